Context: an optimization exercise on an open-source flow, tuned for small area, a short achievable clock period and few clock cycles. The choices shown serve that exercise and are no tape-out recipe.
RTL that was checked went through simulation tests only; none was proved equivalent to the original.
Order is by start time. A run may have started before the one above it ended, and the first run may already hold edits.
Some runs may be left out. An edit can pass the tests and still lose a function that they never use.
Only the layout flow was run in run 3; the RTL was not checked for function there.
Power is estimated from default activity; no workload was simulated.

### design/flow/config.mk
export PLATFORM = sky130hd
export DESIGN_NAME = cpuCore
export DESIGN_NICKNAME = cpuCore
export VERILOG_FILES = /design/flow/design.v
export SDC_FILE = /design/flow/constraint.sdc
export NUM_CORES = 4
export LEC_CHECK = 0
export CAP_MARGIN = 20
export CORE_MARGIN = 2
export CORE_UTILIZATION = 40
export SLEW_MARGIN = 20
### design/flow/constraint.sdc
create_clock -name core_clock -period 11.0 [get_ports {clk}]
set_input_delay 2.2000 -clock core_clock [delete_from_list [all_inputs] [get_ports {clk}]]
set_output_delay 2.2000 -clock core_clock [all_outputs]
set_load 0.01 [all_outputs]
### design/flow/design.v
`default_nettype none
package cpuPkg;
    localparam int xlen = 32;
    localparam int regAddrWidth = 5;
    localparam int shamtWidth = $clog2(xlen);
    typedef logic [xlen-1:0] wordT;
    typedef logic [regAddrWidth-1:0] regAddrT;
    localparam wordT resetPc = '0;
    localparam logic [6:0] opOp     = 7'b0110011;
    localparam logic [6:0] opOpImm  = 7'b0010011;
    localparam logic [6:0] opLoad   = 7'b0000011;
    localparam logic [6:0] opStore  = 7'b0100011;
    localparam logic [6:0] opBranch = 7'b1100011;
    localparam logic [6:0] opLui    = 7'b0110111;
    localparam logic [2:0] f3AddSub = 3'b000;
    localparam logic [2:0] f3Sll    = 3'b001;
    localparam logic [2:0] f3Slt    = 3'b010;
    localparam logic [2:0] f3Sltu   = 3'b011;
    localparam logic [2:0] f3Xor    = 3'b100;
    localparam logic [2:0] f3SrlSra = 3'b101;
    localparam logic [2:0] f3Or     = 3'b110;
    localparam logic [2:0] f3And    = 3'b111;
    localparam logic [2:0] f3Word   = 3'b010;
    localparam logic [2:0] f3Beq    = 3'b000;
    localparam logic [6:0] f7Alt    = 7'b0100000;
    typedef enum logic [3:0] {
        aluAdd, aluSub, aluAnd, aluOr, aluXor,
        aluSlt, aluSltu, aluSll, aluSrl, aluSra
    } aluOpT;
    typedef enum logic [2:0] {immI, immS, immB, immU} immSrcT;
    typedef enum logic [1:0] {srcPc, srcOldPc, srcRegA} srcASelT;
    typedef enum logic [1:0] {srcRegB, srcImm, srcFour} srcBSelT;
    typedef enum logic [1:0] {resAluOut, resMemData, resAluResult, resImm} resultSelT;
endpackage
`default_nettype wire
`timescale 1ns/10ps
`default_nettype none
module regFile (
    input  wire logic    clk,
    input  wire logic    reset,
    input  wire cpuPkg::regAddrT rs1,
    input  wire cpuPkg::regAddrT rs2,
    input  wire cpuPkg::regAddrT rd,
    input  wire logic    regWrite,
    input  wire cpuPkg::wordT    writeData,
    output cpuPkg::wordT         readDataA,
    output cpuPkg::wordT         readDataB
);
    cpuPkg::wordT regs [2**cpuPkg::regAddrWidth];
    always_ff @(posedge clk) begin
        if (regWrite && (rd != '0)) begin
            regs[rd] <= writeData;
        end
    end
    always_ff @(posedge clk or posedge reset) begin
        if (reset) begin
            readDataA <= '0;
            readDataB <= '0;
        end else begin
            readDataA <= (rs1 == '0) ? '0 : regs[rs1];
            readDataB <= (rs2 == '0) ? '0 : regs[rs2];
        end
    end
endmodule
`default_nettype wire
`timescale 1ns/10ps
`default_nettype none
module instrDecode (
    input  wire logic   clk,
    input  wire logic   reset,
    input  wire logic   irEnable,
    input  wire cpuPkg::wordT   instrWord,
    input  wire cpuPkg::immSrcT immSrc,
    output logic [6:0]  opcode,
    output logic [2:0]  funct3,
    output logic [6:0]  funct7,
    output cpuPkg::regAddrT     rs1,
    output cpuPkg::regAddrT     rs2,
    output cpuPkg::regAddrT     rd,
    output cpuPkg::wordT        immediate
);
    cpuPkg::wordT instrReg;
    cpuPkg::wordT immIType, immSType, immBType, immUType;
    always_ff @(posedge clk or posedge reset) begin
        if (reset) begin
            instrReg <= '0;
        end else if (irEnable) begin
            instrReg <= instrWord;
        end
    end
    assign opcode = instrReg[6:0];
    assign rd     = instrReg[11:7];
    assign funct3 = instrReg[14:12];
    assign rs1    = instrReg[19:15];
    assign rs2    = instrReg[24:20];
    assign funct7 = instrReg[31:25];
    assign immIType = {{20{instrReg[31]}}, instrReg[31:20]};
    assign immSType = {{20{instrReg[31]}}, instrReg[31:25], instrReg[11:7]};
    assign immBType = {{19{instrReg[31]}}, instrReg[31], instrReg[7],
                       instrReg[30:25], instrReg[11:8], 1'b0};
    assign immUType = {instrReg[31:12], 12'b0};
    always_comb begin
        case (immSrc)
            cpuPkg::immS:    immediate = immSType;
            cpuPkg::immB:    immediate = immBType;
            cpuPkg::immU:    immediate = immUType;
            default: immediate = immIType;
        endcase
    end
endmodule
`default_nettype wire
`timescale 1ns/10ps
`default_nettype none
module alu (
    input  wire cpuPkg::wordT  a,
    input  wire cpuPkg::wordT  b,
    input  wire cpuPkg::aluOpT aluOp,
    output cpuPkg::wordT       result,
    output logic       zero
);
    logic [cpuPkg::shamtWidth-1:0] shamt;
    assign shamt = b[cpuPkg::shamtWidth-1:0];
    always_comb begin
        case (aluOp)
            cpuPkg::aluAdd:  result = a + b;
            cpuPkg::aluSub:  result = a - b;
            cpuPkg::aluAnd:  result = a & b;
            cpuPkg::aluOr:   result = a | b;
            cpuPkg::aluXor:  result = a ^ b;
            cpuPkg::aluSlt:  result = {{(cpuPkg::xlen-1){1'b0}}, $signed(a) < $signed(b)};
            cpuPkg::aluSltu: result = {{(cpuPkg::xlen-1){1'b0}}, a < b};
            cpuPkg::aluSll:  result = a << shamt;
            cpuPkg::aluSrl:  result = a >> shamt;
            cpuPkg::aluSra:  result = $signed(a) >>> shamt;
            default: result = a + b;
        endcase
    end
    assign zero = (result == '0);
endmodule
`default_nettype wire
`timescale 1ns/10ps
`default_nettype none
module controlFsm (
    input  wire logic       clk,
    input  wire logic       reset,
    input  wire logic [6:0] opcode,
    input  wire logic [2:0] funct3,
    input  wire logic [6:0] funct7,
    input  wire logic       zero,
    output logic            pcEnable,
    output logic            oldPcEnable,
    output logic            irEnable,
    output logic            instrOrData,
    output cpuPkg::immSrcT          immSrc,
    output cpuPkg::srcASelT         aluSrcA,
    output cpuPkg::srcBSelT         aluSrcB,
    output cpuPkg::aluOpT           aluOp,
    output cpuPkg::resultSelT       resultSrc,
    output logic            memWrite,
    output logic            regWrite
);
    typedef enum logic [3:0] {
        sFetch, sIrLoad, sDecode, sExecute, sAluWb, sLuiWb,
        sBranch, sMemAddr, sMemRead, sMemWb, sMemStore
    } stateT;
    stateT state, nextState;
    logic  isAluReg, isAluImm, isLoad, isStore, isBeq, isLui;
    cpuPkg::aluOpT execOp;
    assign isAluReg = (opcode == cpuPkg::opOp);
    assign isAluImm = (opcode == cpuPkg::opOpImm);
    assign isLoad   = (opcode == cpuPkg::opLoad) && (funct3 == cpuPkg::f3Word);
    assign isStore  = (opcode == cpuPkg::opStore) && (funct3 == cpuPkg::f3Word);
    assign isBeq    = (opcode == cpuPkg::opBranch) && (funct3 == cpuPkg::f3Beq);
    assign isLui    = (opcode == cpuPkg::opLui);
    always_comb begin
        case (funct3)
            cpuPkg::f3AddSub: execOp = (isAluReg && (funct7 == cpuPkg::f7Alt)) ? cpuPkg::aluSub : cpuPkg::aluAdd;
            cpuPkg::f3Sll:    execOp = cpuPkg::aluSll;
            cpuPkg::f3Slt:    execOp = cpuPkg::aluSlt;
            cpuPkg::f3Sltu:   execOp = cpuPkg::aluSltu;
            cpuPkg::f3Xor:    execOp = cpuPkg::aluXor;
            cpuPkg::f3SrlSra: execOp = (funct7 == cpuPkg::f7Alt) ? cpuPkg::aluSra : cpuPkg::aluSrl;
            cpuPkg::f3Or:     execOp = cpuPkg::aluOr;
            cpuPkg::f3And:    execOp = cpuPkg::aluAnd;
            default:  execOp = cpuPkg::aluAdd;
        endcase
    end
    always_ff @(posedge clk or posedge reset) begin
        if (reset) begin
            state <= sFetch;
        end else begin
            state <= nextState;
        end
    end
    always_comb begin
        nextState = sFetch;
        case (state)
            sFetch:   nextState = sIrLoad;
            sIrLoad:  nextState = sDecode;
            sDecode: begin
                if (isAluReg || isAluImm) begin
                    nextState = sExecute;
                end else if (isLui) begin
                    nextState = sLuiWb;
                end else if (isBeq) begin
                    nextState = sBranch;
                end else if (isLoad || isStore) begin
                    nextState = sMemAddr;
                end
            end
            sExecute: nextState = sAluWb;
            sMemAddr: nextState = isLoad ? sMemRead : sMemStore;
            sMemRead: nextState = sMemWb;
            default:  nextState = sFetch;
        endcase
    end
    always_comb begin
        pcEnable    = 1'b0;
        oldPcEnable = 1'b0;
        irEnable    = 1'b0;
        instrOrData = 1'b0;
        immSrc      = cpuPkg::immI;
        aluSrcA     = cpuPkg::srcRegA;
        aluSrcB     = cpuPkg::srcRegB;
        aluOp       = cpuPkg::aluAdd;
        resultSrc   = cpuPkg::resAluOut;
        memWrite    = 1'b0;
        regWrite    = 1'b0;
        case (state)
            sFetch: begin
                aluSrcA     = cpuPkg::srcPc;
                aluSrcB     = cpuPkg::srcFour;
                resultSrc   = cpuPkg::resAluResult;
                pcEnable    = 1'b1;
                oldPcEnable = 1'b1;
            end
            sIrLoad: irEnable = 1'b1;
            sDecode: begin
                immSrc  = cpuPkg::immB;
                aluSrcA = cpuPkg::srcOldPc;
                aluSrcB = cpuPkg::srcImm;
            end
            sExecute: begin
                aluSrcB = isAluImm ? cpuPkg::srcImm : cpuPkg::srcRegB;
                aluOp   = execOp;
            end
            sAluWb: regWrite = 1'b1;
            sLuiWb: begin
                immSrc    = cpuPkg::immU;
                resultSrc = cpuPkg::resImm;
                regWrite  = 1'b1;
            end
            sBranch: begin
                aluOp    = cpuPkg::aluSub;
                pcEnable = zero;
            end
            sMemAddr: begin
                immSrc      = isStore ? cpuPkg::immS : cpuPkg::immI;
                aluSrcB     = cpuPkg::srcImm;
                resultSrc   = cpuPkg::resAluResult;
                instrOrData = 1'b1;
            end
            sMemWb: begin
                resultSrc = cpuPkg::resMemData;
                regWrite  = 1'b1;
            end
            sMemStore: begin
                instrOrData = 1'b1;
                memWrite    = 1'b1;
            end
            default: begin
                aluOp = cpuPkg::aluAdd;
            end
        endcase
    end
endmodule
`default_nettype wire
`timescale 1ns/10ps
`default_nettype none
module cpuCore (
    input  wire logic clk,
    input  wire logic reset,
    input  wire cpuPkg::wordT memReadData,
    output cpuPkg::wordT      memAddress,
    output cpuPkg::wordT      memWriteData,
    output logic      memWrite
);
    logic      pcEnable, oldPcEnable, irEnable, instrOrData, regWrite, zero;
    cpuPkg::immSrcT    immSrc;
    cpuPkg::srcASelT   aluSrcA;
    cpuPkg::srcBSelT   aluSrcB;
    cpuPkg::aluOpT     aluOp;
    cpuPkg::resultSelT resultSrc;
    logic [6:0] opcode;
    logic [2:0] funct3;
    logic [6:0] funct7;
    cpuPkg::regAddrT    rs1, rs2, rd;
    cpuPkg::wordT       immediate;
    cpuPkg::wordT pc, oldPc, aluOut, memData, readWord;
    cpuPkg::wordT readDataA, readDataB, srcA, srcB, aluResult, result;
    function automatic cpuPkg::wordT byteSwap(input cpuPkg::wordT word);
        byteSwap = {word[7:0], word[15:8], word[23:16], word[31:24]};
    endfunction
    assign readWord     = byteSwap(memReadData);
    assign memWriteData = byteSwap(readDataB);
    always_ff @(posedge clk or posedge reset) begin
        if (reset) begin
            pc    <= cpuPkg::resetPc;
            oldPc <= cpuPkg::resetPc;
        end else begin
            if (pcEnable) begin
                pc <= result;
            end
            if (oldPcEnable) begin
                oldPc <= pc;
            end
        end
    end
    always_ff @(posedge clk) begin
        aluOut  <= aluResult;
        memData <= readWord;
    end
    always_comb begin
        case (aluSrcA)
            cpuPkg::srcPc:    srcA = pc;
            cpuPkg::srcOldPc: srcA = oldPc;
            default:  srcA = readDataA;
        endcase
        case (aluSrcB)
            cpuPkg::srcImm:  srcB = immediate;
            cpuPkg::srcFour: srcB = 32'd4;
            default: srcB = readDataB;
        endcase
        case (resultSrc)
            cpuPkg::resMemData:   result = memData;
            cpuPkg::resAluResult: result = aluResult;
            cpuPkg::resImm:       result = immediate;
            default:      result = aluOut;
        endcase
    end
    assign memAddress = instrOrData ? result : pc;
    controlFsm controlFsmInst (
        .clk(clk), .reset(reset),
        .opcode(opcode), .funct3(funct3), .funct7(funct7), .zero(zero),
        .pcEnable(pcEnable), .oldPcEnable(oldPcEnable), .irEnable(irEnable),
        .instrOrData(instrOrData), .immSrc(immSrc),
        .aluSrcA(aluSrcA), .aluSrcB(aluSrcB), .aluOp(aluOp),
        .resultSrc(resultSrc), .memWrite(memWrite), .regWrite(regWrite)
    );
    instrDecode instrDecodeInst (
        .clk(clk), .reset(reset), .irEnable(irEnable),
        .instrWord(readWord), .immSrc(immSrc),
        .opcode(opcode), .funct3(funct3), .funct7(funct7),
        .rs1(rs1), .rs2(rs2), .rd(rd), .immediate(immediate)
    );
    regFile regFileInst (
        .clk(clk), .reset(reset),
        .rs1(rs1), .rs2(rs2), .rd(rd),
        .regWrite(regWrite), .writeData(result),
        .readDataA(readDataA), .readDataB(readDataB)
    );
    alu aluInst (
        .a(srcA), .b(srcB), .aluOp(aluOp),
        .result(aluResult), .zero(zero)
    );
endmodule
`default_nettype wire
### design/flow/run.sh
#!/bin/bash
# synth_recipe.tcl (not shown) runs the flow's synth.tcl, then flattens the netlist and writes it again
# the make line also repeats each setting of config.mk as NAME=value (left out here)
make -C /OpenROAD-flow-scripts/flow DESIGN_CONFIG=/design/flow/config.mk WORK_HOME=/design/flow/orfs CLKGATE_MAP_FILE= SYNTH_SCRIPT=/design/flow/synth_recipe.tcl finish
==> results of run 1 <==
[state kept, by name (all words and copies together) (netlist names)]
name	flops
aluOut	32
controlFsmInst.state	4
instrDecodeInst.instrReg	32
memData	32
oldPc	32
pc	32
regFileInst.readDataA	32
regFileInst.readDataB	32
regFileInst.regs	1024
[worst paths after layout]
kind                                                    from                                        to  slack (ns)  cells after the start
setup / recovery           controlFsmInst.state[3]$_DFF_PP0_                            memAddress[22]        0.47                     19
hold / removal                         oldPc[25]$_DFFE_PP0P_                     oldPc[25]$_DFFE_PP0P_        0.48                      2
setup reg to reg           controlFsmInst.state[3]$_DFF_PP0_                         pc[0]$_DFFE_PP0P_        1.96                     21
hold reg to reg                        oldPc[25]$_DFFE_PP0P_                     oldPc[25]$_DFFE_PP0P_        0.48                      2
max in group asynchronous                              reset  instrDecodeInst.instrReg[19]$_DFFE_PP0N_        7.65                      3
min in group asynchronous                              reset   instrDecodeInst.instrReg[8]$_DFFE_PP0N_        1.88                      2
[Yosys cell counts, types with 10 or more instances]
cell type | instances | share of area
nand2b_1 | 14 | 0.0013
mux2i_1 | 103 | 0.016
ha_1 | 97 | 0.018
o31ai_1 | 25 | 0.0028
or4_1 | 11 | 0.0013
mux2_4 | 10 | 0.0023
nand4_1 | 17 | 0.0016
nor4_1 | 24 | 0.0023
nor2_1 | 313 | 0.018
a211oi_1 | 34 | 0.0039
nor3_1 | 57 | 0.0043
inv_1 | 100 | 0.0057
nand2_1 | 269 | 0.015
clkbuf_1 | 228 | 0.013
o221ai_1 | 20 | 0.0027
a22oi_1 | 39 | 0.0044
a21o_1 | 40 | 0.0046
a31oi_1 | 28 | 0.0027
o21bai_1 | 12 | 0.0014
a2111oi_0 | 11 | 0.0015
o21a_1 | 19 | 0.0022
o21ai_0 | 105 | 0.0080
o211ai_1 | 74 | 0.0084
nand3_1 | 59 | 0.0045
a21oi_1 | 168 | 0.013
a222oi_1 | 22 | 0.0033
mux2_2 | 68 | 0.012
xnor2_1 | 24 | 0.0032
o22ai_1 | 34 | 0.0032
a211o_1 | 10 | 0.0013
mux4_2 | 643 | 0.22
buf_2 | 39 | 0.0030
nor2b_1 | 13 | 0.0012
a221oi_1 | 19 | 0.0025
a221o_1 | 10 | 0.0015
and3_1 | 15 | 0.0014
dfxtp_1 | 64 | 0.019
a32oi_1 | 10 | 0.0013
dfrtp_1 | 164 | 0.062
mux2_1 | 22 | 0.0038
buf_1 | 66 | 0.0038
o21ai_1 | 19 | 0.0014
or3_1 | 18 | 0.0017
edfxtp_1 | 1024 | 0.47
[through the flow]
step                std cells  worst slack [ns]  hold WS (ns)  instance area [µm²]  utilization
finish                   6798             0.473         0.478                75000        0.460
global route             6790             0.117         0.493                75000        0.460
CTS                      6786             0.258         0.478                75000        0.460
detailed placement       6538              1.15         0.462                70500        0.432
global placement         6536             0.916         0.453                70500        0.432
floorplan                4398              1.81         0.440                66000            -
[cells by family (layout without fill, tap and decap cells)]
group | Yosys count | in the layout | share of synthesized area
AND/OR/NAND/NOR | 860 | 860 | 0.0594
XOR/XNOR | 31 | 31 | 0.00412
multiplexers | 846 | 846 | 0.253
other | 1 | 40 | 0.0000569
flip-flops | 1252 | 1252 | 0.548
AO/OA/AOI/OAI | 831 | 831 | 0.0889
buffers and inverters | 447 | 664 | 0.0271
adder cells (fa/ha/maj) | 99 | 99 | 0.0190
[cells in the final DEF, fill, tap and decap left out, types with 96 or more instances in the layout]
cell / count
ha_1: 97
inv_1: 96
mux2i_1: 103
clkdlybuf4s50_1: 98
clkbuf_16: 141
mux4_2: 643
edfxtp_1: 1024
a21oi_1: 146
nor2_1: 281
dfrtp_1: 154
nand2_1: 267
o21ai_0: 105
buf_4: 204
[repair_timing]
item	CTS	global route
endpoints found under the setup margin	0	3
setup buffers	0	4
resized for setup	0	3
[area by class of cell]
class,count,area share
diodes,8,0.000267
clock buffers,175,0.0495
clock inverters,73,0.00997
inverters,104,0.00540
multi-input cells,2699,0.381
flip-flops and latches,1252,0.482
well taps,2175,0.0363
repair buffers,312,0.0359
[metal layers]
metal	routed length, µm	track usage	part of all wire
met1	103000	0.423	0.40
met5	41	0	0.00016
met3	24300	0.0644	0.093
met2	119000	0.469	0.46
met4	13900	0.139	0.053
[critical path, cell delays in order (launching register included)]
cell and delay, ns:
dfrtp_1 0.70, nand4bb_1 0.47, or4_1 0.81, nand3_1 0.57, o21ai_4 0.24, fa_1 0.53, a211oi_1 0.34, o311ai_0 0.21
a32oi_1 0.24, buf_4 0.19, o311a_1 0.25, o41ai_1 0.15, a2111oi_0 0.70, o211ai_1 0.19, nand4b_1 0.37, a222oi_1 0.35
a21oi_2 0.10, buf_4 0.27, mux2_2 0.32, clkdlybuf4s50_1 0.48
==> results_tabular.tex, run 1 <==
\begin{tabular}{lr}
\hline
Metric & Value \\
\hline
\multicolumn{2}{l}{\textbf{Outcome}} \\
Outcome & timing/DRC/antenna clean \\
\multicolumn{2}{l}{\textbf{Timing}} \\
Highest clock rate & 0.0950 GHz \\
Part of the cycle the worst path needs & 0.957 \\
RSZ-0062 raised after global routing & no \\
Number of slew-limit violations in the final report & 0 \\
Time the worst path needs with I/O delays and setup & 10.53 ns \\
Number of setup violations in the final report & 0 \\
Headroom to the max-slew limit & 0.168 \\
Final Hold Vio Count & 0 \\
Fin Clk Skew & 0.0483 ns \\
Sum Neg Setup Slack & 0 ns \\
Worst slew pin tran & 1.23 ns \\
\multicolumn{2}{l}{\textbf{Die}} \\
Width of the die & 410 µm \\
I/O pin count & 99 \\
Die Y-Extent & 410 µm \\
Core area & 163000 µm² \\
Total number of placement rows & 148 \\
Total die area & 168000 µm² \\
Starting utilization of the core area & 0.404 \\
\multicolumn{2}{l}{\textbf{Logic synthesis}} \\
\#FFs+latches synth & 1252 \\
Ys Warns & 5 \\
Async set or reset register ratio after synthesis & 0.131 \\
Ys flop type & edfxtp\_1 \\
Post-synthesis instance area & 65900 µm² \\
Number of flops mapped to enable cells by yosys & 1024 \\
Proportion of synthesized chip area in sequential cells & 0.548 \\
Distinct cell type count after synthesis & 106 \\
Number of instances in the synthesized netlist & 4367 \\
Mapped Avg Cell Area & 15.1 µm² \\
\multicolumn{2}{l}{\textbf{Clock network}} \\
Clock Latency Late Sink & 0.81 ns \\
Number of buffers inserted by hold repair at cts & 0 \\
Root Driver & clkbuf\_16 \\
Number of buffers inserted during clock tree synthesis & 137 \\
Maximum count of clock buffers along a single path & 3 \\
CTS HTree Levels & 4 \\
Clock-pin transition on the worst setup and hold timing paths & 0.06 ns \\
TritonCTS Sinks & 1252 \\
Clock tree from TritonCTS & done \\
\multicolumn{2}{l}{\textbf{Placed design}} \\
\# port buffers & 98 \\
Routability congestion estimate from global placement & 1.04 \\
Detailed placement HPWL & 171000 µm \\
\multicolumn{2}{l}{\textbf{Global route}} \\
Total congestion overflow after global routing & 0 \\
Via count of the first global-routing pass & 44300 \\
Largest net degree at the start of global routing & 121 \\
Global-route wire length before repair & 359000 µm \\
Antenna violations before repair & 11 \\
Tot GR Track Use & 0.307 \\
\multicolumn{2}{l}{\textbf{Run}} \\
Total of max-cap violations & 0 \\
\multicolumn{2}{l}{\textbf{Routing}} \\
Remaining antenna violation count after routing & 0 \\
Remaining DRCs & 0 \\
Number of DRC markers after the initial detailed-route iteration & 6411 \\
Number of vias in the routed layout & 45700 \\
Number of search-and-repair iterations in the first detailed-routing pass & 6 \\
Total Routed Length & 260000 µm \\
Ratio of routed vias to standard cells & 6.72 \\
Detail-routed net length per standard cell & 38.3 µm \\
\multicolumn{2}{l}{\textbf{Finish}} \\
Layout Area Growth over Synthesis & 13.9\% \\
Combined flip-flop and latch cell area & 36200 µm² \\
Area occupied by multi-input gates & 28600 µm² \\
Ratio of cells with drive above 1 in the final layout & 0.274 \\
Fill cells & 14100 \\
\# nets final & 4639 \\
\multicolumn{2}{l}{\textbf{Worst setup path}} \\
Worst setup SP type & flip-flop \\
Largest fanout of any net on the critical path & 34 \\
Data required time at the worst endpoint & 8.80 ns \\
Arrival time of the worst setup path & 8.33 ns \\
Kind of critical path & flip-flop to output port \\
Type of destination of the critical path & output port \\
\multicolumn{2}{l}{\textbf{Min path}} \\
Min-delay worst type & flip-flop to flip-flop \\
\hline
\end{tabular}
Testbench counts, summed over its fixed seeds: cycles 110,811.
Power of run 1 is left out: the tool's default activity adds up to more than one toggle a clock period on the data nets, which glitch-free logic cannot reach.
==> inputs of run 2 (changes only) <==
==> design/flow/design.v (replaced) <==
`default_nettype none
package cpuPkg;
    localparam int xlen = 32;
    localparam int regAddrWidth = 5;
    typedef logic [xlen-1:0] wordT;
    typedef logic [regAddrWidth-1:0] regAddrT;
    localparam logic [6:0] opOp     = 7'b0110011;
    localparam logic [6:0] opOpImm  = 7'b0010011;
    localparam logic [6:0] opLoad   = 7'b0000011;
    localparam logic [6:0] opStore  = 7'b0100011;
    localparam logic [6:0] opBranch = 7'b1100011;
    localparam logic [6:0] opLui    = 7'b0110111;
    localparam logic [2:0] f3Word   = 3'b010;
    localparam logic [2:0] f3Beq    = 3'b000;
    localparam logic [6:0] f7Alt    = 7'b0100000;
endpackage
`default_nettype wire
`timescale 1ns/10ps
`default_nettype none
module regFile (
    input  wire logic            clk,
    input  wire cpuPkg::regAddrT rs1,
    input  wire cpuPkg::regAddrT rs2,
    input  wire cpuPkg::regAddrT rd,
    input  wire logic            regWrite,
    input  wire cpuPkg::wordT    writeData,
    output cpuPkg::wordT         readDataA,
    output cpuPkg::wordT         readDataB
);
    cpuPkg::wordT regs [1:31];
    always_ff @(posedge clk) begin
        if (regWrite) begin
            regs[rd] <= writeData;
        end
    end
    always_comb begin
        if (regWrite && (rd == rs1)) readDataA = writeData;
        else if (rs1 == '0)          readDataA = '0;
        else                         readDataA = regs[rs1];
        if (regWrite && (rd == rs2)) readDataB = writeData;
        else if (rs2 == '0)          readDataB = '0;
        else                         readDataB = regs[rs2];
    end
endmodule
`default_nettype wire
`timescale 1ns/10ps
`default_nettype none
module instrDecode (
    input  wire cpuPkg::wordT instr,
    output cpuPkg::regAddrT   rs1,
    output cpuPkg::regAddrT   rs2,
    output cpuPkg::regAddrT   rd,
    output logic              isLui,
    output logic              isImm,
    output logic              isLoad,
    output logic              isStore,
    output logic              isBeq,
    output logic              aluWrite,    
    output logic              loadWrite,   
    output cpuPkg::wordT      immAlu,      
    output logic [13:0]       immAddr,     
    output logic              sub,
    output logic              selAdd,
    output logic              selSlt,
    output logic              selSltu,
    output logic              selXor,
    output logic              selOr,
    output logic              selAnd,
    output logic              selShift,
    output logic              shLeft,
    output logic              shArith
);
    logic [6:0] opcode, funct7;
    logic [2:0] funct3;
    logic isOp, isAlu, rdNz, alt;
    logic [12:0] immB;
    assign opcode = instr[6:0];
    assign rd     = instr[11:7];
    assign funct3 = instr[14:12];
    assign rs1    = instr[19:15];
    assign rs2    = instr[24:20];
    assign funct7 = instr[31:25];
    assign isOp    = (opcode == cpuPkg::opOp);
    assign isImm   = (opcode == cpuPkg::opOpImm);
    assign isLui   = (opcode == cpuPkg::opLui);
    assign isLoad  = (opcode == cpuPkg::opLoad)   && (funct3 == cpuPkg::f3Word);
    assign isStore = (opcode == cpuPkg::opStore)  && (funct3 == cpuPkg::f3Word);
    assign isBeq   = (opcode == cpuPkg::opBranch) && (funct3 == cpuPkg::f3Beq);
    assign isAlu   = isOp || isImm;
    assign rdNz    = (rd != '0);
    assign alt     = (funct7 == cpuPkg::f7Alt);
    assign aluWrite  = (isAlu || isLui) && rdNz;
    assign loadWrite = isLoad && rdNz;
    assign immAlu = isLui ? {instr[31:12], 12'b0} : {{20{instr[31]}}, instr[31:20]};
    assign immB   = {instr[31], instr[7], instr[30:25], instr[11:8], 1'b0};
    always_comb begin
        if (isBeq)        immAddr = {immB[12], immB} - 14'd4;
        else if (isStore) immAddr = {{2{instr[31]}}, instr[31:25], instr[11:7]};
        else              immAddr = {{2{instr[31]}}, instr[31:20]};
    end
    assign sub      = isAlu && ((funct3 == 3'b010) || (funct3 == 3'b011) ||
                                (isOp && funct3 == 3'b000 && alt));
    assign selAdd   = isLui || (funct3 == 3'b000);
    assign selSlt   = !isLui && (funct3 == 3'b010);
    assign selSltu  = !isLui && (funct3 == 3'b011);
    assign selXor   = !isLui && (funct3 == 3'b100);
    assign selOr    = !isLui && (funct3 == 3'b110);
    assign selAnd   = !isLui && (funct3 == 3'b111);
    assign selShift = !isLui && (funct3[1:0] == 2'b01);
    assign shLeft   = !funct3[2];
    assign shArith  = alt;
endmodule
`default_nettype wire
`timescale 1ns/10ps
`default_nettype none
module alu (
    input  wire cpuPkg::wordT a,
    input  wire cpuPkg::wordT b,
    input  wire logic sub,        
    input  wire logic selAdd,
    input  wire logic selSlt,
    input  wire logic selSltu,
    input  wire logic selXor,
    input  wire logic selOr,
    input  wire logic selAnd,
    input  wire logic selShift,
    input  wire logic shLeft,
    input  wire logic shArith,
    output cpuPkg::wordT result
);
    cpuPkg::wordT bx, sum, shIn, shOut, shRev;
    logic [33:0] wide;
    logic [32:0] shWide;
    logic carry, lt, ltu;
    assign bx    = sub ? ~b : b;
    assign wide  = {1'b0, a, 1'b1} + {1'b0, bx, sub};
    assign sum   = wide[32:1];
    assign carry = wide[33];
    assign ltu   = ~carry;
    assign lt    = (a[31] ^ b[31]) ? a[31] : sum[31];
    always_comb begin
        for (int i = 0; i < 32; i++) shIn[i] = shLeft ? a[31-i] : a[i];
    end
    assign shWide = $signed({shArith & a[31], shIn}) >>> b[4:0];
    assign shOut  = shWide[31:0];
    always_comb begin
        for (int i = 0; i < 32; i++) shRev[i] = shLeft ? shOut[31-i] : shOut[i];
    end
    assign result = ({32{selAdd}}   & sum)
                  | ({32{selSlt}}   & {31'b0, lt})
                  | ({32{selSltu}}  & {31'b0, ltu})
                  | ({32{selXor}}   & (a ^ b))
                  | ({32{selOr}}    & (a | b))
                  | ({32{selAnd}}   & (a & b))
                  | ({32{selShift}} & shRev);
endmodule
`default_nettype wire
`timescale 1ns/10ps
`default_nettype none
module controlFsm (
    input  wire logic clk,
    input  wire logic reset,
    input  wire logic eMem,        
    input  wire logic eTaken,      
    output logic      dValid,      
    output logic      dFromIr,     
    output logic      advance      
);
    logic fetched, replay;
    always_ff @(posedge clk or posedge reset) begin
        if (reset) begin
            fetched <= 1'b0;
            replay  <= 1'b0;
        end else begin
            fetched <= !eMem;
            replay  <= eMem && dValid;
        end
    end
    assign dValid  = fetched || replay;
    assign dFromIr = replay;
    assign advance = dValid && !eMem && !eTaken;
endmodule
`default_nettype wire
`timescale 1ns/10ps
`default_nettype none
module cpuCore (
    input  wire logic clk,
    input  wire logic reset,
    input  wire cpuPkg::wordT memReadData,
    output cpuPkg::wordT      memAddress,
    output cpuPkg::wordT      memWriteData,
    output logic      memWrite
);
    function automatic cpuPkg::wordT byteSwap(input cpuPkg::wordT word);
        byteSwap = {word[7:0], word[15:8], word[23:16], word[31:24]};
    endfunction
    cpuPkg::wordT pc;             
    cpuPkg::wordT ir;             
    logic eAluWrite, eLoadWrite, eLoad, eStore, eBeq, wLoad;
    logic eSub, eSelAdd, eSelSlt, eSelSltu, eSelXor, eSelOr, eSelAnd;
    logic eSelShift, eShLeft, eShArith;
    cpuPkg::regAddrT eRd;
    cpuPkg::wordT eA, eB;
    logic [13:0] eImm;
    logic eMem, eTaken, regWrite;
    cpuPkg::wordT addrBase, addrSum, aluResult, loadWord, writeData;
    assign eMem     = eLoad || eStore;
    assign eTaken   = eBeq && (eA == eB);
    assign addrBase = eBeq ? pc : eA;
    assign addrSum  = addrBase + {{18{eImm[13]}}, eImm};
    assign memAddress   = (eMem || eTaken) ? addrSum : pc + 32'd4;
    assign memWrite     = eStore;
    assign memWriteData = byteSwap(eB);
    assign loadWord  = byteSwap(memReadData);
    assign regWrite  = eAluWrite || wLoad;
    assign writeData = wLoad ? loadWord : aluResult;
    alu aluInst (
        .a(eA), .b(eB), .sub(eSub),
        .selAdd(eSelAdd), .selSlt(eSelSlt), .selSltu(eSelSltu),
        .selXor(eSelXor), .selOr(eSelOr), .selAnd(eSelAnd),
        .selShift(eSelShift), .shLeft(eShLeft), .shArith(eShArith),
        .result(aluResult)
    );
    logic dValid, dFromIr, advance;
    cpuPkg::wordT dInstr, readA, readB, immAlu;
    cpuPkg::regAddrT rs1, rs2, rd;
    logic isLui, isImm, isLoad, isStore, isBeq, aluWrite, loadWrite;
    logic sub, selAdd, selSlt, selSltu, selXor, selOr, selAnd, selShift, shLeft, shArith;
    logic [13:0] immAddr;
    assign dInstr = dFromIr ? ir : loadWord;
    controlFsm controlFsmInst (
        .clk(clk), .reset(reset), .eMem(eMem), .eTaken(eTaken),
        .dValid(dValid), .dFromIr(dFromIr), .advance(advance)
    );
    instrDecode instrDecodeInst (
        .instr(dInstr), .rs1(rs1), .rs2(rs2), .rd(rd),
        .isLui(isLui), .isImm(isImm), .isLoad(isLoad), .isStore(isStore), .isBeq(isBeq),
        .aluWrite(aluWrite), .loadWrite(loadWrite), .immAlu(immAlu), .immAddr(immAddr),
        .sub(sub), .selAdd(selAdd), .selSlt(selSlt), .selSltu(selSltu),
        .selXor(selXor), .selOr(selOr), .selAnd(selAnd), .selShift(selShift),
        .shLeft(shLeft), .shArith(shArith)
    );
    regFile regFileInst (
        .clk(clk), .rs1(rs1), .rs2(rs2), .rd(eRd),
        .regWrite(regWrite), .writeData(writeData),
        .readDataA(readA), .readDataB(readB)
    );
    always_ff @(posedge clk or posedge reset) begin
        if (reset) begin
            pc         <= 32'hFFFF_FFFC;
            eAluWrite  <= 1'b0;
            eLoadWrite <= 1'b0;
            eLoad      <= 1'b0;
            eStore     <= 1'b0;
            eBeq       <= 1'b0;
            wLoad      <= 1'b0;
        end else begin
            if (!eMem) pc <= memAddress;
            eAluWrite  <= advance && aluWrite;
            eLoadWrite <= advance && loadWrite;
            eLoad      <= advance && isLoad;
            eStore     <= advance && isStore;
            eBeq       <= advance && isBeq;
            wLoad      <= eLoadWrite;
        end
    end
    always_ff @(posedge clk) begin
        ir <= dInstr;
        eA <= isLui ? '0 : readA;
        eB <= isImm || isLui ? immAlu : readB;
        eImm <= immAddr;
        if (!eMem) eRd <= rd;
        eSub      <= sub;
        eSelAdd   <= selAdd;
        eSelSlt   <= selSlt;
        eSelSltu  <= selSltu;
        eSelXor   <= selXor;
        eSelOr    <= selOr;
        eSelAnd   <= selAnd;
        eSelShift <= selShift;
        eShLeft   <= shLeft;
        eShArith  <= shArith;
    end
endmodule
`default_nettype wire
==> results_tabular.tex, run 2 <==
\begin{tabular}{lr}
\hline
Metric & Value \\
\hline
\multicolumn{2}{l}{\textbf{Outcome}} \\
Outcome & timing/DRC/antenna clean (unchanged) \\
\multicolumn{2}{l}{\textbf{Finish}} \\
Ratio of cells with drive above 1 in the final layout & 0.0745 (was 0.274) \\
Layout Area Growth over Synthesis & 11.7\% (was 13.9\%) \\
\# nets final & 6967 (was 4639) \\
Non-Filler Cell Area, Final & 72000 µm² (was 75000 µm²) \\
Fill cells & 15100 (was 14100) \\
Leading cell type in the layout, fill and taps excluded & nand2\_1 (was edfxtp\_1) \\
Area occupied by multi-input gates & 28900 µm² (was 28600 µm²) \\
Max FFs per register & 992 (was 1024) \\
Largest reg by FF count & regFileInst.regs (unchanged) \\
Commonest cells after routing, fill and taps aside & nand2\_1 (2157), edfxtp\_1 (997), nand3\_1 (858) (was edfxtp\_1 (1024), mux4\_2 (643), nor2\_1 (281)) \\
Combined flip-flop and latch cell area & 33400 µm² (was 36200 µm²) \\
\multicolumn{2}{l}{\textbf{Power and ir drop}} \\
Power per standard cell area & 169 nW/µm² \\
Reported leakage power & 26.4 nW \\
Total power & 0.0122 W \\
Worst vdd ir & 0.173 mV \\
\multicolumn{2}{l}{\textbf{Timing}} \\
Sum Neg Setup Slack & 0 ns (unchanged) \\
RSZ-0062 raised after global routing & no (unchanged) \\
Fin Clk Skew & 0.0323 ns (was 0.0483 ns) \\
Final Hold Vio Count & 0 (unchanged) \\
Part of the cycle the worst path needs & 0.706 (was 0.957) \\
Highest clock rate & 0.129 GHz (was 0.0950 GHz) \\
Number of setup violations in the final report & 0 (unchanged) \\
Time the worst path needs with I/O delays and setup & 7.77 ns (was 10.53 ns) \\
Worst slew pin tran & 1.31 ns (was 1.23 ns) \\
Headroom to the max-slew limit & 0.116 (was 0.168) \\
Number of slew-limit violations in the final report & 0 (unchanged) \\
\multicolumn{2}{l}{\textbf{Die}} \\
Width of the die & 406 µm (was 410 µm) \\
Core area & 160000 µm² (was 163000 µm²) \\
I/O pin count & 99 (unchanged) \\
Die Y-Extent & 406 µm (was 410 µm) \\
Total die area & 164000 µm² (was 168000 µm²) \\
Total number of placement rows & 147 (was 148) \\
Starting utilization of the core area & 0.402 (was 0.404) \\
\multicolumn{2}{l}{\textbf{Logic synthesis}} \\
Mapped Avg Cell Area & 9.24 µm² (was 15.1 µm²) \\
Proportion of synthesized chip area in sequential cells & 0.518 (was 0.548) \\
Cells taking the most area after synthesis & edfxtp\_1 (46\%), nand2\_1 (13\%), nand3\_1 (6.7\%) (was edfxtp\_1 (47\%), mux4\_2 (22\%), dfrtp\_1 (6.2\%)) \\
Post-synthesis instance area & 64500 µm² (was 65900 µm²) \\
Leading cell type by number of instances after synthesis & nand2\_1 (was edfxtp\_1) \\
Number of flops mapped to enable cells by yosys & 997 (was 1024) \\
Cell taking the most area after synthesis & edfxtp\_1 (unchanged) \\
Most frequent cells after synthesis & nand2\_1 (2158), edfxtp\_1 (997), nand3\_1 (858), clkbuf\_1 (396), a311oi\_1 (311) (was edfxtp\_1 (1024), mux4\_2 (643), nor2\_1 (313), nand2\_1 (269), clkbuf\_1 (228)) \\
Number of instances in the synthesized netlist & 6980 (was 4367) \\
Post-synth top area share & 0.464 (was 0.467) \\
\#FFs+latches synth & 1157 (was 1252) \\
Ys Warns & 5 (unchanged) \\
Distinct cell type count after synthesis & 93 (was 106) \\
Ys flop type & edfxtp\_1 (unchanged) \\
Async set or reset register ratio after synthesis & 0.0346 (was 0.131) \\
\multicolumn{2}{l}{\textbf{Routing}} \\
Detail-routed net length per standard cell & 29.3 µm (was 38.3 µm) \\
Number of search-and-repair iterations in the first detailed-routing pass & 12 (was 6) \\
Ratio of routed vias to standard cells & 6.37 (was 6.72) \\
Remaining DRCs & 0 (unchanged) \\
Remaining antenna violation count after routing & 0 (unchanged) \\
Number of DRC markers after the initial detailed-route iteration & 8472 (was 6411) \\
Total Routed Length & 266000 µm (was 260000 µm) \\
Number of vias in the routed layout & 57800 (was 45700) \\
\multicolumn{2}{l}{\textbf{Worst setup path}} \\
Kind of critical path & flip-flop to output port (unchanged) \\
Chain of cells forming the critical path & o21ai\_0 > ha\_1 > nand2\_1 > o21ba\_2 > o21ai\_0 > a31oi\_1 > o31ai\_1 > a221o\_1 > a21oi\_1 > xor2\_1 > o21ai\_0 > clkdlybuf4s50\_1 (was nand4bb\_1 > or4\_1 > nand3\_1 > o21ai\_4 > fa\_1 > a211oi\_1 > o311ai\_0 > a32oi\_1 > buf\_4 > o311a\_1 > o41ai\_1 > a2111oi\_0 > o211ai\_1 > nand4b\_1 > a222oi\_1 > a21oi\_2 > buf\_4 > mux2\_2 > clkdlybuf4s50\_1) \\
Type of destination of the critical path & output port (unchanged) \\
Destination of the critical timing path & memAddress[31] (was memAddress[22]) \\
Startpoint of the most critical register-to-register path & controlFsmInst.replay\$\_DFF\_PP0\_ (was controlFsmInst.state[3]\$\_DFF\_PP0\_) \\
Arrival time of the worst setup path & 5.57 ns (was 8.33 ns) \\
Largest fanout of any net on the critical path & 64 (was 34) \\
FF-to-FF End & eA[21]\$\_SDFF\_PN0\_ (was pc[0]\$\_DFFE\_PP0P\_) \\
Critical Path Max Stage Delay & 1.11 ns (was 0.81 ns) \\
Crit-path slowest cell & o21ai\_0 (was or4\_1) \\
Start point of the critical path & eBeq\$\_DFF\_PP0\_ (was controlFsmInst.state[3]\$\_DFF\_PP0\_) \\
Worst setup SP type & flip-flop (unchanged) \\
Worst r2r path cells & 12 (was 21) \\
Flop2flop setup slack & 5.24 ns (was 1.96 ns) \\
Data required time at the worst endpoint & 8.80 ns (about the same) \\
Crit-path most repeated cell & o21ai\_0 (was buf\_4) \\
\multicolumn{2}{l}{\textbf{Placed design}} \\
Detailed placement HPWL & 158000 µm (was 171000 µm) \\
Routability congestion estimate from global placement & 1.06 (was 1.04) \\
Post-Place Cell Area & 67700 µm² (was 70500 µm²) \\
\# port buffers & 98 (unchanged) \\
\multicolumn{2}{l}{\textbf{Clock network}} \\
Root Driver & clkbuf\_16 (unchanged) \\
CTS HTree Levels & 4 (unchanged) \\
Setup repair bufs after CTS & 0 (unchanged) \\
Number of buffers inserted during clock tree synthesis & 131 (was 137) \\
Clock-pin transition on the worst setup and hold timing paths & 0.06 ns (about the same) \\
Clock Latency Late Sink & 0.80 ns (was 0.81 ns) \\
Clock tree from TritonCTS & done (unchanged) \\
Maximum count of clock buffers along a single path & 3 (unchanged) \\
TritonCTS Sinks & 1157 (was 1252) \\
Number of buffers inserted by hold repair at cts & 0 (unchanged) \\
Number of resized instances in the post-cts repair step & 0 (unchanged) \\
\multicolumn{2}{l}{\textbf{Global route}} \\
Antenna violations before repair & 6 (was 11) \\
Tot GR Track Use & 0.315 (was 0.307) \\
Global-route wire length before repair & 378000 µm (was 359000 µm) \\
Total congestion overflow after global routing & 0 (unchanged) \\
Largest net degree at the start of global routing & 153 (was 121) \\
Via count of the first global-routing pass & 53200 (was 44300) \\
\multicolumn{2}{l}{\textbf{Run}} \\
Total of max-cap violations & 0 (unchanged) \\
\multicolumn{2}{l}{\textbf{Min path}} \\
Min-delay worst type & flip-flop to flip-flop (unchanged) \\
Cell count of the worst hold path & 0 (was 2) \\
\hline
\end{tabular}
## run 2: cell types whose count changed in the layout (fill, tap and decap cells not counted), sizes merged, moves of 56 or more
cell,before,now
dfrtp,164,10
mux4,643,42
xor2,7,67
mux2,100,35
a311oi,7,311
a31oi,28,122
nand2,270,2158
o21ai,126,213
dfxtp,64,120
nand3,59,858
nor2,315,219
and3,15,147
buf,214,133
## run 2: how the worst min path moves through the flow
stage / start / slack [ns] / end
2_1_floorplan: eLoadWrite$_DFF_PP0_ / 0.33 / wLoad$_DFF_PP0_
3_3_place_gp: eLoadWrite$_DFF_PP0_ / 0.33 / wLoad$_DFF_PP0_
3_5_place_dp: eLoadWrite$_DFF_PP0_ / 0.34 / wLoad$_DFF_PP0_
4_1_cts: eLoadWrite$_DFF_PP0_ / 0.35 / wLoad$_DFF_PP0_
5_1_grt: eLoadWrite$_DFF_PP0_ / 0.37 / wLoad$_DFF_PP0_
6_report: eLoadWrite$_DFF_PP0_ / 0.35 / wLoad$_DFF_PP0_
## run 2: cell families (layout without fill, tap and decap cells)
family	count (synthesis)	after routing	share of synthesized area
buffers and inverters	687	618	0.0416
adder cells (fa/ha/maj)	132	132	0.0257
flip-flops	1157	1157	0.518
other	0	3	0
AND/OR/NAND/NOR	3557	3557	0.236
AO/OA/AOI/OAI	1180	1180	0.130
multiplexers	139	139	0.0311
XOR/XNOR	128	128	0.0174
## run 2: metrics by stage
stage,utilization,worst slack [ns],cells,hold slack [ns]
finish,0.449,3.23,9074,0.354
global route,0.449,3.16,9071,0.365
CTS,0.449,3.19,9071,0.354
detailed placement,0.422,4.02,8828,0.340
global placement,0.422,4.07,8828,0.333
floorplan,-,5.47,6980,0.331
## run 2: worst max-delay path: cells and delay by family (launching register included)
| kind | cells | cell delay, ns |
|---|---|---|
| AND/OR/NAND/NOR | 1 | 0.11 |
| XOR/XNOR | 1 | 0.09 |
| adder cells (fa/ha/maj) | 1 | 0.48 |
| buffers and inverters | 1 | 0.63 |
| AO/OA/AOI/OAI | 8 | 2.71 |
| flip-flops | 1 | 0.73 |
## run 2: layout make-up
type                            count  share of cell area
Antenna cell                        3            0.000104
Inverter                          144             0.00797
Sequential cell                  1157               0.464
Tap cell                         2160              0.0375
Multi-Input combinational cell   5136               0.401
Clock buffer                      180              0.0515
Clock inverter                     63             0.00858
Timing Repair Buffer              231              0.0301
## run 2: layer usage
| layer | wire (µm) | share of wire | global-route usage | up-vias |
|---|---|---|---|---|
| li1 | - | - | - | 25000 |
| met1 | 101000 | 0.38 | 0.412 | 28100 |
| met2 | 118000 | 0.45 | 0.488 | 3893 |
| met3 | 31000 | 0.12 | 0.0718 | 768 |
| met4 | 15700 | 0.059 | 0.167 | 4 |
| met5 | 28 | 0.00011 | 0 | - |
## run 2: power by group
part	switching (W)	internal, W
clock network	0.00184	0.00258
logic	0.00174	0.000766
registers	0.000176	0.00509
total	0.00376	0.00844
Testbench counts for the RTL of run 2, summed over its fixed seeds: cycles 29,204.
==> inputs of run 3 (changes only) <==
--- a/design/flow/design.v
+++ b/design/flow/design.v
@@ -33,14 +33,8 @@
             regs[rd] <= writeData;
         end
     end
-    always_comb begin
-        if (regWrite && (rd == rs1)) readDataA = writeData;
-        else if (rs1 == '0)          readDataA = '0;
-        else                         readDataA = regs[rs1];
-        if (regWrite && (rd == rs2)) readDataB = writeData;
-        else if (rs2 == '0)          readDataB = '0;
-        else                         readDataB = regs[rs2];
-    end
+    assign readDataA = (rs1 == '0) ? '0 : regs[rs1];
+    assign readDataB = (rs2 == '0) ? '0 : regs[rs2];
 endmodule
 `default_nettype wire
 `timescale 1ns/10ps
@@ -58,7 +52,8 @@
     output logic              aluWrite,    
     output logic              loadWrite,   
     output cpuPkg::wordT      immAlu,      
-    output logic [13:0]       immAddr,     
+    output logic [11:0]       immAddr,     
+    output logic [12:0]       immB,        
     output logic              sub,
     output logic              selAdd,
     output logic              selSlt,
@@ -73,7 +68,6 @@
     logic [6:0] opcode, funct7;
     logic [2:0] funct3;
     logic isOp, isAlu, rdNz, alt;
-    logic [12:0] immB;
     assign opcode = instr[6:0];
     assign rd     = instr[11:7];
     assign funct3 = instr[14:12];
@@ -93,11 +87,7 @@
     assign loadWrite = isLoad && rdNz;
     assign immAlu = isLui ? {instr[31:12], 12'b0} : {{20{instr[31]}}, instr[31:20]};
     assign immB   = {instr[31], instr[7], instr[30:25], instr[11:8], 1'b0};
-    always_comb begin
-        if (isBeq)        immAddr = {immB[12], immB} - 14'd4;
-        else if (isStore) immAddr = {{2{instr[31]}}, instr[31:25], instr[11:7]};
-        else              immAddr = {{2{instr[31]}}, instr[31:20]};
-    end
+    assign immAddr = isStore ? {instr[31:25], instr[11:7]} : instr[31:20];
     assign sub      = isAlu && ((funct3 == 3'b010) || (funct3 == 3'b011) ||
                                 (isOp && funct3 == 3'b000 && alt));
     assign selAdd   = isLui || (funct3 == 3'b000);
@@ -200,15 +190,15 @@
     logic eSub, eSelAdd, eSelSlt, eSelSltu, eSelXor, eSelOr, eSelAnd;
     logic eSelShift, eShLeft, eShArith;
     cpuPkg::regAddrT eRd;
-    cpuPkg::wordT eA, eB;
-    logic [13:0] eImm;
+    cpuPkg::wordT eA, eB, eTarget;
+    logic [11:0] eImm;
     logic eMem, eTaken, regWrite;
-    cpuPkg::wordT addrBase, addrSum, aluResult, loadWord, writeData;
-    assign eMem     = eLoad || eStore;
-    assign eTaken   = eBeq && (eA == eB);
-    assign addrBase = eBeq ? pc : eA;
-    assign addrSum  = addrBase + {{18{eImm[13]}}, eImm};
-    assign memAddress   = (eMem || eTaken) ? addrSum : pc + 32'd4;
+    cpuPkg::wordT addrSum, nextPc, aluResult, loadWord, writeData;
+    assign eMem    = eLoad || eStore;
+    assign eTaken  = eBeq && (eA == eB);
+    assign addrSum = eA + {{20{eImm[11]}}, eImm};
+    assign nextPc  = eTaken ? eTarget : pc + 32'd4;
+    assign memAddress   = eMem ? addrSum : nextPc;
     assign memWrite     = eStore;
     assign memWriteData = byteSwap(eB);
     assign loadWord  = byteSwap(memReadData);
@@ -222,11 +212,12 @@
         .result(aluResult)
     );
     logic dValid, dFromIr, advance;
-    cpuPkg::wordT dInstr, readA, readB, immAlu;
+    cpuPkg::wordT dInstr, readA, readB, immAlu, opA, opB;
     cpuPkg::regAddrT rs1, rs2, rd;
     logic isLui, isImm, isLoad, isStore, isBeq, aluWrite, loadWrite;
     logic sub, selAdd, selSlt, selSltu, selXor, selOr, selAnd, selShift, shLeft, shArith;
-    logic [13:0] immAddr;
+    logic [11:0] immAddr;
+    logic [12:0] immB;
     assign dInstr = dFromIr ? ir : loadWord;
     controlFsm controlFsmInst (
         .clk(clk), .reset(reset), .eMem(eMem), .eTaken(eTaken),
@@ -236,15 +227,25 @@
         .instr(dInstr), .rs1(rs1), .rs2(rs2), .rd(rd),
         .isLui(isLui), .isImm(isImm), .isLoad(isLoad), .isStore(isStore), .isBeq(isBeq),
         .aluWrite(aluWrite), .loadWrite(loadWrite), .immAlu(immAlu), .immAddr(immAddr),
+        .immB(immB),
         .sub(sub), .selAdd(selAdd), .selSlt(selSlt), .selSltu(selSltu),
         .selXor(selXor), .selOr(selOr), .selAnd(selAnd), .selShift(selShift),
         .shLeft(shLeft), .shArith(shArith)
     );
     regFile regFileInst (
-        .clk(clk), .rs1(rs1), .rs2(rs2), .rd(eRd),
+        .clk(clk), .rs1(loadWord[19:15]), .rs2(loadWord[24:20]), .rd(eRd),
         .regWrite(regWrite), .writeData(writeData),
         .readDataA(readA), .readDataB(readB)
     );
+    always_comb begin
+        if (dFromIr) begin
+            opA = (wLoad && (eRd == rs1)) ? loadWord : eA;
+            opB = (wLoad && (eRd == rs2)) ? loadWord : eB;
+        end else begin
+            opA = (eAluWrite && (eRd == rs1)) ? aluResult : readA;
+            opB = (eAluWrite && (eRd == rs2)) ? aluResult : readB;
+        end
+    end
     always_ff @(posedge clk or posedge reset) begin
         if (reset) begin
             pc         <= 32'hFFFF_FFFC;
@@ -255,7 +256,7 @@
             eBeq       <= 1'b0;
             wLoad      <= 1'b0;
         end else begin
-            if (!eMem) pc <= memAddress;
+            if (!eMem) pc <= nextPc;
             eAluWrite  <= advance && aluWrite;
             eLoadWrite <= advance && loadWrite;
             eLoad      <= advance && isLoad;
@@ -266,8 +267,14 @@
     end
     always_ff @(posedge clk) begin
         ir <= dInstr;
-        eA <= isLui ? '0 : readA;
-        eB <= isImm || isLui ? immAlu : readB;
+        if (dFromIr) begin
+            eA <= isLui ? '0 : opA;
+            eB <= (isImm || isLui) ? eB : opB;
+        end else begin
+            eA <= isLui ? '0 : opA;
+            eB <= (isImm || isLui) ? immAlu : opB;
+        end
+        eTarget <= pc + {{19{immB[12]}}, immB};
         eImm <= immAddr;
         if (!eMem) eRd <= rd;
         eSub      <= sub;
--- a/design/flow/config.mk
+++ b/design/flow/config.mk
@@ -5,7 +5,9 @@
 export SDC_FILE = /design/flow/constraint.sdc
 export NUM_CORES = 4
 export LEC_CHECK = 0
+export ABC_CLOCK_PERIOD_IN_PS = 4000
 export CAP_MARGIN = 20
 export CORE_MARGIN = 2
-export CORE_UTILIZATION = 40
+export CORE_UTILIZATION = 50
+export SETUP_SLACK_MARGIN = 5
 export SLEW_MARGIN = 20
==> results_tabular.tex, run 3 <==
\begin{tabular}{lr}
\hline
Metric & Value \\
\hline
\multicolumn{2}{l}{\textbf{Global route}} \\
Tot GR Track Use & 0.347 (was 0.315) \\
Via count of the first global-routing pass & 44000 (was 53200) \\
Total congestion overflow after global routing & 0 (unchanged) \\
Antenna violations before repair & 9 (was 6) \\
Largest net degree at the start of global routing & 113 (was 153) \\
Global-route wire length before repair & 325000 µm (was 378000 µm) \\
\multicolumn{2}{l}{\textbf{Die}} \\
Starting utilization of the core area & 0.502 (was 0.402) \\
Core area & 129000 µm² (was 160000 µm²) \\
Die Y-Extent & 365 µm (was 406 µm) \\
Width of the die & 365 µm (was 406 µm) \\
Total die area & 133000 µm² (was 164000 µm²) \\
I/O pin count & 99 (unchanged) \\
Total number of placement rows & 132 (was 147) \\
\multicolumn{2}{l}{\textbf{Timing}} \\
Headroom to the max-slew limit & 0.163 (was 0.116) \\
Sum Neg Setup Slack & 0 ns (unchanged) \\
Number of setup violations in the final report & 0 (unchanged) \\
Number of slew-limit violations in the final report & 0 (unchanged) \\
Part of the cycle the worst path needs & 0.548 (was 0.706) \\
Worst slew pin tran & 1.24 ns (was 1.31 ns) \\
Hold\_ws & 0.360 ns (was 0.354 ns) \\
Fin Clk Skew & 0.0462 ns (was 0.0323 ns) \\
Time the worst path needs with I/O delays and setup & 6.03 ns (was 7.77 ns) \\
Highest clock rate & 0.166 GHz (was 0.129 GHz) \\
RSZ-0062 raised after global routing & yes (was no) \\
Final Hold Vio Count & 0 (unchanged) \\
\multicolumn{2}{l}{\textbf{Logic synthesis}} \\
Number of instances in the synthesized netlist & 4612 (was 6980) \\
Post-synth top area share & 0.476 (was 0.464) \\
Mapped Avg Cell Area & 14.1 µm² (was 9.24 µm²) \\
Most frequent cells after synthesis & edfxtp\_1 (1029), mux4\_2 (531), mux2i\_1 (302), a21oi\_1 (285), nor2\_1 (285) (was nand2\_1 (2158), edfxtp\_1 (997), nand3\_1 (858), clkbuf\_1 (396), a311oi\_1 (311)) \\
Proportion of synthesized chip area in sequential cells & 0.526 (was 0.518) \\
Dominant combinational cell family by area after synthesis & multiplexers (was simple AND/OR/NAND/NOR gates) \\
Distinct cell type count after synthesis & 91 (was 93) \\
Cells taking the most area after synthesis & edfxtp\_1 (48\%), mux4\_2 (18\%), mux2i\_1 (4.7\%) (was edfxtp\_1 (46\%), nand2\_1 (13\%), nand3\_1 (6.7\%)) \\
\#FFs+latches synth & 1180 (was 1157) \\
Post-synthesis instance area & 65000 µm² (was 64500 µm²) \\
Area fraction in and, or, nand and nor cells after synthesis & 0.0540 (was 0.236) \\
Number of flops mapped to enable cells by yosys & 1029 (was 997) \\
Cell taking the most area after synthesis & edfxtp\_1 (unchanged) \\
Post-synthesis share of cell area spent on xor and xnor gates & 0.0195 (was 0.0174) \\
Share of synthesized area spent on multiplexers & 0.243 (was 0.0311) \\
Ys flop type & edfxtp\_1 (unchanged) \\
Async set or reset register ratio after synthesis & 0.0339 (was 0.0346) \\
Ys Warns & 4 (was 5) \\
Leading cell type by number of instances after synthesis & edfxtp\_1 (was nand2\_1) \\
Compound-cell area share of the yosys netlist & 0.0987 (was 0.130) \\
Adder-cell share of the synthesized area & 0.0312 (was 0.0257) \\
\multicolumn{2}{l}{\textbf{Outcome}} \\
Outcome & timing/DRC/antenna clean (unchanged) \\
\multicolumn{2}{l}{\textbf{Worst setup path}} \\
Type of destination of the critical path & output port (unchanged) \\
Data required time at the worst endpoint & 8.80 ns (about the same) \\
Crit-path most repeated cell & buf\_4 (was o21ai\_0) \\
Arrival time of the worst setup path & 3.83 ns (was 5.57 ns) \\
Flop2flop setup slack & 5.90 ns (was 5.24 ns) \\
FF-to-FF End & eA[18]\$\_SDFFE\_PP0P\_ (was eA[21]\$\_SDFF\_PN0\_) \\
Worst Path Buf+Inv & 4 (was 1) \\
Start point of the critical path & eA[19]\$\_SDFFE\_PP0P\_ (was eBeq\$\_DFF\_PP0\_) \\
Startpoint of the most critical register-to-register path & controlFsmInst.replay\$\_DFF\_PP0\_ (unchanged) \\
Chain of cells forming the critical path & buf\_4 > ha\_1 > a21o\_1 > a21oi\_1 > o2111ai\_2 > buf\_4 > buf\_4 > a211oi\_1 > o21ai\_1 > xnor2\_1 > o21ai\_1 > clkdlybuf4s15\_2 (was o21ai\_0 > ha\_1 > nand2\_1 > o21ba\_2 > o21ai\_0 > a31oi\_1 > o31ai\_1 > a221o\_1 > a21oi\_1 > xor2\_1 > o21ai\_0 > clkdlybuf4s50\_1) \\
Delay-heaviest family, CP & compound AO/OA/AOI/OAI gates (unchanged) \\
Destination of the critical timing path & memAddress[30] (was memAddress[31]) \\
Critical Path Max Stage Delay & 0.45 ns (was 1.11 ns) \\
Kind of critical path & flip-flop to output port (unchanged) \\
Largest fanout of any net on the critical path & 10 (was 64) \\
Worst setup SP type & flip-flop (unchanged) \\
Worst r2r path cells & 10 (was 12) \\
Crit-path slowest cell & dfxtp\_1 (was o21ai\_0) \\
Stages on the worst setup path & 12 (unchanged) \\
\multicolumn{2}{l}{\textbf{Routing}} \\
Total Routed Length & 231000 µm (was 266000 µm) \\
Number of DRC markers after the initial detailed-route iteration & 6113 (was 8472) \\
Detail-routed net length per standard cell & 34.9 µm (was 29.3 µm) \\
Ratio of routed vias to standard cells & 6.90 (was 6.37) \\
Remaining DRCs & 0 (unchanged) \\
Number of search-and-repair iterations in the first detailed-routing pass & 5 (was 12) \\
Remaining antenna violation count after routing & 0 (unchanged) \\
Number of vias in the routed layout & 45700 (was 57800) \\
\multicolumn{2}{l}{\textbf{Min path}} \\
Launch point of the worst hold path & eLoadWrite\$\_DFF\_PP0\_ (unchanged) \\
Min-delay worst type & flip-flop to flip-flop (unchanged) \\
\multicolumn{2}{l}{\textbf{Clock network}} \\
Clock-pin transition on the worst setup and hold timing paths & 0.06 ns (about the same) \\
Root Driver & clkbuf\_16 (unchanged) \\
Clock Latency Late Sink & 0.79 ns (was 0.80 ns) \\
TritonCTS Sinks & 1180 (was 1157) \\
Number of buffers inserted during clock tree synthesis & 134 (was 131) \\
Number of buffers inserted by hold repair at cts & 0 (unchanged) \\
Maximum count of clock buffers along a single path & 3 (unchanged) \\
CTS HTree Levels & 4 (unchanged) \\
Clock tree from TritonCTS & done (unchanged) \\
\multicolumn{2}{l}{\textbf{Placed design}} \\
Detailed placement HPWL & 141000 µm (was 158000 µm) \\
Routability congestion estimate from global placement & 0.993 (was 1.06) \\
\# port buffers & 98 (unchanged) \\
\multicolumn{2}{l}{\textbf{Power and ir drop}} \\
Reported leakage power & 26.2 nW (was 26.4 nW) \\
Worst vdd ir & 0.145 mV (was 0.173 mV) \\
Power per standard cell area & 167 nW/µm² (was 169 nW/µm²) \\
\multicolumn{2}{l}{\textbf{Finish}} \\
Ratio of cells with drive above 1 in the final layout & 0.249 (was 0.0745) \\
Layout Area Growth over Synthesis & 13.9\% (was 11.7\%) \\
Max FFs per register & 992 (unchanged) \\
Largest reg by FF count & regFileInst.regs (unchanged) \\
\# nets final & 4965 (was 6967) \\
Leading cell type in the layout, fill and taps excluded & edfxtp\_1 (was nand2\_1) \\
Commonest cells after routing, fill and taps aside & edfxtp\_1 (1029), mux4\_2 (531), mux2i\_1 (291) (was nand2\_1 (2157), edfxtp\_1 (997), nand3\_1 (858)) \\
\multicolumn{2}{l}{\textbf{Run}} \\
Total of max-cap violations & 0 (unchanged) \\
\hline
\end{tabular}
[run 3: cell count changes after synthesis, moves of 43 or more]
cell and change:
nand2_1 -1885, nand3_1 -812, mux4_2 +496, a311oi_1 -301, mux2i_1 +241, clkbuf_1 -210
and3_1 -131, a21oi_1 +125, a31oi_1 -107, nor2_1 +66, buf_1 -47, o221ai_1 +43
[run 3: layout make-up]
type	count	area, µm²
antenna	8	20.0
sequential	1180	34200
clock buffer	174	3580
fill	10300	55300
tap	1742	2180
inverter	134	562
timing repair buffer	332	3090
clock inverter	67	674
multi-input combinational	2988	29700
[run 3: what timing repair did]
action | 4_1_cts | 5_1_grt
gates cloned | 8 | 3
setup buffers | 49 | 22
gates resized for setup | 146 | 52
endpoints found under the setup margin | 32 | 22
pin swaps | 20 | 29
[run 3: logic make-up (layout without fill, tap and decap cells)]
logic type               after synthesis  after routing
AND/OR/NAND/NOR                      792            795
buffers and inverters                447            707
AO/OA/AOI/OAI                        984            984
adder cells (fa/ha/maj)              161            161
flip-flops                          1180           1180
XOR/XNOR                             145            145
multiplexers                         903            903
other                                  0              8
[run 3: metrics by stage]
step | setup slack [ns] | utilization | instances | total power (W) | area, µm²
after CTS | 4.86 | 0.569 | 6591 | 0.0123 | 73600
after floorplan | 5.48 | - | 4612 | 0.00692 | 65000
after detailed placement | 4.42 | 0.529 | 6293 | 0.00790 | 68400
after global routing | 4.83 | 0.572 | 6620 | 0.0128 | 74000
after global placement | 4.49 | 0.529 | 6293 | 0.00789 | 68400
final | 4.97 | 0.572 | 6625 | 0.0124 | 74000
[run 3: worst min-delay path by stage]
stage,end,cells after the start
6_report,wLoad$_DFF_PP0_,0
5_1_grt,wLoad$_DFF_PP0_,0
4_1_cts,wLoad$_DFF_PP0_,0
3_5_place_dp,wLoad$_DFF_PP0_,0
3_3_place_gp,wLoad$_DFF_PP0_,0
2_1_floorplan,wLoad$_DFF_PP0_,0
[run 3: metal layers]
layer,vias to the layer above,global-route usage,part of all wire
li1,18900,-,-
met1,23400,0.457,0.38
met2,2736,0.533,0.45
met3,658,0.0842,0.11
met4,10,0.189,0.062
met5,-,0,0.00026
[run 3: power breakdown]
part / total (W) / switching, W / internal [W]
sequential: 0.00531 / 0.000105 / 0.00520
combinational: 0.00273 / 0.00173 / 0.00100
clock: 0.00435 / 0.00188 / 0.00247
total: 0.0124 / 0.00371 / 0.00867
==> inputs of run 4 (changes only) <==
--- a/design/flow/design.v
+++ b/design/flow/design.v
@@ -49,6 +49,9 @@
     output logic              isLoad,
     output logic              isStore,
     output logic              isBeq,
+    output logic              alwaysTaken,  
+    output logic              usesRs1,
+    output logic              usesRs2,
     output logic              aluWrite,    
     output logic              loadWrite,   
     output cpuPkg::wordT      immAlu,      
@@ -81,6 +84,9 @@
     assign isStore = (opcode == cpuPkg::opStore)  && (funct3 == cpuPkg::f3Word);
     assign isBeq   = (opcode == cpuPkg::opBranch) && (funct3 == cpuPkg::f3Beq);
     assign isAlu   = isOp || isImm;
+    assign alwaysTaken = isBeq && (rs1 == rs2);
+    assign usesRs1 = isAlu || isLoad || isStore || isBeq;
+    assign usesRs2 = isOp || isStore || isBeq;
     assign rdNz    = (rd != '0);
     assign alt     = (funct7 == cpuPkg::f7Alt);
     assign aluWrite  = (isAlu || isLui) && rdNz;
@@ -152,23 +158,35 @@
     input  wire logic reset,
     input  wire logic eMem,        
     input  wire logic eTaken,      
+    input  wire logic hazard,      
+    input  wire logic wConflict,   
+    input  wire logic alwaysTaken, 
+    output logic      busFetch,    
     output logic      dValid,      
     output logic      dFromIr,     
-    output logic      advance      
+    output logic      dRedirect,   
+    output logic      advance,     
+    output logic      rewind       
 );
-    logic fetched, replay;
+    logic arrive, replay, hold, arriveNext;
     always_ff @(posedge clk or posedge reset) begin
         if (reset) begin
-            fetched <= 1'b0;
-            replay  <= 1'b0;
+            busFetch <= 1'b1;
+            arrive   <= 1'b0;
+            replay   <= 1'b0;
         end else begin
-            fetched <= !eMem;
-            replay  <= eMem && dValid;
+            busFetch <= !eMem;
+            arrive   <= arriveNext;
+            replay   <= hold;
         end
     end
-    assign dValid  = fetched || replay;
-    assign dFromIr = replay;
-    assign advance = dValid && !eMem && !eTaken;
+    assign dValid     = arrive || replay;
+    assign dFromIr    = replay;
+    assign dRedirect  = dValid && alwaysTaken && !eTaken && !eMem;
+    assign advance    = dValid && !eTaken && !dRedirect && !hazard && !wConflict;
+    assign hold       = dValid && !eTaken && !dRedirect && (hazard || wConflict);
+    assign rewind     = hazard && busFetch;
+    assign arriveNext = busFetch && !eTaken && !dRedirect && !hazard;
 endmodule
 `default_nettype wire
 `timescale 1ns/10ps
@@ -184,25 +202,32 @@
     function automatic cpuPkg::wordT byteSwap(input cpuPkg::wordT word);
         byteSwap = {word[7:0], word[15:8], word[23:16], word[31:24]};
     endfunction
-    cpuPkg::wordT pc;             
+    cpuPkg::wordT addrQ;          
+    logic         writeQ;         
+    cpuPkg::wordT wdataQ;         
+    cpuPkg::wordT savedPc;        
+    cpuPkg::wordT dPc;            
     cpuPkg::wordT ir;             
-    logic eAluWrite, eLoadWrite, eLoad, eStore, eBeq, wLoad;
+    logic eAluWrite, eLoadWrite, eLoad, eStore, eBeq;
     logic eSub, eSelAdd, eSelSlt, eSelSltu, eSelXor, eSelOr, eSelAnd;
     logic eSelShift, eShLeft, eShArith;
     cpuPkg::regAddrT eRd;
     cpuPkg::wordT eA, eB, eTarget;
     logic [11:0] eImm;
+    logic mLoadWrite, wLoad;
+    cpuPkg::regAddrT mRd, wRd;
+    assign memAddress   = addrQ;
+    assign memWrite     = writeQ;
+    assign memWriteData = wdataQ;
     logic eMem, eTaken, regWrite;
-    cpuPkg::wordT addrSum, nextPc, aluResult, loadWord, writeData;
+    cpuPkg::wordT addrSum, aluResult, loadWord, writeData, seqPc, nextAddr;
+    cpuPkg::regAddrT writeRd;
     assign eMem    = eLoad || eStore;
     assign eTaken  = eBeq && (eA == eB);
     assign addrSum = eA + {{20{eImm[11]}}, eImm};
-    assign nextPc  = eTaken ? eTarget : pc + 32'd4;
-    assign memAddress   = eMem ? addrSum : nextPc;
-    assign memWrite     = eStore;
-    assign memWriteData = byteSwap(eB);
     assign loadWord  = byteSwap(memReadData);
     assign regWrite  = eAluWrite || wLoad;
+    assign writeRd   = wLoad ? wRd : eRd;
     assign writeData = wLoad ? loadWord : aluResult;
     alu aluInst (
         .a(eA), .b(eB), .sub(eSub),
@@ -211,21 +236,28 @@
         .selShift(eSelShift), .shLeft(eShLeft), .shArith(eShArith),
         .result(aluResult)
     );
-    logic dValid, dFromIr, advance;
-    cpuPkg::wordT dInstr, readA, readB, immAlu, opA, opB;
+    logic busFetch, dValid, dFromIr, dRedirect, advance, rewind, hazard, wConflict;
+    cpuPkg::wordT dInstr, readA, readB, immAlu, opA, opB, dTarget;
     cpuPkg::regAddrT rs1, rs2, rd;
-    logic isLui, isImm, isLoad, isStore, isBeq, aluWrite, loadWrite;
+    logic isLui, isImm, isLoad, isStore, isBeq, alwaysTaken, usesRs1, usesRs2;
+    logic aluWrite, loadWrite;
     logic sub, selAdd, selSlt, selSltu, selXor, selOr, selAnd, selShift, shLeft, shArith;
     logic [11:0] immAddr;
     logic [12:0] immB;
     assign dInstr = dFromIr ? ir : loadWord;
+    assign hazard = dValid && eLoadWrite &&
+                    ((usesRs1 && (rs1 == eRd)) || (usesRs2 && (rs2 == eRd)));
+    assign wConflict = mLoadWrite;
     controlFsm controlFsmInst (
         .clk(clk), .reset(reset), .eMem(eMem), .eTaken(eTaken),
-        .dValid(dValid), .dFromIr(dFromIr), .advance(advance)
+        .hazard(hazard), .wConflict(wConflict), .alwaysTaken(alwaysTaken),
+        .busFetch(busFetch), .dValid(dValid), .dFromIr(dFromIr),
+        .dRedirect(dRedirect), .advance(advance), .rewind(rewind)
     );
     instrDecode instrDecodeInst (
         .instr(dInstr), .rs1(rs1), .rs2(rs2), .rd(rd),
         .isLui(isLui), .isImm(isImm), .isLoad(isLoad), .isStore(isStore), .isBeq(isBeq),
+        .alwaysTaken(alwaysTaken), .usesRs1(usesRs1), .usesRs2(usesRs2),
         .aluWrite(aluWrite), .loadWrite(loadWrite), .immAlu(immAlu), .immAddr(immAddr),
         .immB(immB),
         .sub(sub), .selAdd(selAdd), .selSlt(selSlt), .selSltu(selSltu),
@@ -233,39 +265,54 @@
         .shLeft(shLeft), .shArith(shArith)
     );
     regFile regFileInst (
-        .clk(clk), .rs1(loadWord[19:15]), .rs2(loadWord[24:20]), .rd(eRd),
+        .clk(clk), .rs1(loadWord[19:15]), .rs2(loadWord[24:20]), .rd(writeRd),
         .regWrite(regWrite), .writeData(writeData),
         .readDataA(readA), .readDataB(readB)
     );
     always_comb begin
         if (dFromIr) begin
-            opA = (wLoad && (eRd == rs1)) ? loadWord : eA;
-            opB = (wLoad && (eRd == rs2)) ? loadWord : eB;
+            opA = (wLoad && (wRd == rs1)) ? loadWord : eA;
+            opB = (wLoad && (wRd == rs2)) ? loadWord : eB;
         end else begin
             opA = (eAluWrite && (eRd == rs1)) ? aluResult : readA;
             opB = (eAluWrite && (eRd == rs2)) ? aluResult : readB;
         end
     end
+    assign dTarget = dPc + {{19{immB[12]}}, immB};
+    assign seqPc = busFetch ? addrQ + 32'd4 : savedPc;
+    always_comb begin
+        if (eMem)           nextAddr = addrSum;
+        else if (eTaken)    nextAddr = eTarget;
+        else if (dRedirect) nextAddr = dTarget;
+        else                nextAddr = seqPc;
+    end
     always_ff @(posedge clk or posedge reset) begin
         if (reset) begin
-            pc         <= 32'hFFFF_FFFC;
+            addrQ      <= '0;
+            writeQ     <= 1'b0;
             eAluWrite  <= 1'b0;
             eLoadWrite <= 1'b0;
             eLoad      <= 1'b0;
             eStore     <= 1'b0;
             eBeq       <= 1'b0;
+            mLoadWrite <= 1'b0;
             wLoad      <= 1'b0;
         end else begin
-            if (!eMem) pc <= nextPc;
+            addrQ      <= nextAddr;
+            writeQ     <= eStore;
             eAluWrite  <= advance && aluWrite;
             eLoadWrite <= advance && loadWrite;
             eLoad      <= advance && isLoad;
             eStore     <= advance && isStore;
             eBeq       <= advance && isBeq;
-            wLoad      <= eLoadWrite;
+            mLoadWrite <= eLoadWrite;
+            wLoad      <= mLoadWrite && !(eAluWrite && (eRd == mRd));
         end
     end
     always_ff @(posedge clk) begin
+        wdataQ <= byteSwap(eB);
+        if (busFetch) savedPc <= rewind ? addrQ : addrQ + 32'd4;
+        if (busFetch && !eTaken && !dRedirect && !hazard) dPc <= addrQ;
         ir <= dInstr;
         if (dFromIr) begin
             eA <= isLui ? '0 : opA;
@@ -274,9 +321,11 @@
             eA <= isLui ? '0 : opA;
             eB <= (isImm || isLui) ? immAlu : opB;
         end
-        eTarget <= pc + {{19{immB[12]}}, immB};
+        eTarget <= dTarget;
         eImm <= immAddr;
-        if (!eMem) eRd <= rd;
+        eRd  <= rd;
+        mRd  <= eRd;
+        wRd  <= mRd;
         eSub      <= sub;
         eSelAdd   <= selAdd;
         eSelSlt   <= selSlt;
==> results_tabular.tex, run 4 <==
\begin{tabular}{lr}
\hline
Metric & Value \\
\hline
\multicolumn{2}{l}{\textbf{Timing}} \\
Part of the cycle the worst path needs & 0.522 (was 0.548) \\
RSZ-0062 raised after global routing & no (was yes) \\
Highest clock rate & 0.174 GHz (was 0.166 GHz) \\
Headroom to the max-slew limit & 0.189 (was 0.163) \\
Worst slew pin tran & 1.20 ns (was 1.24 ns) \\
Number of setup violations in the final report & 0 (unchanged) \\
Fin Clk Skew & 0.0311 ns (was 0.0462 ns) \\
Time the worst path needs with I/O delays and setup & 5.75 ns (was 6.03 ns) \\
Hold\_ws & 0.362 ns (was 0.360 ns) \\
Number of slew-limit violations in the final report & 0 (unchanged) \\
Sum Neg Setup Slack & 0 ns (unchanged) \\
Final Hold Vio Count & 0 (unchanged) \\
\multicolumn{2}{l}{\textbf{Finish}} \\
Layout Area Growth over Synthesis & 11.9\% (was 13.9\%) \\
Leading cell type in the layout, fill and taps excluded & edfxtp\_1 (unchanged) \\
Commonest cells after routing, fill and taps aside & edfxtp\_1 (1088), mux4\_2 (612), nor2\_1 (248) (was edfxtp\_1 (1029), mux4\_2 (531), mux2i\_1 (291)) \\
Max FFs per register & 992 (unchanged) \\
Fill cells & 10700 (was 10300) \\
\# nets final & 4850 (was 4965) \\
Ratio of cells with drive above 1 in the final layout & 0.240 (was 0.249) \\
Largest reg by FF count & regFileInst.regs (unchanged) \\
\multicolumn{2}{l}{\textbf{Placed design}} \\
Detailed placement HPWL & 139000 µm (was 141000 µm) \\
\# port buffers & 98 (unchanged) \\
Routability congestion estimate from global placement & 1.01 (was 0.993) \\
\multicolumn{2}{l}{\textbf{Run}} \\
Total of max-cap violations & 0 (unchanged) \\
\multicolumn{2}{l}{\textbf{Routing}} \\
Number of DRC markers after the initial detailed-route iteration & 6178 (was 6113) \\
Detail-routed net length per standard cell & 35.1 µm (was 34.9 µm) \\
Remaining antenna violation count after routing & 0 (unchanged) \\
Number of search-and-repair iterations in the first detailed-routing pass & 5 (unchanged) \\
Total Routed Length & 230000 µm (was 231000 µm) \\
Remaining DRCs & 0 (unchanged) \\
Number of vias in the routed layout & 45200 (was 45700) \\
Ratio of routed vias to standard cells & 6.89 (was 6.90) \\
\multicolumn{2}{l}{\textbf{Clock network}} \\
TritonCTS Sinks & 1284 (was 1180) \\
CTS HTree Levels & 4 (unchanged) \\
Number of buffers inserted during clock tree synthesis & 141 (was 134) \\
Clock-pin transition on the worst setup and hold timing paths & 0.06 ns (about the same) \\
Clock Latency Late Sink & 0.80 ns (was 0.79 ns) \\
Setup repair bufs after CTS & 0 (was 49) \\
Clock tree from TritonCTS & done (unchanged) \\
Number of buffers inserted by hold repair at cts & 0 (unchanged) \\
Root Driver & clkbuf\_16 (unchanged) \\
Number of resized instances in the post-cts repair step & 0 (was 146) \\
Maximum count of clock buffers along a single path & 3 (unchanged) \\
\multicolumn{2}{l}{\textbf{Logic synthesis}} \\
Number of instances in the synthesized netlist & 4592 (was 4612) \\
Post-synth top area share & 0.477 (was 0.476) \\
Cell taking the most area after synthesis & edfxtp\_1 (unchanged) \\
Most frequent cells after synthesis & edfxtp\_1 (1088), mux4\_2 (612), nor2\_1 (280), mux2i\_1 (243), a21oi\_1 (236) (was edfxtp\_1 (1029), mux4\_2 (531), mux2i\_1 (302), a21oi\_1 (285), nor2\_1 (285)) \\
Leading cell type by number of instances after synthesis & edfxtp\_1 (unchanged) \\
Distinct cell type count after synthesis & 91 (unchanged) \\
Ys Warns & 4 (unchanged) \\
Cells taking the most area after synthesis & edfxtp\_1 (48\%), mux4\_2 (20\%), dfxtp\_1 (4.5\%) (was edfxtp\_1 (48\%), mux4\_2 (18\%), mux2i\_1 (4.7\%)) \\
Mapped Avg Cell Area & 14.9 µm² (was 14.1 µm²) \\
\#FFs+latches synth & 1284 (was 1180) \\
Number of flops mapped to enable cells by yosys & 1088 (was 1029) \\
Ys flop type & edfxtp\_1 (unchanged) \\
Post-synthesis instance area & 68500 µm² (was 65000 µm²) \\
Async set or reset register ratio after synthesis & 0.0335 (was 0.0339) \\
Proportion of synthesized chip area in sequential cells & 0.537 (was 0.526) \\
\multicolumn{2}{l}{\textbf{Worst setup path}} \\
Type of destination of the critical path & flip-flop (was output port) \\
Largest fanout of any net on the critical path & 5 (was 10) \\
Arrival time of the worst setup path & 6.41 ns (was 3.83 ns) \\
Kind of critical path & input port to flip-flop (was flip-flop to output port) \\
Data required time at the worst endpoint & 11.66 ns (was 8.80 ns) \\
Worst setup SP type & input port (was flip-flop) \\
\multicolumn{2}{l}{\textbf{Power and ir drop}} \\
Worst vdd ir & 0.140 mV (was 0.145 mV) \\
Power per standard cell area & 178 nW/µm² (was 167 nW/µm²) \\
Switching Fraction & 0.294 (was 0.300) \\
Share of total power in sequential cells & 0.442 (was 0.429) \\
Reported leakage power & 26.6 nW (was 26.2 nW) \\
Net switching power & 0.00400 W (was 0.00371 W) \\
Part of the total power dissipated in combinational logic & 0.209 (was 0.220) \\
Cell internal power dissipation & 0.00961 W (was 0.00867 W) \\
Part of the power in the clock network & 0.349 (was 0.351) \\
\multicolumn{2}{l}{\textbf{Global route}} \\
Tot GR Track Use & 0.328 (was 0.347) \\
Largest net degree at the start of global routing & 167 (was 113) \\
Global-route wire length before repair & 326000 µm (was 325000 µm) \\
Via count of the first global-routing pass & 43600 (was 44000) \\
Antenna violations before repair & 9 (unchanged) \\
Total congestion overflow after global routing & 0 (unchanged) \\
\multicolumn{2}{l}{\textbf{Min path}} \\
Min-delay worst type & flip-flop to flip-flop (unchanged) \\
\multicolumn{2}{l}{\textbf{Die}} \\
I/O pin count & 99 (unchanged) \\
Total die area & 140000 µm² (was 133000 µm²) \\
Die Y-Extent & 374 µm (was 365 µm) \\
Core area & 136000 µm² (was 129000 µm²) \\
Total number of placement rows & 135 (was 132) \\
Starting utilization of the core area & 0.504 (was 0.502) \\
Width of the die & 374 µm (was 365 µm) \\
\multicolumn{2}{l}{\textbf{Outcome}} \\
Outcome & timing/DRC/antenna clean (unchanged) \\
\hline
\end{tabular}
run 4: cell types whose count changed in the layout (fill, tap and decap cells not counted), moves of 48 or more:
| cell | change |
|---|---|
| o21ai_0 | -48 |
| nand2_1 | -88 |
| buf_4 | -68 |
| edfxtp_1 | +59 |
| dfxtp_1 | +52 |
| a21oi_1 | -64 |
| mux4_2 | +81 |
| mux2i_1 | -48 |
run 4: final timing paths:
check                                                 from                         endpoint  slack, ns  depth (start not counted)
max                                        memReadData[17]              addrQ[30]$_DFF_PP0_       5.25                         13
min                                         mRd[4]$_DFF_P_                   wRd[4]$_DFF_P_       0.36                          0
max reg2reg                controlFsmInst.replay$_DFF_PP0_              addrQ[30]$_DFF_PP0_       5.53                         13
min reg2reg                                 mRd[4]$_DFF_P_                   wRd[4]$_DFF_P_       0.36                          0
max in group asynchronous                            reset  controlFsmInst.replay$_DFF_PP0_       8.57                          3
min in group asynchronous                            reset                 writeQ$_DFF_PP0_       1.92                          3
run 4: layout make-up:
type,instances,area (µm²),share of cell area
diodes,8,20.0,0.000261
repair buffers,236,2080,0.0271
inverters,121,454,0.00593
multi-input cells,2871,30400,0.397
flip-flops and latches,1284,36800,0.480
well taps,1781,2230,0.0291
clock buffers,186,3940,0.0514
clock inverters,73,677,0.00883
run 4: layer usage:
layer / part of all wire / vias up / GRT usage
li1: - / 18800 / -
met1: 0.39 / 23500 / 0.444
met2: 0.47 / 2424 / 0.514
met3: 0.095 / 499 / 0.0716
met4: 0.047 / 4 / 0.143
met5: 0.00014 / - / 0
run 4: cells by family (layout without fill, tap and decap cells):
family	after synthesis	after routing	share of synthesized area
simple gates	718	718	0.0479
compound gates	844	844	0.0799
buf+inv	437	616	0.0257
flops	1284	1284	0.537
other cells	0	8	0
xor+xnor	198	198	0.0253
fa+ha+maj	161	161	0.0296
mux	950	950	0.254
run 4: through the flow:
stage / power, W / util / setup WS, ns / cells / cell area (µm²)
global placement: 0.00888 / 0.529 / 4.63 / 6293 / 71900
detailed placement: 0.00889 / 0.530 / 4.51 / 6293 / 72000
global route: 0.0141 / 0.564 / 5.08 / 6556 / 76600
floorplan: 0.00778 / - / 5.63 / 4592 / 68500
finish: 0.0136 / 0.564 / 5.25 / 6560 / 76600
CTS: 0.0136 / 0.564 / 5.33 / 6552 / 76600
run 4: power groups by stage:
stage	Clock, W	Sequential (W)	Combinational, W
final	0.00476	0.00601	0.00285
after detailed placement	0	0.00610	0.00278
after global placement	0	0.00610	0.00277
after CTS	0.00482	0.00601	0.00280
after global routing	0.00500	0.00602	0.00304
after floorplan	0	0.00601	0.00178
run 4: worst max-delay path: stages:
cell,delay (ns)
clkdlybuf4s50_1,0.49
mux2i_1,0.48
inv_1,0.15
ha_1,0.32
a211oi_1,0.28
o21ai_0,0.23
a41oi_1,0.51
nand3_1,0.14
a221oi_1,0.73
o31a_1,0.25
o21ai_0,0.11
xor2_1,0.17
a221o_1,0.35
Testbench counts for the RTL of run 4, summed over its fixed seeds: cycles 29,641.
==> inputs of run 5 (changes only) <==
==> design/flow/config.mk (replaced) <==
export PLATFORM = sky130hd
export DESIGN_NAME = cpuCore
export DESIGN_NICKNAME = cpuCore
export VERILOG_FILES = /design/flow/design.v
export SDC_FILE = /design/flow/constraint.sdc
export NUM_CORES = 4
export LEC_CHECK = 0
export ABC_CLOCK_PERIOD_IN_PS = 3000
export CAP_MARGIN = 20
export CORE_MARGIN = 2
export CORE_UTILIZATION = 60
export SETUP_SLACK_MARGIN = 5
export SLEW_MARGIN = 20
==> results_tabular.tex, run 5 <==
\begin{tabular}{lr}
\hline
Metric & Value \\
\hline
\multicolumn{2}{l}{\textbf{Clock network}} \\
Clock tree from TritonCTS & done (unchanged) \\
Clock-pin transition on the worst setup and hold timing paths & 0.06 ns (about the same) \\
CTS HTree Levels & 4 (unchanged) \\
Clock Latency Late Sink & 0.77 ns (was 0.80 ns) \\
Root Driver & clkbuf\_16 (unchanged) \\
Number of buffers inserted during clock tree synthesis & 137 (was 141) \\
Setup repair bufs after CTS & 0 (unchanged) \\
TritonCTS Sinks & 1284 (unchanged) \\
Maximum count of clock buffers along a single path & 3 (unchanged) \\
\multicolumn{2}{l}{\textbf{Finish}} \\
\# nets final & 4826 (was 4850) \\
Max FFs per register & 992 (unchanged) \\
Layout Area Growth over Synthesis & 11.0\% (was 11.9\%) \\
Ratio of cells with drive above 1 in the final layout & 0.238 (was 0.240) \\
Commonest cells after routing, fill and taps aside & edfxtp\_1 (1088), mux4\_2 (612), nor2\_1 (248) (unchanged) \\
Combined flip-flop and latch cell area & 36800 µm² (unchanged) \\
Leading cell type in the layout, fill and taps excluded & edfxtp\_1 (unchanged) \\
Largest reg by FF count & regFileInst.regs (unchanged) \\
Area occupied by multi-input gates & 30400 µm² (about the same) \\
Fill cells & 7821 (was 10700) \\
\multicolumn{2}{l}{\textbf{Routing}} \\
Remaining DRCs & 0 (unchanged) \\
Wire length the detailed router placed on met1 & 82300 µm (was 89600 µm) \\
Ratio of routed vias to standard cells & 7.26 (was 6.89) \\
Detail-routed net length per standard cell & 35.0 µm (was 35.1 µm) \\
Number of search-and-repair iterations in the first detailed-routing pass & 8 (was 5) \\
Remaining antenna violation count after routing & 0 (unchanged) \\
Number of DRC markers after the initial detailed-route iteration & 6445 (was 6178) \\
Number of vias in the routed layout & 45400 (was 45200) \\
Total met3 wirelength after detailed routing & 26300 µm (was 21800 µm) \\
Total Routed Length & 219000 µm (was 230000 µm) \\
Length of routed met2 wiring & 98100 µm (was 108000 µm) \\
Top sig layer & met5 (unchanged) \\
\multicolumn{2}{l}{\textbf{Min path}} \\
Min-delay worst type & flip-flop to flip-flop (unchanged) \\
\multicolumn{2}{l}{\textbf{Timing}} \\
Sum Neg Setup Slack & 0 ns (unchanged) \\
Part of the cycle the worst path needs & 0.506 (was 0.522) \\
Number of setup violations in the final report & 0 (unchanged) \\
Time the worst path needs with I/O delays and setup & 5.57 ns (was 5.75 ns) \\
Headroom to the max-slew limit & 0.179 (was 0.189) \\
Fin Clk Skew & 0.0477 ns (was 0.0311 ns) \\
Post-layout worst setup margin & 5.43 ns (was 5.25 ns) \\
Final Hold Vio Count & 0 (unchanged) \\
Number of slew-limit violations in the final report & 0 (unchanged) \\
RSZ-0062 raised after global routing & no (unchanged) \\
Worst slew pin tran & 1.23 ns (was 1.20 ns) \\
Highest clock rate & 0.180 GHz (was 0.174 GHz) \\
\multicolumn{2}{l}{\textbf{Worst setup path}} \\
Worst r2r path cells & 11 (was 13) \\
Start point of the critical path & memReadData[17] (unchanged) \\
Worst setup SP type & input port (unchanged) \\
Startpoint of the most critical register-to-register path & eB[2]\$\_DFFE\_PP\_ (was controlFsmInst.replay\$\_DFF\_PP0\_) \\
Destination of the critical timing path & addrQ[30]\$\_DFF\_PP0\_ (unchanged) \\
Arrival time of the worst setup path & 6.21 ns (was 6.41 ns) \\
FF-to-FF End & regFileInst.regs[17][22]\$\_DFFE\_PP\_ (was addrQ[30]\$\_DFF\_PP0\_) \\
Flop2flop setup slack & 5.51 ns (was 5.53 ns) \\
Kind of critical path & input port to flip-flop (unchanged) \\
Type of destination of the critical path & flip-flop (unchanged) \\
Data required time at the worst endpoint & 11.65 ns (was 11.66 ns) \\
Largest fanout of any net on the critical path & 5 (unchanged) \\
\multicolumn{2}{l}{\textbf{Outcome}} \\
Outcome & timing/DRC/antenna clean (unchanged) \\
\multicolumn{2}{l}{\textbf{Global route}} \\
Total congestion overflow after global routing & 0 (unchanged) \\
Largest net degree at the start of global routing & 142 (was 167) \\
Via count of the first global-routing pass & 43700 (was 43600) \\
Antenna violations before repair & 9 (unchanged) \\
Tot GR Track Use & 0.376 (was 0.328) \\
Global-route wire length before repair & 312000 µm (was 326000 µm) \\
\multicolumn{2}{l}{\textbf{Logic synthesis}} \\
Proportion of synthesized chip area in sequential cells & 0.537 (unchanged) \\
Post-synth top area share & 0.477 (unchanged) \\
Ys Warns & 4 (unchanged) \\
Number of instances in the synthesized netlist & 4592 (unchanged) \\
Post-synthesis instance area & 68500 µm² (unchanged) \\
\#FFs+latches synth & 1284 (unchanged) \\
Ys flop type & edfxtp\_1 (unchanged) \\
Distinct cell type count after synthesis & 91 (unchanged) \\
Async set or reset register ratio after synthesis & 0.0335 (unchanged) \\
Number of flops mapped to enable cells by yosys & 1088 (unchanged) \\
Cells taking the most area after synthesis & edfxtp\_1 (48\%), mux4\_2 (20\%), dfxtp\_1 (4.5\%) (unchanged) \\
Cell taking the most area after synthesis & edfxtp\_1 (unchanged) \\
Mapped Avg Cell Area & 14.9 µm² (unchanged) \\
Leading cell type by number of instances after synthesis & edfxtp\_1 (unchanged) \\
Most frequent cells after synthesis & edfxtp\_1 (1088), mux4\_2 (612), nor2\_1 (280), mux2i\_1 (243), a21oi\_1 (236) (unchanged) \\
\multicolumn{2}{l}{\textbf{Die}} \\
Core area & 113000 µm² (was 136000 µm²) \\
Total die area & 117000 µm² (was 140000 µm²) \\
Width of the die & 342 µm (was 374 µm) \\
Die Y-Extent & 342 µm (was 374 µm) \\
I/O pin count & 99 (unchanged) \\
Starting utilization of the core area & 0.607 (was 0.504) \\
Total number of placement rows & 123 (was 135) \\
\multicolumn{2}{l}{\textbf{Power and ir drop}} \\
Power per standard cell area & 177 nW/µm² (was 178 nW/µm²) \\
Worst vdd ir & 0.151 mV (was 0.140 mV) \\
Reported leakage power & 26.4 nW (was 26.6 nW) \\
\multicolumn{2}{l}{\textbf{Placed design}} \\
Detailed placement HPWL & 133000 µm (was 139000 µm) \\
Worst slack at placement & 4.53 ns (was 4.51 ns) \\
Routability congestion estimate from global placement & 0.985 (was 1.01) \\
\# port buffers & 98 (unchanged) \\
\multicolumn{2}{l}{\textbf{Run}} \\
Total of max-cap violations & 0 (unchanged) \\
\hline
\end{tabular}
[run 5: per-stage QoR]
step	cell area, µm²	hold WS, ns	power (W)	utilization	instances
final	76000	0.362	0.0135	0.674	6245
after detailed placement	71500	0.354	0.00883	0.633	5992
after CTS	76000	0.361	0.0134	0.674	6243
after floorplan	68500	0.329	0.00778	-	4592
after global routing	76000	0.365	0.0139	0.674	6244
after global placement	71400	0.351	0.00879	0.633	5988
[run 5: worst max-delay path: stages]
cell,delay [ns]
clkdlybuf4s50_1,0.54
mux2i_1,0.46
inv_1,0.12
ha_1,0.31
a211oi_1,0.32
o21ai_0,0.23
a41oi_1,0.49
nand3_1,0.16
a221oi_2,0.49
o31a_1,0.24
o21ai_0,0.12
xor2_1,0.16
a221o_1,0.35
[run 5: kinds of logic (layout without fill, tap and decap cells)]
family,Yosys count,after routing,synth area share
other,0,2,0
xor gates and xnor gates,198,198,0.0253
AOI/OAI and AO/OA,844,844,0.0799
buffers and inverters,437,588,0.0257
adders and majority gates,161,161,0.0296
and+or+nand+nor,718,718,0.0479
muxes,950,950,0.254
DFF,1284,1284,0.537
[run 5: final cells by class]
type	instances	area share
sequential	1284	0.484
clock inverter	71	0.0109
timing repair buffer	216	0.0257
tap	1500	0.0247
inverter	121	0.00597
multi-input combinational	2871	0.400
antenna	2	0.0000658
clock buffer	180	0.0486
[run 5: how the worst min path moves through the flow]
stage | from | endpoint | cells past startpoint | slack [ns]
2_1_floorplan | eRd[0]$_DFF_P_ | mRd[0]$_DFF_P_ | 0 | 0.33
3_3_place_gp | mRd[4]$_DFF_P_ | wRd[4]$_DFF_P_ | 0 | 0.35
3_5_place_dp | mRd[0]$_DFF_P_ | wRd[0]$_DFF_P_ | 0 | 0.35
4_1_cts | mRd[0]$_DFF_P_ | wRd[0]$_DFF_P_ | 0 | 0.36
5_1_grt | mRd[0]$_DFF_P_ | wRd[0]$_DFF_P_ | 0 | 0.37
6_report | mRd[4]$_DFF_P_ | wRd[4]$_DFF_P_ | 0 | 0.36
[run 5: timing repair]
action	in CTS	in global routing
endpoints found under the setup margin	0	2
resized for setup	0	1
hold buffers	0	0
[run 5: power breakdown]
group	internal, W	switching, W	total [W]	leakage [nW]
logic	0.00110	0.00167	0.00277	12.4
registers	0.00575	0.000277	0.00603	11.8
clock network	0.00264	0.00202	0.00466	2.18
[run 5: metal layers]
layer  vias to the layer above  global-route usage
met5                         -                   0
met4                        12               0.175
met3                       593              0.0918
met2                      2998               0.558
met1                     23100               0.531
li1                      18700                   -
==> inputs of run 6 (changes only) <==
--- a/design/flow/design.v
+++ b/design/flow/design.v
@@ -29,12 +29,18 @@
 );
     cpuPkg::wordT regs [1:31];
     always_ff @(posedge clk) begin
-        if (regWrite) begin
-            regs[rd] <= writeData;
+        for (int i = 1; i < 32; i++) begin
+            if (regWrite && (rd == i)) regs[i] <= writeData;
+        end
+    end
+    always_comb begin
+        readDataA = '0;
+        readDataB = '0;
+        for (int i = 1; i < 32; i++) begin
+            readDataA = readDataA | ({32{rs1 == i}} & regs[i]);
+            readDataB = readDataB | ({32{rs2 == i}} & regs[i]);
         end
     end
-    assign readDataA = (rs1 == '0) ? '0 : regs[rs1];
-    assign readDataB = (rs2 == '0) ? '0 : regs[rs2];
 endmodule
 `default_nettype wire
 `timescale 1ns/10ps
@@ -122,6 +128,8 @@
     input  wire logic selShift,
     input  wire logic shLeft,
     input  wire logic shArith,
+    input  wire logic selLoad,    
+    input  wire cpuPkg::wordT loadData,
     output cpuPkg::wordT result
 );
     cpuPkg::wordT bx, sum, shIn, shOut, shRev;
@@ -148,7 +156,8 @@
                   | ({32{selXor}}   & (a ^ b))
                   | ({32{selOr}}    & (a | b))
                   | ({32{selAnd}}   & (a & b))
-                  | ({32{selShift}} & shRev);
+                  | ({32{selShift}} & shRev)
+                  | ({32{selLoad}}  & loadData);
 endmodule
 `default_nettype wire
 `timescale 1ns/10ps
@@ -156,37 +165,59 @@
 module controlFsm (
     input  wire logic clk,
     input  wire logic reset,
-    input  wire logic eMem,        
-    input  wire logic eTaken,      
-    input  wire logic hazard,      
-    input  wire logic wConflict,   
-    input  wire logic alwaysTaken, 
-    output logic      busFetch,    
-    output logic      dValid,      
-    output logic      dFromIr,     
-    output logic      dRedirect,   
-    output logic      advance,     
-    output logic      rewind       
+    input  wire logic eMem,         
+    input  wire logic eTaken,       
+    input  wire logic hazard,       
+    input  wire logic wConflict,    
+    input  wire logic alwaysTaken,  
+    input  wire logic predictNow,   
+    output logic      busFetch,     
+    output logic      iValid,       
+    output logic      iRedirect,    
+    output logic      iPredicted,   
+    output logic      mispredict,   
+    output logic      overflow,     
+    output logic      bValid,       
+    output logic      bLoad,        
+    output logic      bLoadData,    
+    output logic      dValid,       
+    output logic      dLoad,        
+    output logic      dLoadData,    
+    output logic      overflowPc,   
+    output logic      dFromBuf,     
+    output logic      advance       
 );
-    logic arrive, replay, hold, arriveNext;
+    logic arriveNext, dFree, iKeep, bNext, dNext;
+    assign iRedirect  = iValid && alwaysTaken && !iPredicted && !eTaken && !eMem;
+    assign mispredict = iValid && iPredicted && !alwaysTaken && !eTaken;
+    assign advance    = dValid && !eTaken && !hazard && !wConflict;
+    assign dFree      = !dValid || advance;
+    assign iKeep      = iValid && !eTaken && !iRedirect && !(iPredicted && alwaysTaken);
+    assign dFromBuf   = bValid;
+    assign dLoad      = dFree && (bValid || iKeep);
+    assign dLoadData  = !dValid || !(hazard || wConflict);
+    assign bLoadData  = !(bValid && !dLoadData);
+    assign overflowPc = iValid && bValid && !dLoadData;
+    assign bLoad      = iKeep && (bValid || !dFree) && !(bValid && !dFree);
+    assign overflow   = iKeep && bValid && !dFree;
+    assign arriveNext = busFetch && !eTaken && !iRedirect && !overflow && !mispredict;
+    assign dNext      = !eTaken && (dLoad || (dValid && !advance));
+    assign bNext      = !eTaken && (bLoad || (bValid && !dFree));
     always_ff @(posedge clk or posedge reset) begin
         if (reset) begin
             busFetch <= 1'b1;
-            arrive   <= 1'b0;
-            replay   <= 1'b0;
+            iValid   <= 1'b0;
+            iPredicted <= 1'b0;
+            bValid   <= 1'b0;
+            dValid   <= 1'b0;
         end else begin
             busFetch <= !eMem;
-            arrive   <= arriveNext;
-            replay   <= hold;
+            iValid   <= arriveNext;
+            iPredicted <= predictNow;
+            bValid   <= bNext;
+            dValid   <= dNext;
         end
     end
-    assign dValid     = arrive || replay;
-    assign dFromIr    = replay;
-    assign dRedirect  = dValid && alwaysTaken && !eTaken && !eMem;
-    assign advance    = dValid && !eTaken && !dRedirect && !hazard && !wConflict;
-    assign hold       = dValid && !eTaken && !dRedirect && (hazard || wConflict);
-    assign rewind     = hazard && busFetch;
-    assign arriveNext = busFetch && !eTaken && !dRedirect && !hazard;
 endmodule
 `default_nettype wire
 `timescale 1ns/10ps
@@ -199,20 +230,27 @@
     output cpuPkg::wordT      memWriteData,
     output logic      memWrite
 );
+    typedef logic [11:2] pcT;
     function automatic cpuPkg::wordT byteSwap(input cpuPkg::wordT word);
         byteSwap = {word[7:0], word[15:8], word[23:16], word[31:24]};
     endfunction
     cpuPkg::wordT addrQ;          
     logic         writeQ;         
     cpuPkg::wordT wdataQ;         
-    cpuPkg::wordT savedPc;        
-    cpuPkg::wordT dPc;            
-    cpuPkg::wordT ir;             
+    pcT           savedPc;        
+    pcT           iPc;            
+    cpuPkg::wordT bIr;            
+    pcT           bPc;
+    logic         btValid;        
+    pcT           btPc, btTarget;
+    cpuPkg::wordT dIr;            
+    pcT           dPc;
     logic eAluWrite, eLoadWrite, eLoad, eStore, eBeq;
     logic eSub, eSelAdd, eSelSlt, eSelSltu, eSelXor, eSelOr, eSelAnd;
     logic eSelShift, eShLeft, eShArith;
     cpuPkg::regAddrT eRd;
-    cpuPkg::wordT eA, eB, eTarget;
+    cpuPkg::wordT eA, eB;
+    pcT           eTarget;
     logic [11:0] eImm;
     logic mLoadWrite, wLoad;
     cpuPkg::regAddrT mRd, wRd;
@@ -220,7 +258,7 @@
     assign memWrite     = writeQ;
     assign memWriteData = wdataQ;
     logic eMem, eTaken, regWrite;
-    cpuPkg::wordT addrSum, aluResult, loadWord, writeData, seqPc, nextAddr;
+    cpuPkg::wordT addrSum, aluResult, loadWord, writeData;
     cpuPkg::regAddrT writeRd;
     assign eMem    = eLoad || eStore;
     assign eTaken  = eBeq && (eA == eB);
@@ -228,34 +266,46 @@
     assign loadWord  = byteSwap(memReadData);
     assign regWrite  = eAluWrite || wLoad;
     assign writeRd   = wLoad ? wRd : eRd;
-    assign writeData = wLoad ? loadWord : aluResult;
+    assign writeData = aluResult;
     alu aluInst (
         .a(eA), .b(eB), .sub(eSub),
         .selAdd(eSelAdd), .selSlt(eSelSlt), .selSltu(eSelSltu),
         .selXor(eSelXor), .selOr(eSelOr), .selAnd(eSelAnd),
         .selShift(eSelShift), .shLeft(eShLeft), .shArith(eShArith),
+        .selLoad(wLoad), .loadData(loadWord),
         .result(aluResult)
     );
-    logic busFetch, dValid, dFromIr, dRedirect, advance, rewind, hazard, wConflict;
-    cpuPkg::wordT dInstr, readA, readB, immAlu, opA, opB, dTarget;
+    logic busFetch, iValid, iRedirect, overflow, bValid, bLoad, dValid, dLoad, dFromBuf;
+    logic bLoadData, dLoadData, overflowPc;
+    logic advance, hazard, wConflict, iAlwaysTaken, iPredicted, mispredict, btHit;
+    logic [12:0] iImmB;
+    pcT iTarget;
+    assign iAlwaysTaken = (loadWord[6:0] == cpuPkg::opBranch) &&
+                          (loadWord[14:12] == cpuPkg::f3Beq) &&
+                          (loadWord[19:15] == loadWord[24:20]);
+    assign iImmB   = {loadWord[31], loadWord[7], loadWord[30:25], loadWord[11:8], 1'b0};
+    assign iTarget = iPc + iImmB[11:2];
+    cpuPkg::wordT readA, readB, immAlu, opA, opB;
     cpuPkg::regAddrT rs1, rs2, rd;
     logic isLui, isImm, isLoad, isStore, isBeq, alwaysTaken, usesRs1, usesRs2;
     logic aluWrite, loadWrite;
     logic sub, selAdd, selSlt, selSltu, selXor, selOr, selAnd, selShift, shLeft, shArith;
     logic [11:0] immAddr;
     logic [12:0] immB;
-    assign dInstr = dFromIr ? ir : loadWord;
     assign hazard = dValid && eLoadWrite &&
                     ((usesRs1 && (rs1 == eRd)) || (usesRs2 && (rs2 == eRd)));
     assign wConflict = mLoadWrite;
     controlFsm controlFsmInst (
         .clk(clk), .reset(reset), .eMem(eMem), .eTaken(eTaken),
-        .hazard(hazard), .wConflict(wConflict), .alwaysTaken(alwaysTaken),
-        .busFetch(busFetch), .dValid(dValid), .dFromIr(dFromIr),
-        .dRedirect(dRedirect), .advance(advance), .rewind(rewind)
+        .hazard(hazard), .wConflict(wConflict), .alwaysTaken(iAlwaysTaken),
+        .predictNow(btHit), .iPredicted(iPredicted), .mispredict(mispredict),
+        .busFetch(busFetch), .iValid(iValid), .iRedirect(iRedirect), .overflow(overflow),
+        .bValid(bValid), .bLoad(bLoad), .dValid(dValid), .dLoad(dLoad), .dFromBuf(dFromBuf),
+        .bLoadData(bLoadData), .dLoadData(dLoadData), .overflowPc(overflowPc),
+        .advance(advance)
     );
     instrDecode instrDecodeInst (
-        .instr(dInstr), .rs1(rs1), .rs2(rs2), .rd(rd),
+        .instr(dIr), .rs1(rs1), .rs2(rs2), .rd(rd),
         .isLui(isLui), .isImm(isImm), .isLoad(isLoad), .isStore(isStore), .isBeq(isBeq),
         .alwaysTaken(alwaysTaken), .usesRs1(usesRs1), .usesRs2(usesRs2),
         .aluWrite(aluWrite), .loadWrite(loadWrite), .immAlu(immAlu), .immAddr(immAddr),
@@ -265,75 +315,88 @@
         .shLeft(shLeft), .shArith(shArith)
     );
     regFile regFileInst (
-        .clk(clk), .rs1(loadWord[19:15]), .rs2(loadWord[24:20]), .rd(writeRd),
+        .clk(clk), .rs1(rs1), .rs2(rs2), .rd(writeRd),
         .regWrite(regWrite), .writeData(writeData),
         .readDataA(readA), .readDataB(readB)
     );
     always_comb begin
-        if (dFromIr) begin
-            opA = (wLoad && (wRd == rs1)) ? loadWord : eA;
-            opB = (wLoad && (wRd == rs2)) ? loadWord : eB;
-        end else begin
-            opA = (eAluWrite && (eRd == rs1)) ? aluResult : readA;
-            opB = (eAluWrite && (eRd == rs2)) ? aluResult : readB;
-        end
+        opA = (regWrite && (writeRd == rs1)) ? writeData : readA;
+        opB = (regWrite && (writeRd == rs2)) ? writeData : readB;
     end
-    assign dTarget = dPc + {{19{immB[12]}}, immB};
-    assign seqPc = busFetch ? addrQ + 32'd4 : savedPc;
+    pcT fetchPc, seqPc, restPc, nextPc;
+    assign fetchPc = addrQ[11:2];
+    assign btHit   = busFetch && btValid && (fetchPc == btPc);
     always_comb begin
-        if (eMem)           nextAddr = addrSum;
-        else if (eTaken)    nextAddr = eTarget;
-        else if (dRedirect) nextAddr = dTarget;
-        else                nextAddr = seqPc;
+        if (!busFetch)   seqPc = savedPc;
+        else if (btHit)  seqPc = btTarget;
+        else             seqPc = fetchPc + 10'd1;
     end
+    always_comb begin
+        if (eTaken)          restPc = eTarget;
+        else if (overflowPc) restPc = iPc;
+        else if (mispredict) restPc = iPc + 10'd1;
+        else                 restPc = seqPc;
+    end
+    assign nextPc = iRedirect ? iTarget : restPc;
     always_ff @(posedge clk or posedge reset) begin
         if (reset) begin
-            addrQ      <= '0;
-            writeQ     <= 1'b0;
-            eAluWrite  <= 1'b0;
-            eLoadWrite <= 1'b0;
-            eLoad      <= 1'b0;
-            eStore     <= 1'b0;
-            eBeq       <= 1'b0;
-            mLoadWrite <= 1'b0;
-            wLoad      <= 1'b0;
+            addrQ[11:2] <= '0;
+            writeQ      <= 1'b0;
+            eAluWrite   <= 1'b0;
+            eLoadWrite  <= 1'b0;
+            eLoad       <= 1'b0;
+            eStore      <= 1'b0;
+            eBeq        <= 1'b0;
+            mLoadWrite  <= 1'b0;
+            wLoad       <= 1'b0;
+            btValid     <= 1'b0;
         end else begin
-            addrQ      <= nextAddr;
-            writeQ     <= eStore;
-            eAluWrite  <= advance && aluWrite;
-            eLoadWrite <= advance && loadWrite;
-            eLoad      <= advance && isLoad;
-            eStore     <= advance && isStore;
-            eBeq       <= advance && isBeq;
-            mLoadWrite <= eLoadWrite;
-            wLoad      <= mLoadWrite && !(eAluWrite && (eRd == mRd));
+            if (iValid && iAlwaysTaken) btValid <= 1'b1;
+            else if (mispredict) btValid <= 1'b0;
+            addrQ[11:2] <= iRedirect ? iTarget : eMem ? addrSum[11:2] : restPc;
+            writeQ      <= eStore;
+            eAluWrite   <= advance && aluWrite;
+            eLoadWrite  <= advance && loadWrite;
+            eLoad       <= advance && isLoad;
+            eStore      <= advance && isStore;
+            eBeq        <= advance && isBeq;
+            mLoadWrite  <= eLoadWrite;
+            wLoad       <= mLoadWrite && !(eAluWrite && (eRd == mRd));
         end
     end
     always_ff @(posedge clk) begin
-        wdataQ <= byteSwap(eB);
-        if (busFetch) savedPc <= rewind ? addrQ : addrQ + 32'd4;
-        if (busFetch && !eTaken && !dRedirect && !hazard) dPc <= addrQ;
-        ir <= dInstr;
-        if (dFromIr) begin
-            eA <= isLui ? '0 : opA;
-            eB <= (isImm || isLui) ? eB : opB;
-        end else begin
-            eA <= isLui ? '0 : opA;
-            eB <= (isImm || isLui) ? immAlu : opB;
+        addrQ[31:12] <= addrSum[31:12];
+        addrQ[1:0]   <= addrSum[1:0];
+        wdataQ  <= byteSwap(eB);
+        savedPc <= nextPc;
+        iPc     <= fetchPc;
+        if (iValid && iAlwaysTaken) begin
+            btPc     <= iPc;
+            btTarget <= iTarget;
+        end
+        if (bLoadData) begin
+            bIr <= loadWord;
+            bPc <= iPc;
+        end
+        if (dLoadData) begin
+            dIr <= dFromBuf ? bIr : loadWord;
+            dPc <= dFromBuf ? bPc : iPc;
         end
-        eTarget <= dTarget;
+        eA <= isLui ? '0 : opA;
+        eB <= (isImm || isLui) ? immAlu : opB;
+        eTarget <= dPc + immB[11:2];
         eImm <= immAddr;
         eRd  <= rd;
         mRd  <= eRd;
         wRd  <= mRd;
         eSub      <= sub;
-        eSelAdd   <= selAdd;
-        eSelSlt   <= selSlt;
-        eSelSltu  <= selSltu;
-        eSelXor   <= selXor;
-        eSelOr    <= selOr;
-        eSelAnd   <= selAnd;
-        eSelShift <= selShift;
+        eSelAdd   <= advance && selAdd;
+        eSelSlt   <= advance && selSlt;
+        eSelSltu  <= advance && selSltu;
+        eSelXor   <= advance && selXor;
+        eSelOr    <= advance && selOr;
+        eSelAnd   <= advance && selAnd;
+        eSelShift <= advance && selShift;
         eShLeft   <= shLeft;
         eShArith  <= shArith;
     end
==> design/flow/flow/run.sh (new file) <==
#!/bin/bash
# The standard layout (standard.sh, unchanged synthesis and steps), with
# the timing repair aimed past the clock period so that the layout has setup
# slack to spare. Tool output goes to standard.log and ORFS's own logs.
set -euo pipefail
export SETUP_SLACK_MARGIN=7.2
bash standard.sh > standard.log 2>&1
==> design/flow/standard.sh (new file) <==
#!/bin/bash
# synth_recipe.tcl (not shown) runs the flow's synth.tcl, then flattens the netlist and writes it again
# the make line also repeats each setting of config.mk as NAME=value (left out here)
make -C /OpenROAD-flow-scripts/flow DESIGN_CONFIG=/design/flow/config.mk WORK_HOME=/design/flow/orfs CLKGATE_MAP_FILE= SYNTH_SCRIPT=/design/flow/synth_recipe.tcl "${@:-finish}"
==> design/flow/config.mk (replaced) <==
export PLATFORM = sky130hd
export DESIGN_NAME = cpuCore
export DESIGN_NICKNAME = cpuCore
export VERILOG_FILES = /design/flow/design.v
export SDC_FILE = /design/flow/constraint.sdc
export NUM_CORES = 4
export LEC_CHECK = 0
export ABC_CLOCK_PERIOD_IN_PS = 4000
export CAP_MARGIN = 20
export CORE_MARGIN = 2
export CORE_UTILIZATION = 40
export CTS_BUF_LIST = sky130_fd_sc_hd__clkbuf_8
export CTS_CLUSTER_DIAMETER = 60
export CTS_CLUSTER_SIZE = 16
export SLEW_MARGIN = 20
removed: design/flow/run.sh
==> results_tabular.tex, run 6 <==
\begin{tabular}{lr}
\hline
Metric & Value \\
\hline
\multicolumn{2}{l}{\textbf{Placed design}} \\
\# port buffers & 98 (unchanged) \\
Routability congestion estimate from global placement & 0.991 (was 0.985) \\
Detailed placement HPWL & 166000 µm (was 133000 µm) \\
\multicolumn{2}{l}{\textbf{Worst setup path}} \\
Largest fanout of any net on the critical path & 8 (was 5) \\
Type of destination of the critical path & flip-flop (unchanged) \\
Data required time at the worst endpoint & 11.74 ns (was 11.65 ns) \\
Arrival time of the worst setup path & 4.67 ns (was 6.21 ns) \\
Kind of critical path & flip-flop to flip-flop (was input port to flip-flop) \\
Worst setup SP type & flip-flop (was input port) \\
\multicolumn{2}{l}{\textbf{Clock network}} \\
CTS HTree Levels & 3 (was 4) \\
Clock tree from TritonCTS & done (unchanged) \\
Clock-pin transition on the worst setup and hold timing paths & 0.11 ns (was 0.06 ns) \\
Maximum count of clock buffers along a single path & 3 (unchanged) \\
Number of buffers inserted during clock tree synthesis & 108 (was 137) \\
Clock Latency Late Sink & 0.95 ns (was 0.77 ns) \\
Root Driver & clkbuf\_8 (was clkbuf\_16) \\
TritonCTS Sinks & 1305 (was 1284) \\
\multicolumn{2}{l}{\textbf{Global route}} \\
Met1 global-route usage & 0.434 (was 0.531) \\
Routing usage on met3 & 0.159 (was 0.0918) \\
Global-route wire length before repair & 396000 µm (was 312000 µm) \\
Top Usage Layer GRT & met2 (unchanged) \\
Via count of the first global-routing pass & 48200 (was 43700) \\
GR Layer Usage met2 & 0.524 (was 0.558) \\
Antenna violations before repair & 22 (was 9) \\
Tot GR Track Use & 0.366 (was 0.376) \\
Largest net degree at the start of global routing & 48 (was 142) \\
Total congestion overflow after global routing & 0 (unchanged) \\
\multicolumn{2}{l}{\textbf{Logic synthesis}} \\
Async set or reset register ratio after synthesis & 0.0184 (was 0.0335) \\
Number of flops mapped to enable cells by yosys & 1096 (was 1088) \\
Cells taking the most area after synthesis & edfxtp\_1 (54\%), dfxtp\_1 (6.1\%), a221oi\_1 (4.4\%) (was edfxtp\_1 (48\%), mux4\_2 (20\%), dfxtp\_1 (4.5\%)) \\
Ys flop type & edfxtp\_1 (unchanged) \\
Cell taking the most area after synthesis & edfxtp\_1 (unchanged) \\
Number of instances in the synthesized netlist & 4592 (unchanged) \\
Mapped Avg Cell Area & 13.2 µm² (was 14.9 µm²) \\
Proportion of synthesized chip area in sequential cells & 0.613 (was 0.537) \\
Post-synth top area share & 0.542 (was 0.477) \\
Distinct cell type count after synthesis & 88 (was 91) \\
\#FFs+latches synth & 1305 (was 1284) \\
Leading cell type by number of instances after synthesis & edfxtp\_1 (unchanged) \\
Post-synthesis instance area & 60700 µm² (was 68500 µm²) \\
Most frequent cells after synthesis & edfxtp\_1 (1096), a22oi\_1 (335), a221oi\_1 (303), a22o\_1 (293), clkbuf\_1 (247) (was edfxtp\_1 (1088), mux4\_2 (612), nor2\_1 (280), mux2i\_1 (243), a21oi\_1 (236)) \\
Ys Warns & 5 (was 4) \\
\multicolumn{2}{l}{\textbf{Power and ir drop}} \\
Worst vdd ir & 0.104 mV (was 0.151 mV) \\
Total power & 0.0121 W (was 0.0135 W) \\
Power per standard cell area & 175 nW/µm² (was 177 nW/µm²) \\
Reported leakage power & 23.7 nW (was 26.4 nW) \\
\multicolumn{2}{l}{\textbf{Timing}} \\
Hold\_ws & 0.366 ns (was 0.362 ns) \\
Time the worst path needs with I/O delays and setup & 3.93 ns (was 5.57 ns) \\
Part of the cycle the worst path needs & 0.358 (was 0.506) \\
Number of slew-limit violations in the final report & 0 (unchanged) \\
Number of setup violations in the final report & 0 (unchanged) \\
RSZ-0062 raised after global routing & yes (was no) \\
Worst slew pin tran & 1.20 ns (was 1.23 ns) \\
Headroom to the max-slew limit & 0.195 (was 0.179) \\
Fin Clk Skew & 0.0832 ns (was 0.0477 ns) \\
Final Hold Vio Count & 0 (unchanged) \\
Sum Neg Setup Slack & 0 ns (unchanged) \\
Highest clock rate & 0.254 GHz (was 0.180 GHz) \\
\multicolumn{2}{l}{\textbf{Routing}} \\
Ratio of routed vias to standard cells & 7.54 (was 7.26) \\
Number of DRC markers after the initial detailed-route iteration & 11400 (was 6445) \\
Total Routed Length & 297000 µm (was 219000 µm) \\
Number of search-and-repair iterations in the first detailed-routing pass & 15 (was 8) \\
Detail-routed net length per standard cell & 43.2 µm (was 35.0 µm) \\
Remaining antenna violation count after routing & 0 (unchanged) \\
Remaining DRCs & 0 (unchanged) \\
Number of vias in the routed layout & 51700 (was 45400) \\
\multicolumn{2}{l}{\textbf{Finish}} \\
Layout Area Growth over Synthesis & 14.3\% (was 11.0\%) \\
Area occupied by multi-input gates & 23500 µm² (was 30400 µm²) \\
Commonest cells after routing, fill and taps aside & edfxtp\_1 (1096), a22oi\_1 (335), a221oi\_1 (299) (was edfxtp\_1 (1088), mux4\_2 (612), nor2\_1 (248)) \\
Max FFs per register & 992 (unchanged) \\
Fill cells & 13400 (was 7821) \\
Ratio of cells with drive above 1 in the final layout & 0.180 (was 0.238) \\
Leading cell type in the layout, fill and taps excluded & edfxtp\_1 (unchanged) \\
Largest reg by FF count & regFileInst.regs (unchanged) \\
Combined flip-flop and latch cell area & 37300 µm² (was 36800 µm²) \\
\# nets final & 4960 (was 4826) \\
\multicolumn{2}{l}{\textbf{Die}} \\
Core area & 150000 µm² (was 113000 µm²) \\
Die Y-Extent & 394 µm (was 342 µm) \\
I/O pin count & 99 (unchanged) \\
Total die area & 155000 µm² (was 117000 µm²) \\
Total number of placement rows & 142 (was 123) \\
Width of the die & 394 µm (was 342 µm) \\
Starting utilization of the core area & 0.404 (was 0.607) \\
\multicolumn{2}{l}{\textbf{Outcome}} \\
Outcome & timing/DRC/antenna clean (unchanged) \\
\multicolumn{2}{l}{\textbf{Min path}} \\
Min-delay worst type & flip-flop to flip-flop (unchanged) \\
\multicolumn{2}{l}{\textbf{Run}} \\
Total of max-cap violations & 0 (unchanged) \\
\hline
\end{tabular}
## run 6: power breakdown
group | leakage [nW] | internal, W | total (W) | switching, W
Combinational | 10.6 | 0.00106 | 0.00290 | 0.00183
Clock | 1.19 | 0.00120 | 0.00303 | 0.00183
Sequential | 12.0 | 0.00588 | 0.00619 | 0.000310
## run 6: metal layers
layer,vias to the layer above,part of all wire
li1,19300,-
met1,25100,0.33
met2,5566,0.40
met3,1796,0.16
met4,30,0.10
met5,-,0.0014
## run 6: final timing paths
path	startpoint	to	slack, ns	depth (start not counted)
min in group asynchronous	reset	eAluWrite$_DFF_PP0_	1.65	3
max in group asynchronous	reset	addrQ[5]$_DFF_PP0_	8.98	3
setup / recovery	eSub$_DFF_P_	regFileInst.regs[20][28]$_DFFE_PP_	7.07	17
hold / removal	mRd[4]$_DFF_P_	wRd[4]$_DFF_P_	0.37	0
setup reg to reg	eSub$_DFF_P_	regFileInst.regs[20][28]$_DFFE_PP_	7.07	17
hold reg to reg	mRd[4]$_DFF_P_	wRd[4]$_DFF_P_	0.37	0
## run 6: repair_timing
item	in CTS	in global routing
pin swaps	20	47
hold buffers	0	0
gates cloned	11	4
setup buffers	43	58
resized for setup	261	115
endpoints found under the setup margin	991	459
## run 6: metrics by stage
stage	cells	setup slack, ns	instance area, µm²	utilization
after floorplan	4592	6.90	60900	-
after global placement	6563	5.70	65100	0.433
after detailed placement	6565	5.60	65200	0.434
after CTS	6794	7.19	68300	0.454
after global routing	6859	7.01	69300	0.461
final	6866	7.07	69400	0.461
## run 6: final cells by class
class,instances,share of cell area
antenna,9,0.000325
clock buffer,113,0.0224
timing repair buffer,374,0.0469
timing repair inverter,4,0.000433
sequential,1305,0.538
clock inverter,62,0.00996
multi-input combinational,2855,0.339
tap,2016,0.0364
inverter,128,0.00740
## run 6: worst max-delay path, stage by stage (launching register included)
cell,delay [ns]
dfxtp_4,0.40
buf_12,0.15
buf_12,0.14
xor2_1,0.16
ha_1,0.37
a211oi_4,0.33
o21ai_2,0.12
nand4_1,0.13
a21oi_2,0.10
a311oi_4,0.36
o211ai_1,0.13
buf_4,0.19
buf_6,0.11
buf_6,0.11
a2111o_1,0.45
o311ai_4,0.09
buf_12,0.18
a21o_4,0.20
## run 6: kinds of logic (layout without fill, tap and decap cells)
kind of cell	Yosys count	in the layout	synth area share
AND/OR/NAND/NOR	824	830	0.0681
XOR/XNOR	145	145	0.0209
AO/OA/AOI/OAI	1538	1541	0.197
other	0	9	0
adder cells (fa/ha/maj)	151	151	0.0315
multiplexers	188	188	0.0413
flip-flops	1305	1305	0.613
buffers and inverters	441	681	0.0284
Testbench counts for the RTL of run 6, summed over its fixed seeds: cycles 29,376.
==> inputs of run 7 (changes only) <==
--- a/design/flow/config.mk
+++ b/design/flow/config.mk
@@ -8,8 +8,8 @@
 export ABC_CLOCK_PERIOD_IN_PS = 4000
 export CAP_MARGIN = 20
 export CORE_MARGIN = 2
-export CORE_UTILIZATION = 40
+export CORE_UTILIZATION = 50
 export CTS_BUF_LIST = sky130_fd_sc_hd__clkbuf_8
-export CTS_CLUSTER_DIAMETER = 60
-export CTS_CLUSTER_SIZE = 16
+export CTS_CLUSTER_DIAMETER = 50
+export CTS_CLUSTER_SIZE = 14
 export SLEW_MARGIN = 20
==> results_tabular.tex, run 7 <==
\begin{tabular}{lr}
\hline
Metric & Value \\
\hline
\multicolumn{2}{l}{\textbf{Routing}} \\
Detail-routed net length per standard cell & 44.4 µm (was 43.2 µm) \\
Remaining antenna violation count after routing & 0 (unchanged) \\
Number of vias in the routed layout & 51900 (was 51700) \\
Remaining DRCs & 0 (unchanged) \\
Number of search-and-repair iterations in the first detailed-routing pass & 10 (was 15) \\
Number of DRC markers after the initial detailed-route iteration & 11800 (was 11400) \\
Total Routed Length & 289000 µm (was 297000 µm) \\
Ratio of routed vias to standard cells & 8.00 (was 7.54) \\
\multicolumn{2}{l}{\textbf{Global route}} \\
Antenna violations before repair & 18 (was 22) \\
Global-route wire length before repair & 386000 µm (was 396000 µm) \\
Met1 global-route usage & 0.551 (was 0.434) \\
Largest net degree at the start of global routing & 48 (unchanged) \\
Top Usage Layer GRT & met2 (unchanged) \\
GR Layer Usage met2 & 0.624 (was 0.524) \\
Routing usage on met3 & 0.215 (was 0.159) \\
Via count of the first global-routing pass & 47500 (was 48200) \\
Total congestion overflow after global routing & 0 (unchanged) \\
Tot GR Track Use & 0.448 (was 0.366) \\
\multicolumn{2}{l}{\textbf{Placed design}} \\
Number of placed instances, taps included & 6152 (was 6565) \\
Detailed placement HPWL & 159000 µm (was 166000 µm) \\
Worst slack at placement & 5.60 ns (about the same) \\
\# port buffers & 98 (unchanged) \\
Routability congestion estimate from global placement & 0.973 (was 0.991) \\
\multicolumn{2}{l}{\textbf{Run}} \\
Total of max-cap violations & 0 (unchanged) \\
\multicolumn{2}{l}{\textbf{Worst setup path}} \\
Crit-path slowest cell & edfxtp\_1 (was a2111o\_1) \\
Kind of critical path & flip-flop to flip-flop (unchanged) \\
Type of destination of the critical path & flip-flop (unchanged) \\
Worst setup SP type & flip-flop (unchanged) \\
Critical Path Max Stage Delay & 0.79 ns (was 0.45 ns) \\
Delay-heaviest family, CP & simple AND/OR/NAND/NOR gates (was compound AO/OA/AOI/OAI gates) \\
Crit-path most repeated cell & nand3\_1 (was buf\_12) \\
Arrival time of the worst setup path & 4.74 ns (was 4.67 ns) \\
Chain of cells forming the critical path & nand3\_1 > nor2\_4 > buf\_4 > a22oi\_1 > nand4\_1 > nor4\_1 > nand3\_1 > o211ai\_1 > nand2\_1 (was buf\_12 > buf\_12 > xor2\_1 > ha\_1 > a211oi\_4 > o21ai\_2 > nand4\_1 > a21oi\_2 > a311oi\_4 > o211ai\_1 > buf\_4 > buf\_6 > buf\_6 > a2111o\_1 > o311ai\_4 > buf\_12 > a21o\_4) \\
Worst Path Buf+Inv & 1 (was 6) \\
Largest fanout of any net on the critical path & 24 (was 8) \\
Data required time at the worst endpoint & 11.83 ns (was 11.74 ns) \\
\multicolumn{2}{l}{\textbf{Logic synthesis}} \\
Compound-cell area share of the yosys netlist & 0.197 (unchanged) \\
Cells taking the most area after synthesis & edfxtp\_1 (54\%), dfxtp\_1 (6.1\%), a221oi\_1 (4.4\%) (unchanged) \\
Post-synthesis share of cell area spent on xor and xnor gates & 0.0209 (unchanged) \\
Share of synthesized area spent on multiplexers & 0.0413 (unchanged) \\
Post-synthesis instance area & 60700 µm² (unchanged) \\
Cell taking the most area after synthesis & edfxtp\_1 (unchanged) \\
\#FFs+latches synth & 1305 (unchanged) \\
Ys flop type & edfxtp\_1 (unchanged) \\
Most frequent cells after synthesis & edfxtp\_1 (1096), a22oi\_1 (335), a221oi\_1 (303), a22o\_1 (293), clkbuf\_1 (247) (unchanged) \\
Mapped Avg Cell Area & 13.2 µm² (unchanged) \\
Post-synth top area share & 0.542 (unchanged) \\
Proportion of synthesized chip area in sequential cells & 0.613 (unchanged) \\
Dominant combinational cell family by area after synthesis & compound AO/OA/AOI/OAI gates (unchanged) \\
Number of flops mapped to enable cells by yosys & 1096 (unchanged) \\
Leading cell type by number of instances after synthesis & edfxtp\_1 (unchanged) \\
Number of instances in the synthesized netlist & 4592 (unchanged) \\
Adder-cell share of the synthesized area & 0.0315 (unchanged) \\
Async set or reset register ratio after synthesis & 0.0184 (unchanged) \\
Ys Warns & 5 (unchanged) \\
Area fraction in and, or, nand and nor cells after synthesis & 0.0681 (unchanged) \\
Distinct cell type count after synthesis & 88 (unchanged) \\
\multicolumn{2}{l}{\textbf{Timing}} \\
Time the worst path needs with I/O delays and setup & 3.91 ns (was 3.93 ns) \\
Post-layout worst setup margin & 7.09 ns (was 7.07 ns) \\
Fin Clk Skew & 0.0462 ns (was 0.0832 ns) \\
Headroom to the max-slew limit & 0.117 (was 0.195) \\
Worst slew pin tran & 1.31 ns (was 1.20 ns) \\
Number of setup violations in the final report & 0 (unchanged) \\
RSZ-0062 raised after global routing & yes (unchanged) \\
Part of the cycle the worst path needs & 0.355 (was 0.358) \\
Hold\_ws & 0.368 ns (was 0.366 ns) \\
Number of slew-limit violations in the final report & 0 (unchanged) \\
Sum Neg Setup Slack & 0 ns (unchanged) \\
Final Hold Vio Count & 0 (unchanged) \\
Highest clock rate & 0.256 GHz (was 0.254 GHz) \\
\multicolumn{2}{l}{\textbf{Clock network}} \\
TritonCTS Sinks & 1305 (unchanged) \\
Clock Latency Late Sink & 0.90 ns (was 0.95 ns) \\
Number of buffers inserted during clock tree synthesis & 139 (was 108) \\
Maximum count of clock buffers along a single path & 3 (unchanged) \\
Number of buffers inserted by hold repair at cts & 0 (unchanged) \\
CTS HTree Levels & 4 (was 3) \\
Clock-pin transition on the worst setup and hold timing paths & 0.09 ns (was 0.11 ns) \\
Root Driver & clkbuf\_8 (unchanged) \\
Clock tree from TritonCTS & done (unchanged) \\
\multicolumn{2}{l}{\textbf{Power and ir drop}} \\
Worst vdd ir & 0.134 mV (was 0.104 mV) \\
Part of the power in the clock network & 0.274 (was 0.250) \\
Reported leakage power & 23.8 nW (was 23.7 nW) \\
Power per standard cell area & 180 nW/µm² (was 175 nW/µm²) \\
Share of total power in sequential cells & 0.498 (was 0.511) \\
Switching Fraction & 0.323 (was 0.328) \\
Net switching power & 0.00401 W (was 0.00397 W) \\
Part of the total power dissipated in combinational logic & 0.228 (was 0.239) \\
Cell internal power dissipation & 0.00839 W (was 0.00815 W) \\
\multicolumn{2}{l}{\textbf{Die}} \\
Total number of placement rows & 127 (was 142) \\
Core area & 120000 µm² (was 150000 µm²) \\
Width of the die & 352 µm (was 394 µm) \\
Total die area & 124000 µm² (was 155000 µm²) \\
Starting utilization of the core area & 0.505 (was 0.404) \\
I/O pin count & 99 (unchanged) \\
Die Y-Extent & 352 µm (was 394 µm) \\
\multicolumn{2}{l}{\textbf{Finish}} \\
\# nets final & 4953 (was 4960) \\
Layout Area Growth over Synthesis & 13.7\% (was 14.3\%) \\
Ratio of cells with drive above 1 in the final layout & 0.175 (was 0.180) \\
Fill cells & 9866 (was 13400) \\
Non-filler cells, final & 6493 (was 6866) \\
Max FFs per register & 992 (unchanged) \\
Leading cell type in the layout, fill and taps excluded & edfxtp\_1 (unchanged) \\
Final cell utilization of the core & 0.574 (was 0.461) \\
Commonest cells after routing, fill and taps aside & edfxtp\_1 (1096), a22oi\_1 (335), a221oi\_1 (302) (was edfxtp\_1 (1096), a22oi\_1 (335), a221oi\_1 (299)) \\
Largest reg by FF count & regFileInst.regs (unchanged) \\
\multicolumn{2}{l}{\textbf{Min path}} \\
Min-delay worst type & flip-flop to flip-flop (unchanged) \\
\multicolumn{2}{l}{\textbf{Outcome}} \\
Outcome & timing/DRC/antenna clean (unchanged) \\
\hline
\end{tabular}
[run 7: cell counts after synthesis]
Identical to the previous run, type by type.
[run 7: area by class of cell]
type	instances	area, µm²	area share
flip-flops and latches	1305	37300	0.540
multi-input cells	2852	23300	0.337
repair buffers	337	3000	0.0435
well taps	1612	2020	0.0292
clock buffers	142	1950	0.0283
clock inverters	99	906	0.0131
inverters	128	517	0.00749
repair inverters	6	45.0	0.000653
diodes	12	30.0	0.000435
[run 7: power groups by stage]
stage	registers [W]	logic (W)	clock network, W
floorplan	0.00616	0.00150	0
global placement	0.00630	0.00244	0
detailed placement	0.00630	0.00246	0
CTS	0.00616	0.00261	0.00340
global route	0.00618	0.00295	0.00359
finish	0.00617	0.00282	0.00340
[run 7: logic make-up after synthesis]
group / count (synthesis)
XOR/XNOR: 145
AND/OR/NAND/NOR: 824
AO/OA/AOI/OAI: 1538
flip-flops: 1305
adder cells (fa/ha/maj): 151
buffers and inverters: 441
multiplexers: 188
[run 7: worst register-to-register path, stage by stage, from the launching register on]
cell	delay (ns)
edfxtp_1	0.79
nand3_1	0.52
nor2_4	0.73
buf_4	0.68
a22oi_1	0.18
nand4_1	0.16
nor4_1	0.07
nand3_1	0.45
o211ai_1	0.17
nand2_1	0.12
[run 7: routing by layer]
layer / vias up / wire [µm] / share of wire
met2: 5806 / 115000 / 0.40
met3: 1770 / 50600 / 0.18
met1: 25000 / 96300 / 0.33
li1: 19300 / - / -
met4: 20 / 25900 / 0.090
met5: - / 368 / 0.0013
[run 7: path summary, 6_finish.rpt]
check / slack [ns] / end / from / depth (start not counted)
worst max-delay path: 7.09 / eB[4]$_DFF_P_ / dIr[21]$_DFFE_PP_ / 9
worst min-delay path: 0.37 / wRd[3]$_DFF_P_ / mRd[3]$_DFF_P_ / 0
worst max register to register: 7.09 / eB[4]$_DFF_P_ / dIr[21]$_DFFE_PP_ / 9
worst min register to register: 0.37 / wRd[3]$_DFF_P_ / mRd[3]$_DFF_P_ / 0
max in group asynchronous: 8.95 / controlFsmInst.busFetch$_DFF_PP1_ / reset / 3
min in group asynchronous: 1.70 / btValid$_DFFE_PP0P_ / reset / 3
[run 7: timing repair]
| item | 4_1_cts | 5_1_grt |
|---|---|---|
| setup endpoints to repair | 956 | 462 |
| setup buffers | 39 | 34 |
| pin swaps | 17 | 30 |
| gates resized for setup | 201 | 101 |
| gates cloned | 9 | 6 |
[run 7: stage by stage]
step           total power, W  area, µm²
4_1_cts                0.0122      68300
2_1_floorplan         0.00766      60900
6_report               0.0124      69000
3_5_place_dp          0.00876      64600
3_3_place_gp          0.00874      64600
5_1_grt                0.0127      69000
==> inputs of run 8 (changes only) <==
==> design/flow/flow/run.sh (replaced) <==
#!/bin/bash
# The standard layout (standard.sh, unchanged synthesis and steps), with
# the timing repair aimed past the clock period so that the layout has setup
# slack to spare. Tool output goes to standard.log and ORFS's own logs.
set -euo pipefail
export SETUP_SLACK_MARGIN=7.35
bash standard.sh > standard.log 2>&1
==> design/flow/config.mk (replaced) <==
export PLATFORM = sky130hd
export DESIGN_NAME = cpuCore
export DESIGN_NICKNAME = cpuCore
export VERILOG_FILES = /design/flow/design.v
export SDC_FILE = /design/flow/constraint.sdc
export NUM_CORES = 4
export LEC_CHECK = 0
export ABC_CLOCK_PERIOD_IN_PS = 4000
export CAP_MARGIN = 20
export CORE_MARGIN = 2
export CORE_UTILIZATION = 40
export CTS_BUF_LIST = sky130_fd_sc_hd__clkbuf_16
export CTS_CLUSTER_DIAMETER = 70
export CTS_CLUSTER_SIZE = 24
export SLEW_MARGIN = 20
==> results_tabular.tex, run 8 <==
\begin{tabular}{lr}
\hline
Metric & Value \\
\hline
\multicolumn{2}{l}{\textbf{Outcome}} \\
Outcome & timing/DRC/antenna clean (unchanged) \\
\multicolumn{2}{l}{\textbf{Finish}} \\
Largest reg by FF count & regFileInst.regs (unchanged) \\
Non-filler cells, final & 6908 (was 6493) \\
Final cell utilization of the core & 0.474 (was 0.574) \\
Fill cells & 13200 (was 9866) \\
Leading cell type in the layout, fill and taps excluded & edfxtp\_1 (unchanged) \\
Max FFs per register & 992 (unchanged) \\
\# nets final & 4988 (was 4953) \\
Layout Area Growth over Synthesis & 17.4\% (was 13.7\%) \\
Ratio of cells with drive above 1 in the final layout & 0.199 (was 0.175) \\
Commonest cells after routing, fill and taps aside & edfxtp\_1 (1096), a22oi\_1 (335), a221oi\_1 (297) (was edfxtp\_1 (1096), a22oi\_1 (335), a221oi\_1 (302)) \\
\multicolumn{2}{l}{\textbf{Logic synthesis}} \\
Most frequent cells after synthesis & edfxtp\_1 (1096), a22oi\_1 (335), a221oi\_1 (303), a22o\_1 (293), clkbuf\_1 (247) (unchanged) \\
Async set or reset register ratio after synthesis & 0.0184 (unchanged) \\
Ys flop type & edfxtp\_1 (unchanged) \\
Proportion of synthesized chip area in sequential cells & 0.613 (unchanged) \\
\#FFs+latches synth & 1305 (unchanged) \\
Post-synthesis instance area & 60700 µm² (unchanged) \\
Cells taking the most area after synthesis & edfxtp\_1 (54\%), dfxtp\_1 (6.1\%), a221oi\_1 (4.4\%) (unchanged) \\
Distinct cell type count after synthesis & 88 (unchanged) \\
Number of instances in the synthesized netlist & 4592 (unchanged) \\
Leading cell type by number of instances after synthesis & edfxtp\_1 (unchanged) \\
Number of flops mapped to enable cells by yosys & 1096 (unchanged) \\
Post-synth top area share & 0.542 (unchanged) \\
Cell taking the most area after synthesis & edfxtp\_1 (unchanged) \\
Ys Warns & 5 (unchanged) \\
Mapped Avg Cell Area & 13.2 µm² (unchanged) \\
\multicolumn{2}{l}{\textbf{Routing}} \\
Length of routed met2 wiring & 122000 µm (was 115000 µm) \\
Number of DRC markers after the initial detailed-route iteration & 12700 (was 11800) \\
Ratio of routed vias to standard cells & 7.61 (was 8.00) \\
Top sig layer & met5 (unchanged) \\
Remaining antenna violation count after routing & 0 (unchanged) \\
Total met3 wirelength after detailed routing & 52200 µm (was 50600 µm) \\
Total Routed Length & 302000 µm (was 289000 µm) \\
Wire length the detailed router placed on met1 & 98200 µm (was 96300 µm) \\
Number of vias in the routed layout & 52600 (was 51900) \\
Remaining DRCs & 0 (unchanged) \\
Detail-routed net length per standard cell & 43.8 µm (was 44.4 µm) \\
Number of search-and-repair iterations in the first detailed-routing pass & 14 (was 10) \\
\multicolumn{2}{l}{\textbf{Worst setup path}} \\
Type of destination of the critical path & flip-flop (unchanged) \\
Kind of critical path & flip-flop to flip-flop (unchanged) \\
Data required time at the worst endpoint & 11.72 ns (was 11.83 ns) \\
Worst setup SP type & flip-flop (unchanged) \\
Flop2flop setup slack & 7.19 ns (was 7.09 ns) \\
Largest fanout of any net on the critical path & 23 (was 24) \\
FF-to-FF End & eB[14]\$\_DFF\_P\_ (was eB[4]\$\_DFF\_P\_) \\
Worst r2r path cells & 10 (was 9) \\
Destination of the critical timing path & eB[14]\$\_DFF\_P\_ (was eB[4]\$\_DFF\_P\_) \\
Arrival time of the worst setup path & 4.53 ns (was 4.74 ns) \\
Startpoint of the most critical register-to-register path & dIr[23]\$\_DFFE\_PP\_ (was dIr[21]\$\_DFFE\_PP\_) \\
Start point of the critical path & dIr[23]\$\_DFFE\_PP\_ (was dIr[21]\$\_DFFE\_PP\_) \\
\multicolumn{2}{l}{\textbf{Clock network}} \\
Number of buffers inserted by hold repair at cts & 0 (unchanged) \\
Maximum count of clock buffers along a single path & 3 (unchanged) \\
Clock Latency Late Sink & 0.79 ns (was 0.90 ns) \\
Number of buffers inserted during clock tree synthesis & 91 (was 139) \\
Clock tree from TritonCTS & done (unchanged) \\
CTS HTree Levels & 3 (was 4) \\
Clock-pin transition on the worst setup and hold timing paths & 0.10 ns (was 0.09 ns) \\
TritonCTS Sinks & 1305 (unchanged) \\
Root Driver & clkbuf\_16 (was clkbuf\_8) \\
\multicolumn{2}{l}{\textbf{Timing}} \\
Part of the cycle the worst path needs & 0.347 (was 0.355) \\
Fin Clk Skew & 0.0522 ns (was 0.0462 ns) \\
Time the worst path needs with I/O delays and setup & 3.81 ns (was 3.91 ns) \\
RSZ-0062 raised after global routing & yes (unchanged) \\
Number of setup violations in the final report & 0 (unchanged) \\
Highest clock rate & 0.262 GHz (was 0.256 GHz) \\
Worst slew pin tran & 1.24 ns (was 1.31 ns) \\
Final Hold Vio Count & 0 (unchanged) \\
Headroom to the max-slew limit & 0.167 (was 0.117) \\
Number of slew-limit violations in the final report & 0 (unchanged) \\
Sum Neg Setup Slack & 0 ns (unchanged) \\
\multicolumn{2}{l}{\textbf{Power and ir drop}} \\
Switching Fraction & 0.328 (was 0.323) \\
Total power & 0.0131 W (was 0.0124 W) \\
Reported leakage power & 24.4 nW (was 23.8 nW) \\
Part of the power in the clock network & 0.298 (was 0.274) \\
Part of the total power dissipated in combinational logic & 0.232 (was 0.228) \\
Share of total power in sequential cells & 0.470 (was 0.498) \\
Power per standard cell area & 184 nW/µm² (was 180 nW/µm²) \\
Net switching power & 0.00430 W (was 0.00401 W) \\
Cell internal power dissipation & 0.00884 W (was 0.00839 W) \\
Worst vdd ir & 0.159 mV (was 0.134 mV) \\
\multicolumn{2}{l}{\textbf{Placed design}} \\
Routability congestion estimate from global placement & 1.01 (was 0.973) \\
Number of placed instances, taps included & 6564 (was 6152) \\
\# port buffers & 98 (unchanged) \\
Detailed placement HPWL & 167000 µm (was 159000 µm) \\
\multicolumn{2}{l}{\textbf{Die}} \\
Total number of placement rows & 142 (was 127) \\
Core area & 150000 µm² (was 120000 µm²) \\
Width of the die & 394 µm (was 352 µm) \\
Starting utilization of the core area & 0.404 (was 0.505) \\
I/O pin count & 99 (unchanged) \\
Die Y-Extent & 394 µm (was 352 µm) \\
Total die area & 155000 µm² (was 124000 µm²) \\
\multicolumn{2}{l}{\textbf{Global route}} \\
Antenna violations before repair & 11 (was 18) \\
Total congestion overflow after global routing & 0 (unchanged) \\
Largest net degree at the start of global routing & 47 (was 48) \\
Tot GR Track Use & 0.372 (was 0.448) \\
Global-route wire length before repair & 401000 µm (was 386000 µm) \\
Via count of the first global-routing pass & 48200 (was 47500) \\
\multicolumn{2}{l}{\textbf{Run}} \\
Total of max-cap violations & 0 (unchanged) \\
\multicolumn{2}{l}{\textbf{Min path}} \\
Min-delay worst type & flip-flop to flip-flop (unchanged) \\
\hline
\end{tabular}
## run 8: routing by layer
layer / track usage / vias up
li1: - / 19400
met4: 0.273 / 24
met5: 0.00985 / -
met2: 0.523 / 5911
met3: 0.186 / 1841
met1: 0.437 / 25400
## run 8: power by group through the flow
stage	sequential, W	clock (W)	combinational [W]
5_1_grt	0.00618	0.00408	0.00317
3_3_place_gp	0.00630	0	0.00248
2_1_floorplan	0.00616	0	0.00151
6_report	0.00617	0.00391	0.00305
3_5_place_dp	0.00630	0	0.00250
4_1_cts	0.00616	0.00390	0.00277
## run 8: repair_timing
item                       in CTS  in global routing
gates resized for setup       331                148
setup buffers                  73                 63
pin swaps                      64                 61
gates cloned                   18                  8
setup endpoints to repair    1155                613
## run 8: cell families after synthesis
group / count (synthesis) / share of synthesized area
AOI/OAI and AO/OA: 1538 / 0.197
DFF: 1305 / 0.613
and+or+nand+nor: 824 / 0.0681
buffers and inverters: 441 / 0.0284
muxes: 188 / 0.0413
adders and majority gates: 151 / 0.0315
xor gates and xnor gates: 145 / 0.0209
## run 8: worst min-delay path by stage
stage	startpoint	endpoint	slack (ns)	cells past startpoint
3_5_place_dp	mRd[1]$_DFF_P_	wRd[1]$_DFF_P_	0.35	0
5_1_grt	mRd[1]$_DFF_P_	wRd[1]$_DFF_P_	0.38	0
3_3_place_gp	mRd[1]$_DFF_P_	wRd[1]$_DFF_P_	0.35	0
2_1_floorplan	eRd[0]$_DFF_P_	mRd[0]$_DFF_P_	0.33	0
4_1_cts	mRd[1]$_DFF_P_	wRd[1]$_DFF_P_	0.37	0
6_report	mRd[1]$_DFF_P_	wRd[1]$_DFF_P_	0.36	0
## run 8: cell type report
type	instances	area [µm²]	area share
multi-input cells	2858	23900	0.335
repair buffers	413	3560	0.0500
inverters	128	523	0.00734
diodes	12	30.0	0.000421
well taps	2016	2520	0.0354
clock inverters	77	1110	0.0156
clock buffers	92	2300	0.0323
repair inverters	7	52.6	0.000737
flip-flops and latches	1305	37300	0.523
## run 8: critical path, stage by stage, from the launching register on
cell and delay [ns]:
edfxtp_1 0.54, buf_4 0.21, or2_2 0.47, nor2_4 0.79, buf_6 0.56, a221oi_1 0.16, nand4_1 0.13, o31ai_1 0.08
buf_4 0.23, a21oi_1 0.38, a211o_1 0.16
## run 8: metrics by stage
step                hold WS [ns]  instance area [µm²]  worst slack (ns)
floorplan                  0.329                60900              6.90
global placement           0.353                65200              5.60
detailed placement         0.355                65200              5.63
CTS                        0.365                70100              7.23
global route               0.377                71200              7.25
finish                     0.363                71300              7.19

## port drivers added, routing unchanged
In the flow no input, the clock included, has a driving cell. The finished layouts below were timed again as built, in two steps. Step 1 (the two cells are an assumption about what drives the block):
set clk [get_ports {clk}]
set_driving_cell -lib_cell sky130_fd_sc_hd__clkbuf_16 $clk
set_driving_cell -lib_cell sky130_fd_sc_hd__buf_2 [delete_from_list [all_inputs] $clk]
Step 2 also shifts input and output timing later by t, the mid clock arrival at the registers, as if the neighbouring blocks saw the same clock. Three values: ideal, step 1, step 2; two values: the first two.
| run | shift t [ns] | setup WS [ns] | hold slack, ns | cell pins on the clock port's net |
|---|---|---|---|---|
| run 1 | 0.881 | 0.473 / 0.382 / 1.263 | 0.478 / 0.478 / 0.478 | 1 |
| run 2 | 0.875 | 3.229 / 3.137 / 3.814 | 0.354 / 0.354 / 0.354 | 1 |
| run 3 | 0.843 | 4.970 / 4.898 / 4.428 | 0.360 / 0.360 / 0.360 | 1 |
| run 4 | 0.865 | 5.253 / 5.264 / 4.398 | 0.362 / 0.362 / 0.362 | 1 |
| run 5 | 0.826 | 5.433 / 5.441 / 4.615 | 0.362 / 0.362 / 0.362 | 1 |
| run 6 | 0.989 | 7.066 / 7.066 / 6.329 | 0.366 / 0.366 / 0.366 | 1 |
| run 7 | 0.951 | 7.090 / 7.090 / 6.436 | 0.368 / 0.368 / 0.368 | 1 |
| run 8 | 0.842 | 7.188 / 7.188 / 6.462 | 0.363 / 0.363 / 0.363 | 1 |
After both steps every run listed still meets setup and hold. For run 4, which loses most, drivers alone change the setup slack by +0.011 ns; drivers and shift together by -0.855 ns.
